From an optimization exercise on the open Yosys and OpenROAD flow, aimed at small area, a short achievable clock period and few clock cycles per item; shortcuts taken in it are not production practice.
Function was checked by simulation only, so behaviour that the tests miss may differ from the original.
The runs stand in the order in which they began. Some may have run side by side, so a run need not build on the results above it, and the first need not be the original design.
Not every run is shown, and edits may drop behaviour that the tests do not exercise.
Power figures rest on the tool's default switching activity, not on a simulated workload.

==> flow/design.v <==
package dct_types_pkg;
    localparam int WORD_W   = 32;
    localparam int SAMPLE_W = 16;
    localparam int COS_W    = 16;   
    localparam int CPROD_W  = 30;   
    localparam int ACC_W    = 50;   
    localparam int ADDR_W   = 6;
    localparam int IDX_W    = 5;    
    typedef logic        [WORD_W-1:0]   word_t;
    typedef logic signed [SAMPLE_W-1:0] sample_t;
    typedef logic signed [COS_W-1:0]    cos_t;
    typedef logic signed [ACC_W-1:0]    acc_t;
    typedef logic        [ADDR_W-1:0]   addr_t;
    typedef enum logic [1:0] {
        SCALE_SEL_DC    = 2'd0,   
        SCALE_SEL_EDGE  = 2'd1,   
        SCALE_SEL_INNER = 2'd2
    } scale_sel_e;
    typedef struct packed {
        logic             valid;
        logic             first;       
        logic             last;        
        logic [IDX_W-1:0] cos_a_idx;
        logic [IDX_W-1:0] cos_b_idx;
        scale_sel_e       scale_sel;
        addr_t            out_addr;    
    } mac_term_t;
    typedef struct packed {
        logic  valid;
        logic  last;        
        addr_t out_addr;
        word_t value;
    } mac_result_t;
endpackage
package dct_const_pkg;
    localparam int BLOCK_DIM   = 8;
    localparam int BLOCK_WORDS = BLOCK_DIM * BLOCK_DIM;
    function automatic dct_types_pkg::cos_t cos_lut(input logic [4:0] idx);
        case (idx)
            5'd0: cos_lut = 16'sd16384;
            5'd1: cos_lut = 16'sd16069;
            5'd2: cos_lut = 16'sd15137;
            5'd3: cos_lut = 16'sd13623;
            5'd4: cos_lut = 16'sd11585;
            5'd5: cos_lut = 16'sd9102;
            5'd6: cos_lut = 16'sd6270;
            5'd7: cos_lut = 16'sd3196;
            5'd8: cos_lut = 16'sd0;
            5'd9: cos_lut = -16'sd3196;
            5'd10: cos_lut = -16'sd6270;
            5'd11: cos_lut = -16'sd9102;
            5'd12: cos_lut = -16'sd11585;
            5'd13: cos_lut = -16'sd13623;
            5'd14: cos_lut = -16'sd15137;
            5'd15: cos_lut = -16'sd16069;
            5'd16: cos_lut = -16'sd16384;
            5'd17: cos_lut = -16'sd16069;
            5'd18: cos_lut = -16'sd15137;
            5'd19: cos_lut = -16'sd13623;
            5'd20: cos_lut = -16'sd11585;
            5'd21: cos_lut = -16'sd9102;
            5'd22: cos_lut = -16'sd6270;
            5'd23: cos_lut = -16'sd3196;
            5'd24: cos_lut = 16'sd0;
            5'd25: cos_lut = 16'sd3196;
            5'd26: cos_lut = 16'sd6270;
            5'd27: cos_lut = 16'sd9102;
            5'd28: cos_lut = 16'sd11585;
            5'd29: cos_lut = 16'sd13623;
            5'd30: cos_lut = 16'sd15137;
            default: cos_lut = 16'sd16069;
        endcase
    endfunction
    localparam int SCALE_DC    = 4096;   
    localparam int SCALE_EDGE  = 5793;   
    localparam int SCALE_INNER = 8192;   
    localparam int SCALE_SHIFT = 43;
endpackage
`timescale 1ns/1ps
module dct_block_buffer #(
    parameter int WIDTH = dct_types_pkg::WORD_W
) (
    input  logic                 clk,
    input  logic                 wr_en_i,
    input  dct_types_pkg::addr_t wr_addr_i,
    input  logic [WIDTH-1:0]     wr_data_i,
    input  dct_types_pkg::addr_t rd_addr_i,
    output logic [WIDTH-1:0]     rd_data_o
);
    logic [WIDTH-1:0] mem [dct_const_pkg::BLOCK_WORDS];
    always_ff @(posedge clk) begin
        if (wr_en_i) begin
            mem[wr_addr_i] <= wr_data_i;
        end
        rd_data_o <= mem[rd_addr_i];
    end
endmodule
`timescale 1ns/1ps
module dct_index_seq (
    input  logic                     clk,
    input  logic                     rst,
    input  logic                     start_i,
    output dct_types_pkg::addr_t     rd_addr_o,
    output dct_types_pkg::mac_term_t term_o
);
    logic             running;
    logic [2:0]       i_cnt, j_cnt, col_cnt, row_cnt;
    logic             row_last, col_last, j_last, i_last;
    logic [dct_types_pkg::IDX_W-1:0] col_odd, row_odd;
    dct_types_pkg::scale_sel_e       scale_sel;
    assign row_last = (row_cnt == 3'(dct_const_pkg::BLOCK_DIM - 1));
    assign col_last = (col_cnt == 3'(dct_const_pkg::BLOCK_DIM - 1));
    assign j_last   = (j_cnt == 3'(dct_const_pkg::BLOCK_DIM - 1));
    assign i_last   = (i_cnt == 3'(dct_const_pkg::BLOCK_DIM - 1));
    assign rd_addr_o = {col_cnt, row_cnt};   
    assign col_odd   = {1'b0, col_cnt, 1'b1};
    assign row_odd   = {1'b0, row_cnt, 1'b1};
    always_comb begin
        if (i_cnt == 3'd0 && j_cnt == 3'd0) begin
            scale_sel = dct_types_pkg::SCALE_SEL_DC;
        end else if (i_cnt == 3'd0 || j_cnt == 3'd0) begin
            scale_sel = dct_types_pkg::SCALE_SEL_EDGE;
        end else begin
            scale_sel = dct_types_pkg::SCALE_SEL_INNER;
        end
    end
    always_ff @(posedge clk or posedge rst) begin
        if (rst) begin
            running <= 1'b0;
            i_cnt   <= '0;
            j_cnt   <= '0;
            col_cnt <= '0;
            row_cnt <= '0;
        end else if (start_i) begin
            running <= 1'b1;
            i_cnt   <= '0;
            j_cnt   <= '0;
            col_cnt <= '0;
            row_cnt <= '0;
        end else if (running) begin
            row_cnt <= row_cnt + 3'd1;   
            if (row_last) begin
                col_cnt <= col_cnt + 3'd1;
                if (col_last) begin
                    j_cnt <= j_cnt + 3'd1;
                    if (j_last) begin
                        i_cnt <= i_cnt + 3'd1;
                        if (i_last) begin
                            running <= 1'b0;   
                        end
                    end
                end
            end
        end
    end
    always_ff @(posedge clk or posedge rst) begin
        if (rst) begin
            term_o <= '0;
        end else begin
            term_o.valid     <= running;
            term_o.first     <= running && col_cnt == 3'd0 && row_cnt == 3'd0;
            term_o.last      <= running && col_last && row_last;
            term_o.cos_a_idx <= col_odd * dct_types_pkg::IDX_W'(i_cnt);   
            term_o.cos_b_idx <= row_odd * dct_types_pkg::IDX_W'(j_cnt);
            term_o.scale_sel <= scale_sel;
            term_o.out_addr  <= {i_cnt, j_cnt};
        end
    end
endmodule
`timescale 1ns/1ps
module dct_mac_pipe (
    input  logic                       clk,
    input  logic                       rst,
    input  dct_types_pkg::mac_term_t   term_i,
    input  dct_types_pkg::sample_t     sample_i,
    output dct_types_pkg::mac_result_t result_o
);
    dct_types_pkg::cos_t                       cos_a, cos_b;
    logic signed [2*dct_types_pkg::COS_W-1:0]  cos_prod;
    logic signed [15:0]         scale_val;
    logic signed [63:0]         scaled;
    dct_types_pkg::mac_term_t                  s1_term, s2_term, s3_term;
    logic signed [dct_types_pkg::CPROD_W-1:0]  s1_cprod;
    dct_types_pkg::sample_t                    s1_sample;
    dct_types_pkg::acc_t                       s2_prod;
    dct_types_pkg::acc_t                       s3_acc;
    assign cos_a    = dct_const_pkg::cos_lut(term_i.cos_a_idx);
    assign cos_b    = dct_const_pkg::cos_lut(term_i.cos_b_idx);
    assign cos_prod = (2*dct_types_pkg::COS_W)'(cos_a) * (2*dct_types_pkg::COS_W)'(cos_b);
    always_comb begin
        case (s3_term.scale_sel)
            dct_types_pkg::SCALE_SEL_DC:   scale_val = 16'(dct_const_pkg::SCALE_DC);
            dct_types_pkg::SCALE_SEL_EDGE: scale_val = 16'(dct_const_pkg::SCALE_EDGE);
            default:        scale_val = 16'(dct_const_pkg::SCALE_INNER);
        endcase
    end
    assign scaled = 64'(s3_acc) * 64'(scale_val);
    always_ff @(posedge clk or posedge rst) begin
        if (rst) begin
            s1_term  <= '0;
            s2_term  <= '0;
            s3_term  <= '0;
            result_o <= '0;
        end else begin
            s1_term <= term_i;
            s2_term <= s1_term;
            s3_term <= s2_term;
            result_o.valid    <= s3_term.valid && s3_term.last;
            result_o.last     <= s3_term.valid && s3_term.last
                                 && s3_term.out_addr == dct_types_pkg::addr_t'(dct_const_pkg::BLOCK_WORDS - 1);
            result_o.out_addr <= s3_term.out_addr;
            result_o.value    <= dct_types_pkg::word_t'(scaled >>> dct_const_pkg::SCALE_SHIFT);   
        end
    end
    always_ff @(posedge clk) begin
        s1_cprod  <= cos_prod[dct_types_pkg::CPROD_W-1:0];   
        s1_sample <= sample_i;
        s2_prod   <= dct_types_pkg::acc_t'(s1_cprod) * dct_types_pkg::acc_t'(s1_sample);
        if (s2_term.valid) begin
            s3_acc <= s2_term.first ? s2_prod : s3_acc + s2_prod;
        end
    end
endmodule
`timescale 1ns/1ps
module dct_ctrl (
    input  logic                   clk,
    input  logic                   rst,
    input  dct_types_pkg::word_t   in_data_i,
    input  logic                   in_empty_n_i,
    output logic                   in_read_o,
    output logic                   smp_wr_en_o,
    output dct_types_pkg::addr_t   smp_wr_addr_o,
    output dct_types_pkg::sample_t smp_wr_data_o,
    output logic                   calc_start_o,
    input  logic                   calc_done_i,
    output dct_types_pkg::addr_t   res_rd_addr_o,
    input  dct_types_pkg::word_t   res_rd_data_i,
    output dct_types_pkg::word_t   out_data_o,
    output logic                   out_last_o,
    input  logic                   out_full_n_i,
    output logic                   out_write_o
);
    typedef enum logic [2:0] {
        ST_IDLE, ST_LOAD, ST_CALC, ST_WRITE, ST_FINISH
    } state_t;
    state_t state;
    dct_types_pkg::addr_t  load_cnt;    
    dct_types_pkg::addr_t  out_cnt;     
    logic   out_vld;     
    logic   in_xfer;
    logic   out_fire;
    assign in_read_o = (state == ST_LOAD);
    assign in_xfer   = in_read_o && in_empty_n_i;
    assign smp_wr_en_o   = in_xfer;
    assign smp_wr_addr_o = load_cnt;
    assign smp_wr_data_o = dct_types_pkg::sample_t'(in_data_i[dct_types_pkg::SAMPLE_W-1:0]);   
    assign out_write_o   = out_vld && out_full_n_i;
    assign out_fire      = out_write_o;
    assign out_last_o    = out_fire && out_cnt == dct_types_pkg::addr_t'(dct_const_pkg::BLOCK_WORDS - 1);
    assign out_data_o    = res_rd_data_i;
    assign res_rd_addr_o = out_fire ? out_cnt + dct_types_pkg::addr_t'(1) : out_cnt;   
    always_ff @(posedge clk or posedge rst) begin
        if (rst) begin
            state        <= ST_IDLE;
            load_cnt     <= '0;
            out_cnt      <= '0;
            out_vld      <= 1'b0;
            calc_start_o <= 1'b0;
        end else begin
            calc_start_o <= 1'b0;
            case (state)
                ST_IDLE: begin
                    load_cnt <= '0;
                    out_cnt  <= '0;
                    if (in_empty_n_i) state <= ST_LOAD;
                end
                ST_LOAD: begin
                    if (in_xfer) begin
                        load_cnt <= load_cnt + dct_types_pkg::addr_t'(1);
                        if (load_cnt == dct_types_pkg::addr_t'(dct_const_pkg::BLOCK_WORDS - 1)) begin
                            calc_start_o <= 1'b1;
                            state        <= ST_CALC;
                        end
                    end
                end
                ST_CALC: begin
                    if (calc_done_i) begin
                        out_vld <= 1'b1;   
                        state   <= ST_WRITE;
                    end
                end
                ST_WRITE: begin
                    if (out_fire) begin
                        out_cnt <= out_cnt + dct_types_pkg::addr_t'(1);
                        if (out_last_o) begin
                            out_vld <= 1'b0;
                            state   <= ST_FINISH;
                        end
                    end
                end
                default: state <= ST_IDLE;   
            endcase
        end
    end
endmodule
`timescale 1ns/1ps
module dct_core (
    input  logic                 clk,
    input  logic                 rst,
    input  dct_types_pkg::word_t in_data_i,
    input  logic                 in_empty_n_i,
    output logic                 in_read_o,
    output dct_types_pkg::word_t out_data_o,
    output logic                 out_last_o,
    input  logic                 out_full_n_i,
    output logic                 out_write_o
);
    logic        smp_wr_en;
    dct_types_pkg::addr_t       smp_wr_addr;
    dct_types_pkg::sample_t     smp_wr_data;
    dct_types_pkg::addr_t       smp_rd_addr;
    dct_types_pkg::sample_t     smp_rd_data;
    logic        calc_start;
    dct_types_pkg::mac_term_t   mac_term;
    dct_types_pkg::mac_result_t mac_result;
    dct_types_pkg::addr_t       res_rd_addr;
    dct_types_pkg::word_t       res_rd_data;
    dct_ctrl u_ctrl (
        .clk           (clk),
        .rst           (rst),
        .in_data_i     (in_data_i),
        .in_empty_n_i  (in_empty_n_i),
        .in_read_o     (in_read_o),
        .smp_wr_en_o   (smp_wr_en),
        .smp_wr_addr_o (smp_wr_addr),
        .smp_wr_data_o (smp_wr_data),
        .calc_start_o  (calc_start),
        .calc_done_i   (mac_result.last),
        .res_rd_addr_o (res_rd_addr),
        .res_rd_data_i (res_rd_data),
        .out_data_o    (out_data_o),
        .out_last_o    (out_last_o),
        .out_full_n_i  (out_full_n_i),
        .out_write_o   (out_write_o)
    );
    dct_block_buffer #(.WIDTH(dct_types_pkg::SAMPLE_W)) u_sample_buf (
        .clk       (clk),
        .wr_en_i   (smp_wr_en),
        .wr_addr_i (smp_wr_addr),
        .wr_data_i (smp_wr_data),
        .rd_addr_i (smp_rd_addr),
        .rd_data_o (smp_rd_data)
    );
    dct_index_seq u_seq (
        .clk       (clk),
        .rst       (rst),
        .start_i   (calc_start),
        .rd_addr_o (smp_rd_addr),
        .term_o    (mac_term)
    );
    dct_mac_pipe u_mac (
        .clk      (clk),
        .rst      (rst),
        .term_i   (mac_term),
        .sample_i (smp_rd_data),
        .result_o (mac_result)
    );
    dct_block_buffer #(.WIDTH(dct_types_pkg::WORD_W)) u_result_buf (
        .clk       (clk),
        .wr_en_i   (mac_result.valid),
        .wr_addr_i (mac_result.out_addr),
        .wr_data_i (mac_result.value),
        .rd_addr_i (res_rd_addr),
        .rd_data_o (res_rd_data)
    );
endmodule
==> flow/run.sh <==
#!/bin/bash
# synth_recipe.tcl (not shown) runs the flow's synth.tcl, then flattens the netlist and writes it again
# the make line also repeats each setting of config.mk as NAME=value (left out here)
make -C /OpenROAD-flow-scripts/flow DESIGN_CONFIG=/design/flow/config.mk WORK_HOME=/design/flow/orfs CLKGATE_MAP_FILE= SYNTH_SCRIPT=/design/flow/synth_recipe.tcl finish
==> flow/config.mk <==
export PLATFORM = sky130hd
export DESIGN_NAME = dct_core
export DESIGN_NICKNAME = dct_core
export VERILOG_FILES = /design/flow/design.v
export SDC_FILE = /design/flow/constraint.sdc
export NUM_CORES = 4
export LEC_CHECK = 0
export CAP_MARGIN = 20
export CORE_MARGIN = 2
export CORE_UTILIZATION = 40
export SLEW_MARGIN = 20
==> flow/constraint.sdc <==
create_clock -name core_clock -period 10.0 [get_ports {clk}]
set_input_delay 2.0000 -clock core_clock [delete_from_list [all_inputs] [get_ports {clk}]]
set_output_delay 2.0000 -clock core_clock [all_outputs]
set_load 0.01 [all_outputs]
==> results.py, run 1 <==
metrics = {
    "clock_tree": {
        "path_clk_slew_ns": 0.06,
        "cts_root_buffer": "clkbuf_16",
        "htreeDepth": 5,
        "cts.sinks": 2657,
        "clkLatencyLatePin_ns": 0.87,
        "clockBufferDepth": 4,
        "numCtsBuffers": 286,
        "cts_tree": "built",
        "cts_resized": 0,
        "post_cts_buffers": 0,
        "ctsHoldBuffers": 0,
    },
    "timing": {
        "rsz0062_at_grt": "false",
        "skew_ns": 0.08034,
        "period_share_pct": 85.13,
        "min_period_ns": 8.513,
        "timing.fmax_mhz": 117.5,
        "hold_viol": 0,
        "setup_tns_ns": 0,
        "final-setup-viol-count": 0,
        "worst_pin_slew_ns": 1.231,
        "slew_viol_final": 0,
        "maxSlewHeadroom_pct": 17.93,
    },
    "power": {
        "leakagePower_nw": 59.56,
        "clkPwrFrac_pct": 27.5,
        "p_sw_w": 0.01251,
        "p_int_w": 0.02395,
        "p_per_area_nw_per_um2": 231.0,
        "p_seq_share_pct": 39.1,
        "switching_share_pct": 34.32,
        "ir_drop_uv": 216.8,
        "comb_power_share_pct": 33.3,
    },
    "critical_path": {
        "slowest_stage": "mux2i_1",
        "critical_path.max_fanout": 13,
        "crit_path_start_kind": "flip-flop",
        "reg2reg_to": "u_mac.s1_cprod[29]",
        "cpMostUsedCell": "inv_1",
        "critical_path_arrival_ns": 9.28,
        "r2r_cells": 30,
        "cp_slowest_stage_delay_ns": 0.86,
        "timing.rr.start": "u_seq.term_o[9]",
        "worst-setup-path-type": "flip-flop to flip-flop",
        "required_ns": 10.77,
        "end_kind": "flip-flop",
        "worst-r2r-setup-slack_ns": 1.49,
    },
    "synthesis": {
        "ys_seq_area_share_pct": 54.79,
        "synth_edf_count": 2418,
        "syn_area_um2": 142300,
        "syn_area_per_cell_um2": 13.10,
        "yosys.cell_types.count": 85,
        "synthMuxAreaShare_pct": 5.741,
        "async_flop_share_pct": 4.140,
        "synth_compound_area_share_pct": 5.155,
        "synth_area_leader_cell": "edfxtp_1",
        "synth_comb_area_leader": "adder cells",
        "yosys.area_share.simple_pct": 10.22,
        "synthAdderAreaFrac_pct": 18.43,
        "synth_xor_area_share_pct": 1.053,
        "yosys-top-cells-count": "2418 x edfxtp_1, 1890 x nand2_1, 1181 x inv_1, 954 x fa_1, 569 x ha_1",
        "synthTopCellsByArea": "edfxtp_1 51%, fa_1 13%, mux4_2 5.3%",
        "yosys_register_bits": 2657,
        "ys_warn_count": 5,
        "ys.flop_type": "edfxtp_1",
        "synth.most_common_cell": "edfxtp_1",
        "syn_inst": 10862,
        "synth_top_cell_area_share_pct": 51.04,
    },
    "hold_path": {
        "hold_path_end": "u_mac.s1_sample[7]",
        "hold_start": "u_sample_buf.rd_data_o[7]",
        "hold_depth": 0,
        "min_path_type": "flip-flop to flip-flop",
    },
    "floorplanning": {
        "rows": 218,
        "die_w_um": 600.4,
        "core-area_um2": 353200,
        "start_util_pct": 40.27,
        "io-pin-count": 71,
        "die-area_um2": 360400,
        "die_y_um": 600.4,
    },
    "grt": {
        "grt_usage_pct": 19.34,
        "grt_pass1_vias": 88974,
        "grt_antenna_before_repair": 13,
        "grt_pass1_wl_mm": 537.5,
        "gr-total-overflow": 0,
        "grt_max_degree": 206,
    },
    "cells_and_area": {
        "fillers": 31326,
        "drive_gt1_share_pct": 10.48,
        "area_growth_pct": 10.98,
        "final_core_util_pct": 44.70,
        "nNetsFinal": 12473,
    },
    "detailed_routing": {
        "first_pass_iters": 6,
        "dr_total_vias": 85551,
        "drt_wl_total_mm": 353.4,
        "drc_errors": 0,
        "viasPerCell": 5.392,
        "ant_nets": 0,
        "drtIter0Drc": 8027,
        "wl_per_cell_um": 22.28,
    },
    "run_status": {
        "status": "finished clean",
    },
    "flow_run": {
        "max_cap_viol_count": 0,
    },
    "placed_design": {
        "hpwl_mm": 219.6,
        "gp_congestion": 0.8638,
        "io_buffers": 54,
    },
}
layer usage:
metal	vias up	global-route usage [%]	share of wire, %
met3	572	2.402	6.4
li1	38004	-	-
met5	-	0	0.0031
met4	2	5.405	2.8
met1	44092	26.47	42
met2	2881	32.46	48
cell families after synthesis:
kind of cell | after synthesis
AO/OA/AOI/OAI | 1063
XOR/XNOR | 171
adder cells (fa/ha/maj) | 1523
buffers and inverters | 1733
flip-flops | 2657
multiplexers | 390
other | 2
AND/OR/NAND/NOR | 3323
how the worst max path moves through the flow:
stage                      from            endpoint  slack (ns)
2_1_floorplan   u_seq.term_o[9]  u_mac.s1_cprod[28]        2.69
3_3_place_gp   u_seq.term_o[17]  u_mac.s1_cprod[28]        1.55
3_5_place_dp    u_seq.term_o[9]  u_mac.s1_cprod[29]        1.56
4_1_cts         u_seq.term_o[9]  u_mac.s1_cprod[29]        1.51
5_1_grt         u_seq.term_o[9]  u_mac.s1_cprod[29]        0.91
6_report        u_seq.term_o[9]  u_mac.s1_cprod[29]        1.49
registers in the layout (all words and copies together) (netlist names):
signal,count
u_result_buf.rd_data_o,21
u_ctrl.state,3
u_mac.s3_acc,50
u_mac.s1_term,11
u_sample_buf.mem,1024
u_mac.s2_term,11
u_mac.result_o,29
u_mac.s2_prod,46
u_ctrl.calc_start_o,1
u_ctrl.out_vld,1
u_seq.row_cnt,3
u_mac.s1_cprod,30
u_mac.s3_term,10
u_seq.term_o,19
u_ctrl.load_cnt,6
u_ctrl.out_cnt,6
u_seq.col_cnt,3
u_result_buf.mem,1344
u_seq.j_cnt,3
u_seq.running,1
u_mac.s1_sample,16
u_sample_buf.rd_data_o,16
u_seq.i_cnt,3
power groups by stage:
stage / clock network (W) / logic, W / registers, W
after floorplan: 0 / 0.00826 / 0.0144
after global placement: 0 / 0.0119 / 0.0145
after detailed placement: 0 / 0.0122 / 0.0145
after CTS: 0.0102 / 0.0122 / 0.0143
after global routing: 0.0106 / 0.0134 / 0.0143
final: 0.0100 / 0.0122 / 0.0143
layout make-up:
class	count	area, um2	share of cell area [%]
Antenna cell	6	15.01	0.009510
Clock buffer	362	7670	4.858
Clock inverter	141	1111	0.7037
Inverter	1183	4448	2.817
Multi-Input combinational cell	6505	58350	36.96
Sequential cell	2657	77990	49.40
Tap cell	4730	5918	3.749
Timing Repair Buffer	281	2377	1.506
cell usage in the layout (no fill, tap or decap), drive strengths merged, types with 258 or more instances in the layout:
cell type,netlist,routed
a21oi,258,258
clkbuf,466,362
edfxtp,2418,2418
fa,954,954
ha,569,569
inv,1183,1199
mux4,337,337
nand2,1890,1890
nand3,384,384
nor2,427,427
critical path: cells and delay by family, from the launching register on:
kind                       cells  cell delay (ns)
AOI/OAI and AO/OA             11             2.33
buffers and inverters          6             0.61
and+or+nand+nor                3             0.39
muxes                          1             0.86
xor gates and xnor gates       1             0.14
adders and majority gates      8             3.51
DFF                            1             0.62
stage by stage:
stage	cell area, um2	std cells	power [W]	worst slack [ns]	hold slack [ns]
floorplan	142400	10895	0.02262	2.688	0.3096
CTS	157900	15859	0.03673	1.511	0.3273
detailed placement	149100	15356	0.02669	1.562	0.3132
global route	157900	15861	0.03837	0.9065	0.3442
finish	157900	15865	0.03646	1.487	0.3252
global placement	149000	15355	0.02636	1.550	0.3142
Testbench counts, summed over its fixed seeds: cycles 203,128, blocks 48.
==> run 2, diff against run 1 <==
==> flow/design.v (replaced) <==
`timescale 1ns/1ps
module dct_core (
    input  logic        clk,
    input  logic        rst,
    input  logic [31:0] in_data_i,
    input  logic        in_empty_n_i,
    output logic        in_read_o,
    output logic [31:0] out_data_o,
    output logic        out_last_o,
    input  logic        out_full_n_i,
    output logic        out_write_o
);
    function automatic logic signed [15:0] cosv(input logic [4:0] idx);
        case (idx)
            5'd0:  cosv = 16'sd16384;
            5'd1:  cosv = 16'sd16069;
            5'd2:  cosv = 16'sd15137;
            5'd3:  cosv = 16'sd13623;
            5'd4:  cosv = 16'sd11585;
            5'd5:  cosv = 16'sd9102;
            5'd6:  cosv = 16'sd6270;
            5'd7:  cosv = 16'sd3196;
            5'd8:  cosv = 16'sd0;
            5'd9:  cosv = -16'sd3196;
            5'd10: cosv = -16'sd6270;
            5'd11: cosv = -16'sd9102;
            5'd12: cosv = -16'sd11585;
            5'd13: cosv = -16'sd13623;
            5'd14: cosv = -16'sd15137;
            5'd15: cosv = -16'sd16069;
            5'd16: cosv = -16'sd16384;
            5'd17: cosv = -16'sd16069;
            5'd18: cosv = -16'sd15137;
            5'd19: cosv = -16'sd13623;
            5'd20: cosv = -16'sd11585;
            5'd21: cosv = -16'sd9102;
            5'd22: cosv = -16'sd6270;
            5'd23: cosv = -16'sd3196;
            5'd24: cosv = 16'sd0;
            5'd25: cosv = 16'sd3196;
            5'd26: cosv = 16'sd6270;
            5'd27: cosv = 16'sd9102;
            5'd28: cosv = 16'sd11585;
            5'd29: cosv = 16'sd13623;
            5'd30: cosv = 16'sd15137;
            default: cosv = 16'sd16069;
        endcase
    endfunction
    function automatic logic signed [15:0] k1(input logic [2:0] u, input logic [1:0] j);
        case ({u, j})
            5'd0: k1 = 16'sd5793;
            5'd1: k1 = 16'sd5793;
            5'd2: k1 = 16'sd5793;
            5'd3: k1 = 16'sd5793;
            5'd4: k1 = 16'sd16069;
            5'd5: k1 = 16'sd13623;
            5'd6: k1 = 16'sd9102;
            5'd7: k1 = 16'sd3196;
            5'd8: k1 = 16'sd15137;
            5'd9: k1 = 16'sd6270;
            5'd10: k1 = -16'sd6270;
            5'd11: k1 = -16'sd15137;
            5'd12: k1 = 16'sd13623;
            5'd13: k1 = -16'sd3196;
            5'd14: k1 = -16'sd16069;
            5'd15: k1 = -16'sd9102;
            5'd16: k1 = 16'sd11585;
            5'd17: k1 = -16'sd11585;
            5'd18: k1 = -16'sd11585;
            5'd19: k1 = 16'sd11585;
            5'd20: k1 = 16'sd9102;
            5'd21: k1 = -16'sd16069;
            5'd22: k1 = 16'sd3196;
            5'd23: k1 = 16'sd13623;
            5'd24: k1 = 16'sd6270;
            5'd25: k1 = -16'sd15137;
            5'd26: k1 = 16'sd15137;
            5'd27: k1 = -16'sd6270;
            5'd28: k1 = 16'sd3196;
            5'd29: k1 = -16'sd9102;
            5'd30: k1 = 16'sd13623;
            5'd31: k1 = -16'sd16069;
            default: k1 = 16'sd0;
        endcase
    endfunction
    function automatic logic [3:0] k2sel(input logic [2:0] r, input logic [2:0] v);
        logic [4:0] idx;
        logic [4:0] m;
        logic       neg;
        idx = 5'(({2'b0, r, 1'b1}) * {2'b0, v});
        m   = {1'b0, idx[3:0]};
        if (m > 5'd8) m = 5'd16 - m;
        neg = (idx > 5'd8) && (idx < 5'd24);
        if (v == 3'd0) k2sel = 4'd0;
        else           k2sel = {neg, m[2:0]};
    endfunction
    logic [2:0] ph;
    always_ff @(posedge clk or posedge rst) begin
        if (rst) ph <= '0;
        else     ph <= ph + 3'd1;
    end
    logic [15:0] h_data;       
    logic        h_v;
    logic [5:0]  n_idx;        
    logic [2:0]  ld_base;      
    logic        ld_sel;       
    logic        full0, full1;  
    logic [2:0]  base0, base1;  
    logic        wr_ok;
    logic        in_xfer;
    assign wr_ok     = h_v && !(ld_sel ? full1 : full0) &&
                       (n_idx == 6'd0 || ph == ld_base + n_idx[2:0]);
    assign in_read_o = !rst && (!h_v || wr_ok);
    assign in_xfer   = in_read_o && in_empty_n_i;
    always_ff @(posedge clk) begin
        if (in_xfer) h_data <= in_data_i[15:0];
        if (wr_ok && n_idx == 6'd0 && !ld_sel) base0 <= ph;
        if (wr_ok && n_idx == 6'd0 && ld_sel)  base1 <= ph;
    end
    logic [1:0][7:0][127:0] ring;   
    logic [7:0][15:0]       tail;
    logic        cp_sel;       
    genvar gb, gc, gi;
    generate
        for (gb = 0; gb < 2; gb++) begin : g_buf
            for (gc = 0; gc < 8; gc++) begin : g_ring
                always_ff @(posedge clk) begin
                    if (wr_ok && ld_sel == gb && n_idx[5:3] == gc)
                        ring[gb][gc] <= {ring[gb][gc][111:0], h_data};
                    else
                        ring[gb][gc] <= {ring[gb][gc][111:0], ring[gb][gc][127:112]};
                end
            end
        end
        for (gc = 0; gc < 8; gc++) begin : g_tail
            assign tail[gc] = cp_sel ? ring[1][gc][127:112] : ring[0][gc][127:112];
        end
    endgenerate
    logic [2:0] row_u;         
    logic [2:0] pend;          
    logic [2:0] r_cur;         
    logic       feed;
    logic       gate_ok;
    assign r_cur = ph - (cp_sel ? base1 : base0);
    assign feed  = (cp_sel ? full1 : full0) && r_cur == pend && (pend != 3'd7 || gate_ok);
    always_ff @(posedge clk or posedge rst) begin
        if (rst) begin
            h_v     <= 1'b0;
            n_idx   <= '0;
            ld_base <= '0;
            ld_sel  <= 1'b0;
            full0   <= 1'b0;
            full1   <= 1'b0;
            cp_sel  <= 1'b0;
            row_u   <= '0;
            pend    <= '0;
        end else begin
            if (in_xfer)    h_v <= 1'b1;
            else if (wr_ok) h_v <= 1'b0;
            if (wr_ok) begin
                n_idx <= n_idx + 6'd1;
                if (n_idx == 6'd0) ld_base <= ph;
                if (n_idx == 6'd63) begin
                    if (ld_sel) full1 <= 1'b1;
                    else        full0 <= 1'b1;
                    ld_sel       <= !ld_sel;
                end
            end
            if (feed) begin
                pend <= pend + 3'd1;
                if (pend == 3'd7) begin
                    row_u <= row_u + 3'd1;
                    if (row_u == 3'd7) begin
                        if (cp_sel) full1 <= 1'b0;
                        else        full0 <= 1'b0;
                        cp_sel       <= !cp_sel;
                    end
                end
            end
        end
    end
    logic signed [16:0] w0, w1, w2, w3;
    logic signed [16:0] bf [4];
    logic               s1_v, s1_last;
    logic [2:0]         s1_r, s1_u;
    generate
        for (gi = 0; gi < 4; gi++) begin : g_bfly
            logic signed [15:0] xa, xb;
            assign xa = tail[gi];
            assign xb = tail[7-gi];
            assign bf[gi] = row_u[0] ? 17'(xa) - 17'(xb) : 17'(xa) + 17'(xb);
        end
    endgenerate
    always_ff @(posedge clk) begin
        w0   <= bf[0];
        w1   <= bf[1];
        w2   <= bf[2];
        w3   <= bf[3];
        s1_r <= pend;
        s1_u <= row_u;
    end
    logic signed [31:0] s2_pa, s2_pb;
    logic signed [18:0] s2_sum;
    logic               s2_v, s2_last;
    logic [2:0]         s2_r, s2_u;
    always_ff @(posedge clk) begin
        s2_pa  <= 32'(w0) * 32'(k1(s1_u, 2'd0)) + 32'(w1) * 32'(k1(s1_u, 2'd1));
        s2_pb  <= 32'(w2) * 32'(k1(s1_u, 2'd2)) + 32'(w3) * 32'(k1(s1_u, 2'd3));
        s2_sum <= 19'(w0) + 19'(w1) + 19'(w2) + 19'(w3);
        s2_r   <= s1_r;
        s2_u   <= s1_u;
    end
    logic signed [32:0] s3_z;
    logic signed [21:0] dc_acc;
    logic               s3_v, s3_last;
    logic [2:0]         s3_r, s3_u;
    always_ff @(posedge clk) begin
        s3_z <= 33'(s2_pa) + 33'(s2_pb);
        s3_r <= s2_r;
        s3_u <= s2_u;
        if (s2_v && s2_u == 3'd0)
            dc_acc <= (s2_r == 3'd0 ? 22'sd0 : dc_acc) + 22'(s2_sum);
    end
    logic signed [46:0] zz;
    logic [7:0][46:0]   pm;
    logic [7:0][46:0]   s4_p;
    logic               s4_v, s4_last;
    logic [2:0]         s4_r, s4_u;
    assign zz    = 47'(s3_z);
    assign pm[0] = (zz <<< 13) - (zz <<< 11) - (zz <<< 9) + (zz <<< 7) + (zz <<< 5) + zz;            
    assign pm[1] = (zz <<< 14) - (zz <<< 8) - (zz <<< 6) + (zz <<< 2) + zz;                          
    assign pm[2] = (zz <<< 14) - (zz <<< 10) - (zz <<< 8) + (zz <<< 5) + zz;                         
    assign pm[3] = (zz <<< 14) - (zz <<< 12) + (zz <<< 10) + (zz <<< 8) + (zz <<< 6) - (zz <<< 3) - zz;  
    assign pm[4] = (zz <<< 14) - (zz <<< 12) - (zz <<< 10) + (zz <<< 8) + (zz <<< 6) + zz;           
    assign pm[5] = (zz <<< 13) + (zz <<< 10) - (zz <<< 7) + (zz <<< 4) - (zz <<< 1);                
    assign pm[6] = (zz <<< 13) - (zz <<< 11) + (zz <<< 7) - (zz <<< 1);                             
    assign pm[7] = (zz <<< 12) - (zz <<< 10) + (zz <<< 7) - (zz <<< 2);                             
    always_ff @(posedge clk) begin
        s4_p <= pm;
        s4_r <= s3_r;
        s4_u <= s3_u;
    end
    logic [7:0][48:0]   acc;
    logic               row_done;
    logic [2:0]         done_u;
    generate
        for (gi = 0; gi < 8; gi++) begin : g_acc
            logic [3:0]         sel;
            logic signed [46:0] psel;
            logic signed [48:0] term, acc_s;
            assign sel   = k2sel(s4_r, 3'(gi));
            assign psel  = s4_p[sel[2:0]];
            assign term  = sel[3] ? -(49'(psel)) : 49'(psel);
            assign acc_s = acc[gi];
            always_ff @(posedge clk) begin
                if (s4_v) acc[gi] <= (s4_r == 3'd0 ? 49'sd0 : acc_s) + term;
            end
        end
    endgenerate
    always_ff @(posedge clk) begin
        done_u <= s4_u;
    end
    always_ff @(posedge clk or posedge rst) begin
        if (rst) begin
            s1_v <= 1'b0; s1_last <= 1'b0;
            s2_v <= 1'b0; s2_last <= 1'b0;
            s3_v <= 1'b0; s3_last <= 1'b0;
            s4_v <= 1'b0; s4_last <= 1'b0;
            row_done <= 1'b0;
        end else begin
            s1_v <= feed; s1_last <= feed && pend == 3'd7;
            s2_v <= s1_v; s2_last <= s1_last;
            s3_v <= s2_v; s3_last <= s2_last;
            s4_v <= s3_v; s4_last <= s3_last;
            row_done <= s4_last;
        end
    end
    logic [7:0][18:0] res;
    logic [7:0][18:0] q;
    logic [7:0][18:0] rq;
    logic [3:0]  qc;
    logic        q_row7, r_row7, rv;
    logic        q_empty_nx;
    logic [1:0]  busy;
    generate
        for (gi = 0; gi < 8; gi++) begin : g_res
            if (gi == 0) begin : g_v0
                assign res[gi] = (done_u == 3'd0) ? dc_acc[21:3] : acc[gi][47:29];
            end else begin : g_vn
                assign res[gi] = (done_u == 3'd0) ? acc[gi][47:29] : acc[gi][48:30];
            end
        end
    endgenerate
    assign out_write_o = (qc != 4'd0) && out_full_n_i;
    assign out_last_o  = out_write_o && qc == 4'd1 && q_row7;
    assign out_data_o  = {{13{q[0][18]}}, q[0]};
    assign q_empty_nx  = (qc == 4'd0) || (qc == 4'd1 && out_full_n_i);
    assign busy    = 2'(qc != 4'd0) + 2'(rv)
                   + 2'(s1_last || s2_last || s3_last || s4_last || row_done);
    assign gate_ok = busy <= 2'd1;
    always_ff @(posedge clk) begin
        if (rv && q_empty_nx) begin
            q <= rq;
        end else if (out_write_o) begin
            q <= {19'd0, q[7:1]};
        end
        if (row_done) rq <= res;
    end
    always_ff @(posedge clk or posedge rst) begin
        if (rst) begin
            qc     <= '0;
            q_row7 <= 1'b0;
            r_row7 <= 1'b0;
            rv     <= 1'b0;
        end else begin
            if (rv && q_empty_nx) begin
                qc     <= 4'd8;
                q_row7 <= r_row7;
            end else if (out_write_o) begin
                qc <= qc - 4'd1;
            end
            if (row_done) begin
                rv     <= 1'b1;
                r_row7 <= done_u == 3'd7;
            end else if (rv && q_empty_nx) begin
                rv <= 1'b0;
            end
        end
    end
endmodule
==> results.py, run 2 <==
metrics = {
    "run_status": {
        "status": "finished clean",
    },
    "hold_path": {
        "min_path_type": "flip-flop to flip-flop",
        "hold_path_end": "ring[30]",
        "hold_start": "ring[14]",
        "hold_depth": 0,
    },
    "grt": {
        "grt_pass1_wl_mm": 816.3,
        "grt_max_degree": 135,
        "grt_antenna_before_repair": 28,
        "gr-total-overflow": 0,
        "use_met2_pct": 35.45,
        "grt.met1_usage_pct": 26.68,
        "grt_usage_pct": 20.61,
        "grt.busiest_layer": "met2",
        "grt_pass1_vias": 138102,
        "use_met3_pct": 2.567,
    },
    "floorplanning": {
        "rows": 261,
        "io-pin-count": 71,
        "die_w_um": 715.3,
        "core-area_um2": 504500,
        "start_util_pct": 40.11,
        "die-area_um2": 511700,
        "die_y_um": 715.3,
    },
    "clock_tree": {
        "path_clk_slew_ns": 0.06,
        "clockBufferDepth": 4,
        "cts_tree": "built",
        "cts.sinks": 3392,
        "numCtsBuffers": 351,
        "htreeDepth": 5,
        "cts_root_buffer": "clkbuf_16",
        "clkLatencyLatePin_ns": 1.04,
        "ctsHoldBuffers": 0,
    },
    "critical_path": {
        "cpMostUsedCell": "fa_1",
        "slowest_stage": "fa_1",
        "worst-setup-path-type": "flip-flop to flip-flop",
        "cp_slowest_stage_delay_ns": 0.66,
        "required_ns": 10.83,
        "r2r_cells": 29,
        "reg2reg_to": "s2_pa[30]",
        "worst-r2r-setup-slack_ns": 0.65,
        "timing.rr.start": "s1_u[1]",
        "end_kind": "flip-flop",
        "critical_path.max_fanout": 24,
        "critical_path_arrival_ns": 10.18,
        "crit_path_start_kind": "flip-flop",
        "critical_path.top_delay_family": "adder cells",
        "critPathBufInv": 6,
    },
    "synthesis": {
        "synth_comb_area_leader": "adder cells",
        "synth_compound_area_share_pct": 9.105,
        "synthMuxAreaShare_pct": 5.386,
        "ys.flop_type": "dfxtp_1",
        "ys_warn_count": 2,
        "async_flop_share_pct": 1.150,
        "syn_area_per_cell_um2": 10.82,
        "yosys_register_bits": 3392,
        "yosys.cell_types.count": 101,
        "synthTopCellsByArea": "dfxtp_1 26%, fa_1 18%, edfxtp_1 11%",
        "synth_edf_count": 739,
        "syn_inst": 18707,
        "synth.most_common_cell": "dfxtp_1",
        "synth_xor_area_share_pct": 5.644,
        "synth_top_cell_area_share_pct": 25.86,
        "synth_area_leader_cell": "dfxtp_1",
        "yosys-top-cells-count": "2614 x dfxtp_1, 1988 x inv_1, 1805 x fa_1, 1444 x nand2_1, 1390 x ha_1",
        "ys_seq_area_share_pct": 37.30,
        "syn_area_um2": 202400,
        "yosys.area_share.simple_pct": 11.30,
        "synthAdderAreaFrac_pct": 26.45,
    },
    "detailed_routing": {
        "viasPerCell": 5.157,
        "wl_per_cell_um": 20.52,
        "dr_total_vias": 133310,
        "ant_nets": 0,
        "drt_wl_total_mm": 530.4,
        "drc_errors": 0,
        "first_pass_iters": 6,
        "drtIter0Drc": 8704,
    },
    "cells_and_area": {
        "largest_reg_flops": 2048,
        "layout_common_cells": "2592 x dfxtp_1, 1986 x inv_1, 1804 x fa_1, 1440 x nand2_1, 1387 x ha_1",
        "nNetsFinal": 22073,
        "drive_gt1_share_pct": 8.852,
        "final_common_cell": "dfxtp_1",
        "final_area_um2": 223400,
        "top_register": "ring",
        "fillers": 47155,
        "area_growth_pct": 10.38,
        "top_regs": "ring: 2048 flops, acc: 391 flops, s4_p: 355 flops",
    },
    "flow_run": {
        "max_cap_viol_count": 0,
    },
    "timing": {
        "final-setup-viol-count": 0,
        "period_share_pct": 93.49,
        "skew_ns": 0.09979,
        "maxSlewHeadroom_pct": 19.14,
        "rsz0062_at_grt": "false",
        "setup_tns_ns": 0,
        "hold_viol": 0,
        "slew_viol_final": 0,
        "worst_pin_slew_ns": 1.211,
        "timing.fmax_mhz": 107.0,
        "min_period_ns": 9.349,
    },
    "placed_design": {
        "hpwl_mm": 405.7,
        "io_buffers": 54,
        "gp_congestion": 0.9265,
        "placed_cell_area_um2": 211400,
    },
}
## run 2: what timing repair did
action	4_1_cts	5_1_grt
setup buffers	0	0
gates resized for setup	0	2
hold endpoints to repair	0	0
setup endpoints to repair	0	2
## run 2: layout make-up
type,instances,area [um2],share of cell area [%]
Sequential cell,3392,75540,33.81
Tap cell,6706,8391,3.756
Clock buffer,494,10130,4.533
Multi-Input combinational cell,12778,117300,52.52
Inverter,1993,7483,3.350
Antenna cell,7,17.52,0.007841
Timing Repair Buffer,326,2683,1.201
Clock inverter,153,1837,0.8222
## run 2: logic make-up after synthesis
family,count (synthesis)
and+or+nand+nor,4582
DFF,3392
xor gates and xnor gates,1300
adders and majority gates,3195
muxes,818
buffers and inverters,2537
AOI/OAI and AO/OA,2883
## run 2: worst max path at each step
stage                       start        end  depth (start not counted)
after floorplan           s1_u[2]  s2_pb[30]                         33
after global placement    s1_u[1]  s2_pb[30]                         29
after detailed placement  s1_u[1]  s2_pb[30]                         29
after CTS                 s1_u[1]  s2_pb[30]                         29
after global routing      s1_u[1]  s2_pa[30]                         29
final                     s1_u[1]  s2_pa[30]                         29
## run 2: worst reg2reg max path: cells and delay by family (launching register included)
family | cells | cell delay, ns
AOI/OAI and AO/OA | 8 | 1.75
adders and majority gates | 10 | 4.93
xor gates and xnor gates | 1 | 0.15
buffers and inverters | 6 | 1.25
DFF | 1 | 0.35
and+or+nand+nor | 4 | 0.83
## run 2: layer usage
layer,up-vias,part of all wire [%]
met3,925,5.0
li1,62814,-
met4,8,4.0
met1,66422,43
met5,-,0.010
met2,3141,48
## run 2: per-stage QoR
step / std cells / hold WS (ns) / worst slack [ns] / util, %
final: 25849 / 0.2479 / 0.6513 / 44.28
after global routing: 25843 / 0.2423 / 0.02685 / 44.28
after CTS: 25842 / 0.2269 / 0.5822 / 44.27
after detailed placement: 25195 / 0.3121 / 0.5658 / 41.90
after global placement: 25195 / 0.3095 / 0.5890 / 41.90
after floorplan: 18707 / 0.3096 / 0.9383 / -
Testbench counts for the RTL of run 2, summed over its fixed seeds: cycles 3,704, blocks 48.
Power of run 2 is not shown: default switching activity piles up to over one toggle a cycle in this logic, so the estimate is an artifact.
==> run 3, diff against run 2 <==
--- a/flow/design.v
+++ b/flow/design.v
@@ -112,3 +112,4 @@
                        (n_idx == 6'd0 || ph == ld_base + n_idx[2:0]);
-    assign in_read_o = !rst && (!h_v || wr_ok);
+    logic        rdy;          
+    assign in_read_o = rdy && (!h_v || wr_ok);
     assign in_xfer   = in_read_o && in_empty_n_i;
@@ -147,2 +148,3 @@
         if (rst) begin
+            rdy     <= 1'b0;
             h_v     <= 1'b0;
@@ -157,2 +159,3 @@
         end else begin
+            rdy <= 1'b1;
             if (in_xfer)    h_v <= 1'b1;
@@ -181,4 +184,42 @@
     end
-    logic signed [16:0] w0, w1, w2, w3;
+    function automatic logic [23:0] kbooth(input logic [2:0] u, input logic [1:0] j);
+        case ({u, j})
+            5'd0: kbooth = 24'h0a3742;   
+            5'd1: kbooth = 24'h0a3742;   
+            5'd2: kbooth = 24'h0a3742;   
+            5'd3: kbooth = 24'h0a3742;   
+            5'd4: kbooth = 24'h403612;   
+            5'd5: kbooth = 24'h4d24e3;   
+            5'd6: kbooth = 24'h550a85;   
+            5'd7: kbooth = 24'h098818;   
+            5'd8: kbooth = 24'h41b542;   
+            5'd9: kbooth = 24'h128805;   
+            5'd10: kbooth = 24'h160a15;   
+            5'd11: kbooth = 24'h612703;   
+            5'd12: kbooth = 24'h4d24e3;   
+            5'd13: kbooth = 24'h0d0a10;   
+            5'd14: kbooth = 24'h60241b;   
+            5'd15: kbooth = 24'h7188d5;   
+            5'd16: kbooth = 24'h4da402;   
+            5'd17: kbooth = 24'h693603;   
+            5'd18: kbooth = 24'h693603;   
+            5'd19: kbooth = 24'h4da402;   
+            5'd20: kbooth = 24'h550a85;   
+            5'd21: kbooth = 24'h60241b;   
+            5'd22: kbooth = 24'h098818;   
+            5'd23: kbooth = 24'h4d24e3;   
+            5'd24: kbooth = 24'h128805;   
+            5'd25: kbooth = 24'h612703;   
+            5'd26: kbooth = 24'h41b542;   
+            5'd27: kbooth = 24'h160a15;   
+            5'd28: kbooth = 24'h098818;   
+            5'd29: kbooth = 24'h7188d5;   
+            5'd30: kbooth = 24'h4d24e3;   
+            5'd31: kbooth = 24'h60241b;   
+            default: kbooth = 24'h0;
+        endcase
+    endfunction
     logic signed [16:0] bf [4];
+    logic signed [16:0] w [4];
+    logic [23:0]        kb [4];
     logic               s1_v, s1_last;
@@ -191,2 +232,6 @@
             assign bf[gi] = row_u[0] ? 17'(xa) - 17'(xb) : 17'(xa) + 17'(xb);
+            always_ff @(posedge clk) begin
+                w[gi]  <= bf[gi];
+                kb[gi] <= kbooth(row_u, 2'(gi));
+            end
         end
@@ -194,6 +239,2 @@
     always_ff @(posedge clk) begin
-        w0   <= bf[0];
-        w1   <= bf[1];
-        w2   <= bf[2];
-        w3   <= bf[3];
         s1_r <= pend;
@@ -201,3 +242,4 @@
     end
-    logic signed [31:0] s2_pa, s2_pb;
+    logic [31:0]        p [4];
+    logic signed [31:0] s2_p [4];
     logic signed [18:0] s2_sum;
@@ -205,6 +247,33 @@
     logic [2:0]         s2_r, s2_u;
+    localparam logic [31:0] PP_FIX = 32'h0 - 32'h00040000 - 32'h00100000 - 32'h00400000
+                                     - 32'h01000000 - 32'h04000000 - 32'h10000000
+                                     - 32'h40000000;   
+    logic [3:0][7:0][31:0] pprow;
+    logic [3:0][31:0]      ppcin;
+    generate
+        for (gi = 0; gi < 4; gi++) begin : g_mul
+            logic signed [17:0] w2;
+            assign w2 = 18'(w[gi]);
+            for (gc = 0; gc < 8; gc++) begin : g_pp
+                logic        dneg, done, dtwo;
+                logic [17:0] mag;
+                logic [18:0] ppv;
+                assign dneg = kb[gi][3*gc];
+                assign done = kb[gi][3*gc+1];
+                assign dtwo = kb[gi][3*gc+2];
+                assign mag  = done ? w2 : (dtwo ? (w2 <<< 1) : 18'd0);
+                assign ppv  = dneg ? ~{mag[17], mag} : {mag[17], mag};
+                assign pprow[gi][gc] = 32'({~ppv[18], ppv[17:0]}) << (2*gc);
+                assign ppcin[gi][2*gc]   = dneg;
+                assign ppcin[gi][2*gc+1] = 1'b0;
+            end
+            assign ppcin[gi][31:16] = '0;
+            assign p[gi] = pprow[gi][0] + pprow[gi][1] + pprow[gi][2] + pprow[gi][3]
+                         + pprow[gi][4] + pprow[gi][5] + pprow[gi][6] + pprow[gi][7]
+                         + ppcin[gi] + PP_FIX;
+            always_ff @(posedge clk) s2_p[gi] <= p[gi];
+        end
+    endgenerate
     always_ff @(posedge clk) begin
-        s2_pa  <= 32'(w0) * 32'(k1(s1_u, 2'd0)) + 32'(w1) * 32'(k1(s1_u, 2'd1));
-        s2_pb  <= 32'(w2) * 32'(k1(s1_u, 2'd2)) + 32'(w3) * 32'(k1(s1_u, 2'd3));
-        s2_sum <= 19'(w0) + 19'(w1) + 19'(w2) + 19'(w3);
+        s2_sum <= 19'(w[0]) + 19'(w[1]) + 19'(w[2]) + 19'(w[3]);
         s2_r   <= s1_r;
@@ -217,3 +286,3 @@
     always_ff @(posedge clk) begin
-        s3_z <= 33'(s2_pa) + 33'(s2_pb);
+        s3_z <= 33'(s2_p[0]) + 33'(s2_p[1]) + 33'(s2_p[2]) + 33'(s2_p[3]);
         s3_r <= s2_r;
@@ -223,3 +292,15 @@
     end
-    logic signed [46:0] zz;
+    logic signed [32:0] s3b_z;
+    logic signed [36:0] s3b_z15;
+    logic signed [38:0] s3b_z63;
+    logic               s3b_v, s3b_last;
+    logic [2:0]         s3b_r, s3b_u;
+    always_ff @(posedge clk) begin
+        s3b_z   <= s3_z;
+        s3b_z15 <= (37'(s3_z) <<< 4) - 37'(s3_z);
+        s3b_z63 <= (39'(s3_z) <<< 6) - 39'(s3_z);
+        s3b_r   <= s3_r;
+        s3b_u   <= s3_u;
+    end
+    logic signed [46:0] z1, z15, z63;
     logic [7:0][46:0]   pm;
@@ -228,15 +309,21 @@
     logic [2:0]         s4_r, s4_u;
-    assign zz    = 47'(s3_z);
-    assign pm[0] = (zz <<< 13) - (zz <<< 11) - (zz <<< 9) + (zz <<< 7) + (zz <<< 5) + zz;            
-    assign pm[1] = (zz <<< 14) - (zz <<< 8) - (zz <<< 6) + (zz <<< 2) + zz;                          
-    assign pm[2] = (zz <<< 14) - (zz <<< 10) - (zz <<< 8) + (zz <<< 5) + zz;                         
-    assign pm[3] = (zz <<< 14) - (zz <<< 12) + (zz <<< 10) + (zz <<< 8) + (zz <<< 6) - (zz <<< 3) - zz;  
-    assign pm[4] = (zz <<< 14) - (zz <<< 12) - (zz <<< 10) + (zz <<< 8) + (zz <<< 6) + zz;           
-    assign pm[5] = (zz <<< 13) + (zz <<< 10) - (zz <<< 7) + (zz <<< 4) - (zz <<< 1);                
-    assign pm[6] = (zz <<< 13) - (zz <<< 11) + (zz <<< 7) - (zz <<< 1);                             
-    assign pm[7] = (zz <<< 12) - (zz <<< 10) + (zz <<< 7) - (zz <<< 2);                             
-    always_ff @(posedge clk) begin
-        s4_p <= pm;
-        s4_r <= s3_r;
-        s4_u <= s3_u;
+    assign z1  = 47'(s3b_z);
+    assign z15 = 47'(s3b_z15);
+    assign z63 = 47'(s3b_z63);
+    assign pm[0] = (z15 <<< 8) + (z63 <<< 5) - z63;                   
+    assign pm[1] = (z1 <<< 14) - (z63 <<< 2) - z63;                   
+    assign pm[2] = (z63 <<< 8) + (z1 <<< 10) - (z63 <<< 5) + z1;      
+    assign pm[3] = (z63 <<< 8) - (z63 <<< 5) - (z63 <<< 3) + z15;     
+    assign pm[4] = (z15 <<< 9) + (z63 <<< 7) - (z1 <<< 12) - z63;     
+    assign pm[5] = (z63 <<< 7) + (z63 <<< 4) + (z15 <<< 1);           
+    assign pm[6] = (z1 <<< 13) - (z1 <<< 11) + (z63 <<< 1);           
+    assign pm[7] = (z1 <<< 12) - (z15 <<< 6) + (z15 <<< 2);           
+    logic [7:0][3:0]    s4_sel;    
+    logic               s4_init;
+    always_ff @(posedge clk) begin
+        s4_p    <= pm;
+        s4_r    <= s3b_r;
+        s4_u    <= s3b_u;
+        for (int v = 0; v < 8; v++) s4_sel[v] <= k2sel(s3b_r, 3'(v));
+        s4_init <= s3b_v && s3b_r == 3'd0;
     end
@@ -245,2 +332,12 @@
     logic [2:0]         done_u;
+    function automatic logic [3:0] nneg(input logic [2:0] v);
+        logic [3:0] cnt;
+        logic [3:0] s;
+        cnt = '0;
+        for (int r = 0; r < 8; r++) begin
+            s = k2sel(3'(r), v);
+            cnt = cnt + 4'(s[3]);
+        end
+        nneg = cnt;
+    endfunction
     generate
@@ -248,11 +345,10 @@
             logic [3:0]         sel;
-            logic signed [46:0] psel;
-            logic signed [48:0] term, acc_s;
-            assign sel   = k2sel(s4_r, 3'(gi));
-            assign psel  = s4_p[sel[2:0]];
-            assign term  = sel[3] ? -(49'(psel)) : 49'(psel);
-            assign acc_s = acc[gi];
-            always_ff @(posedge clk) begin
-                if (s4_v) acc[gi] <= (s4_r == 3'd0 ? 49'sd0 : acc_s) + term;
-            end
+            logic signed [46:0] pk;
+            logic [48:0]        psel, term, acc_s;
+            assign sel   = s4_sel[gi];
+            assign pk    = s4_p[sel[2:0]];
+            assign psel  = 49'(pk);
+            assign term  = s4_v ? (psel ^ {49{sel[3]}}) : 49'd0;
+            assign acc_s = s4_init ? 49'(nneg(3'(gi))) : acc[gi];
+            always_ff @(posedge clk) acc[gi] <= acc_s + term;
         end
@@ -267,2 +363,3 @@
             s3_v <= 1'b0; s3_last <= 1'b0;
+            s3b_v <= 1'b0; s3b_last <= 1'b0;
             s4_v <= 1'b0; s4_last <= 1'b0;
@@ -273,3 +370,4 @@
             s3_v <= s2_v; s3_last <= s2_last;
-            s4_v <= s3_v; s4_last <= s3_last;
+            s3b_v <= s3_v; s3b_last <= s3_last;
+            s4_v <= s3b_v; s4_last <= s3b_last;
             row_done <= s4_last;
@@ -298,3 +396,3 @@
     assign busy    = 2'(qc != 4'd0) + 2'(rv)
-                   + 2'(s1_last || s2_last || s3_last || s4_last || row_done);
+                   + 2'(s1_last || s2_last || s3_last || s3b_last || s4_last || row_done);
     assign gate_ok = busy <= 2'd1;
--- a/flow/config.mk
+++ b/flow/config.mk
@@ -10,2 +10,3 @@
 export CORE_UTILIZATION = 40
+export SETUP_SLACK_MARGIN = 5
 export SLEW_MARGIN = 20
==> results.py, run 3 <==
metrics = {
    "detailed_routing": {
        "viasPerCell": 5.211,
        "drt_wl_total_mm": 525.0,
        "drc_errors": 0,
        "drtIter0Drc": 9014,
        "first_pass_iters": 6,
        "wl_per_cell_um": 21.60,
        "dr_total_vias": 126643,
        "ant_nets": 0,
    },
    "cells_and_area": {
        "fillers": 42621,
        "drive_gt1_share_pct": 13.96,
        "area_growth_pct": 14.80,
        "final_core_util_pct": 46.10,
        "final-seq-area_um2": 76850,
        "final_common_cell": "dfxtp_1",
        "largest_reg_flops": 2048,
        "top_regs": "ring: 2048 flops, acc: 391 flops, s4_p: 356 flops",
        "layout_common_cells": "3116 x dfxtp_1, 1283 x ha_1, 1182 x inv_1, 1162 x nand2_1, 1133 x xnor2_1",
        "top_register": "ring",
        "nNetsFinal": 20062,
        "multi_input_area_um2": 105100,
    },
    "clock_tree": {
        "path_clk_slew_ns": 0.07,
        "numCtsBuffers": 362,
        "clkLatencyLatePin_ns": 1.04,
        "ctsHoldBuffers": 0,
        "cts_tree": "built",
        "cts.sinks": 3637,
        "clockBufferDepth": 4,
        "htreeDepth": 5,
        "cts_root_buffer": "clkbuf_16",
    },
    "critical_path": {
        "slowest_stage": "fa_1",
        "critical_path.max_fanout": 6,
        "required_ns": 10.94,
        "cp_slowest_stage_delay_ns": 0.57,
        "critPathBufInv": 4,
        "critical_path_arrival_ns": 6.65,
        "cpMostUsedCell": "fa_1",
        "end_kind": "flip-flop",
        "worst-setup-path-type": "flip-flop to flip-flop",
        "crit_path_start_kind": "flip-flop",
        "critical_path.top_delay_family": "compound AO/OA/AOI/OAI gates",
        "worstPathCellList": "buf_12 > nor2b_4 > buf_6 > buf_12 > buf_6 > a22oi_2 > xnor2_2 > fa_1 > fa_1 > fa_1 > ha_4 > ha_4 > a21o_1 > a21o_1 > a41o_1 > nand4_1 > a311oi_2 > o21ai_2 > a21oi_2 > o41a_1 > a31o_4 > a221oi_4 > xnor2_1",
    },
    "timing": {
        "maxSlewHeadroom_pct": 16.24,
        "rsz0062_at_grt": "true",
        "min_period_ns": 5.711,
        "skew_ns": 0.08544,
        "timing.fmax_mhz": 175.1,
        "period_share_pct": 57.11,
        "worst_pin_slew_ns": 1.256,
        "setup_tns_ns": 0,
        "final-setup-viol-count": 0,
        "slew_viol_final": 0,
        "hold_viol": 0,
    },
    "synthesis": {
        "synth_area_leader_cell": "dfxtp_1",
        "synth.most_common_cell": "dfxtp_1",
        "syn_inst": 17489,
        "ys.flop_type": "dfxtp_1",
        "syn_area_um2": 186000,
        "syn_area_per_cell_um2": 10.64,
        "yosys_register_bits": 3637,
        "synth_top_cell_area_share_pct": 34.94,
        "ys_warn_count": 6,
        "synthTopCellsByArea": "dfxtp_1 35%, fa_1 9.4%, ha_1 9.0%",
        "yosys-top-cells-count": "3247 x dfxtp_1, 1342 x ha_1, 1241 x inv_1, 1177 x nand2_1, 1162 x xnor2_1",
        "ys_seq_area_share_pct": 41.12,
        "synth_edf_count": 348,
        "yosys.cell_types.count": 102,
        "async_flop_share_pct": 1.155,
    },
    "flow_run": {
        "max_cap_viol_count": 0,
    },
    "grt": {
        "grt_usage_pct": 21.78,
        "grt_pass1_wl_mm": 784.3,
        "grt_pass1_vias": 126963,
        "grt_max_degree": 144,
        "gr-total-overflow": 0,
        "grt_antenna_before_repair": 25,
    },
    "floorplanning": {
        "die_w_um": 686.0,
        "io-pin-count": 71,
        "die_y_um": 686.0,
        "core-area_um2": 463300,
        "start_util_pct": 40.16,
        "die-area_um2": 470600,
        "rows": 250,
    },
    "hold_path": {
        "min_path_type": "flip-flop to flip-flop",
    },
    "placed_design": {
        "hpwl_mm": 387.5,
        "gp_congestion": 0.9639,
        "io_buffers": 54,
    },
    "run_status": {
        "status": "finished clean",
    },
}
==> run 3: cell count changes in the layout (fill, tap and decap cells not counted), moves of 305 or more <==
cell	change
and2_1	-479
fa_1	-949
edfxtp_1	-391
nor2b_1	+305
xor2_1	+367
dfxtp_1	+524
inv_1	-804
==> run 3: layer usage <==
metal | part of all wire [%] | vias up | wire length (um) | global-route usage, %
met5 | 0.013 | - | 67 | 0
met2 | 46 | 3525 | 243200 | 36.34
met1 | 43 | 61872 | 227400 | 28.50
met4 | 4.8 | 10 | 25280 | 9.247
met3 | 5.5 | 1023 | 29080 | 2.685
li1 | - | 60213 | - | -
==> run 3: through the flow <==
step           setup WS [ns]  hold slack [ns]  cells  instance area [um2]
2_1_floorplan          4.721           0.3096  17489               186700
3_3_place_gp           3.540           0.3095  23219               193400
3_5_place_dp           3.481           0.3121  23219               193400
4_1_cts                4.382           0.2721  24164               211200
5_1_grt                4.195           0.2757  24289               213500
6_report               4.289           0.2813  24302               213600
==> run 3: final timing paths <==
check | startpoint | to | slack [ns] | depth (start not counted)
setup / recovery | kb[3][17] | s2_p[2][31] | 4.29 | 23
hold / removal | ring[1979] | ring[1995] | 0.28 | 0
setup reg to reg | kb[3][17] | s2_p[2][31] | 4.29 | 23
hold reg to reg | ring[1979] | ring[1995] | 0.28 | 0
max in group asynchronous | rst | s4_v | 7.64 | 3
min in group asynchronous | rst | s2_last | 1.58 | 3
==> run 3: repair_timing <==
action,4_1_cts,5_1_grt
gates resized for setup,647,312
cloned,12,0
endpoints found under the hold margin,0,0
endpoints found under the setup margin,297,168
pin swaps,207,155
setup buffers,266,124
==> run 3: cell type report <==
cell class	count	share of cell area, %
Inverter	1246	2.264
Tap cell	6174	3.617
Antenna cell	14	0.01640
Clock buffer	499	4.861
Timing Repair Buffer	637	3.014
Sequential cell	3637	35.98
Clock inverter	168	1.025
Multi-Input combinational cell	11927	49.22
==> run 3: cell families after synthesis <==
logic type	after synthesis	synth area share (%)
adders and majority gates	2215	18.42
AOI/OAI and AO/OA	3329	11.63
and+or+nand+nor	3604	9.663
DFF	3637	41.12
muxes	827	5.988
buffers and inverters	1926	3.968
xor gates and xnor gates	1950	9.204
other	1	0.002016
==> run 3: worst reg2reg max path, delay by kind of cell (launching register included) <==
family	cells	cell delay, ns
XOR/XNOR	2	0.31
flip-flops	1	0.36
buffers and inverters	4	0.49
AND/OR/NAND/NOR	2	0.35
adder cells (fa/ha/maj)	5	2.03
AO/OA/AOI/OAI	10	2.14
Testbench counts for the RTL of run 3, summed over its fixed seeds: cycles 3,720, blocks 48.
Power of run 3 is left out for the same reason.
==> run 4, diff against run 3 <==
--- a/flow/design.v
+++ b/flow/design.v
@@ -242,12 +242,17 @@
     end
-    logic [31:0]        p [4];
-    logic signed [31:0] s2_p [4];
-    logic signed [18:0] s2_sum;
-    logic               s2_v, s2_last;
-    logic [2:0]         s2_r, s2_u;
-    localparam logic [31:0] PP_FIX = 32'h0 - 32'h00040000 - 32'h00100000 - 32'h00400000
-                                     - 32'h01000000 - 32'h04000000 - 32'h10000000
-                                     - 32'h40000000;   
-    logic [3:0][7:0][31:0] pprow;
-    logic [3:0][31:0]      ppcin;
+    function automatic logic [67:0] csa34(input logic [33:0] x, input logic [33:0] y,
+                                          input logic [33:0] z);
+        csa34 = {((x & y) | (x & z) | (y & z)) << 1, x ^ y ^ z};
+    endfunction
+    function automatic logic [93:0] csa47(input logic [46:0] x, input logic [46:0] y,
+                                          input logic [46:0] z);
+        csa47 = {((x & y) | (x & z) | (y & z)) << 1, x ^ y ^ z};
+    endfunction
+    localparam logic [33:0] PP_FIX = 34'd43691 << 18;
+    logic [3:0][7:0][33:0] pprow;
+    logic [3:0][33:0]      ppcin;
+    logic [3:0][33:0]      s2_ps, s2_pc;
+    logic signed [18:0]    s2_sum;
+    logic                  s2_v, s2_last;
+    logic [2:0]            s2_r, s2_u;
     generate
@@ -255,2 +260,3 @@
             logic signed [17:0] w2;
+            logic [67:0] l1a, l1b, l1c, l2a, l2b, l3a, l4a;
             assign w2 = 18'(w[gi]);
@@ -265,3 +271,3 @@
                 assign ppv  = dneg ? ~{mag[17], mag} : {mag[17], mag};
-                assign pprow[gi][gc] = 32'({~ppv[18], ppv[17:0]}) << (2*gc);
+                assign pprow[gi][gc] = 34'({~ppv[18], ppv[17:0]}) << (2*gc);
                 assign ppcin[gi][2*gc]   = dneg;
@@ -269,7 +275,14 @@
             end
-            assign ppcin[gi][31:16] = '0;
-            assign p[gi] = pprow[gi][0] + pprow[gi][1] + pprow[gi][2] + pprow[gi][3]
-                         + pprow[gi][4] + pprow[gi][5] + pprow[gi][6] + pprow[gi][7]
-                         + ppcin[gi] + PP_FIX;
-            always_ff @(posedge clk) s2_p[gi] <= p[gi];
+            assign ppcin[gi][33:16] = PP_FIX[33:16];
+            assign l1a = csa34(pprow[gi][0], pprow[gi][1], pprow[gi][2]);
+            assign l1b = csa34(pprow[gi][3], pprow[gi][4], pprow[gi][5]);
+            assign l1c = csa34(pprow[gi][6], pprow[gi][7], ppcin[gi]);
+            assign l2a = csa34(l1a[33:0], l1a[67:34], l1b[33:0]);
+            assign l2b = csa34(l1b[67:34], l1c[33:0], l1c[67:34]);
+            assign l3a = csa34(l2a[33:0], l2a[67:34], l2b[33:0]);
+            assign l4a = csa34(l3a[33:0], l3a[67:34], l2b[67:34]);
+            always_ff @(posedge clk) begin
+                s2_ps[gi] <= l4a[33:0];
+                s2_pc[gi] <= l4a[67:34];
+            end
         end
@@ -281,2 +294,4 @@
     end
+    logic [67:0]        m1a, m1b, m2a, m2b, m3a, m4a;
+    logic [33:0]        zfull;
     logic signed [32:0] s3_z;
@@ -285,4 +300,11 @@
     logic [2:0]         s3_r, s3_u;
+    assign m1a   = csa34(s2_ps[0], s2_pc[0], s2_ps[1]);
+    assign m1b   = csa34(s2_pc[1], s2_ps[2], s2_pc[2]);
+    assign m2a   = csa34(m1a[33:0], m1a[67:34], m1b[33:0]);
+    assign m2b   = csa34(m1b[67:34], s2_ps[3], s2_pc[3]);
+    assign m3a   = csa34(m2a[33:0], m2a[67:34], m2b[33:0]);
+    assign m4a   = csa34(m3a[33:0], m3a[67:34], m2b[67:34]);
+    assign zfull = m4a[33:0] + m4a[67:34];
     always_ff @(posedge clk) begin
-        s3_z <= 33'(s2_p[0]) + 33'(s2_p[1]) + 33'(s2_p[2]) + 33'(s2_p[3]);
+        s3_z <= zfull[32:0];
         s3_r <= s2_r;
@@ -306,5 +328,3 @@
     logic [7:0][46:0]   pm;
-    logic [7:0][46:0]   s4_p;
-    logic               s4_v, s4_last;
-    logic [2:0]         s4_r, s4_u;
+    logic [93:0]        q0, q1, q2a, q2b, q3, q4a, q4b, q5, q6, q7;
     assign z1  = 47'(s3b_z);
@@ -312,10 +332,25 @@
     assign z63 = 47'(s3b_z63);
-    assign pm[0] = (z15 <<< 8) + (z63 <<< 5) - z63;                   
-    assign pm[1] = (z1 <<< 14) - (z63 <<< 2) - z63;                   
-    assign pm[2] = (z63 <<< 8) + (z1 <<< 10) - (z63 <<< 5) + z1;      
-    assign pm[3] = (z63 <<< 8) - (z63 <<< 5) - (z63 <<< 3) + z15;     
-    assign pm[4] = (z15 <<< 9) + (z63 <<< 7) - (z1 <<< 12) - z63;     
-    assign pm[5] = (z63 <<< 7) + (z63 <<< 4) + (z15 <<< 1);           
-    assign pm[6] = (z1 <<< 13) - (z1 <<< 11) + (z63 <<< 1);           
-    assign pm[7] = (z1 <<< 12) - (z15 <<< 6) + (z15 <<< 2);           
+    assign q0  = csa47(z15 <<< 8, z63 <<< 5, ~z63);                                     
+    assign q1  = csa47(z1 <<< 14, ~(z63 <<< 2), ~z63);                                 
+    assign q2a = csa47(z63 <<< 8, z1 <<< 10, ~(z63 <<< 5));                            
+    assign q2b = csa47(q2a[46:0], q2a[93:47], z1);
+    assign q3  = csa47(z63 <<< 8, ~(z63 <<< 5), ~(z63 <<< 3));                         
+    assign q4a = csa47(z15 <<< 9, z63 <<< 7, ~(z1 <<< 12));                            
+    assign q4b = csa47(q4a[46:0], q4a[93:47], ~z63);
+    assign q5  = csa47(z63 <<< 7, z63 <<< 4, z15 <<< 1);                               
+    assign q6  = csa47(z1 <<< 13, ~(z1 <<< 11), z63 <<< 1);                            
+    assign q7  = csa47(z1 <<< 12, ~(z15 <<< 6), z15 <<< 2);                            
+    logic [93:0] q3b;
+    assign q3b = csa47(q3[46:0], q3[93:47], z15);
+    assign pm[0] = q0[46:0]  + q0[93:47];
+    assign pm[1] = q1[46:0]  + q1[93:47];
+    assign pm[2] = q2b[46:0] + q2b[93:47];
+    assign pm[3] = q3b[46:0] + q3b[93:47];
+    assign pm[4] = q4b[46:0] + q4b[93:47];
+    assign pm[5] = q5[46:0]  + q5[93:47];
+    assign pm[6] = q6[46:0]  + q6[93:47];
+    assign pm[7] = q7[46:0]  + q7[93:47];
+    logic [7:0][46:0]   s4_p;
+    logic               s4_v, s4_last;
+    logic [2:0]         s4_r, s4_u;
     logic [7:0][3:0]    s4_sel;    
@@ -332,11 +367,4 @@
     logic [2:0]         done_u;
-    function automatic logic [3:0] nneg(input logic [2:0] v);
-        logic [3:0] cnt;
-        logic [3:0] s;
-        cnt = '0;
-        for (int r = 0; r < 8; r++) begin
-            s = k2sel(3'(r), v);
-            cnt = cnt + 4'(s[3]);
-        end
-        nneg = cnt;
+    function automatic logic [3:0] acc_init(input logic [2:0] v);
+        acc_init = (v == 3'd0) ? 4'd8 : 4'd4;
     endfunction
@@ -351,3 +379,3 @@
             assign term  = s4_v ? (psel ^ {49{sel[3]}}) : 49'd0;
-            assign acc_s = s4_init ? 49'(nneg(3'(gi))) : acc[gi];
+            assign acc_s = s4_init ? 49'(acc_init(3'(gi))) : acc[gi];
             always_ff @(posedge clk) acc[gi] <= acc_s + term;
==> results.py, run 4 <==
metrics = {
    "cells_and_area": {
        "final_common_cell": "dfxtp_1",
        "final_area_um2": 209600,
        "drive_gt1_share_pct": 10.96,
        "top_register": "ring",
        "layout_common_cells": "3315 x dfxtp_1, 1424 x inv_1, 1215 x ha_1, 1214 x nand2_1, 1067 x xnor2_1",
        "top_regs": "ring: 2048 flops, acc: 391 flops, s4_p: 360 flops",
        "nNetsFinal": 19641,
        "largest_reg_flops": 2048,
        "area_growth_pct": 12.46,
        "stdcell_count": 23865,
    },
    "clock_tree": {
        "clockBufferDepth": 4,
        "cts_tree": "built",
        "cts_root_buffer": "clkbuf_16",
        "htreeDepth": 5,
        "cts.sinks": 3759,
        "clkLatencyLatePin_ns": 1.01,
        "path_clk_slew_ns": 0.06,
        "numCtsBuffers": 386,
        "ctsHoldBuffers": 0,
    },
    "placed_design": {
        "placed_cell_area_um2": 193400,
        "io_buffers": 54,
        "gp_congestion": 0.9341,
        "dpl.cell_count": 23025,
        "hpwl_mm": 373.0,
    },
    "floorplanning": {
        "die_y_um": 686.5,
        "core-area_um2": 463900,
        "die_w_um": 686.5,
        "start_util_pct": 40.17,
        "io-pin-count": 71,
        "rows": 250,
        "die-area_um2": 471300,
    },
    "timing": {
        "hold_viol": 0,
        "slew_viol_final": 0,
        "maxSlewHeadroom_pct": 20.92,
        "rsz0062_at_grt": "true",
        "period_share_pct": 50.60,
        "setup_tns_ns": 0,
        "worst_pin_slew_ns": 1.186,
        "hold_ws_ns": 0.2605,
        "min_period_ns": 5.060,
        "timing.fmax_mhz": 197.6,
        "final-setup-viol-count": 0,
        "skew_ns": 0.08218,
    },
    "critical_path": {
        "critical_path_arrival_ns": 3.06,
        "r2r_cells": 17,
        "critical_path.top_delay_family": "adder cells",
        "cp_slowest_stage_delay_ns": 0.56,
        "worst-setup-path-type": "flip-flop to output port",
        "crit_path_start_kind": "flip-flop",
        "slowest_stage": "fa_2",
        "worstPathCellList": "ha_2 > fa_2 > xor2_2 > o41ai_4 > inv_2 > nand2_4 > and2_4 > buf_6",
        "end_kind": "output port",
        "critical_path.max_fanout": 2,
        "reg2reg_to": "s4_p[134]",
        "timing.rr.start": "s3b_z63[11]",
        "worst-r2r-setup-slack_ns": 5.05,
        "required_ns": 8.00,
        "critPathBufInv": 2,
    },
    "flow_run": {
        "max_cap_viol_count": 0,
    },
    "grt": {
        "grt_pass1_wl_mm": 751.9,
        "grt_antenna_before_repair": 16,
        "grt_pass1_vias": 122411,
        "gr-total-overflow": 0,
        "grt_usage_pct": 20.86,
        "grt_max_degree": 148,
    },
    "detailed_routing": {
        "first_pass_iters": 6,
        "viasPerCell": 5.136,
        "ant_nets": 0,
        "wl_met1_mm": 219.5,
        "wl_per_cell_um": 21.10,
        "dr_total_vias": 122561,
        "drc_errors": 0,
        "drt_wl_total_mm": 503.5,
        "routed.top_layer": "met5",
        "routed-wl-met2_mm": 230.7,
        "wl_met3_mm": 27.92,
        "drtIter0Drc": 8427,
    },
    "synthesis": {
        "synth_top_cell_area_share_pct": 36.19,
        "synthTopCellsByArea": "dfxtp_1 36%, fa_1 11%, ha_1 8.3%",
        "synth_edf_count": 348,
        "ys.flop_type": "dfxtp_1",
        "yosys_register_bits": 3759,
        "yosys-top-cells-count": "3369 x dfxtp_1, 1455 x inv_1, 1234 x ha_1, 1222 x nand2_1, 1068 x xnor2_1",
        "syn_area_per_cell_um2": 10.78,
        "ys_warn_count": 4,
        "ys_seq_area_share_pct": 42.37,
        "synth_area_leader_cell": "dfxtp_1",
        "syn_area_um2": 186300,
        "yosys.cell_types.count": 90,
        "syn_inst": 17293,
        "async_flop_share_pct": 1.117,
        "synth.most_common_cell": "dfxtp_1",
    },
    "hold_path": {
        "hold_path_end": "ring[997]",
        "min_path_type": "flip-flop to flip-flop",
        "hold_depth": 0,
        "hold_start": "ring[981]",
    },
    "run_status": {
        "status": "finished clean",
    },
}
run 4: worst max-delay path by stage:
stage / to / start / depth (start not counted) / slack, ns
2_1_floorplan: s3_z[32] / s2_ps[70] / 19 / 5.08
3_3_place_gp: acc[339] / s4_sel[27] / 17 / 3.51
3_5_place_dp: acc[97] / s4_sel[27] / 15 / 3.66
4_1_cts: in_read_o / n_idx[0] / 9 / 4.87
5_1_grt: in_read_o / ld_base[0] / 8 / 4.82
6_report: in_read_o / ld_base[0] / 8 / 4.94
run 4: per-layer routing:
layer,up-vias,track usage (%)
met2,3507,34.13
li1,58272,-
met1,59796,27.61
met5,-,0
met4,6,9.350
met3,980,2.669
run 4: final cells by class:
cell class	count	area, um2
multi-input cells	11430	100500
clock buffers	513	10770
diodes	5	12.51
clock inverters	189	2675
inverters	1460	5585
fillers	43079	254300
flip-flops and latches	3759	79070
well taps	6174	7725
repair buffers	335	3262
run 4: cell families after synthesis:
logic type               Yosys count  synth area share (%)
multiplexers                     799                 5.822
buffers and inverters           2104                 4.314
other                              1              0.002012
AO/OA/AOI/OAI                   2973                 10.30
flip-flops                      3759                 42.37
adder cells (fa/ha/maj)         2233                 19.02
XOR/XNOR                        1831                 8.606
AND/OR/NAND/NOR                 3593                 9.570
run 4: per-stage QoR:
stage                     util (%)  worst slack, ns
final                        45.18            4.940
after global routing         45.17            4.825
after CTS                    44.93            4.867
after detailed placement     41.69            3.665
after global placement       41.68            3.507
after floorplan                  -            5.080
run 4: what timing repair did:
action	in CTS	in global routing
hold endpoints to repair	0	0
resized for setup	216	146
pin swaps	27	35
setup endpoints to repair	260	135
cloned	2	3
setup buffers	81	47
Testbench counts for the RTL of run 4, summed over its fixed seeds: cycles 3,720, blocks 48.
Power of run 4 is left out for the same reason.
==> run 5, diff against run 4 <==
--- a/flow/design.v
+++ b/flow/design.v
@@ -101,20 +101,103 @@
     end
-    logic [15:0] h_data;       
+    logic [15:0] h_data;        
     logic        h_v;
-    logic [5:0]  n_idx;        
-    logic [2:0]  ld_base;      
-    logic        ld_sel;       
+    logic [5:0]  n_idx;         
+    logic [2:0]  ld_base;       
+    logic        ld_sel;        
     logic        full0, full1;  
     logic [2:0]  base0, base1;  
-    logic        wr_ok;
+    logic        cp_sel;        
+    logic [2:0]  row_u;         
+    logic [2:0]  pend;          
+    logic [2:0]  cph;           
+    logic        rd_q;          
+    logic        wr_q;          
+    logic [1:0][7:0] we_q;      
+    logic        feed;
+    logic        gate_ok;
     logic        in_xfer;
-    assign wr_ok     = h_v && !(ld_sel ? full1 : full0) &&
-                       (n_idx == 6'd0 || ph == ld_base + n_idx[2:0]);
-    logic        rdy;          
-    assign in_read_o = rdy && (!h_v || wr_ok);
-    assign in_xfer   = in_read_o && in_empty_n_i;
+    logic        h_v_nx, ld_sel_nx, full0_nx, full1_nx, cp_sel_nx, wr_nx;
+    logic [5:0]  n_nx;
+    logic [2:0]  ld_base_nx, base0_nx, base1_nx, row_u_nx, pend_nx, ph_nx;
+    assign in_read_o = rd_q;
+    assign in_xfer   = rd_q && in_empty_n_i;
+    assign feed      = (cp_sel ? full1 : full0) && cph == pend && (pend != 3'd7 || gate_ok);
+    always_comb begin
+        h_v_nx     = in_xfer ? 1'b1 : (wr_q ? 1'b0 : h_v);
+        n_nx       = n_idx;
+        ld_base_nx = ld_base;
+        base0_nx   = base0;
+        base1_nx   = base1;
+        ld_sel_nx  = ld_sel;
+        full0_nx   = full0;
+        full1_nx   = full1;
+        if (wr_q) begin
+            n_nx = n_idx + 6'd1;
+            if (n_idx == 6'd0) begin
+                ld_base_nx = ph;
+                if (ld_sel) base1_nx = ph;
+                else        base0_nx = ph;
+            end
+            if (n_idx == 6'd63) begin
+                if (ld_sel) full1_nx = 1'b1;
+                else        full0_nx = 1'b1;
+                ld_sel_nx = !ld_sel;
+            end
+        end
+        pend_nx   = pend;
+        row_u_nx  = row_u;
+        cp_sel_nx = cp_sel;
+        if (feed) begin
+            pend_nx = pend + 3'd1;
+            if (pend == 3'd7) begin
+                row_u_nx = row_u + 3'd1;
+                if (row_u == 3'd7) begin
+                    if (cp_sel) full1_nx = 1'b0;
+                    else        full0_nx = 1'b0;
+                    cp_sel_nx = !cp_sel;
+                end
+            end
+        end
+        ph_nx = ph + 3'd1;
+        wr_nx = h_v_nx && !(ld_sel_nx ? full1_nx : full0_nx) &&
+                (n_nx == 6'd0 || ph_nx == ld_base_nx + n_nx[2:0]);
+    end
     always_ff @(posedge clk) begin
         if (in_xfer) h_data <= in_data_i[15:0];
-        if (wr_ok && n_idx == 6'd0 && !ld_sel) base0 <= ph;
-        if (wr_ok && n_idx == 6'd0 && ld_sel)  base1 <= ph;
+        base0 <= base0_nx;
+        base1 <= base1_nx;
+    end
+    always_ff @(posedge clk or posedge rst) begin
+        if (rst) begin
+            h_v     <= 1'b0;
+            n_idx   <= '0;
+            ld_base <= '0;
+            ld_sel  <= 1'b0;
+            full0   <= 1'b0;
+            full1   <= 1'b0;
+            cp_sel  <= 1'b0;
+            row_u   <= '0;
+            pend    <= '0;
+            cph     <= '0;
+            rd_q    <= 1'b0;
+            wr_q    <= 1'b0;
+            we_q    <= '0;
+        end else begin
+            h_v     <= h_v_nx;
+            n_idx   <= n_nx;
+            ld_base <= ld_base_nx;
+            ld_sel  <= ld_sel_nx;
+            full0   <= full0_nx;
+            full1   <= full1_nx;
+            cp_sel  <= cp_sel_nx;
+            row_u   <= row_u_nx;
+            pend    <= pend_nx;
+            cph     <= ph_nx - (cp_sel_nx ? base1_nx : base0_nx);
+            rd_q    <= !h_v_nx || wr_nx;
+            wr_q    <= wr_nx;
+            for (int c = 0; c < 8; c++) begin
+                we_q[0][c] <= wr_nx && !ld_sel_nx && n_nx[5:3] == 3'(c);
+                we_q[1][c] <= wr_nx &&  ld_sel_nx && n_nx[5:3] == 3'(c);
+            end
+        end
     end
@@ -122,3 +205,2 @@
     logic [7:0][15:0]       tail;
-    logic        cp_sel;       
     genvar gb, gc, gi;
@@ -128,3 +210,3 @@
                 always_ff @(posedge clk) begin
-                    if (wr_ok && ld_sel == gb && n_idx[5:3] == gc)
+                    if (we_q[gb][gc])
                         ring[gb][gc] <= {ring[gb][gc][111:0], h_data};
@@ -139,47 +221,2 @@
     endgenerate
-    logic [2:0] row_u;         
-    logic [2:0] pend;          
-    logic [2:0] r_cur;         
-    logic       feed;
-    logic       gate_ok;
-    assign r_cur = ph - (cp_sel ? base1 : base0);
-    assign feed  = (cp_sel ? full1 : full0) && r_cur == pend && (pend != 3'd7 || gate_ok);
-    always_ff @(posedge clk or posedge rst) begin
-        if (rst) begin
-            rdy     <= 1'b0;
-            h_v     <= 1'b0;
-            n_idx   <= '0;
-            ld_base <= '0;
-            ld_sel  <= 1'b0;
-            full0   <= 1'b0;
-            full1   <= 1'b0;
-            cp_sel  <= 1'b0;
-            row_u   <= '0;
-            pend    <= '0;
-        end else begin
-            rdy <= 1'b1;
-            if (in_xfer)    h_v <= 1'b1;
-            else if (wr_ok) h_v <= 1'b0;
-            if (wr_ok) begin
-                n_idx <= n_idx + 6'd1;
-                if (n_idx == 6'd0) ld_base <= ph;
-                if (n_idx == 6'd63) begin
-                    if (ld_sel) full1 <= 1'b1;
-                    else        full0 <= 1'b1;
-                    ld_sel       <= !ld_sel;
-                end
-            end
-            if (feed) begin
-                pend <= pend + 3'd1;
-                if (pend == 3'd7) begin
-                    row_u <= row_u + 3'd1;
-                    if (row_u == 3'd7) begin
-                        if (cp_sel) full1 <= 1'b0;
-                        else        full0 <= 1'b0;
-                        cp_sel       <= !cp_sel;
-                    end
-                end
-            end
-        end
-    end
     function automatic logic [23:0] kbooth(input logic [2:0] u, input logic [1:0] j);
@@ -419,9 +456,22 @@
     endgenerate
-    assign out_write_o = (qc != 4'd0) && out_full_n_i;
-    assign out_last_o  = out_write_o && qc == 4'd1 && q_row7;
+    logic [3:0]  qc_nx;
+    logic        q_row7_nx;
+    logic        q_nz, q_one, q_last;    
+    assign out_write_o = q_nz && out_full_n_i;
+    assign out_last_o  = q_last && out_full_n_i;
     assign out_data_o  = {{13{q[0][18]}}, q[0]};
-    assign q_empty_nx  = (qc == 4'd0) || (qc == 4'd1 && out_full_n_i);
-    assign busy    = 2'(qc != 4'd0) + 2'(rv)
+    assign q_empty_nx  = !q_nz || (q_one && out_full_n_i);
+    assign busy    = 2'(q_nz) + 2'(rv)
                    + 2'(s1_last || s2_last || s3_last || s3b_last || s4_last || row_done);
     assign gate_ok = busy <= 2'd1;
+    always_comb begin
+        qc_nx     = qc;
+        q_row7_nx = q_row7;
+        if (rv && q_empty_nx) begin
+            qc_nx     = 4'd8;
+            q_row7_nx = r_row7;
+        end else if (out_write_o) begin
+            qc_nx = qc - 4'd1;
+        end
+    end
     always_ff @(posedge clk) begin
@@ -437,2 +487,5 @@
             qc     <= '0;
+            q_nz   <= 1'b0;
+            q_one  <= 1'b0;
+            q_last <= 1'b0;
             q_row7 <= 1'b0;
@@ -441,8 +494,7 @@
         end else begin
-            if (rv && q_empty_nx) begin
-                qc     <= 4'd8;
-                q_row7 <= r_row7;
-            end else if (out_write_o) begin
-                qc <= qc - 4'd1;
-            end
+            qc     <= qc_nx;
+            q_nz   <= qc_nx != 4'd0;
+            q_one  <= qc_nx == 4'd1;
+            q_last <= qc_nx == 4'd1 && q_row7_nx;
+            q_row7 <= q_row7_nx;
             if (row_done) begin
--- a/flow/config.mk
+++ b/flow/config.mk
@@ -9,3 +9,3 @@
 export CORE_MARGIN = 2
-export CORE_UTILIZATION = 40
+export CORE_UTILIZATION = 60
 export SETUP_SLACK_MARGIN = 5
==> results.py, run 5 <==
metrics = {
    "synthesis": {
        "syn_inst": 17230,
        "ys.flop_type": "dfxtp_1",
        "ys_warn_count": 4,
        "synthTopCellsByArea": "dfxtp_1 36%, fa_1 11%, ha_1 8.3%",
        "yosys.cell_types.count": 95,
        "syn_area_um2": 186500,
        "yosys_register_bits": 3782,
        "yosys-top-cells-count": "3375 x dfxtp_1, 1457 x inv_1, 1231 x ha_1, 1171 x nand2_1, 1059 x xnor2_1",
        "async_flop_share_pct": 1.719,
        "synth.most_common_cell": "dfxtp_1",
        "syn_area_per_cell_um2": 10.82,
        "synth_top_cell_area_share_pct": 36.23,
        "synth_edf_count": 342,
        "synth_area_leader_cell": "dfxtp_1",
        "ys_seq_area_share_pct": 42.61,
    },
    "critical_path": {
        "slowest_stage": "fa_1",
        "reg2reg_to": "s3_z[32]",
        "startpoint": "s2_ps[70]",
        "required_ns": 10.78,
        "end_kind": "flip-flop",
        "r2r_cells": 20,
        "worst-r2r-setup-slack_ns": 4.77,
        "critical_path_arrival_ns": 6.01,
        "cpMostUsedCell": "fa_1",
        "timing.rr.start": "s2_ps[70]",
        "crit_path_start_kind": "flip-flop",
        "worstPathCellList": "fa_1 > inv_2 > fa_1 > inv_2 > fa_1 > ha_1 > ha_2 > fa_2 > a21o_1 > a2111oi_4 > nor2_4 > a22oi_2 > a21oi_2 > o21a_4 > o21a_4 > nor4_4 > o21ai_2 > nor3_1 > a21oi_1 > xnor2_1",
        "cp_slowest_stage_delay_ns": 0.55,
        "critical_path.max_fanout": 2,
        "worst-setup-path-type": "flip-flop to flip-flop",
    },
    "floorplanning": {
        "die-area_um2": 315200,
        "die_w_um": 561.5,
        "die_y_um": 561.5,
        "core-area_um2": 309100,
        "rows": 204,
        "io-pin-count": 71,
        "start_util_pct": 60.32,
    },
    "clock_tree": {
        "ctsHoldBuffers": 0,
        "cts_root_buffer": "clkbuf_16",
        "path_clk_slew_ns": 0.06,
        "cts.sinks": 3782,
        "clkLatencyLatePin_ns": 1.00,
        "clockBufferDepth": 4,
        "cts_tree": "built",
        "htreeDepth": 5,
        "numCtsBuffers": 375,
    },
    "detailed_routing": {
        "wl_per_cell_um": 23.73,
        "viasPerCell": 5.658,
        "drt_wl_total_mm": 517.5,
        "drtIter0Drc": 9983,
        "dr_total_vias": 123383,
        "ant_nets": 0,
        "drc_errors": 0,
        "first_pass_iters": 6,
    },
    "cells_and_area": {
        "layout_common_cells": "3304 x dfxtp_1, 1430 x inv_1, 1215 x ha_1, 1169 x nand2_1, 1054 x xnor2_1",
        "final_core_util_pct": 67.22,
        "stdcell_count": 21807,
        "multi_input_area_um2": 100300,
        "drive_gt1_share_pct": 11.21,
        "largest_reg_flops": 2048,
        "area_growth_pct": 11.44,
        "nNetsFinal": 19607,
        "final_area_um2": 207800,
        "top_regs": "ring: 2048 flops, acc: 391 flops, s4_p: 360 flops",
        "final-seq-area_um2": 79640,
        "top_register": "ring",
        "final_common_cell": "dfxtp_1",
        "fillers": 24092,
    },
    "grt": {
        "grt_usage_pct": 32.50,
        "grt_max_degree": 153,
        "grt_pass1_vias": 123040,
        "grt_pass1_wl_mm": 770.7,
        "grt_antenna_before_repair": 37,
        "gr-total-overflow": 0,
    },
    "placed_design": {
        "placed_cell_area_um2": 191100,
        "dpl.cell_count": 20919,
        "io_buffers": 54,
        "hpwl_mm": 385.9,
        "gp_congestion": 0.9761,
    },
    "timing": {
        "setup_tns_ns": 0,
        "slew_viol_final": 0,
        "hold_viol": 0,
        "skew_ns": 0.1112,
        "final-setup-viol-count": 0,
        "timing.fmax_mhz": 191.4,
        "maxSlewHeadroom_pct": 18.49,
        "rsz0062_at_grt": "true",
        "min_period_ns": 5.226,
        "worst_pin_slew_ns": 1.223,
        "period_share_pct": 52.26,
    },
    "hold_path": {
        "hold_depth": 0,
        "hold_start": "ring[550]",
        "hold_path_end": "ring[566]",
        "min_path_type": "flip-flop to flip-flop",
    },
    "run_status": {
        "status": "finished clean",
    },
    "flow_run": {
        "max_cap_viol_count": 0,
    },
}
run 5: cell count changes after synthesis, sizes merged, moves of 26 or more:
cell,previous run,this run
a21o,433,481
o31ai,51,25
nand2,1222,1171
o21ai,573,603
or2,59,31
nand3,190,157
run 5: kinds of logic after synthesis:
kind of cell,count (synthesis),synth area share [%]
compound gates,3027,10.51
xor+xnor,1821,8.561
fa+ha+maj,2232,19.01
buf+inv,2124,4.344
flops,3782,42.61
mux,799,5.818
simple gates,3445,9.142
run 5: layout make-up:
class | instances | area share, %
Multi-Input combinational cell | 11324 | 48.25
Sequential cell | 3782 | 38.32
Clock buffer | 527 | 5.161
Inverter | 1463 | 2.676
Tap cell | 4120 | 2.481
Timing Repair Buffer | 393 | 1.911
Clock inverter | 168 | 1.157
Antenna cell | 30 | 0.03613
run 5: what timing repair did:
item / in CTS / in global routing
setup buffers: 92 / 61
cloned: 4 / 5
pin swaps: 37 / 47
gates resized for setup: 267 / 158
endpoints found under the setup margin: 259 / 103
run 5: per-layer routing:
layer / vias up / global-route usage, % / routed length, um
met1: 60453 / 43.60 / 221000
met4: 8 / 14.11 / 25140
met3: 957 / 4.915 / 34270
met5: - / 0 / 48
met2: 3858 / 52.41 / 237100
li1: 58107 / - / -
run 5: metrics by stage:
step | hold WS, ns | worst slack (ns)
global route | 0.2757 | 4.617
finish | 0.2796 | 4.774
floorplan | 0.3096 | 5.013
CTS | 0.2540 | 4.650
detailed placement | 0.3121 | 3.702
global placement | 0.3095 | 3.642
run 5: how the worst max path moves through the flow:
stage | end | slack, ns | depth (start not counted)
5_1_grt | s3_z[32] | 4.62 | 20
3_5_place_dp | s4_p[232] | 3.70 | 17
6_report | s3_z[32] | 4.77 | 20
3_3_place_gp | s4_p[232] | 3.64 | 17
2_1_floorplan | w[1][16] | 5.01 | 24
4_1_cts | s3_z[32] | 4.65 | 20
run 5: worst max-delay path, delay by kind of cell (launching register included):
kind	cells	cell delay (ns)
adders and majority gates	6	2.45
and+or+nand+nor	3	0.39
AOI/OAI and AO/OA	8	1.59
xor gates and xnor gates	1	0.15
DFF	1	0.32
buffers and inverters	2	0.10
Testbench counts for the RTL of run 5, summed over its fixed seeds: cycles 3,720, blocks 48.
Power of run 5 is left out for the same reason.
==> run 6, diff against run 5 <==
--- a/flow/design.v
+++ b/flow/design.v
@@ -120,3 +120,3 @@
     logic [5:0]  n_nx;
-    logic [2:0]  ld_base_nx, base0_nx, base1_nx, row_u_nx, pend_nx, ph_nx;
+    logic [2:0]  ld_base_nx, base0_nx, base1_nx, row_u_nx, pend_nx, ph_nx, cph_nx;
     assign in_read_o = rd_q;
@@ -161,2 +161,8 @@
         ph_nx = ph + 3'd1;
+        if (wr_q && n_idx == 6'd0 && ld_sel == cp_sel_nx)
+            cph_nx = 3'd1;
+        else if (cp_sel_nx != cp_sel)
+            cph_nx = ph_nx - (cp_sel ? base0 : base1);
+        else
+            cph_nx = cph + 3'd1;
         wr_nx = h_v_nx && !(ld_sel_nx ? full1_nx : full0_nx) &&
@@ -194,3 +200,3 @@
             pend    <= pend_nx;
-            cph     <= ph_nx - (cp_sel_nx ? base1_nx : base0_nx);
+            cph     <= cph_nx;
             rd_q    <= !h_v_nx || wr_nx;
@@ -221,42 +227,12 @@
     endgenerate
-    function automatic logic [23:0] kbooth(input logic [2:0] u, input logic [1:0] j);
-        case ({u, j})
-            5'd0: kbooth = 24'h0a3742;   
-            5'd1: kbooth = 24'h0a3742;   
-            5'd2: kbooth = 24'h0a3742;   
-            5'd3: kbooth = 24'h0a3742;   
-            5'd4: kbooth = 24'h403612;   
-            5'd5: kbooth = 24'h4d24e3;   
-            5'd6: kbooth = 24'h550a85;   
-            5'd7: kbooth = 24'h098818;   
-            5'd8: kbooth = 24'h41b542;   
-            5'd9: kbooth = 24'h128805;   
-            5'd10: kbooth = 24'h160a15;   
-            5'd11: kbooth = 24'h612703;   
-            5'd12: kbooth = 24'h4d24e3;   
-            5'd13: kbooth = 24'h0d0a10;   
-            5'd14: kbooth = 24'h60241b;   
-            5'd15: kbooth = 24'h7188d5;   
-            5'd16: kbooth = 24'h4da402;   
-            5'd17: kbooth = 24'h693603;   
-            5'd18: kbooth = 24'h693603;   
-            5'd19: kbooth = 24'h4da402;   
-            5'd20: kbooth = 24'h550a85;   
-            5'd21: kbooth = 24'h60241b;   
-            5'd22: kbooth = 24'h098818;   
-            5'd23: kbooth = 24'h4d24e3;   
-            5'd24: kbooth = 24'h128805;   
-            5'd25: kbooth = 24'h612703;   
-            5'd26: kbooth = 24'h41b542;   
-            5'd27: kbooth = 24'h160a15;   
-            5'd28: kbooth = 24'h098818;   
-            5'd29: kbooth = 24'h7188d5;   
-            5'd30: kbooth = 24'h4d24e3;   
-            5'd31: kbooth = 24'h60241b;   
-            default: kbooth = 24'h0;
-        endcase
+    function automatic logic [67:0] csa34(input logic [33:0] x, input logic [33:0] y,
+                                          input logic [33:0] z);
+        csa34 = {((x & y) | (x & z) | (y & z)) << 1, x ^ y ^ z};
+    endfunction
+    function automatic logic [93:0] csa47(input logic [46:0] x, input logic [46:0] y,
+                                          input logic [46:0] z);
+        csa47 = {((x & y) | (x & z) | (y & z)) << 1, x ^ y ^ z};
     endfunction
-    logic signed [16:0] bf [4];
-    logic signed [16:0] w [4];
-    logic [23:0]        kb [4];
+    logic signed [16:0] s1_s [4];
+    logic signed [16:0] s1_d [4];
     logic               s1_v, s1_last;
@@ -268,6 +244,5 @@
             assign xb = tail[7-gi];
-            assign bf[gi] = row_u[0] ? 17'(xa) - 17'(xb) : 17'(xa) + 17'(xb);
             always_ff @(posedge clk) begin
-                w[gi]  <= bf[gi];
-                kb[gi] <= kbooth(row_u, 2'(gi));
+                s1_s[gi] <= 17'(xa) + 17'(xb);
+                s1_d[gi] <= 17'(xa) - 17'(xb);
             end
@@ -279,57 +254,53 @@
     end
-    function automatic logic [67:0] csa34(input logic [33:0] x, input logic [33:0] y,
-                                          input logic [33:0] z);
-        csa34 = {((x & y) | (x & z) | (y & z)) << 1, x ^ y ^ z};
-    endfunction
-    function automatic logic [93:0] csa47(input logic [46:0] x, input logic [46:0] y,
-                                          input logic [46:0] z);
-        csa47 = {((x & y) | (x & z) | (y & z)) << 1, x ^ y ^ z};
-    endfunction
-    localparam logic [33:0] PP_FIX = 34'd43691 << 18;
-    logic [3:0][7:0][33:0] pprow;
-    logic [3:0][33:0]      ppcin;
-    logic [3:0][33:0]      s2_ps, s2_pc;
-    logic signed [18:0]    s2_sum;
-    logic                  s2_v, s2_last;
-    logic [2:0]            s2_r, s2_u;
-    generate
-        for (gi = 0; gi < 4; gi++) begin : g_mul
-            logic signed [17:0] w2;
-            logic [67:0] l1a, l1b, l1c, l2a, l2b, l3a, l4a;
-            assign w2 = 18'(w[gi]);
-            for (gc = 0; gc < 8; gc++) begin : g_pp
-                logic        dneg, done, dtwo;
-                logic [17:0] mag;
-                logic [18:0] ppv;
-                assign dneg = kb[gi][3*gc];
-                assign done = kb[gi][3*gc+1];
-                assign dtwo = kb[gi][3*gc+2];
-                assign mag  = done ? w2 : (dtwo ? (w2 <<< 1) : 18'd0);
-                assign ppv  = dneg ? ~{mag[17], mag} : {mag[17], mag};
-                assign pprow[gi][gc] = 34'({~ppv[18], ppv[17:0]}) << (2*gc);
-                assign ppcin[gi][2*gc]   = dneg;
-                assign ppcin[gi][2*gc+1] = 1'b0;
-            end
-            assign ppcin[gi][33:16] = PP_FIX[33:16];
-            assign l1a = csa34(pprow[gi][0], pprow[gi][1], pprow[gi][2]);
-            assign l1b = csa34(pprow[gi][3], pprow[gi][4], pprow[gi][5]);
-            assign l1c = csa34(pprow[gi][6], pprow[gi][7], ppcin[gi]);
-            assign l2a = csa34(l1a[33:0], l1a[67:34], l1b[33:0]);
-            assign l2b = csa34(l1b[67:34], l1c[33:0], l1c[67:34]);
-            assign l3a = csa34(l2a[33:0], l2a[67:34], l2b[33:0]);
-            assign l4a = csa34(l3a[33:0], l3a[67:34], l2b[67:34]);
-            always_ff @(posedge clk) begin
-                s2_ps[gi] <= l4a[33:0];
-                s2_pc[gi] <= l4a[67:34];
-            end
-        end
-    endgenerate
+    logic signed [18:0] e0, e1, e2, e3;
+    logic signed [18:0] ya, yb, yc, yd;
+    logic signed [18:0] s2_yA, s2_yB, s2_yC, s2_yD;
+    logic               s2_v, s2_last;
+    logic [2:0]         s2_r, s2_u;
+    logic [22:0]        sg_nx, zr_nx, s2_sg, s2_zr;    
+    logic               s2_even, s2_u0;
+    assign e0 = 19'(s1_s[0]) - 19'(s1_s[3]);
+    assign e1 = 19'(s1_s[1]) - 19'(s1_s[2]);
+    assign e2 = 19'(s1_s[0]) + 19'(s1_s[3]) - 19'(s1_s[1]) - 19'(s1_s[2]);
+    assign e3 = 19'(s1_s[0]) + 19'(s1_s[1]) + 19'(s1_s[2]) + 19'(s1_s[3]);
+    always_comb begin
+        case (s1_u)
+            3'd1:    begin ya = 19'(s1_d[0]); yb = 19'(s1_d[1]); yc = 19'(s1_d[2]); yd = 19'(s1_d[3]); end
+            3'd3:    begin ya = 19'(s1_d[2]); yb = 19'(s1_d[0]); yc = 19'(s1_d[3]); yd = 19'(s1_d[1]); end
+            3'd5:    begin ya = 19'(s1_d[1]); yb = 19'(s1_d[3]); yc = 19'(s1_d[0]); yd = 19'(s1_d[2]); end
+            3'd7:    begin ya = 19'(s1_d[3]); yb = 19'(s1_d[2]); yc = 19'(s1_d[1]); yd = 19'(s1_d[0]); end
+            3'd2:    begin ya = e0;     yb = 19'sd0; yc = e1;     yd = 19'sd0; end
+            3'd6:    begin ya = e1;     yb = 19'sd0; yc = e0;     yd = 19'sd0; end
+            3'd4:    begin ya = 19'sd0; yb = e2;     yc = 19'sd0; yd = 19'sd0; end
+            default: begin ya = 19'sd0; yb = 19'sd0; yc = 19'sd0; yd = e3;     end
+        endcase
+    end
+    always_comb begin
+        case (s1_u)
+            3'd0: begin sg_nx = 23'h18624a; zr_nx = 23'h10400; end
+            3'd1: begin sg_nx = 23'h18ac4a; zr_nx = 23'h600000; end
+            3'd2: begin sg_nx = 23'h18624a; zr_nx = 23'h610400; end
+            3'd3: begin sg_nx = 23'h75c55; zr_nx = 23'h600000; end
+            3'd4: begin sg_nx = 23'h18624a; zr_nx = 23'h610400; end
+            3'd5: begin sg_nx = 23'h18ac55; zr_nx = 23'h600000; end
+            3'd6: begin sg_nx = 23'h186255; zr_nx = 23'h610400; end
+            3'd7: begin sg_nx = 23'h195c55; zr_nx = 23'h600000; end
+            default: begin sg_nx = '0; zr_nx = '0; end
+        endcase
+    end
     always_ff @(posedge clk) begin
-        s2_sum <= 19'(w[0]) + 19'(w[1]) + 19'(w[2]) + 19'(w[3]);
-        s2_r   <= s1_r;
-        s2_u   <= s1_u;
+        s2_sg   <= sg_nx;
+        s2_zr   <= zr_nx;
+        s2_even <= !s1_u[0];
+        s2_u0   <= s1_u == 3'd0;
+        s2_yA <= ya;
+        s2_yB <= yb;
+        s2_yC <= yc;
+        s2_yD <= yd;
+        s2_r  <= s1_r;
+        s2_u  <= s1_u;
     end
-    logic [67:0]        m1a, m1b, m2a, m2b, m3a, m4a;
-    logic [33:0]        zfull;
-    logic signed [32:0] s3_z;
+    logic [33:0] s2_k;         
+    logic [33:0] zs_nx, zc_nx;
+    logic [33:0] s3_zs, s3_zc;
     logic signed [21:0] dc_acc;
@@ -337,16 +308,163 @@
     logic [2:0]         s3_r, s3_u;
-    assign m1a   = csa34(s2_ps[0], s2_pc[0], s2_ps[1]);
-    assign m1b   = csa34(s2_pc[1], s2_ps[2], s2_pc[2]);
-    assign m2a   = csa34(m1a[33:0], m1a[67:34], m1b[33:0]);
-    assign m2b   = csa34(m1b[67:34], s2_ps[3], s2_pc[3]);
-    assign m3a   = csa34(m2a[33:0], m2a[67:34], m2b[33:0]);
-    assign m4a   = csa34(m3a[33:0], m3a[67:34], m2b[67:34]);
-    assign zfull = m4a[33:0] + m4a[67:34];
+    always_comb begin
+        case (s2_u)
+            3'd0: s2_k = 34'h0498c2b02;
+            3'd1: s2_k = 34'h0c0ec15cf;
+            3'd2: s2_k = 34'h0a17c2506;
+            3'd3: s2_k = 34'h0c0ec849e;
+            3'd4: s2_k = 34'h0a17c2506;
+            3'd5: s2_k = 34'h0c0ec5494;
+            3'd6: s2_k = 34'h0a17c6027;
+            3'd7: s2_k = 34'h0c0ec7822;
+            default: s2_k = 34'h0;
+        endcase
+    end
+    logic [18:0] v_A0;
+    logic [33:0] row_A0;
+    assign v_A0 = s2_yA ^ {19{s2_sg[0]}};
+    assign row_A0 = 34'({~v_A0[18], v_A0[17:0]}) << 14;
+    logic [18:0] v_A1;
+    logic [33:0] row_A1;
+    assign v_A1 = s2_yA ^ {19{s2_sg[1]}};
+    assign row_A1 = 34'({~v_A1[18], v_A1[17:0]}) << 8;
+    logic [18:0] v_A2;
+    logic [33:0] row_A2;
+    assign v_A2 = s2_yA ^ {19{s2_sg[2]}};
+    assign row_A2 = 34'({~v_A2[18], v_A2[17:0]}) << 0;
+    logic [18:0] v_A3;
+    logic [33:0] row_A3;
+    assign v_A3 = s2_yA ^ {19{s2_sg[3]}};
+    assign row_A3 = (s2_even) ? (34'({~v_A3[18], v_A3[17:0]}) << 10) : (34'({~v_A3[18], v_A3[17:0]}) << 6);
+    logic [18:0] v_A4;
+    logic [33:0] row_A4;
+    assign v_A4 = s2_yA ^ {19{s2_sg[4]}};
+    assign row_A4 = (s2_even) ? (34'({~v_A4[18], v_A4[17:0]}) << 5) : (34'({~v_A4[18], v_A4[17:0]}) << 2);
+    logic [18:0] v_B0;
+    logic [33:0] row_B0;
+    assign v_B0 = s2_yB ^ {19{s2_sg[5]}};
+    assign row_B0 = 34'({~v_B0[18], v_B0[17:0]}) << 14;
+    logic [18:0] v_B1;
+    logic [33:0] row_B1;
+    assign v_B1 = s2_yB ^ {19{s2_sg[6]}};
+    assign row_B1 = 34'({~v_B1[18], v_B1[17:0]}) << 12;
+    logic [18:0] v_B2;
+    logic [33:0] row_B2;
+    assign v_B2 = s2_yB ^ {19{s2_sg[7]}};
+    assign row_B2 = 34'({~v_B2[18], v_B2[17:0]}) << 8;
+    logic [18:0] v_B3;
+    logic [33:0] row_B3;
+    assign v_B3 = s2_yB ^ {19{s2_sg[8]}};
+    assign row_B3 = 34'({~v_B3[18], v_B3[17:0]}) << 6;
+    logic [18:0] v_B4;
+    logic [33:0] row_B4;
+    assign v_B4 = s2_yB ^ {19{s2_sg[9]}};
+    assign row_B4 = 34'({~v_B4[18], v_B4[17:0]}) << 10;
+    logic [18:0] v_B5;
+    logic [33:0] row_B5;
+    assign v_B5 = (s2_zr[10] ? 19'd0 : s2_yB) ^ {19{s2_sg[10]}};
+    assign row_B5 = 34'({~v_B5[18], v_B5[17:0]}) << 3;
+    logic [18:0] v_B6;
+    logic [33:0] row_B6;
+    assign v_B6 = s2_yB ^ {19{s2_sg[11]}};
+    assign row_B6 = 34'({~v_B6[18], v_B6[17:0]}) << 0;
+    logic [18:0] v_C0;
+    logic [33:0] row_C0;
+    assign v_C0 = s2_yC ^ {19{s2_sg[12]}};
+    assign row_C0 = 34'({~v_C0[18], v_C0[17:0]}) << 13;
+    logic [18:0] v_C1;
+    logic [33:0] row_C1;
+    assign v_C1 = s2_yC ^ {19{s2_sg[13]}};
+    assign row_C1 = 34'({~v_C1[18], v_C1[17:0]}) << 1;
+    logic [18:0] v_C2;
+    logic [33:0] row_C2;
+    assign v_C2 = s2_yC ^ {19{s2_sg[14]}};
+    assign row_C2 = (s2_even) ? (34'({~v_C2[18], v_C2[17:0]}) << 11) : (34'({~v_C2[18], v_C2[17:0]}) << 10);
+    logic [18:0] v_C3;
+    logic [33:0] row_C3;
+    assign v_C3 = s2_yC ^ {19{s2_sg[15]}};
+    assign row_C3 = 34'({~v_C3[18], v_C3[17:0]}) << 7;
+    logic [18:0] v_C4;
+    logic [33:0] row_C4;
+    assign v_C4 = (s2_zr[16] ? 19'd0 : s2_yC) ^ {19{s2_sg[16]}};
+    assign row_C4 = 34'({~v_C4[18], v_C4[17:0]}) << 4;
+    logic [18:0] v_D0;
+    logic [33:0] row_D0;
+    assign v_D0 = s2_yD ^ {19{s2_sg[17]}};
+    assign row_D0 = 34'({~v_D0[18], v_D0[17:0]}) << 7;
+    logic [18:0] v_D1;
+    logic [33:0] row_D1;
+    assign v_D1 = s2_yD ^ {19{s2_sg[18]}};
+    assign row_D1 = (s2_u0) ? (34'({~v_D1[18], v_D1[17:0]}) << 13) : (34'({~v_D1[18], v_D1[17:0]}) << 12);
+    logic [18:0] v_D2;
+    logic [33:0] row_D2;
+    assign v_D2 = s2_yD ^ {19{s2_sg[19]}};
+    assign row_D2 = (s2_u0) ? (34'({~v_D2[18], v_D2[17:0]}) << 11) : (34'({~v_D2[18], v_D2[17:0]}) << 10);
+    logic [18:0] v_D3;
+    logic [33:0] row_D3;
+    assign v_D3 = s2_yD ^ {19{s2_sg[20]}};
+    assign row_D3 = (s2_u0) ? (34'({~v_D3[18], v_D3[17:0]}) << 9) : (34'({~v_D3[18], v_D3[17:0]}) << 2);
+    logic [18:0] v_D4;
+    logic [33:0] row_D4;
+    assign v_D4 = (s2_zr[21] ? 19'd0 : s2_yD) ^ {19{s2_sg[21]}};
+    assign row_D4 = 34'({~v_D4[18], v_D4[17:0]}) << 5;
+    logic [18:0] v_D5;
+    logic [33:0] row_D5;
+    assign v_D5 = (s2_zr[22] ? 19'd0 : s2_yD) ^ {19{s2_sg[22]}};
+    assign row_D5 = 34'({~v_D5[18], v_D5[17:0]}) << 0;
+    logic [67:0] t0;
+    assign t0 = csa34(row_A0, row_A1, row_A2);
+    logic [67:0] t1;
+    assign t1 = csa34(row_A3, row_A4, row_B0);
+    logic [67:0] t2;
+    assign t2 = csa34(row_B1, row_B2, row_B3);
+    logic [67:0] t3;
+    assign t3 = csa34(row_B4, row_B5, row_B6);
+    logic [67:0] t4;
+    assign t4 = csa34(row_C0, row_C1, row_C2);
+    logic [67:0] t5;
+    assign t5 = csa34(row_C3, row_C4, row_D0);
+    logic [67:0] t6;
+    assign t6 = csa34(row_D1, row_D2, row_D3);
+    logic [67:0] t7;
+    assign t7 = csa34(row_D4, row_D5, s2_k);
+    logic [67:0] t8;
+    assign t8 = csa34(t0[33:0], t0[67:34], t1[33:0]);
+    logic [67:0] t9;
+    assign t9 = csa34(t1[67:34], t2[33:0], t2[67:34]);
+    logic [67:0] t10;
+    assign t10 = csa34(t3[33:0], t3[67:34], t4[33:0]);
+    logic [67:0] t11;
+    assign t11 = csa34(t4[67:34], t5[33:0], t5[67:34]);
+    logic [67:0] t12;
+    assign t12 = csa34(t6[33:0], t6[67:34], t7[33:0]);
+    logic [67:0] t13;
+    assign t13 = csa34(t8[33:0], t8[67:34], t9[33:0]);
+    logic [67:0] t14;
+    assign t14 = csa34(t9[67:34], t10[33:0], t10[67:34]);
+    logic [67:0] t15;
+    assign t15 = csa34(t11[33:0], t11[67:34], t12[33:0]);
+    logic [67:0] t16;
+    assign t16 = csa34(t13[33:0], t13[67:34], t14[33:0]);
+    logic [67:0] t17;
+    assign t17 = csa34(t14[67:34], t15[33:0], t15[67:34]);
+    logic [67:0] t18;
+    assign t18 = csa34(t16[33:0], t16[67:34], t17[33:0]);
+    logic [67:0] t19;
+    assign t19 = csa34(t17[67:34], t12[67:34], t7[67:34]);
+    logic [67:0] t20;
+    assign t20 = csa34(t18[33:0], t18[67:34], t19[33:0]);
+    logic [67:0] t21;
+    assign t21 = csa34(t20[33:0], t20[67:34], t19[67:34]);
+    assign zs_nx = t21[33:0];
+    assign zc_nx = t21[67:34];
     always_ff @(posedge clk) begin
-        s3_z <= zfull[32:0];
-        s3_r <= s2_r;
-        s3_u <= s2_u;
+        s3_zs <= zs_nx;
+        s3_zc <= zc_nx;
+        s3_r  <= s2_r;
+        s3_u  <= s2_u;
         if (s2_v && s2_u == 3'd0)
-            dc_acc <= (s2_r == 3'd0 ? 22'sd0 : dc_acc) + 22'(s2_sum);
+            dc_acc <= (s2_r == 3'd0 ? 22'sd0 : dc_acc) + 22'(s2_yD);
     end
+    logic [33:0]        zfull;
+    logic signed [32:0] zv;
     logic signed [32:0] s3b_z;
@@ -356,6 +474,8 @@
     logic [2:0]         s3b_r, s3b_u;
+    assign zfull = s3_zs + s3_zc;
+    assign zv    = zfull[32:0];
     always_ff @(posedge clk) begin
-        s3b_z   <= s3_z;
-        s3b_z15 <= (37'(s3_z) <<< 4) - 37'(s3_z);
-        s3b_z63 <= (39'(s3_z) <<< 6) - 39'(s3_z);
+        s3b_z   <= zv;
+        s3b_z15 <= (37'(zv) <<< 4) - 37'(zv);
+        s3b_z63 <= (39'(zv) <<< 6) - 39'(zv);
         s3b_r   <= s3_r;
==> results.py, run 6 <==
metrics = {
    "run_status": {
        "status": "finished clean",
    },
    "clock_tree": {
        "clockBufferDepth": 4,
        "htreeDepth": 5,
        "clkLatencyLatePin_ns": 0.97,
        "cts_tree": "built",
        "cts.sinks": 3655,
        "path_clk_slew_ns": 0.06,
        "numCtsBuffers": 361,
        "cts_root_buffer": "clkbuf_16",
    },
    "placed_design": {
        "io_buffers": 54,
        "hpwl_mm": 371.3,
        "dpl.cell_count": 20374,
        "gp_congestion": 0.9989,
    },
    "cells_and_area": {
        "top_regs": "ring: 2048 flops, acc: 391 flops, s4_p: 360 flops",
        "final_common_cell": "dfxtp_1",
        "nNetsFinal": 19264,
        "top_register": "ring",
        "drive_gt1_share_pct": 13.06,
        "final_core_util_pct": 67.98,
        "stdcell_count": 21361,
        "area_growth_pct": 12.66,
        "largest_reg_flops": 2048,
        "layout_common_cells": "3142 x dfxtp_1, 1508 x inv_1, 1256 x ha_1, 918 x nand2_1, 874 x fa_1",
    },
    "timing": {
        "worst_pin_slew_ns": 1.235,
        "period_share_pct": 51.05,
        "rsz0062_at_grt": "true",
        "maxSlewHeadroom_pct": 17.68,
        "hold_ws_ns": 0.2494,
        "timing.fmax_mhz": 195.9,
        "hold_viol": 0,
        "min_period_ns": 5.105,
        "setup_tns_ns": 0,
        "final-setup-viol-count": 0,
        "skew_ns": 0.1149,
        "slew_viol_final": 0,
    },
    "detailed_routing": {
        "first_pass_iters": 8,
        "wl_per_cell_um": 23.52,
        "drt_wl_total_mm": 502.4,
        "wl_met3_mm": 26.53,
        "drc_errors": 0,
        "viasPerCell": 5.655,
        "dr_total_vias": 120792,
        "drtIter0Drc": 9150,
        "routed-wl-met2_mm": 238.3,
        "routed.top_layer": "met5",
        "ant_nets": 0,
        "wl_met1_mm": 205.9,
    },
    "synthesis": {
        "async_flop_share_pct": 1.778,
        "syn_inst": 16740,
        "synthTopCellsByArea": "dfxtp_1 36%, fa_1 9.8%, ha_1 8.9%",
        "yosys_register_bits": 3655,
        "synth_top_cell_area_share_pct": 35.82,
        "synth.most_common_cell": "dfxtp_1",
        "yosys.cell_types.count": 121,
        "syn_area_um2": 181200,
        "syn_area_per_cell_um2": 10.82,
        "ys_warn_count": 3,
        "yosys-top-cells-count": "3242 x dfxtp_1, 1546 x inv_1, 1285 x ha_1, 921 x nand2_1, 897 x a21oi_1",
        "ys_seq_area_share_pct": 42.48,
        "synth_area_leader_cell": "dfxtp_1",
        "synth_edf_count": 348,
        "ys.flop_type": "dfxtp_1",
    },
    "floorplanning": {
        "io-pin-count": 71,
        "die_y_um": 553.6,
        "rows": 201,
        "core-area_um2": 300300,
        "die-area_um2": 306400,
        "die_w_um": 553.6,
        "start_util_pct": 60.34,
    },
    "grt": {
        "grt_pass1_vias": 120731,
        "grt_max_degree": 117,
        "gr-total-overflow": 0,
        "grt_usage_pct": 32.16,
        "grt_pass1_wl_mm": 745.4,
        "grt_antenna_before_repair": 23,
    },
    "critical_path": {
        "worst-setup-path-type": "flip-flop to flip-flop",
        "crit_path_start_kind": "flip-flop",
        "critical_path.max_fanout": 5,
        "critical_path_arrival_ns": 5.84,
        "end_kind": "flip-flop",
        "required_ns": 10.74,
    },
    "flow_run": {
        "max_cap_viol_count": 0,
    },
    "hold_path": {
        "min_path_type": "flip-flop to flip-flop",
    },
}
[run 6: cell types whose count changed after synthesis, moves of 60 or more]
cell      delta
nand2_1    -250
nor2_1     +112
a21oi_1     +76
mux2i_1     +73
nor2b_1     +60
dfxtp_1    -133
a22oi_1    -107
fa_1       -112
clkbuf_1   -145
o21ai_0     -80
inv_1       +89
xor2_1     -145
xnor2_1    -167
a21boi_0   -116
[run 6: worst paths after layout]
check                      startpoint     endpoint  slack (ns)  cells after the start
setup reg to reg             s3_zc[3]  s3b_z63[36]        4.90                     21
max in group asynchronous         rst       cp_sel        7.03                      3
hold reg to reg            ring[1093]   ring[1109]        0.25                      0
setup / recovery             s3_zc[3]  s3b_z63[36]        4.90                     21
hold / removal             ring[1093]   ring[1109]        0.25                      0
min in group asynchronous         rst      we_q[6]        1.67                      2
[run 6: layout make-up]
type                       count  area (um2)
multi-input combinational  11017       98730
clock inverter               162        2038
inverter                    1555        5979
fill                       23027       96140
clock buffer                 496       10140
tap                         3958        4952
timing repair buffer         461        4910
sequential                  3655       77230
timing repair inverter         3       36.28
antenna                       54       135.1
[run 6: per-stage QoR]
stage	worst slack, ns	cell area [um2]
2_1_floorplan	5.003	181200
3_3_place_gp	3.158	185800
3_5_place_dp	3.226	185800
4_1_cts	4.873	201000
5_1_grt	4.746	204100
6_report	4.895	204100
[run 6: routing by layer]
| metal | up-vias | GRT usage, % |
|---|---|---|
| met2 | 3518 | 54.47 |
| met4 | 8 | 16.49 |
| met5 | - | 0 |
| met1 | 58980 | 40.49 |
| met3 | 1131 | 3.909 |
| li1 | 57155 | - |
[run 6: kinds of logic after synthesis]
family | after synthesis | synth area share (%)
buffers and inverters | 2069 | 4.363
AND/OR/NAND/NOR | 3503 | 9.815
XOR/XNOR | 1510 | 7.307
AO/OA/AOI/OAI | 2908 | 10.39
other | 1 | 0.002070
adder cells (fa/ha/maj) | 2178 | 18.72
flip-flops | 3655 | 42.48
multiplexers | 916 | 6.919
[run 6: what timing repair did]
item                                   CTS  global route
hold buffers                             0             0
setup buffers                          126           129
endpoints found under the hold margin    0             0
gates resized for setup                321           405
setup endpoints to repair              355           183
pin swaps                               32           143
gates cloned                            10            10
[run 6: worst max-delay path, stage by stage (launching register included)]
cell and delay (ns):
dfxtp_2 0.34, ha_4 0.13, fa_2 0.23, a211oi_2 0.08, o41a_4 0.55, o211a_1 0.23, a21oi_2 0.15, xor2_2 0.27
inv_2 0.09, ha_4 0.25, o211ai_1 0.29, a21oi_2 0.12, a221o_1 0.33, a311oi_2 0.37, nor4_1 0.11, mux2i_1 0.26
a211oi_2 0.16, a21oi_2 0.23, o21ai_2 0.11, a311oi_2 0.33, o21ai_1 0.12, xor2_1 0.16
Testbench counts for the RTL of run 6, summed over its fixed seeds: cycles 3,720, blocks 48.
Power of run 6 is left out for the same reason.
==> run 7, diff against run 6 <==
--- a/flow/config.mk
+++ b/flow/config.mk
@@ -9,3 +9,5 @@
 export CORE_MARGIN = 2
-export CORE_UTILIZATION = 60
+export CORE_UTILIZATION = 45
+export CTS_CLUSTER_DIAMETER = 80
+export CTS_CLUSTER_SIZE = 28
 export SETUP_SLACK_MARGIN = 5
==> results.py, run 7 <==
metrics = {
    "run_status": {
        "status": "finished clean",
    },
    "critical_path": {
        "worst-setup-path-type": "flip-flop to flip-flop",
        "timing.rr.start": "s2_zr[16]",
        "critical_path_arrival_ns": 5.83,
        "r2r_cells": 15,
        "end_kind": "flip-flop",
        "reg2reg_to": "s3_zs[14]",
        "crit_path_start_kind": "flip-flop",
        "worst-r2r-setup-slack_ns": 4.99,
        "required_ns": 10.81,
        "critical_path.max_fanout": 7,
    },
    "timing": {
        "hold_viol": 0,
        "setup_tns_ns": 0,
        "rsz0062_at_grt": "true",
        "final-setup-viol-count": 0,
        "period_share_pct": 50.14,
        "maxSlewHeadroom_pct": 21.89,
        "worst_pin_slew_ns": 1.172,
        "slew_viol_final": 0,
        "timing.fmax_mhz": 199.5,
        "skew_ns": 0.1240,
        "min_period_ns": 5.014,
    },
    "grt": {
        "grt_usage_pct": 23.44,
        "grt_pass1_vias": 116783,
        "grt_antenna_before_repair": 14,
        "grt_max_degree": 128,
        "grt_pass1_wl_mm": 725.5,
        "gr-total-overflow": 0,
    },
    "detailed_routing": {
        "drc_errors": 0,
        "ant_nets": 0,
        "dr_total_vias": 117933,
        "viasPerCell": 5.292,
        "first_pass_iters": 6,
        "drt_wl_total_mm": 491.2,
        "drtIter0Drc": 8602,
        "wl_per_cell_um": 22.04,
    },
    "synthesis": {
        "syn_inst": 16740,
        "synthTopCellsByArea": "dfxtp_1 36%, fa_1 9.8%, ha_1 8.9%",
        "synth.most_common_cell": "dfxtp_1",
        "yosys.area_share.simple_pct": 9.815,
        "yosys_register_bits": 3655,
        "synthAdderAreaFrac_pct": 18.72,
        "ys_seq_area_share_pct": 42.48,
        "yosys-top-cells-count": "3242 x dfxtp_1, 1546 x inv_1, 1285 x ha_1, 921 x nand2_1, 897 x a21oi_1",
        "yosys.cell_types.count": 121,
        "synth_xor_area_share_pct": 7.307,
        "async_flop_share_pct": 1.778,
        "synthMuxAreaShare_pct": 6.919,
        "synth_top_cell_area_share_pct": 35.82,
        "ys_warn_count": 3,
        "syn_area_um2": 181200,
        "synth_compound_area_share_pct": 10.39,
        "synth_comb_area_leader": "adder cells",
        "synth_edf_count": 348,
        "synth_area_leader_cell": "dfxtp_1",
        "ys.flop_type": "dfxtp_1",
        "syn_area_per_cell_um2": 10.82,
    },
    "flow_run": {
        "max_cap_viol_count": 0,
    },
    "clock_tree": {
        "numCtsBuffers": 203,
        "ctsHoldBuffers": 0,
        "path_clk_slew_ns": 0.10,
        "clkLatencyLatePin_ns": 1.00,
        "cts.sinks": 3655,
        "htreeDepth": 4,
        "cts_root_buffer": "clkbuf_16",
        "cts_tree": "built",
        "clockBufferDepth": 4,
    },
    "floorplanning": {
        "die_w_um": 638.6,
        "rows": 233,
        "core-area_um2": 401700,
        "start_util_pct": 45.11,
        "die-area_um2": 407800,
        "die_y_um": 638.6,
        "io-pin-count": 71,
    },
    "cells_and_area": {
        "drive_gt1_share_pct": 11.97,
        "nNetsFinal": 19081,
        "layout_common_cells": "3138 x dfxtp_1, 1507 x inv_1, 1254 x ha_1, 919 x nand2_1, 865 x fa_1",
        "top_regs": "ring: 2048 flops, acc: 391 flops, s4_p: 360 flops",
        "final_common_cell": "dfxtp_1",
        "largest_reg_flops": 2048,
        "final_core_util_pct": 49.92,
        "top_register": "ring",
        "fillers": 36416,
        "area_growth_pct": 10.67,
    },
    "placed_design": {
        "io_buffers": 54,
        "hpwl_mm": 369.9,
        "gp_congestion": 0.9649,
    },
    "hold_path": {
        "hold_path_end": "ring[814]",
        "hold_depth": 0,
        "min_path_type": "flip-flop to flip-flop",
        "hold_start": "ring[798]",
    },
}
-- run 7: cell counts after synthesis --
No cell type changed its count.
-- run 7: per-stage QoR --
step	hold WS [ns]	area, um2	setup slack [ns]	instances
2_1_floorplan	0.3096	181200	5.003	16741
3_5_place_dp	0.3121	187400	3.338	21686
5_1_grt	0.2749	200500	4.827	22282
4_1_cts	0.2751	197500	4.879	22153
3_3_place_gp	0.3096	187400	3.014	21686
6_report	0.2856	200500	4.986	22284
-- run 7: worst max path at each step --
stage | startpoint | endpoint | slack, ns | depth (start not counted)
floorplan | s2_u0 | s3_zs[23] | 5.00 | 14
global placement | s3b_z63[16] | s4_p[232] | 3.01 | 16
detailed placement | s4_sel[11] | acc[146] | 3.34 | 17
CTS | s4_v | acc[146] | 4.88 | 19
global route | s3_zc[3] | s3b_z63[38] | 4.83 | 22
finish | s2_zr[16] | s3_zs[14] | 4.99 | 15
-- run 7: repair_timing --
action / in CTS / in global routing
gates cloned: 7 / 12
gates resized for setup: 375 / 423
pin swaps: 38 / 153
setup buffers: 132 / 116
endpoints found under the setup margin: 366 / 164
-- run 7: cells by family (layout without fill, tap and decap cells) --
| group | count (synthesis) | in the layout |
|---|---|---|
| DFF | 3655 | 3655 |
| and+or+nand+nor | 3503 | 3503 |
| buffers and inverters | 2069 | 2322 |
| other | 1 | 5 |
| AOI/OAI and AO/OA | 2908 | 2908 |
| muxes | 916 | 916 |
| xor gates and xnor gates | 1510 | 1510 |
| adders and majority gates | 2178 | 2178 |
-- run 7: final cells by class --
type | count | area (um2) | share of cell area (%)
inverters | 1555 | 5949 | 2.967
repair buffers | 437 | 4706 | 2.347
clock buffers | 232 | 5319 | 2.652
well taps | 5287 | 6615 | 3.299
diodes | 3 | 7.507 | 0.003743
repair inverters | 2 | 25.02 | 0.01248
flip-flops and latches | 3655 | 77250 | 38.52
clock inverters | 96 | 1579 | 0.7874
multi-input cells | 11017 | 99100 | 49.41
-- run 7: critical path, cell delays in order (launching register included) --
cell and delay [ns]:
dfxtp_4 0.36, buf_12 0.15, buf_16 0.14, buf_12 0.14, buf_6 0.12, buf_6 0.11, a21boi_4 0.15, xor2_2 0.18
fa_2 0.48, fa_1 0.55, fa_1 0.45, fa_2 0.64, fa_2 0.45, fa_1 0.51, inv_2 0.04, fa_1 0.41
-- run 7: metal layers --
metal | GRT usage, % | part of all wire, % | vias to the layer above
met3 | 1.978 | 4.2 | 856
met1 | 30.68 | 43 | 57691
met5 | 0 | 0.0026 | -
met4 | 9.155 | 4.8 | 2
met2 | 40.16 | 48 | 2801
li1 | - | - | 56583
Power of run 7 is left out for the same reason.
==> run 8, diff against run 7 <==
--- a/flow/design.v
+++ b/flow/design.v
@@ -101,4 +101,2 @@
     end
-    logic [15:0] h_data;        
-    logic        h_v;
     logic [5:0]  n_idx;         
@@ -113,3 +111,2 @@
     logic        rd_q;          
-    logic        wr_q;          
     logic [1:0][7:0] we_q;      
@@ -118,3 +115,3 @@
     logic        in_xfer;
-    logic        h_v_nx, ld_sel_nx, full0_nx, full1_nx, cp_sel_nx, wr_nx;
+    logic        ld_sel_nx, full0_nx, full1_nx, cp_sel_nx, wr_nx;
     logic [5:0]  n_nx;
@@ -125,3 +122,2 @@
     always_comb begin
-        h_v_nx     = in_xfer ? 1'b1 : (wr_q ? 1'b0 : h_v);
         n_nx       = n_idx;
@@ -133,3 +129,3 @@
         full1_nx   = full1;
-        if (wr_q) begin
+        if (in_xfer) begin
             n_nx = n_idx + 6'd1;
@@ -161,3 +157,3 @@
         ph_nx = ph + 3'd1;
-        if (wr_q && n_idx == 6'd0 && ld_sel == cp_sel_nx)
+        if (in_xfer && n_idx == 6'd0 && ld_sel == cp_sel_nx)
             cph_nx = 3'd1;
@@ -167,3 +163,3 @@
             cph_nx = cph + 3'd1;
-        wr_nx = h_v_nx && !(ld_sel_nx ? full1_nx : full0_nx) &&
+        wr_nx = !(ld_sel_nx ? full1_nx : full0_nx) &&
                 (n_nx == 6'd0 || ph_nx == ld_base_nx + n_nx[2:0]);
@@ -171,3 +167,2 @@
     always_ff @(posedge clk) begin
-        if (in_xfer) h_data <= in_data_i[15:0];
         base0 <= base0_nx;
@@ -177,3 +172,2 @@
         if (rst) begin
-            h_v     <= 1'b0;
             n_idx   <= '0;
@@ -188,6 +182,4 @@
             rd_q    <= 1'b0;
-            wr_q    <= 1'b0;
             we_q    <= '0;
         end else begin
-            h_v     <= h_v_nx;
             n_idx   <= n_nx;
@@ -201,4 +193,3 @@
             cph     <= cph_nx;
-            rd_q    <= !h_v_nx || wr_nx;
-            wr_q    <= wr_nx;
+            rd_q    <= wr_nx;
             for (int c = 0; c < 8; c++) begin
@@ -216,4 +207,4 @@
                 always_ff @(posedge clk) begin
-                    if (we_q[gb][gc])
-                        ring[gb][gc] <= {ring[gb][gc][111:0], h_data};
+                    if (we_q[gb][gc] && in_empty_n_i)
+                        ring[gb][gc] <= {ring[gb][gc][111:0], in_data_i[15:0]};
                     else
==> results.py, run 8 <==
metrics = {
    "run_status": {
        "status": "finished clean",
    },
    "critical_path": {
        "crit_path_start_kind": "flip-flop",
        "required_ns": 10.86,
        "critical_path.top_delay_family": "adder cells",
        "worstPathCellList": "buf_12 > buf_16 > buf_6 > mux2i_4 > xnor2_2 > fa_2 > inv_2 > fa_2 > fa_1 > fa_2 > fa_2 > fa_1 > inv_2 > fa_2",
        "worst-setup-path-type": "flip-flop to flip-flop",
        "critPathBufInv": 5,
        "cpMostUsedCell": "fa_2",
        "critical_path_arrival_ns": 5.95,
        "critical_path.max_fanout": 8,
        "slowest_stage": "fa_2",
        "cp_slowest_stage_delay_ns": 0.63,
        "end_kind": "flip-flop",
    },
    "synthesis": {
        "synth_top_cell_area_share_pct": 36.48,
        "ys_warn_count": 3,
        "ys_seq_area_share_pct": 42.96,
        "synthAdderAreaFrac_pct": 19.04,
        "synth_xor_area_share_pct": 7.618,
        "synth_comb_area_leader": "adder cells",
        "async_flop_share_pct": 1.732,
        "yosys-top-cells-count": "3242 x dfxtp_1, 1534 x inv_1, 1284 x ha_1, 918 x a21oi_1, 915 x xnor2_1",
        "syn_area_um2": 177900,
        "syn_area_per_cell_um2": 10.94,
        "synth_compound_area_share_pct": 10.05,
        "synth_edf_count": 332,
        "yosys_register_bits": 3637,
        "synth.most_common_cell": "dfxtp_1",
        "yosys.cell_types.count": 106,
        "synthMuxAreaShare_pct": 6.990,
        "ys.flop_type": "dfxtp_1",
        "syn_inst": 16258,
        "synthTopCellsByArea": "dfxtp_1 36%, fa_1 10%, ha_1 9.0%",
        "yosys.area_share.simple_pct": 9.016,
        "synth_area_leader_cell": "dfxtp_1",
    },
    "clock_tree": {
        "htreeDepth": 4,
        "cts_tree": "built",
        "path_clk_slew_ns": 0.10,
        "clkLatencyLatePin_ns": 0.97,
        "cts_root_buffer": "clkbuf_16",
        "ctsHoldBuffers": 0,
        "cts.sinks": 3637,
        "clockBufferDepth": 4,
        "numCtsBuffers": 193,
    },
    "cells_and_area": {
        "top_register": "ring",
        "layout_common_cells": "3142 x dfxtp_1, 1475 x inv_1, 1241 x ha_1, 883 x nand2_1, 879 x xnor2_1",
        "drive_gt1_share_pct": 13.14,
        "multi_input_area_um2": 97130,
        "final_area_um2": 198200,
        "final-seq-area_um2": 76680,
        "final_common_cell": "dfxtp_1",
        "stdcell_count": 21820,
        "area_growth_pct": 11.38,
        "largest_reg_flops": 2048,
        "top_regs": "ring: 2048 flops, acc: 391 flops, s4_p: 360 flops",
        "fillers": 35413,
        "nNetsFinal": 18694,
    },
    "detailed_routing": {
        "wl_met1_mm": 206.1,
        "wl_met3_mm": 20.05,
        "drt_wl_total_mm": 468.9,
        "wl_per_cell_um": 21.49,
        "first_pass_iters": 6,
        "dr_total_vias": 113739,
        "drc_errors": 0,
        "routed.top_layer": "met5",
        "drtIter0Drc": 7350,
        "viasPerCell": 5.213,
        "routed-wl-met2_mm": 220.6,
        "ant_nets": 0,
    },
    "placed_design": {
        "placed_cell_area_um2": 184100,
        "hpwl_mm": 347.9,
        "dpl.cell_count": 21167,
        "io_buffers": 54,
        "gp_congestion": 0.9624,
    },
    "floorplanning": {
        "die-area_um2": 400400,
        "die_y_um": 632.8,
        "core-area_um2": 393100,
        "start_util_pct": 45.26,
        "io-pin-count": 71,
        "rows": 230,
        "die_w_um": 632.8,
    },
    "timing": {
        "min_period_ns": 5.089,
        "setup_tns_ns": 0,
        "slew_viol_final": 0,
        "timing.fmax_mhz": 196.5,
        "final-setup-viol-count": 0,
        "period_share_pct": 50.89,
        "skew_ns": 0.07792,
        "worst_pin_slew_ns": 1.166,
        "maxSlewHeadroom_pct": 22.28,
        "rsz0062_at_grt": "true",
        "hold_viol": 0,
    },
    "hold_path": {
        "min_path_type": "flip-flop to flip-flop",
    },
    "grt": {
        "grt_antenna_before_repair": 21,
        "grt_usage_pct": 22.88,
        "grt_pass1_vias": 113504,
        "grt_max_degree": 156,
        "grt_pass1_wl_mm": 697.7,
        "gr-total-overflow": 0,
    },
    "flow_run": {
        "max_cap_viol_count": 0,
    },
}
run 8: cell types whose count changed in the layout (fill, tap and decap cells not counted), sizes merged, moves of 29 or more:
| cell | change |
|---|---|
| a211oi | -29 |
| a21o | +36 |
| buf | +59 |
| nand3 | -42 |
| nor2 | -44 |
| nor3 | -68 |
| o211ai | -30 |
| o21ai | -44 |
| or3 | -35 |
run 8: per-layer routing:
metal  global-route usage (%)  up-vias
met5                        0        -
met1                    30.00    55699
met2                    38.78     2419
li1                         -    54788
met4                    8.937        6
met3                    2.408      827
run 8: metrics by stage:
step	setup slack, ns	hold WS (ns)	utilization [%]
floorplan	5.001	0.3096	-
global placement	3.400	0.3095	46.83
detailed placement	3.433	0.3121	46.84
CTS	4.913	0.2933	49.63
global route	4.814	0.2894	50.41
finish	4.911	0.2930	50.41
run 8: layout make-up:
class	instances	share of cell area, %
diodes	6	0.007576
clock buffers	210	2.551
clock inverters	94	0.7305
inverters	1540	2.982
multi-input cells	10615	49.01
flip-flops and latches	3637	38.69
well taps	5220	3.296
repair buffers	497	2.722
repair inverters	1	0.005682
run 8: cells by family (layout without fill, tap and decap cells):
kind of cell	Yosys count	count (layout)
XOR/XNOR	1546	1546
multiplexers	908	908
AND/OR/NAND/NOR	3189	3189
flip-flops	3637	3637
AO/OA/AOI/OAI	2795	2795
adder cells (fa/ha/maj)	2175	2175
other	1	8
buffers and inverters	2007	2342
run 8: worst paths after layout:
path                       slack (ns)        end  startpoint  cells past startpoint
max                              4.91  s3_zs[19]   s2_zr[16]                     14
min                              0.29  ring[530]   ring[514]                      0
max reg2reg                      4.91  s3_zs[19]   s2_zr[16]                     14
min reg2reg                      0.29  ring[530]   ring[514]                      0
max in group asynchronous        7.46       s4_v         rst                      3
min in group asynchronous        1.34     q_last         rst                      2
run 8: what timing repair did:
action,4_1_cts,5_1_grt
endpoints found under the setup margin,407,184
pin swaps,114,222
setup buffers,197,125
cloned,11,9
resized for setup,537,438
hold endpoints to repair,0,0
Testbench counts for the RTL of run 8, summed over its fixed seeds: cycles 3,712, blocks 48.
Power of run 8 is left out for the same reason.
==> run 9, diff against run 8 <==
==> flow/flow/run.sh (new file) <==
#!/bin/bash
set -euo pipefail
export SETUP_SLACK_MARGIN=5.4
bash standard.sh > standard.log 2>&1
==> flow/standard.sh (new file) <==
#!/bin/bash
# synth_recipe.tcl (not shown) runs the flow's synth.tcl, then flattens the netlist and writes it again
# the make line also repeats each setting of config.mk as NAME=value (left out here)
make -C /OpenROAD-flow-scripts/flow DESIGN_CONFIG=/design/flow/config.mk WORK_HOME=/design/flow/orfs CLKGATE_MAP_FILE= SYNTH_SCRIPT=/design/flow/synth_recipe.tcl "${@:-finish}"
--- a/flow/config.mk
+++ b/flow/config.mk
@@ -12,3 +12,2 @@
 export CTS_CLUSTER_SIZE = 28
-export SETUP_SLACK_MARGIN = 5
 export SLEW_MARGIN = 20
removed: flow/run.sh
==> results.py, run 9 <==
metrics = {
    "timing": {
        "hold_viol": 0,
        "timing.fmax_mhz": 201.8,
        "final-setup-viol-count": 0,
        "maxSlewHeadroom_pct": 20.88,
        "setup_tns_ns": 0,
        "worst_pin_slew_ns": 1.187,
        "min_period_ns": 4.954,
        "slew_viol_final": 0,
        "rsz0062_at_grt": "true",
        "period_share_pct": 49.54,
        "skew_ns": 0.04960,
    },
    "floorplanning": {
        "io-pin-count": 71,
        "start_util_pct": 45.26,
        "rows": 230,
        "die_y_um": 632.8,
        "die_w_um": 632.8,
        "core-area_um2": 393100,
        "die-area_um2": 400400,
    },
    "detailed_routing": {
        "viasPerCell": 5.237,
        "drc_errors": 0,
        "first_pass_iters": 7,
        "ant_nets": 0,
        "drtIter0Drc": 7062,
        "wl_per_cell_um": 21.68,
        "dr_total_vias": 115835,
        "drt_wl_total_mm": 479.6,
    },
    "synthesis": {
        "syn_inst": 16258,
        "synthTopCellsByArea": "dfxtp_1 36%, fa_1 10%, ha_1 9.0%",
        "synth.most_common_cell": "dfxtp_1",
        "yosys.cell_types.count": 106,
        "ys_warn_count": 3,
        "synth_top_cell_area_share_pct": 36.48,
        "syn_area_um2": 177900,
        "yosys_register_bits": 3637,
        "ys.flop_type": "dfxtp_1",
        "yosys-top-cells-count": "3242 x dfxtp_1, 1534 x inv_1, 1284 x ha_1, 918 x a21oi_1, 915 x xnor2_1",
        "async_flop_share_pct": 1.732,
        "syn_area_per_cell_um2": 10.94,
        "synth_edf_count": 332,
        "ys_seq_area_share_pct": 42.96,
        "synth_area_leader_cell": "dfxtp_1",
    },
    "critical_path": {
        "critical_path.max_fanout": 7,
        "slowest_stage": "fa_2",
        "critical_path.top_delay_family": "adder cells",
        "crit_path_start_kind": "flip-flop",
        "cpMostUsedCell": "fa_1",
        "critPathBufInv": 5,
        "critical_path_arrival_ns": 5.83,
        "end_kind": "flip-flop",
        "worst-setup-path-type": "flip-flop to flip-flop",
        "cp_slowest_stage_delay_ns": 0.67,
        "worstPathCellList": "buf_16 > buf_12 > buf_6 > mux2i_1 > xnor2_1 > fa_1 > inv_1 > fa_1 > fa_1 > fa_2 > fa_2 > fa_1 > inv_1 > fa_2",
        "required_ns": 10.87,
    },
    "grt": {
        "grt_max_degree": 153,
        "grt_antenna_before_repair": 13,
        "grt_pass1_wl_mm": 714.0,
        "grt_pass1_vias": 115649,
        "grt_usage_pct": 23.44,
        "gr-total-overflow": 0,
    },
    "cells_and_area": {
        "multi_input_area_um2": 100800,
        "top_register": "ring",
        "final_common_cell": "dfxtp_1",
        "top_regs": "ring: 2048 flops, acc: 391 flops, s4_p: 360 flops",
        "area_growth_pct": 15.01,
        "layout_common_cells": "3113 x dfxtp_1, 1440 x inv_1, 1146 x ha_1, 883 x nand2_1, 851 x xnor2_1",
        "largest_reg_flops": 2048,
        "nNetsFinal": 18997,
        "final-seq-area_um2": 76790,
        "drive_gt1_share_pct": 17.84,
        "fillers": 34755,
    },
    "clock_tree": {
        "path_clk_slew_ns": 0.10,
        "cts_root_buffer": "clkbuf_16",
        "ctsHoldBuffers": 0,
        "cts_tree": "built",
        "htreeDepth": 4,
        "cts.sinks": 3637,
        "numCtsBuffers": 189,
        "clkLatencyLatePin_ns": 0.95,
        "clockBufferDepth": 4,
    },
    "flow_run": {
        "max_cap_viol_count": 0,
    },
    "placed_design": {
        "io_buffers": 54,
        "gp_congestion": 0.9435,
        "hpwl_mm": 352.9,
    },
    "run_status": {
        "status": "finished clean",
    },
    "hold_path": {
        "min_path_type": "flip-flop to flip-flop",
    },
}
-- run 9: cell counts after synthesis --
No cell type changed its count.
-- run 9: logic make-up after synthesis --
logic type | Yosys count | synth area share, %
AOI/OAI and AO/OA | 2795 | 10.05
DFF | 3637 | 42.96
and+or+nand+nor | 3189 | 9.016
buffers and inverters | 2007 | 4.314
xor gates and xnor gates | 1546 | 7.618
other | 1 | 0.002108
muxes | 908 | 6.990
adders and majority gates | 2175 | 19.04
-- run 9: per-layer routing --
layer  wire length, um  global-route usage [%]  vias up
met5                 0                       0        -
met3             19700                   2.305      830
met2            228500                   40.03     2510
met1            209300                   30.61    57091
met4             22040                   9.074        0
li1                  -                       -    55404
-- run 9: cell type report --
type                            count  area share, %
Inverter                         1540          2.897
Antenna cell                        7       0.008560
Multi-Input combinational cell  10615          49.24
Timing Repair inverter              1       0.004280
Tap cell                         5220          3.192
Sequential cell                  3637          37.52
Clock buffer                      216          2.485
Clock inverter                     80         0.5845
Timing Repair Buffer              804          4.066
-- run 9: final timing paths --
| path | startpoint | endpoint | slack [ns] | depth (start not counted) |
|---|---|---|---|---|
| setup / recovery | s2_zr[16] | s3_zs[16] | 5.05 | 14 |
| hold / removal | ring[455] | ring[471] | 0.31 | 0 |
| setup reg to reg | s2_zr[16] | s3_zs[16] | 5.05 | 14 |
| hold reg to reg | ring[455] | ring[471] | 0.31 | 0 |
| max in group asynchronous | rst | s4_v | 7.69 | 3 |
| min in group asynchronous | rst | q_last | 1.61 | 3 |
-- run 9: metrics by stage --
step,hold WS (ns),cell area [um2],cells,util [%],setup WS [ns]
4_1_cts,0.3039,199900,21880,50.84,5.102
2_1_floorplan,0.3096,178800,16259,-,5.141
6_report,0.3067,204600,22120,52.06,5.046
3_3_place_gp,0.3095,184700,21183,46.99,3.001
3_5_place_dp,0.3121,184700,21183,46.99,3.372
5_1_grt,0.3073,204600,22115,52.05,4.981
-- run 9: repair_timing --
item                                     CTS  global route
gates resized for setup                 1106           658
hold endpoints to repair                   0             0
setup buffers                            370           228
endpoints found under the setup margin   509           263
cloned                                    31             5
pin swaps                                365           456
Power of run 9 is left out for the same reason.
==> run 10, diff against run 9 <==
==> flow/flow/run.sh (replaced) <==
#!/bin/bash
set -euo pipefail
export SETUP_SLACK_MARGIN=5.4
bash standard.sh MATCH_CELL_FOOTPRINT=0 finish > standard.log 2>&1
==> results.py, run 10 <==
metrics = {
    "clock_tree": {
        "clockBufferDepth": 4,
        "cts.sinks": 3637,
        "clkLatencyLatePin_ns": 0.99,
        "path_clk_slew_ns": 0.10,
        "ctsHoldBuffers": 0,
        "cts_root_buffer": "clkbuf_16",
        "htreeDepth": 4,
        "cts_tree": "built",
        "numCtsBuffers": 195,
    },
    "synthesis": {
        "synth_top_cell_area_share_pct": 36.48,
        "synth_comb_area_leader": "adder cells",
        "synth_edf_count": 332,
        "yosys.cell_types.count": 106,
        "syn_area_um2": 177900,
        "synth.most_common_cell": "dfxtp_1",
        "ys.flop_type": "dfxtp_1",
        "async_flop_share_pct": 1.732,
        "synthTopCellsByArea": "dfxtp_1 36%, fa_1 10%, ha_1 9.0%",
        "synthMuxAreaShare_pct": 6.990,
        "ys_seq_area_share_pct": 42.96,
        "yosys-top-cells-count": "3242 x dfxtp_1, 1534 x inv_1, 1284 x ha_1, 918 x a21oi_1, 915 x xnor2_1",
        "synth_xor_area_share_pct": 7.618,
        "ys_warn_count": 3,
        "synth_area_leader_cell": "dfxtp_1",
        "synth_compound_area_share_pct": 10.05,
        "yosys.area_share.simple_pct": 9.016,
        "yosys_register_bits": 3637,
        "syn_inst": 16258,
        "syn_area_per_cell_um2": 10.94,
        "synthAdderAreaFrac_pct": 19.04,
    },
    "critical_path": {
        "r2r_cells": 14,
        "end_kind": "flip-flop",
        "worst-setup-path-type": "flip-flop to flip-flop",
        "cp_slowest_stage_delay_ns": 0.63,
        "worstPathCellList": "buf_16 > buf_12 > clkinv_16 > nand2_4 > a21boi_4 > xor2_2 > fa_1 > fa_1 > fa_1 > fa_2 > fa_2 > fa_1 > inv_2 > fa_2",
        "cpMostUsedCell": "fa_1",
        "crit_path_start_kind": "flip-flop",
        "slowest_stage": "fa_2",
        "critical_path.max_fanout": 6,
        "required_ns": 10.88,
        "critical_path_arrival_ns": 5.79,
    },
    "timing": {
        "skew_ns": 0.1038,
        "setup_tns_ns": 0,
        "slew_viol_final": 0,
        "worst_pin_slew_ns": 1.142,
        "final-setup-viol-count": 0,
        "maxSlewHeadroom_pct": 23.06,
        "min_period_ns": 4.908,
        "rsz0062_at_grt": "true",
        "period_share_pct": 49.08,
        "timing.fmax_mhz": 203.7,
        "hold_viol": 0,
    },
    "floorplanning": {
        "die-area_um2": 400400,
        "rows": 230,
        "die_y_um": 632.8,
        "start_util_pct": 45.26,
        "io-pin-count": 71,
        "die_w_um": 632.8,
        "core-area_um2": 393100,
    },
    "detailed_routing": {
        "dr_total_vias": 115530,
        "drc_errors": 0,
        "wl_per_cell_um": 21.83,
        "first_pass_iters": 5,
        "drt_wl_total_mm": 483.6,
        "drtIter0Drc": 7257,
        "viasPerCell": 5.216,
        "ant_nets": 0,
    },
    "flow_run": {
        "max_cap_viol_count": 0,
    },
    "cells_and_area": {
        "largest_reg_flops": 2048,
        "fillers": 34553,
        "top_register": "ring",
        "multi_input_area_um2": 100700,
        "final-seq-area_um2": 76800,
        "area_growth_pct": 15.36,
        "top_regs": "ring: 2048 flops, acc: 391 flops, s4_p: 360 flops",
        "drive_gt1_share_pct": 18.26,
        "nNetsFinal": 19015,
        "layout_common_cells": "3098 x dfxtp_1, 1415 x inv_1, 1154 x ha_1, 869 x nand2_1, 858 x xnor2_1",
        "final_common_cell": "dfxtp_1",
    },
    "grt": {
        "gr-total-overflow": 0,
        "grt_pass1_vias": 115455,
        "grt_pass1_wl_mm": 715.9,
        "grt_usage_pct": 23.59,
        "grt_antenna_before_repair": 19,
        "grt_max_degree": 134,
    },
    "placed_design": {
        "gp_congestion": 0.9469,
        "io_buffers": 54,
        "hpwl_mm": 352.6,
    },
    "run_status": {
        "status": "finished clean",
    },
    "hold_path": {
        "min_path_type": "flip-flop to flip-flop",
        "hold_depth": 0,
    },
}
[run 10: repair_timing]
action | 4_1_cts | 5_1_grt
setup buffers | 415 | 216
pin swaps | 407 | 527
endpoints found under the setup margin | 521 | 269
gates cloned | 32 | 6
endpoints found under the hold margin | 0 | 0
resized for setup | 1196 | 668
[run 10: path summary, 6_finish.rpt]
check | startpoint | endpoint | slack, ns
max reg2reg | s2_zr[16] | s3_zs[14] | 5.09
min in group asynchronous | rst | q_last | 1.60
min | ring[439] | ring[455] | 0.30
min reg2reg | ring[439] | ring[455] | 0.30
max | s2_zr[16] | s3_zs[14] | 5.09
max in group asynchronous | rst | s4_v | 7.59
[run 10: layout make-up]
| cell class | count | area share [%] |
|---|---|---|
| repair inverters | 5 | 0.03658 |
| well taps | 5220 | 3.182 |
| clock inverters | 91 | 0.6882 |
| multi-input cells | 10615 | 49.08 |
| clock buffers | 218 | 2.481 |
| flip-flops and latches | 3637 | 37.42 |
| repair buffers | 812 | 4.189 |
| diodes | 12 | 0.01463 |
| inverters | 1540 | 2.910 |
[run 10: cell families (layout without fill, tap and decap cells)]
group | Yosys count | after routing
adders and majority gates | 2175 | 2175
muxes | 908 | 908
buffers and inverters | 2007 | 2666
other | 1 | 14
xor gates and xnor gates | 1546 | 1546
DFF | 3637 | 3637
AOI/OAI and AO/OA | 2795 | 2795
and+or+nand+nor | 3189 | 3189
[run 10: metrics by stage]
step / std cells / hold WS [ns] / utilization, % / setup WS [ns] / cell area, um2
detailed placement: 21160 / 0.3121 / 46.96 / 3.305 / 184600
finish: 22150 / 0.3005 / 52.21 / 5.092 / 205300
floorplan: 16259 / 0.3096 / - / 5.280 / 178800
global route: 22141 / 0.3023 / 52.21 / 4.873 / 205200
CTS: 21916 / 0.2975 / 51.02 / 5.071 / 200600
global placement: 21160 / 0.3095 / 46.95 / 3.402 / 184600
[run 10: worst max-delay path, delay by kind of cell (launching register included)]
kind,cells,cell delay (ns)
xor gates and xnor gates,1,0.18
and+or+nand+nor,1,0.06
AOI/OAI and AO/OA,1,0.19
buffers and inverters,4,0.42
DFF,1,0.40
adders and majority gates,7,3.62
[run 10: per-layer routing]
metal	GRT usage [%]	vias to the layer above	part of all wire (%)
li1	-	55473	-
met1	30.59	56451	43
met2	40.41	2705	48
met3	2.389	895	4.3
met4	9.264	6	4.8
met5	0	-	0.0093
Power of run 10 is left out for the same reason.

re-timing with driven ports:
The flow's constraints put no driver on any port. The routed layouts listed below were extracted and timed again, unchanged, in two steps.
Step 1 assumes that a clkbuf_16 drives the clock port and a buf_2 every other input.
Step 2, shift: input delay + t, output delay - t, t = (earliest + latest rising clock arrival at the registers) / 2. This alone moves slack from input paths to output paths.
Three values: ideal, step 1, step 2; two values: the first two.
| run | shift t [ns] | setup WS [ns] | worst hold slack (ns) | worst register clock-pin slew, ns |
|---|---|---|---|---|
| run 1 | 0.928 | 1.487 / 1.487 / 1.487 | 0.325 / 0.325 / 0.325 | 0.06 / 0.06 |
| run 2 | 1.076 | 0.651 / 0.651 / 0.651 | 0.248 / 0.248 / 0.248 | 0.07 / 0.07 |
| run 3 | 1.104 | 4.289 / 4.289 / 4.289 | 0.281 / 0.281 / 0.281 | 0.07 / 0.07 |
| run 4 | 1.083 | 4.940 / 4.828 / 4.634 | 0.260 / 0.260 / 0.260 | 0.07 / 0.07 |
| run 5 | 1.058 | 4.774 / 4.774 / 4.774 | 0.280 / 0.280 / 0.280 | 0.07 / 0.07 |
| run 6 | 1.028 | 4.895 / 4.895 / 4.846 | 0.249 / 0.249 / 0.249 | 0.07 / 0.07 |
| run 7 | 1.053 | 4.986 / 4.986 / 4.986 | 0.286 / 0.286 / 0.286 | 0.11 / 0.11 |
| run 8 | 1.051 | 4.911 / 4.911 / 4.408 | 0.293 / 0.293 / 0.293 | 0.11 / 0.11 |
| run 9 | 1.047 | 5.046 / 5.046 / 4.540 | 0.307 / 0.307 / 0.307 | 0.12 / 0.12 |
| run 10 | 1.052 | 5.092 / 5.092 / 4.499 | 0.301 / 0.301 / 0.301 | 0.12 / 0.12 |
After both steps every run listed still meets setup and hold. For run 10, which loses most, drivers alone change the setup slack by 0.000 ns; drivers and shift together by -0.593 ns.
